What follows belongs to an exercise in optimizing a design on an open flow for small area; a production flow would make more cautious choices. Where RTL was checked, it was by simulation tests only, not by an equivalence proof against the original. Runs are listed by start time; runs that overlapped did not see each other's results, and the first one shown may already differ from the original design. Some runs may be left out. An edit can pass the tests and still lose a function that they never use. No functional check of the RTL was part of runs 3 to 8. Power is estimated from default activity; no workload was simulated.

<file path="flow/design.v">
module pkt_framer #(
  parameter int PAYLOAD_BYTES  = 40,
  parameter int FCS_BYTES      = 4,
  parameter int TIMEOUT_CYCLES = 64
) (
  input  logic                       clk_i,
  input  logic                       rst_i,
  input  logic                       in_valid_i,
  input  logic [7:0]                 in_data_i,
  input  logic                       in_sof_i,
  output logic                       in_ready_o,
  output logic                       crc_valid_o,
  output logic [8*PAYLOAD_BYTES-1:0] crc_data_o,
  input  logic                       crc_done_i,
  input  logic [31:0]                crc_value_i,
  output logic [15:0]                stat_ok_o,
  output logic [15:0]                stat_bad_o,
  output logic [15:0]                stat_drop_o,
  output logic                       out_valid_o,
  input  logic                       out_ready_i,
  output logic [8*PAYLOAD_BYTES-1:0] out_payload_o,
  output logic                       out_crc_ok_o,
  output logic                       out_timeout_o
);
  localparam int PW = 8 * PAYLOAD_BYTES;
  localparam int FW = 8 * FCS_BYTES;
  localparam int CW = $clog2(PAYLOAD_BYTES);
  localparam int TW = $clog2(TIMEOUT_CYCLES);
  typedef enum logic [2:0] {
    S_IDLE, S_COLLECT, S_FCS, S_CRC_REQ, S_CRC_WAIT, S_OUTPUT
  } state_t;
  state_t         state_q;
  logic [CW-1:0]  cnt_q;
  logic [TW-1:0]  timer_q;
  logic [FW-1:0]  fcs_q;
  logic [PW-1:0]  payload_q;
  logic [PW-1:0]  out_payload_q;
  logic           in_ready_q;
  logic           crc_valid_q;
  logic           out_valid_q;
  logic           out_crc_ok_q;
  logic           out_timeout_q;
  logic           accept_d;
  assign accept_d = in_valid_i & in_ready_q;
  logic [15:0] stat_ok_q, stat_bad_q, stat_drop_q;
  function automatic logic [15:0] sat_inc(input logic [15:0] v);
    sat_inc = (v == 16'hFFFF) ? v : v + 16'd1;
  endfunction
  always_ff @(posedge clk_i or posedge rst_i) begin
    if (rst_i) begin
      state_q       <= S_IDLE;
      cnt_q         <= '0;
      timer_q       <= '0;
      fcs_q         <= '0;
      payload_q     <= '0;
      out_payload_q <= '0;
      in_ready_q    <= 1'b1;
      crc_valid_q   <= 1'b0;
      out_valid_q   <= 1'b0;
      out_crc_ok_q  <= 1'b0;
      out_timeout_q <= 1'b0;
      stat_ok_q     <= '0;
      stat_bad_q    <= '0;
      stat_drop_q   <= '0;
    end else begin
      crc_valid_q <= 1'b0;
      case (state_q)
        S_IDLE: begin
          if (accept_d && in_sof_i) begin
            payload_q <= {payload_q[PW-9:0], in_data_i};
            cnt_q     <= CW'(1);
            state_q   <= S_COLLECT;
          end
        end
        S_COLLECT, S_FCS: begin
          if (accept_d) begin
            if (in_sof_i) begin
              payload_q <= {payload_q[PW-9:0], in_data_i};
              cnt_q     <= CW'(1);
              state_q   <= S_COLLECT;
            end else if (state_q == S_COLLECT) begin
              payload_q <= {payload_q[PW-9:0], in_data_i};
              if (cnt_q == CW'(PAYLOAD_BYTES - 1)) begin
                cnt_q   <= '0;
                state_q <= S_FCS;
              end else begin
                cnt_q <= cnt_q + CW'(1);
              end
            end else begin
              fcs_q <= {in_data_i, fcs_q[FW-1:8]};
              if (cnt_q == CW'(FCS_BYTES - 1)) begin
                cnt_q       <= '0;
                in_ready_q  <= 1'b0;
                crc_valid_q <= 1'b1;
                state_q     <= S_CRC_REQ;
              end else begin
                cnt_q <= cnt_q + CW'(1);
              end
            end
          end
        end
        S_CRC_REQ: begin
          timer_q <= TW'(TIMEOUT_CYCLES - 1);
          state_q <= S_CRC_WAIT;
        end
        S_CRC_WAIT: begin
          if (crc_done_i) begin
            out_crc_ok_q  <= (crc_value_i == fcs_q);
            out_timeout_q <= 1'b0;
            out_payload_q <= payload_q;
            out_valid_q   <= 1'b1;
            state_q       <= S_OUTPUT;
          end else if (timer_q == '0) begin
            out_crc_ok_q  <= 1'b0;
            out_timeout_q <= 1'b1;
            out_payload_q <= payload_q;
            out_valid_q   <= 1'b1;
            state_q       <= S_OUTPUT;
          end else begin
            timer_q <= timer_q - TW'(1);
          end
        end
        S_OUTPUT: begin
          if (out_ready_i) begin
            out_valid_q <= 1'b0;
            in_ready_q  <= 1'b1;
            state_q     <= S_IDLE;
          end
        end
        default: state_q <= S_IDLE;
      endcase
      if (accept_d && ((state_q == S_IDLE && !in_sof_i) ||
                       ((state_q == S_COLLECT || state_q == S_FCS) && in_sof_i)))
        stat_drop_q <= sat_inc(stat_drop_q);
      if (state_q == S_OUTPUT && out_ready_i) begin
        if (out_crc_ok_q) stat_ok_q  <= sat_inc(stat_ok_q);
        else              stat_bad_q <= sat_inc(stat_bad_q);
      end
    end
  end
  assign in_ready_o    = in_ready_q;
  assign crc_valid_o   = crc_valid_q;
  assign crc_data_o    = payload_q;
  assign out_valid_o   = out_valid_q;
  assign out_payload_o = out_payload_q;
  assign out_crc_ok_o  = out_crc_ok_q;
  assign out_timeout_o = out_timeout_q;
  assign stat_ok_o     = stat_ok_q;
  assign stat_bad_o    = stat_bad_q;
  assign stat_drop_o   = stat_drop_q;
endmodule
</file>
<file path="flow/run.sh">
#!/bin/bash
# synth_recipe.tcl (not shown) runs the flow's synth.tcl, then flattens the netlist and writes it again
# the make line also repeats each setting of config.mk as NAME=value (left out here)
make -C /OpenROAD-flow-scripts/flow DESIGN_CONFIG=/design/flow/config.mk WORK_HOME=/design/flow/orfs CLKGATE_MAP_FILE= SYNTH_SCRIPT=/design/flow/synth_recipe.tcl finish
</file>
<file path="flow/config.mk">
export PLATFORM = sky130hd
export DESIGN_NAME = pkt_framer
export DESIGN_NICKNAME = pkt_framer
export VERILOG_FILES = /design/flow/design.v
export SDC_FILE = /design/flow/constraint.sdc
export NUM_CORES = 4
export LEC_CHECK = 0
export CAP_MARGIN = 20
export CORE_MARGIN = 2
export CORE_UTILIZATION = 40
export SLEW_MARGIN = 20
</file>
<file path="flow/constraint.sdc">
create_clock -name core_clock -period 4.0 [get_ports {clk_i}]
set_input_delay 0.8000 -clock core_clock [delete_from_list [all_inputs] [get_ports {clk_i}]]
set_output_delay 0.8000 -clock core_clock [all_outputs]
set_load 0.01 [all_outputs]
</file>
==> results of run 1 <==
==> layer usage <==
| layer | vias up | track usage |
|---|---|---|
| li1 | 7921 | - |
| met1 | 9487 | 0.2836 |
| met2 | 537 | 0.3792 |
| met3 | 98 | 0.05939 |
| met4 | 2 | 0.05574 |
| met5 | - | 0 |
==> final cells by class <==
| type | count | area [µm²] | share of cell area |
|---|---|---|---|
| Inverter | 10 | 41.29 | 0.001010 |
| Antenna cell | 3 | 7.507 | 0.0001837 |
| Clock inverter | 33 | 284.0 | 0.006950 |
| Tap cell | 969 | 1212 | 0.02967 |
| Sequential cell | 740 | 18520 | 0.4531 |
| Timing Repair Buffer | 774 | 7870 | 0.1926 |
| Clock buffer | 113 | 2307 | 0.05645 |
| Multi-Input combinational cell | 964 | 10630 | 0.2600 |
==> worst min-delay path by stage <==
stage / start / end / slack, ns / depth (start not counted)
floorplan: cnt_q[1] / cnt_q[1] / 0.47 / 2
global placement: stat_drop_q[13] / stat_drop_q[13] / 0.47 / 1
detailed placement: out_payload_q[291] / out_payload_q[291] / 0.48 / 1
CTS: out_payload_q[291] / out_payload_q[291] / 0.49 / 1
global route: out_payload_q[293] / out_payload_q[293] / 0.50 / 1
finish: out_payload_q[291] / out_payload_q[291] / 0.49 / 1
==> kinds of logic (layout without fill, tap and decap cells) <==
group | Yosys count | count (layout) | share of synthesized area
other | 0 | 3 | 0
DFF | 740 | 740 | 0.6222
xor gates and xnor gates | 80 | 80 | 0.02354
muxes | 675 | 675 | 0.2918
adders and majority gates | 6 | 6 | 0.002522
and+or+nand+nor | 160 | 160 | 0.02947
buffers and inverters | 91 | 930 | 0.02131
AOI/OAI and AO/OA | 43 | 43 | 0.009206
==> through the flow <==
step           cells  hold WS [ns]  setup WS [ns]  utilization
5_1_grt         3603        0.5043          1.276       0.5517
3_5_place_dp    3457        0.4799         0.9204       0.5167
2_1_floorplan   1795        0.4744         -6.941            -
4_1_cts         3603        0.4928          1.291       0.5517
6_report        3606        0.4863          1.339       0.5518
3_3_place_gp    3457        0.4742         0.9630       0.5167
==> flip-flops by register name, summed over array words and instances, names as in the netlist <==
| register | cells |
|---|---|
| cnt_q | 6 |
| crc_valid_q | 1 |
| fcs_q | 32 |
| in_ready_q | 1 |
| out_crc_ok_q | 1 |
| out_payload_q | 320 |
| out_timeout_q | 1 |
| out_valid_q | 1 |
| payload_q | 320 |
| stat_bad_q | 16 |
| stat_drop_q | 16 |
| stat_ok_q | 16 |
| state_q | 3 |
| timer_q | 6 |
==> cells in the mapped netlist, types with 4 or more instances <==
| library cell | count |
|---|---|
| dfrtp_1 | 739 |
| mux2_1 | 331 |
| mux2_4 | 289 |
| mux2_2 | 54 |
| xnor2_1 | 43 |
| buf_2 | 42 |
| xor2_1 | 37 |
| buf_6 | 32 |
| nand2_1 | 28 |
| nand3_1 | 23 |
| nor2_1 | 23 |
| nand4_1 | 18 |
| nor3_1 | 16 |
| o21ai_0 | 13 |
| and3_1 | 10 |
| inv_1 | 10 |
| and4_1 | 7 |
| nand2b_1 | 7 |
| nor4_1 | 7 |
| a21oi_1 | 6 |
| clkbuf_1 | 6 |
| ha_1 | 6 |
| a31oi_1 | 4 |
==> report_power, final <==
part           switching, mW  total (mW)  internal (mW)  leakage (nW)
registers               1.08        9.27           8.19          10.1
clock network           3.13        7.27           4.13          1.29
logic                   1.55        3.47           1.92          8.72
total                   5.76        20.0           14.2          20.1
==> run notes, run 1 <==
via count 18050; area leader, netlist dfrtp_1; Clock Tree Buf Depth 3; Sink Count 740; CP Class reg2out; post-synth top area share 0.6213; met3 WL 5665 µm; register area share after synthesis 0.6222; Max VDD drop 0.0004128 V; area growth from synthesis to layout 37.31%; CTS tree done; PwrDens 489.4 nW/µm²; initial antenna violation count 1; Die W 276.8 µm; DR pass1 iterations 6; critical-path cell list clkdlybuf4s50_1; startpoint types flip-flop; asr flop ratio synth 1.000; I/O Pins 739; Row Count 100; Slew headroom 0.3448; max layer used met5; final WL 86010 µm; r2r endpoint out_payload_q[23]; first-pass GRT wire length around 130000 µm; fin. max-slew vios 0; Fill cells 5976; EDFF count, synth 0; drc violations 0; Leak 20.13 nW; Setup Fix Bufs, Post-CTS 0; Root Driver clkbuf_16; largest net degree at the start of global routing 141; Tot GR Track Use 0.2232; Setup TNS Final 0 ns; CP peak stage delay 0.63 ns; Setup Skew ~0.026 ns; initial core utilization 0.4018; Data arrival, critical path 1.86 ns; post-route design area just over 40000 µm²; total power 20.00 mW; ys flop type dfrtp_1; Tcrit/Tclk final 0.6653; Worst R2R Path Depth 6; r2r startpoint state_q[2]; max cap viols 0; routed length per instance approximately 24 µm; WL met1 35970 µm; final setup violation count 0; crit path to crc_data_o[220]; fin crit period 2.661 ns; Max FO, Critical Path 4; Yosys warning count 1; Hold Crit Class reg2reg; reg-to-reg slack, setup 1.44 ns; Setup crit end kind output port; CTS clk-pin slew, worst paths 0.05 ns; Resized cells post-CTS 0; Area after DPL 38270 µm²; global route overflow 0; # hold bufs at CTS 0; RSZ-0062 raised after global routing false; syn_area_per_cell 16.58 µm²; WL met2 approximately 43000 µm; routability cong. 0.8424; main area contributors after synthesis dfrtp_1, mux2_4, mux2_1, mux2_2, xnor2_1; commonest non-fill, non-tap cells in the layout dfrtp_1, clkdlybuf4s50_1, mux2_1, mux2_4, clkbuf_16; vias in the first global route 18820; Starting DRT DRC Count 829; status complete, no violations; Top delay family on crit path buffers and inverters; Post-DP HPWL 63510 µm; Max H-tree Level 3; total CTS buffers 81; Worst-Margin Slew 0.9580 ns; Die H 276.8 µm; count of different cell masters after synthesis 54; clock latency (worst-skew pair) 0.64 ns; count of input and output buffers 738; Crit path required time 3.20 ns; CP Depth 1; # nets final 2623; CP max stage cell clkdlybuf4s50_1; fmax 375.8 MHz; Syn Inst Count 1795; synthesized flop and latch total 740; DIE AREA 76610 µm²; commonest non-fill, non-tap cell in the layout dfrtp_1; Core Area about 74000 µm²; share of post-route cells with drive strength above 1 0.1982; CP Buf/Inv Count 1; beginning of the critical path payload_q[220]; post-route ant nets 0; synthesized area about 30000 µm²; Vias/cell about 5; Hold Fails Final Rpt 0
==> run 2, diff against run 1 <==
==> flow/design.v (replaced) <==
module pkt_framer #(
  parameter int PAYLOAD_BYTES  = 40,
  parameter int FCS_BYTES      = 4,
  parameter int TIMEOUT_CYCLES = 64
) (
  input  logic                       clk_i,
  input  logic                       rst_i,
  input  logic                       in_valid_i,
  input  logic [7:0]                 in_data_i,
  input  logic                       in_sof_i,
  output logic                       in_ready_o,
  output logic                       crc_valid_o,
  output logic [8*PAYLOAD_BYTES-1:0] crc_data_o,
  input  logic                       crc_done_i,
  input  logic [31:0]                crc_value_i,
  output logic [15:0]                stat_ok_o,
  output logic [15:0]                stat_bad_o,
  output logic [15:0]                stat_drop_o,
  output logic                       out_valid_o,
  input  logic                       out_ready_i,
  output logic [8*PAYLOAD_BYTES-1:0] out_payload_o,
  output logic                       out_crc_ok_o,
  output logic                       out_timeout_o
);
  localparam int PW = 8 * PAYLOAD_BYTES;
  localparam int FW = 8 * FCS_BYTES;
  localparam int SW = PW + FW;
  logic [SW-1:0] sr_q;           
  logic [5:0]    cnt_q;
  logic          in_ready_q, active_q, crc_valid_q, out_valid_q;
  logic          ok_q, tmo_q;
  logic          accept, last_byte, waiting, tmo_hit, fcs_eq;
  logic [FW-1:0] fcs;
  assign accept    = in_valid_i & in_ready_q;
  assign last_byte = active_q & ~in_sof_i & cnt_q[5] & cnt_q[3] & cnt_q[1] & cnt_q[0];
  assign waiting   = ~in_ready_q & ~crc_valid_q & ~out_valid_q;
  assign tmo_hit   = (cnt_q == 6'd44);
  genvar j;
  generate
    for (j = 0; j < FCS_BYTES; j++) begin : g_fcs
      assign fcs[8*j +: 8] = sr_q[8*(FCS_BYTES-1-j) +: 8];
    end
  endgenerate
  assign fcs_eq = (crc_value_i == fcs);
  always_ff @(posedge clk_i or posedge rst_i) begin
    if (rst_i) begin
      in_ready_q  <= 1'b1;
      active_q    <= 1'b0;
      crc_valid_q <= 1'b0;
      out_valid_q <= 1'b0;
    end else begin
      active_q    <= in_ready_q & (active_q | (in_valid_i & in_sof_i));
      crc_valid_q <= accept & last_byte;
      if (in_ready_q) in_ready_q <= ~(in_valid_i & last_byte);
      else            in_ready_q <= out_valid_q & out_ready_i;
      if (out_valid_q) out_valid_q <= ~out_ready_i;
      else             out_valid_q <= waiting & (crc_done_i | tmo_hit);
    end
  end
  always_ff @(posedge clk_i) begin
    if (accept) sr_q <= {sr_q[SW-9:0], in_data_i};
    if (accept & in_sof_i)          cnt_q <= 6'd1;
    else if (in_valid_i | ~in_ready_q) cnt_q <= cnt_q + 6'd1;
    if (~out_valid_q) begin
      ok_q  <= crc_done_i & fcs_eq;
      tmo_q <= ~crc_done_i;
    end
  end
  logic [15:0] stat_ok_q, stat_bad_q, stat_drop_q;
  logic        hand_off;
  function automatic logic [15:0] sat_inc(input logic [15:0] v);
    sat_inc = (v == 16'hFFFF) ? v : v + 16'd1;
  endfunction
  assign hand_off = out_valid_q & out_ready_i;
  always_ff @(posedge clk_i or posedge rst_i) begin
    if (rst_i) begin
      stat_ok_q   <= '0;
      stat_bad_q  <= '0;
      stat_drop_q <= '0;
    end else begin
      if (accept & ~(active_q ^ in_sof_i)) stat_drop_q <= sat_inc(stat_drop_q);
      if (hand_off &  ok_q) stat_ok_q  <= sat_inc(stat_ok_q);
      if (hand_off & ~ok_q) stat_bad_q <= sat_inc(stat_bad_q);
    end
  end
  assign stat_ok_o   = stat_ok_q;
  assign stat_bad_o  = stat_bad_q;
  assign stat_drop_o = stat_drop_q;
  assign in_ready_o    = in_ready_q;
  assign crc_valid_o   = crc_valid_q;
  assign crc_data_o    = sr_q[SW-1:FW];
  assign out_valid_o   = out_valid_q;
  assign out_payload_o = sr_q[SW-1:FW];
  assign out_crc_ok_o  = ok_q;
  assign out_timeout_o = tmo_q;
endmodule
--- a/flow/config.mk
+++ b/flow/config.mk
@@ -7,2 +7,3 @@
 export LEC_CHECK = 0
+export ABC_AREA = 1
 export CAP_MARGIN = 20
==> run notes, run 2 <==
status complete, no violations; global route overflow 0 (unchanged); clock latency (worst-skew pair) 0.58 ns (-0.06 ns); Worst R2R Path Depth 9 (+3); Max H-tree Level 2 (-1); final non-filler cell total 2288 (-37%); Top delay family on crit path buffers and inverters; Hold Slack 0.4741 ns (-0.01219 ns); CP Buf/Inv Count 1 (unchanged); Setup Skew 0.01973 ns (-0.006628 ns); CP peak stage delay 0.69 ns (+0.06 ns); share of post-route cells with drive strength above 1 0.05152 (-0.1467); # hold bufs at CTS 0 (unchanged); Setup Fix Bufs, Post-CTS 0 (unchanged); initial antenna violation count 3 (+2); Tcrit/Tclk final 0.6744 (+0.009110); main area contributors after synthesis edfxtp_1, buf_4, dfrtp_1, nand2_1, inv_1; drc violations 0 (unchanged); Post-DP HPWL 48640 µm (-23%); register area share after synthesis 0.7147 (+0.09249); final setup violation count 0 (unchanged); total power 10.42 mW (-48%); worst hold stages 0 (-1); count of different cell masters after synthesis 31 (-43%); CP Depth 1 (unchanged); synth cell count leaders edfxtp_1, buf_4, nand2_1, inv_1, nor2_1; CP Class reg2out; syn_area_per_cell 13.54 µm² (-18%); Vias/cell 4.726 (-5.6%); vias in the first global route 10540 (-44%); fin crit period 2.698 ns (+0.03644 ns); Yosys warning count 1 (unchanged); max cap viols 0 (unchanged); fin. max-slew vios 0 (unchanged); Die H 209.3 µm (-24%); Leak 9.034 nW (-55%); Worst-Margin Slew 0.8573 ns (-0.1007 ns); DR pass1 iterations 5 (-1); Slew headroom 0.4264 (+0.08154); CTS clk-pin slew, worst paths 0.06 ns (about the same); critical-path cell list clkdlybuf4s50_1; Hold Fails Final Rpt 0 (unchanged); Core Area 41760 µm² (-44%); RSZ-0062 raised after global routing false; commonest non-fill, non-tap cells in the layout clkdlybuf4s50_1, edfxtp_1, nand2_1, nor2_1, inv_1; CP max stage cell clkdlybuf4s50_1; PwrDens 435.2 nW/µm² (-11%); commonest non-fill, non-tap cell in the layout clkdlybuf4s50_1; via count 10810 (-40%); total CTS buffers 44 (-46%); CTS tree done; area growth from synthesis to layout 41.96%; ys flop type edfxtp_1; post-synth top area share 0.6303 (+0.009018); Crit path required time 3.20 ns (about the same); Placed Instances 2205 (-36%); first-pass GRT wire length 82250 µm (-37%); final WL 60880 µm (-29%); most numerous cell in the Yosys netlist edfxtp_1; Root Driver clkbuf_16; routability cong. 0.9429 (+12%); Hold Crit Class reg2reg; Sink Count 412 (-44%); initial core utilization 0.4039 (+0.002024); startpoint types flip-flop; Max FO, Critical Path 4 (unchanged); routed length per instance 26.61 µm (+12%); number of flip-flops in the largest register roughly 350; EDFF count, synth 354 (+354); # nets final 1764 (-33%); Row Count 75 (-25%); fmax 370.7 MHz (-1.4%); Max VDD drop 0.0002508 V (-39%); Die W 209.3 µm (-24%); register bank with the most flops sr_q; synthesized flop and latch total 412 (-44%); Starting DRT DRC Count 754 (-9.0%); synthesized area 16860 µm² (-43%); Syn Inst Count 1246 (-31%); Resized cells post-CTS 0 (unchanged); Clock Tree Buf Depth 3 (unchanged); post-route ant nets 0 (unchanged); I/O Pins 739 (unchanged); area leader, netlist edfxtp_1; Setup crit end kind output port; DIE AREA 43820 µm² (-43%); count of input and output buffers 738 (unchanged); asr flop ratio synth 0.1262 (-0.8738); Tot GR Track Use 0.2697 (+0.04653); Data arrival, critical path 1.90 ns (+0.04 ns); largest net degree at the start of global routing 119 (-16%); Setup TNS Final 0 ns (unchanged)
==> run 2: changes by cell type after synthesis, moves of 54 or more <==
| cell | before | now |
|---|---|---|
| dfrtp_1 | 739 | 51 |
| nor2_1 | 23 | 82 |
| nand2_1 | 28 | 202 |
| mux2_4 | 289 | 0 |
| inv_1 | 10 | 84 |
| mux2_2 | 54 | 0 |
| mux2_1 | 331 | 0 |
| buf_4 | 0 | 320 |
| edfxtp_1 | 0 | 354 |
==> run 2: final timing paths <==
kind	start	endpoint	slack, ns
worst max-delay path	sr_q[322]	out_payload_o[290]	1.30
worst min-delay path	sr_q[7]	sr_q[15]	0.47
worst max register to register	stat_bad_q[1]	stat_bad_q[5]	1.77
worst min register to register	sr_q[7]	sr_q[15]	0.47
max in group asynchronous	rst_i	stat_bad_q[13]	2.61
min in group asynchronous	rst_i	stat_drop_q[4]	0.71
==> run 2: final cells by class <==
class,count,area [µm²]
clock inverter,26,186.4
antenna,2,5.005
timing repair buffer,744,7470
fill,3428,17820
tap,539,674.4
multi-input combinational,424,2064
clock buffer,55,1162
sequential,412,12050
inverter,86,326.6
==> run 2: routing by layer <==
metal | vias up | global-route usage | wire, µm
met1 | 5411 | 0.3097 | 22250
met5 | - | 0 | 13
met2 | 513 | 0.4651 | 30680
met3 | 89 | 0.08709 | 5202
met4 | 2 | 0.1135 | 2733
li1 | 4799 | - | -
==> run 2: worst reg2reg max path, stage by stage, from the launching register on <==
cell and delay [ns]:
dfrtp_1 0.44, ha_1 0.26, nand3_1 0.18, inv_1 0.10, nand2_1 0.08, nor2_2 0.05, nor2_1 0.65, inv_2 0.18
nand2_1 0.10, o21ai_0 0.08
==> run 2: report_power, final <==
part | switching, mW | internal, mW
clock network | 1.71 | 2.14
registers | 0.287 | 4.96
logic | 0.611 | 0.715
total | 2.61 | 7.81
==> run 2: through the flow <==
stage | setup slack [ns] | area (µm²) | utilization
after floorplan | -2.669 | 16880 | -
after global placement | 1.180 | 22590 | 0.5409
after detailed placement | 1.116 | 22590 | 0.5409
after CTS | 1.268 | 23940 | 0.5732
after global routing | 1.279 | 23940 | 0.5732
final | 1.302 | 23940 | 0.5733
==> run 2: kinds of logic after synthesis <==
logic type	count (synthesis)	synth area share
and+or+nand+nor	345	0.08532
buffers and inverters	410	0.1639
xor gates and xnor gates	40	0.02077
AOI/OAI and AO/OA	33	0.01091
DFF	412	0.7147
adders and majority gates	6	0.004451
==> run 3, diff against run 2 <==
--- a/flow/design.v
+++ b/flow/design.v
@@ -69,7 +69,13 @@
   logic [15:0] stat_ok_q, stat_bad_q, stat_drop_q;
-  logic        hand_off;
-  function automatic logic [15:0] sat_inc(input logic [15:0] v);
-    sat_inc = (v == 16'hFFFF) ? v : v + 16'd1;
+  logic        hand_off, drop_inc, ok_inc, bad_inc;
+  assign hand_off = out_valid_q & out_ready_i;
+  assign drop_inc = accept & ~(active_q ^ in_sof_i);
+  assign ok_inc   = hand_off & ok_q;
+  assign bad_inc  = hand_off & ~ok_q;
+  function automatic logic [15:0] sat_inc(input logic [15:0] v, input logic en);
+    logic [16:0] t;
+    t[0] = en & ~&v;
+    for (int i = 0; i < 16; i++) t[i+1] = t[i] & v[i];
+    sat_inc = v ^ t[15:0];
   endfunction
-  assign hand_off = out_valid_q & out_ready_i;
   always_ff @(posedge clk_i or posedge rst_i) begin
@@ -80,5 +86,5 @@
     end else begin
-      if (accept & ~(active_q ^ in_sof_i)) stat_drop_q <= sat_inc(stat_drop_q);
-      if (hand_off &  ok_q) stat_ok_q  <= sat_inc(stat_ok_q);
-      if (hand_off & ~ok_q) stat_bad_q <= sat_inc(stat_bad_q);
+      stat_drop_q <= sat_inc(stat_drop_q, drop_inc);
+      stat_ok_q   <= sat_inc(stat_ok_q,   ok_inc);
+      stat_bad_q  <= sat_inc(stat_bad_q,  bad_inc);
     end
==> flow/flow/run.sh (new file) <==
#!/bin/bash
# Standard ORFS layout, with the port buffers that global placement inserts taken from the
# smallest buffer cell instead of the one buffer_ports picks by default.
set -euo pipefail
bash standard.sh "BUFFER_PORTS_ARGS=-buffer_cell sky130_fd_sc_hd__buf_1" finish > standard_flow.log 2>&1
==> flow/standard.sh (new file) <==
#!/bin/bash
# synth_recipe.tcl (not shown) runs the flow's synth.tcl, then flattens the netlist and writes it again
# the make line also repeats each setting of config.mk as NAME=value (left out here)
make -C /OpenROAD-flow-scripts/flow DESIGN_CONFIG=/design/flow/config.mk WORK_HOME=/design/flow/orfs CLKGATE_MAP_FILE= SYNTH_SCRIPT=/design/flow/synth_recipe.tcl "${@:-finish}"
--- a/flow/config.mk
+++ b/flow/config.mk
@@ -7,3 +7,3 @@
 export LEC_CHECK = 0
-export ABC_AREA = 1
+export ABC_AREA = 0
 export CAP_MARGIN = 20
removed: flow/run.sh
==> run notes, run 3 <==
status aborted with a tool error; synth cell count leaders edfxtp_1, buf_4, dfrtp_1, ha_1, xor2_1; multiplexer share of the synthesized area 0 (unchanged); Compound-Gate Fraction of Synth Area 0.002700 (-0.008206); synthesized flop and latch total 412 (unchanged); area share of fa/ha/maj cells after synthesis 0.03812 (+0.03367); initial core utilization 0.4067 (+0.002821); Die W 202.5 µm (-3.3%); Err [ERROR PPL-0024] Number of IO pins (739) exceeds maximum number of available positions (726). Increase the die perimeter from 809.82um to 1005.04um.; Fail Step I/O pin placement; Yosys warning count 1 (unchanged); count of different cell masters after synthesis 23 (-26%); ys flop type edfxtp_1; XOR/XNOR share of the synthesized area 0.02168 (+0.0009091); EDFF count, synth 354 (unchanged); syn_area_per_cell 17.78 µm² (+31%); post-synth top area share 0.6748 (+0.04445); main area contributors after synthesis edfxtp_1, buf_4, dfrtp_1, ha_1, xor2_1; Die H 202.5 µm (-3.3%); post-synthesis simple-gate area fraction 0.01827 (-0.06705); most numerous cell in the Yosys netlist edfxtp_1; Syn Inst Count 886 (-29%); asr flop ratio synth 0.1262 (unchanged); largest family of logic cells by synthesized area buffers and inverters; Row Count 72 (-4.0%); area leader, netlist edfxtp_1; register area share after synthesis 0.7651 (+0.05040); synthesized area 15750 µm² (-6.6%)
## run 3: cell types whose count changed after synthesis, moves of 9 or more
cell	previous run	this run
inv_1	84	7
nand2_1	202	6
nand3_1	24	2
o21ai_0	17	3
ha_1	6	48
nor2_1	82	9
xor2_1	8	38
nor4_1	1	10
xnor2_1	32	1
## run 3: kinds of logic after synthesis
group | count (synthesis)
xor+xnor | 39
fa+ha+maj | 48
simple gates | 52
flops | 412
buf+inv | 327
compound gates | 8
==> run 4, diff against run 3 <==
--- a/flow/config.mk
+++ b/flow/config.mk
@@ -10,3 +10,4 @@
 export CORE_MARGIN = 2
-export CORE_UTILIZATION = 40
+export CORE_UTILIZATION = 60
+export CTS_BUF_LIST = sky130_fd_sc_hd__clkbuf_4
 export SLEW_MARGIN = 20
==> run notes, run 4 <==
synth cell count leaders edfxtp_1, buf_4, dfrtp_1, ha_1, xor2_1; syn_area_per_cell 17.78 µm² (unchanged); initial core utilization 0.6080 (+0.2013); register area share after synthesis 0.7651 (unchanged); Fail Step I/O pin placement; EDFF count, synth 354 (unchanged); status aborted with a tool error; Yosys warning count 1 (unchanged); Die H 166.0 µm (-18%); synthesized area 15750 µm² (unchanged); Row Count 59 (-18%); Syn Inst Count 886 (unchanged); asr flop ratio synth 0.1262 (unchanged); synthesized flop and latch total 412 (unchanged); area leader, netlist edfxtp_1; ys flop type edfxtp_1; main area contributors after synthesis edfxtp_1, buf_4, dfrtp_1, ha_1, xor2_1; count of different cell masters after synthesis 23 (unchanged); post-synth top area share 0.6748 (unchanged); Die W 166.0 µm (-18%); Err [ERROR PPL-0024] Number of IO pins (739) exceeds maximum number of available positions (594). Increase the die perimeter from 664.16um to 1005.04um.; most numerous cell in the Yosys netlist edfxtp_1
[run 4: cells by family after synthesis]
logic type      synth area share
xor+xnor                 0.02168
compound gates          0.002700
fa+ha+maj                0.03812
flops                     0.7651
simple gates             0.01827
buf+inv                   0.1542
==> run 5, diff against run 4 <==
--- a/flow/config.mk
+++ b/flow/config.mk
@@ -9,5 +9,6 @@
 export CAP_MARGIN = 20
-export CORE_MARGIN = 2
-export CORE_UTILIZATION = 60
+export CORE_AREA = 4 4 252 252
 export CTS_BUF_LIST = sky130_fd_sc_hd__clkbuf_4
+export DIE_AREA = 0 0 256 256
+export PLACE_DENSITY = 0.7
 export SLEW_MARGIN = 20
==> run notes, run 5 <==
status complete, no violations; final WL roughly 59000 µm; max cap viols 0; Syn Inst Count 886 (unchanged); critical-path cell list nand4_1, nor4_2, nor3_1, ha_1, ha_1, ha_1, ha_1, ha_1, ha_2, ha_2, ha_2, ha_2, ha_1, ha_1, ha_1, ha_2, ha_2, ha_1, xor2_1; vias in the first global route 9916; CP Class reg2reg; DIE AREA about 66000 µm²; synthesized flop and latch total 412 (unchanged); Max FO, Critical Path 3; Setup Skew 0.1058 ns; CP peak stage delay between 0.3 and 0.4 ns; register bank with the most flops sr_q; fin crit period 3.851 ns; sequential fraction of design power 0.529; Data arrival, critical path 4.55 ns; Slew headroom 0.3414; via count approximately 9600; initial antenna violation count 3; Setup crit end kind flip-flop; main area contributors after synthesis edfxtp_1, buf_4, dfrtp_1, ha_1, xor2_1; count of input and output buffers 738; Tot GR Track Use 0.1727; drc violations 0; Clk pwr share 0.360; reg-to-reg slack, setup approximately 0.15 ns; Post-DP HPWL approximately 47000 µm; WL met1 18750 µm; Place WS -0.08082 ns; Top cell by count, worst path ha_1; synthesized area 15750 µm² (unchanged); Tcrit/Tclk final 0.9628; total CTS buffers 110; share of post-route cells with drive strength above 1 0.1454; Root Driver clkbuf_4; commonest non-fill, non-tap cells in the layout buf_1, edfxtp_1, clkbuf_4, dfrtp_1, xor2_1; # nets final 1525; Starting DRT DRC Count 596; CTS tree done; routed length per instance 25.58 µm; total power 10.50 mW; Worst-Margin Slew 0.9878 ns; switch share 0.2951; Hold Fails Final Rpt 0; final setup violation count 0; beginning of the critical path stat_bad_q[7]; area growth from synthesis to layout 20.12%; DR pass1 iterations 5; Endpoint, Worst Hold sr_q[7]; max layer used met4; register area share after synthesis 0.7651 (unchanged); Logic pwr share 0.111; Clock Tree Buf Depth 3; Core Area a little over 60000 µm²; Yosys warning count 1 (unchanged); asr flop ratio synth 0.1262 (unchanged); Vias/cell about 4.2; Die W 256 µm (+54%); Hold Crit Class in2reg; Leak approximately 6.8 nW; clock latency (worst-skew pair) 0.90 ns; Sink Count ~400; r2r startpoint stat_bad_q[7]; Fill cells 6144; met3 WL 5134 µm; EDFF count, synth 354 (unchanged); Max VDD drop 0.0003805 V; fmax 259.7 MHz; hold_sp in_data_i[7]; CTS clk-pin slew, worst paths 0.07 ns; ys flop type edfxtp_1; area leader, netlist edfxtp_1; r2r endpoint stat_bad_q[15]; commonest non-fill, non-tap cell in the layout buf_1; post-route ant nets 0; CP max stage cell dfrtp_1; Max H-tree Level 3; worst hold stages 1; Top delay family on crit path adder cells; Crit path required time approximately 4.7 ns; fin. max-slew vios 0; largest net degree at the start of global routing 157; post-synth top area share 0.6748 (unchanged); Row Count 90 (+53%); PwrDens about 550 nW/µm²; count of different cell masters after synthesis 23 (unchanged); Sw Pwr 3.098 mW; I/O Pins 739; Worst R2R Path Depth 19; Int Power about 7.4 mW; WL met2 31610 µm; initial core utilization 0.2600 (-0.3480); CP Buf/Inv Count 0; syn_area_per_cell 17.78 µm² (unchanged); synth cell count leaders edfxtp_1, buf_4, dfrtp_1, ha_1, xor2_1; routability cong. 0.9448; first-pass GRT wire length 80340 µm; final worst slack ~0.15 ns; RSZ-0062 raised after global routing true; Die H 256 µm (+54%); global route overflow 0; number of flip-flops in the largest register roughly 350; most numerous cell in the Yosys netlist edfxtp_1; startpoint types flip-flop
run 5: cell counts after synthesis:
No cell type changed its count.
run 5: metal layers:
layer,track usage,vias to the layer above
li1,-,4045
met1,0.1653,4784
met2,0.3214,670
met3,0.06421,127
met4,0.08990,0
met5,0,-
run 5: kinds of logic (layout without fill, tap and decap cells):
kind of cell / after synthesis / in the layout / share of synthesized area
flops: 412 / 412 / 0.7651
compound gates: 8 / 8 / 0.002700
buf+inv: 327 / 961 / 0.1542
xor+xnor: 39 / 39 / 0.02168
fa+ha+maj: 48 / 48 / 0.03812
other cells: 0 / 6 / 0
simple gates: 52 / 52 / 0.01827
run 5: per-stage QoR:
step           cell area [µm²]  std cells  utilization  hold slack, ns  setup TNS, ns
2_1_floorplan            15930        886            -          0.4476         -12.87
3_3_place_gp             17340       2090       0.2861          0.4493              0
3_5_place_dp             17340       2090       0.2861          0.4587        -0.1736
4_1_cts                  18810       2294       0.3105        0.006639              0
5_1_grt                  18920       2307       0.3123       -0.003102       -0.07278
6_report                 18920       2308       0.3124          0.1270              0
run 5: power groups by stage:
stage	Clock [mW]	Sequential, mW	Combinational, mW
after global routing	4.18	5.60	1.25
after detailed placement	0	5.65	1.19
final	3.78	5.55	1.17
after global placement	0	5.62	1.18
after floorplan	0	5.64	0.660
after CTS	3.95	5.56	1.19
run 5: final cells by class:
type,count,area [µm²],area share
flip-flops and latches,412,12050,0.6369
repair buffers,753,2918,0.1542
multi-input cells,147,1493,0.07888
clock buffers,162,1216,0.06427
well taps,782,978.4,0.05171
clock inverters,39,222.7,0.01177
inverters,7,27.53,0.001455
diodes,6,15.01,0.0007934
run 5: worst max-delay path by stage:
stage	endpoint	slack, ns	depth (start not counted)
5_1_grt	stat_bad_q[15]	-0.05	19
3_5_place_dp	stat_bad_q[15]	-0.08	19
4_1_cts	stat_bad_q[15]	0.02	19
2_1_floorplan	stat_drop_q[15]	-1.61	19
6_report	stat_bad_q[15]	0.15	19
3_3_place_gp	stat_bad_q[15]	0.002	19
run 5: timing repair:
| item | in CTS | in global routing |
|---|---|---|
| setup buffers | 0 | 7 |
| endpoints found under the hold margin | 3 | 15 |
| hold buffers | 3 | 1 |
| pin swaps | 0 | 5 |
| gates resized for setup | 1 | 12 |
| cloned | 0 | 0 |
| endpoints found under the setup margin | 1 | 4 |
run 5: worst reg2reg max path: cells and delay by family (launching register included):
kind          cells  cell delay (ns)
xor+xnor          1             0.14
fa+ha+maj        15             2.67
simple gates      3             0.51
flops             1             0.38
==> run 6, diff against run 5 <==
--- a/flow/config.mk
+++ b/flow/config.mk
@@ -10,5 +10,3 @@
 export CORE_AREA = 4 4 252 252
-export CTS_BUF_LIST = sky130_fd_sc_hd__clkbuf_4
 export DIE_AREA = 0 0 256 256
-export PLACE_DENSITY = 0.7
 export SLEW_MARGIN = 20
==> run notes, run 6 <==
total power 10.74 mW (+2.3%); commonest non-fill, non-tap cell in the layout buf_1; Worst-Margin Slew 1.148 ns (+0.1601 ns); Syn Inst Count 886 (unchanged); Hold Fails Final Rpt 0 (unchanged); CTS tree done; vias in the first global route 9205 (-7.2%); Yosys warning count 1 (unchanged); status complete, no violations; register bank with the most flops sr_q; global route overflow 0 (unchanged); I/O Pins 739 (unchanged); r2r startpoint stat_ok_q[6]; Hold Crit Class in2async; DR pass1 iterations 5 (unchanged); Die H 256 µm (unchanged); count of input and output buffers 738 (unchanged); Leak 6.618 nW (-2.0%); routability cong. 0.9594 (+1.5%); initial core utilization 0.2600 (unchanged); DIE AREA 65540 µm² (unchanged); CP max stage cell dfrtp_1; max cap viols 0 (unchanged); Row Count 90 (unchanged); final WL 52680 µm (-11%); startpoint types flip-flop; asr flop ratio synth 0.1262 (unchanged); Tcrit/Tclk final 0.9565 (-0.006299); Max VDD drop 0.0003896 V (+2.4%); Setup Skew 0.02324 ns (-0.08259 ns); drc violations 0 (unchanged); EDFF count, synth 354 (unchanged); via count 8993 (-6.6%); Max FO, Critical Path 3 (unchanged); most numerous cell in the Yosys netlist edfxtp_1; Slew headroom 0.2347 (-0.1067); fin. max-slew vios 0 (unchanged); main area contributors after synthesis edfxtp_1, buf_4, dfrtp_1, ha_1, xor2_1; share of post-route cells with drive strength above 1 0.07703 (-0.06836); synthesized area 15750 µm² (unchanged); Place WS -0.1726 ns (-0.09181 ns); initial antenna violation count 1 (-2); Clock Tree Buf Depth 3 (unchanged); first-pass GRT wire length 72120 µm (-10%); Setup TNS Final 0 ns (unchanged); Tot GR Track Use 0.1519 (-0.02082); fin crit period 3.826 ns (-0.02520 ns); CTS clk-pin slew, worst paths 0.06 ns (about the same); CP peak stage delay 0.39 ns (about the same); clock latency (worst-skew pair) 0.57 ns (-0.33 ns); count of different cell masters after synthesis 23 (unchanged); area growth from synthesis to layout 20.01% (about the same); synthesized flop and latch total 412 (unchanged); Worst R2R Path Depth 19 (unchanged); Top cell by count, worst path ha_1; routed length per instance 24.10 µm (-5.8%); # nets final 1460 (-4.3%); Die W 256 µm (unchanged); CP Class reg2reg; syn_area_per_cell 17.78 µm² (unchanged); Post-DP HPWL 41880 µm (-11%); reg-to-reg slack, setup 0.17 ns (+0.03 ns); Sink Count 412 (unchanged); Root Driver clkbuf_16; Vias/cell 4.114 (-1.4%); final worst slack 0.1740 ns (+0.02520 ns); Area after DPL 17330 µm² (about the same); Hold Slack 0.3576 ns (+0.2306 ns); Data arrival, critical path 4.29 ns (-0.26 ns); Max H-tree Level 2 (-1); register area share after synthesis 0.7651 (unchanged); number of flip-flops in the largest register 352 (unchanged); largest net degree at the start of global routing 164 (+4.5%); final setup violation count 0 (unchanged); Starting DRT DRC Count 630 (+5.7%); total CTS buffers 46 (-58%); ys flop type edfxtp_1; post-route design area 18910 µm² (about the same); PwrDens 567.9 nW/µm² (+2.3%); Setup crit end kind flip-flop; area leader, netlist edfxtp_1; post-synth top area share 0.6748 (unchanged); critical-path cell list nand4_1, nor4_2, nor3b_1, ha_1, ha_1, ha_1, ha_1, ha_1, ha_1, ha_1, ha_1, ha_1, ha_1, ha_1, ha_2, ha_1, ha_1, ha_2, xor2_1; post-route ant nets 0 (unchanged); synth cell count leaders edfxtp_1, buf_4, dfrtp_1, ha_1, xor2_1; commonest non-fill, non-tap cells in the layout buf_1, edfxtp_1, dfrtp_1, clkbuf_16, xor2_1; r2r endpoint stat_ok_q[15]; Crit path required time 4.47 ns (-0.23 ns); Core Area 60580 µm² (unchanged); fmax 261.4 MHz (+0.66%)
run 6: cell counts after synthesis:
No cell type changed its count.
run 6: kinds of logic (layout without fill, tap and decap cells):
logic type               after synthesis  in the layout  share of synthesized area
flip-flops                           412            412                     0.7651
buffers and inverters                327            843                     0.1542
AND/OR/NAND/NOR                       52             52                    0.01827
adder cells (fa/ha/maj)               48             48                    0.03812
XOR/XNOR                              39             39                    0.02168
AO/OA/AOI/OAI                          8              8                   0.002700
other                                  0              2                          0
run 6: stage by stage:
step	util	std cells
after floorplan	-	886
after global placement	0.2860	2089
after detailed placement	0.2860	2089
after CTS	0.3101	2173
after global routing	0.3120	2185
final	0.3121	2186
run 6: power by group:
group / internal [mW] / switching, mW
clock: 2.33 / 1.76
combinational: 0.305 / 0.812
sequential: 5.15 / 0.384
run 6: worst max-delay path by stage:
stage | start | endpoint | slack (ns) | cells after the start
2_1_floorplan | in_valid_i | stat_drop_q[15] | -1.61 | 19
3_3_place_gp | out_ready_i | stat_bad_q[15] | 0.009 | 19
3_5_place_dp | out_ready_i | stat_bad_q[15] | -0.17 | 19
4_1_cts | stat_bad_q[15] | stat_bad_q[15] | 0.02 | 19
5_1_grt | stat_ok_q[6] | stat_ok_q[15] | -0.01 | 19
6_report | stat_ok_q[6] | stat_ok_q[15] | 0.17 | 19
run 6: critical path: cells and delay by family (launching register included):
| kind | cells | cell delay [ns] |
|---|---|---|
| flops | 1 | 0.39 |
| simple gates | 3 | 0.50 |
| xor+xnor | 1 | 0.13 |
| fa+ha+maj | 15 | 2.69 |
run 6: timing repair:
action	CTS	global route
endpoints found under the setup margin	0	4
resized for setup	0	9
setup buffers	0	11
hold buffers	0	0
run 6: area by class of cell:
class	count	area [µm²]
clock inverters	23	230.2
well taps	782	978.4
diodes	2	5.005
clock buffers	61	1227
multi-input cells	147	1485
repair buffers	752	2900
fillers	6056	41680
inverters	7	27.53
flip-flops and latches	412	12050
run 6: per-layer routing:
metal	global-route usage	routed length, µm
met2	0.2874	28420
met1	0.1448	16730
met3	0.05056	4632
met4	0.07999	2898
met5	0	0
==> run 7, diff against run 6 <==
==> flow/flow/run.sh (replaced) <==
#!/bin/bash
# Standard ORFS layout, with the port buffers that global placement inserts taken from the
# smallest buffer cell, and a clock tree built from larger sink clusters without dummy loads.
set -euo pipefail
bash standard.sh "BUFFER_PORTS_ARGS=-buffer_cell sky130_fd_sc_hd__buf_1" \
  "CTS_ARGS=-sink_clustering_enable -repair_clock_nets -sink_clustering_size 20 -sink_clustering_max_diameter 50 -buf_list sky130_fd_sc_hd__clkbuf_8 -dont_use_dummy_load" \
  finish > standard_flow.log 2>&1
--- a/flow/config.mk
+++ b/flow/config.mk
@@ -11,2 +11,3 @@
 export DIE_AREA = 0 0 256 256
+export PLACE_DENSITY = 0.6
 export SLEW_MARGIN = 20
==> run notes, run 7 <==
routed length per instance 24.28 µm (+0.77%); fin crit period 3.847 ns (+0.02114 ns); vias in the first global route 9158 (-0.51%); Root Driver clkbuf_8; commonest non-fill, non-tap cells in the layout buf_1, edfxtp_1, dfrtp_1, clkbuf_8, xor2_1; CTS tree done; r2r endpoint stat_bad_q[15]; WL met1 16630 µm (-0.59%); ys flop type edfxtp_1; count of different cell masters after synthesis 23 (unchanged); Crit path required time 4.50 ns (+0.03 ns); post-route ant nets 0 (unchanged); Data arrival, critical path 4.34 ns (+0.05 ns); main area contributors after synthesis edfxtp_1, buf_4, dfrtp_1, ha_1, xor2_1; routability cong. 0.9594 (unchanged); clock latency (worst-skew pair) 0.64 ns (+0.07 ns); DR pass1 iterations 5 (unchanged); global route overflow 0 (unchanged); Clock Tree Buf Depth 3 (unchanged); CP Class reg2reg; total power 9.098 mW (-15%); max layer used met4; count of input and output buffers 738 (unchanged); # hold bufs at CTS 0 (unchanged); synth cell count leaders edfxtp_1, buf_4, dfrtp_1, ha_1, xor2_1; share of post-route cells with drive strength above 1 0.06310 (-0.01394); max cap viols 0 (unchanged); Setup crit end kind flip-flop; WL met2 28020 µm (-1.4%); status complete, no violations; Hold Crit Class in2async; register area share after synthesis 0.7651 (unchanged); area growth from synthesis to layout 14.84%; largest family of logic cells by synthesized area buffers and inverters; r2r startpoint stat_bad_q[7]; multiplexer share of the synthesized area 0 (unchanged); # nets final 1459 (-0.068%); Row Count 90 (unchanged); via count 8901 (-1.0%); met3 WL 4457 µm (-3.8%); Vias/cell 4.146 (+0.77%); Max H-tree Level 2 (unchanged); asr flop ratio synth 0.1262 (unchanged); synthesized flop and latch total 412 (unchanged); PwrDens 502.9 nW/µm² (-11%); Max VDD drop 0.0003401 V (-13%); startpoint types flip-flop; Setup Skew 0.08557 ns (+0.06233 ns); area share of fa/ha/maj cells after synthesis 0.03812 (unchanged); post-synthesis simple-gate area fraction 0.01827 (unchanged); number of flip-flops in the largest register 352 (unchanged); reg-to-reg slack, setup 0.15 ns (-0.02 ns); final setup violation count 0 (unchanged); Die H 256 µm (unchanged); final WL 52130 µm (-1.0%); Compound-Gate Fraction of Synth Area 0.002700 (unchanged); Post-DP HPWL 41880 µm (unchanged); Die W 256 µm (unchanged); Hold Slack 0.3044 ns (-0.05324 ns); Core Area 60580 µm² (unchanged); Worst R2R Path Depth 19 (unchanged); Max FO, Critical Path 3 (unchanged); syn_area_per_cell 17.78 µm² (unchanged); most numerous cell in the Yosys netlist edfxtp_1; area leader, netlist edfxtp_1; fmax 259.9 MHz (-0.55%); Tcrit/Tclk final 0.9618 (+0.005284); first-pass GRT wire length 71350 µm (-1.1%); fin. max-slew vios 0 (unchanged); synthesized area 15750 µm² (unchanged); I/O Pins 739 (unchanged); initial antenna violation count 1 (unchanged); Tot GR Track Use 0.1503 (-0.001595); DIE AREA 65540 µm² (unchanged); Sink Count 412 (unchanged); commonest non-fill, non-tap cell in the layout buf_1; Hold Fails Final Rpt 0 (unchanged); Slew headroom 0.2525 (+0.01777); largest net degree at the start of global routing 164 (unchanged); Worst-Margin Slew 1.121 ns (-0.02665 ns); EDFF count, synth 354 (unchanged); post-synth top area share 0.6748 (unchanged); Syn Inst Count 886 (unchanged); total CTS buffers 49 (+6.5%); Starting DRT DRC Count 514 (-18%); XOR/XNOR share of the synthesized area 0.02168 (unchanged); initial core utilization 0.2600 (unchanged); Leak 6.245 nW (-5.6%); CTS clk-pin slew, worst paths 0.10 ns (+0.04 ns); drc violations 0 (unchanged); Yosys warning count 1 (unchanged); register bank with the most flops sr_q
==> run 7: cells by family after synthesis <==
kind of cell | count (synthesis)
and+or+nand+nor | 52
adders and majority gates | 48
buffers and inverters | 327
DFF | 412
AOI/OAI and AO/OA | 8
xor gates and xnor gates | 39
==> run 7: through the flow <==
stage / worst slack (ns) / instances / util / area [µm²] / setup TNS, ns
global route: -0.02018 / 2146 / 0.2986 / 18090 / -0.02018
detailed placement: -0.1726 / 2089 / 0.2860 / 17330 / -0.3865
CTS: 0.02341 / 2138 / 0.2972 / 18000 / 0
global placement: 0.008793 / 2089 / 0.2860 / 17330 / 0
floorplan: -1.606 / 886 / - / 15930 / -12.87
finish: 0.1529 / 2147 / 0.2986 / 18090 / 0
==> run 7: power by group <==
part           internal (mW)  switching (mW)
clock network           1.08            1.36
registers               5.15           0.385
logic                  0.307           0.815
==> run 7: how the worst max path moves through the flow <==
stage / from / end / slack, ns / depth (start not counted)
6_report: stat_bad_q[7] / stat_bad_q[15] / 0.15 / 19
5_1_grt: stat_bad_q[7] / stat_bad_q[15] / -0.02 / 19
4_1_cts: stat_bad_q[15] / stat_bad_q[15] / 0.02 / 19
3_5_place_dp: out_ready_i / stat_bad_q[15] / -0.17 / 19
3_3_place_gp: out_ready_i / stat_bad_q[15] / 0.009 / 19
2_1_floorplan: in_valid_i / stat_drop_q[15] / -1.61 / 19
==> run 7: worst max-delay path: stages, from the launching register on <==
cell and delay, ns:
dfrtp_1 0.38, nand4_1 0.13, nor4_2 0.32, nor3_2 0.07
ha_1 0.18, ha_1 0.19, ha_2 0.17, ha_2 0.17
ha_1 0.17, ha_1 0.18, ha_1 0.18, ha_1 0.19
ha_1 0.19, ha_1 0.18, ha_1 0.18, ha_1 0.18
ha_1 0.18, ha_2 0.18, ha_2 0.17, xor2_1 0.13
==> run 7: repair_timing <==
action,CTS,global route
setup buffers,0,7
endpoints found under the setup margin,0,4
resized for setup,0,8
endpoints found under the hold margin,0,0
==> run 7: layout make-up <==
cell class	count	area [µm²]
fill	6123	42490
multi-input combinational	147	1483
sequential	412	12050
inverter	7	27.53
clock buffer	49	674.4
tap	782	978.4
timing repair buffer	748	2870
antenna	2	5.005
==> run 7: routing by layer <==
| layer | GRT usage | up-vias |
|---|---|---|
| li1 | - | 3776 |
| met1 | 0.1430 | 4482 |
| met2 | 0.2850 | 549 |
| met3 | 0.04927 | 94 |
| met4 | 0.07984 | 0 |
| met5 | 0 | - |
==> run 8, diff against run 7 <==
==> flow/flow/run.sh (replaced) <==
#!/bin/bash
# Standard ORFS layout, with the port buffers that global placement inserts taken from the
# smallest buffer cell, and a clock tree built from larger sink clusters without dummy loads.
set -euo pipefail
bash standard.sh "BUFFER_PORTS_ARGS=-buffer_cell sky130_fd_sc_hd__buf_1" \
  "CTS_ARGS=-sink_clustering_enable -repair_clock_nets -sink_clustering_size 30 -sink_clustering_max_diameter 60 -buf_list sky130_fd_sc_hd__clkbuf_16 -dont_use_dummy_load" \
  finish > standard_flow.log 2>&1
==> run notes, run 8 <==
CP Class reg2reg; Yosys warning count 1 (unchanged); CTS tree done; PwrDens 526.7 nW/µm² (+4.7%); syn_area_per_cell 17.78 µm² (unchanged); # nets final 1449 (-0.69%); synthesized area 15750 µm² (unchanged); ys flop type edfxtp_1; synth cell count leaders edfxtp_1, buf_4, dfrtp_1, ha_1, xor2_1; global route overflow 0 (unchanged); post-route ant nets 0 (unchanged); Clock Tree Buf Depth 3 (unchanged); Hold Slack 0.3653 ns (+0.06099 ns); commonest non-fill, non-tap cells in the layout buf_1, edfxtp_1, dfrtp_1, xor2_1, clkbuf_16; routed length per instance 24.48 µm (+0.82%); count of different cell masters after synthesis 23 (unchanged); I/O Pins 739 (unchanged); Max VDD drop 0.0003476 V (+2.2%); status complete, no violations; main area contributors after synthesis edfxtp_1, buf_4, dfrtp_1, ha_1, xor2_1; Int Power 7.042 mW (+7.8%); Die H 256 µm (unchanged); via count 8817 (-0.94%); drc violations 0 (unchanged); reg-to-reg slack, setup 0.16 ns (about the same); Row Count 90 (unchanged); r2r endpoint stat_bad_q[15]; Syn Inst Count 886 (unchanged); synthesized flop and latch total 412 (unchanged); Sink Count 412 (unchanged); Crit path required time 4.43 ns (-0.07 ns); final WL 52320 µm (+0.35%); max cap viols 0 (unchanged); Hold Crit Class in2async; most numerous cell in the Yosys netlist edfxtp_1; final setup violation count 0 (unchanged); r2r startpoint stat_bad_q[2]; Clk pwr share 0.311 (+0.042); DIE AREA 65540 µm² (unchanged); first-pass GRT wire length 71280 µm (about the same); number of flip-flops in the largest register 352 (unchanged); Die W 256 µm (unchanged); DR pass1 iterations 4 (-1); Leak 6.344 nW (+1.6%); final non-filler cell total 2137 (-0.47%); vias in the first global route 9085 (-0.80%); switch share 0.2714 (-0.01051); Hold Fails Final Rpt 0 (unchanged); commonest non-fill, non-tap cell in the layout buf_1; Post-DP HPWL 41880 µm (unchanged); Root Driver clkbuf_16; fin crit period 3.836 ns (-0.01066 ns); Vias/cell 4.126 (-0.48%); Placed Instances 2089 (unchanged); initial antenna violation count 2 (+1); area leader, netlist edfxtp_1; asr flop ratio synth 0.1262 (unchanged); Starting DRT DRC Count 569 (+11%); sequential fraction of design power 0.572 (-0.036); fin. max-slew vios 0 (unchanged); count of input and output buffers 738 (unchanged); Max FO, Critical Path 3 (unchanged); EDFF count, synth 354 (unchanged); initial core utilization 0.2600 (unchanged); CTS clk-pin slew, worst paths 0.10 ns (about the same); register bank with the most flops sr_q; Tcrit/Tclk final 0.9591 (-0.002664); Tot GR Track Use 0.1503 (about the same); area growth from synthesis to layout 16.46%; largest net degree at the start of global routing 164 (unchanged); share of post-route cells with drive strength above 1 0.05839 (-0.004707); final worst slack 0.1636 ns (+0.01066 ns); Logic pwr share 0.116 (-0.007); Setup crit end kind flip-flop; Place WS -0.1726 ns (unchanged); Max H-tree Level 2 (unchanged); routability cong. 0.9594 (unchanged); Setup Skew 0.07957 ns (-0.005999 ns); register area share after synthesis 0.7651 (unchanged); Data arrival, critical path 4.27 ns (-0.07 ns); fmax 260.7 MHz (+0.28%); Core Area 60580 µm² (unchanged); startpoint types flip-flop; clock latency (worst-skew pair) 0.57 ns (-0.07 ns); Worst R2R Path Depth 19 (unchanged); total CTS buffers 36 (-27%); Sw Pwr 2.622 mW (+2.3%); post-synth top area share 0.6748 (unchanged); Worst-Margin Slew 1.157 ns (+0.03535 ns); Slew headroom 0.2289 (-0.02357)
## run 8: cell counts after synthesis
Identical to the previous run, type by type.
## run 8: worst max path at each step
stage	start	to	cells past startpoint
floorplan	in_valid_i	stat_drop_q[15]	19
global placement	out_ready_i	stat_bad_q[15]	19
detailed placement	out_ready_i	stat_bad_q[15]	19
CTS	stat_bad_q[3]	stat_bad_q[15]	19
global route	stat_ok_q[6]	stat_ok_q[15]	19
finish	stat_bad_q[2]	stat_bad_q[15]	19
## run 8: critical path: stages, from the launching register on
cell and delay (ns):
dfrtp_1 0.38, nand4_1 0.11, nor4_2 0.34, nor3_2 0.06, ha_1 0.18, ha_1 0.19
ha_2 0.17, ha_2 0.16, ha_1 0.17, ha_1 0.18, ha_1 0.18, ha_1 0.19
ha_2 0.17, ha_2 0.16, ha_1 0.17, ha_1 0.18, ha_1 0.18, ha_2 0.18
ha_2 0.17, xor2_1 0.13
## run 8: cell families (layout without fill, tap and decap cells)
logic type	Yosys count	count (layout)	share of synthesized area
DFF	412	412	0.7651
buffers and inverters	327	794	0.1542
and+or+nand+nor	52	52	0.01827
adders and majority gates	48	48	0.03812
xor gates and xnor gates	39	39	0.02168
AOI/OAI and AO/OA	8	8	0.002700
other	0	2	0
## run 8: metal layers
metal | vias to the layer above | GRT usage | wire length (µm)
met3 | 90 | 0.04937 | 4605
met1 | 4401 | 0.1419 | 16430
met2 | 557 | 0.2818 | 27980
met4 | 0 | 0.08914 | 3295
li1 | 3769 | - | -
met5 | - | 0 | 0
## run 8: through the flow
step | cell area (µm²) | power (mW) | util | TNS [ns]
2_1_floorplan | 15930 | 6.304 | - | -12.87
3_3_place_gp | 17330 | 6.746 | 0.2860 | 0
3_5_place_dp | 17330 | 6.773 | 0.2860 | -0.3865
4_1_cts | 18230 | 9.821 | 0.3009 | 0
5_1_grt | 18350 | 10.09 | 0.3029 | -0.01830
6_report | 18350 | 9.664 | 0.3029 | 0
## run 8: power groups by stage
stage / logic [mW] / registers (mW) / clock network, mW
6_report: 1.12 / 5.53 / 3.01
5_1_grt: 1.20 / 5.58 / 3.31
4_1_cts: 1.15 / 5.54 / 3.13
3_5_place_dp: 1.15 / 5.63 / 0
3_3_place_gp: 1.14 / 5.60 / 0
2_1_floorplan: 0.660 / 5.64 / 0
## run 8: area by class of cell
class | count | area (µm²)
multi-input combinational | 147 | 1490
inverter | 7 | 27.53
sequential | 412 | 12050
tap | 782 | 978.4
antenna | 2 | 5.005
fill | 6101 | 42240
timing repair buffer | 751 | 2893
clock buffer | 36 | 900.9
## run 8: repair_timing
| item | in CTS | in global routing |
|---|---|---|
| resized for setup | 0 | 11 |
| setup endpoints to repair | 0 | 4 |
| hold buffers | 0 | 0 |
| setup buffers | 0 | 10 |
==> run 9, diff against run 8 <==
--- a/flow/design.v
+++ b/flow/design.v
@@ -75,6 +75,11 @@
   function automatic logic [15:0] sat_inc(input logic [15:0] v, input logic en);
-    logic [16:0] t;
-    t[0] = en & ~&v;
-    for (int i = 0; i < 16; i++) t[i+1] = t[i] & v[i];
-    sat_inc = v ^ t[15:0];
+    logic [15:0] t;
+    logic        lo_ones, go;
+    lo_ones = &v[7:0];
+    go      = en & ~(lo_ones & (&v[15:8]));
+    t[0]    = go;
+    for (int i = 0; i < 7; i++) t[i+1] = t[i] & v[i];
+    t[8]    = go & lo_ones;
+    for (int i = 8; i < 15; i++) t[i+1] = t[i] & v[i];
+    sat_inc = v ^ t;
   endfunction
==> flow/flow/run.sh (replaced) <==
#!/bin/bash
# Standard ORFS layout, with the port buffers that global placement inserts taken from the
# smallest buffer cell, and a clock tree built from compact sink clusters without dummy loads.
set -euo pipefail
bash standard.sh "BUFFER_PORTS_ARGS=-buffer_cell sky130_fd_sc_hd__buf_1" \
  "CTS_ARGS=-sink_clustering_enable -repair_clock_nets -sink_clustering_size 30 -sink_clustering_max_diameter 40 -buf_list sky130_fd_sc_hd__clkbuf_8 -dont_use_dummy_load" \
  finish > standard_flow.log 2>&1
--- a/flow/config.mk
+++ b/flow/config.mk
@@ -11,3 +11,3 @@
 export DIE_AREA = 0 0 256 256
-export PLACE_DENSITY = 0.6
+export PLACE_DENSITY = 0.85
 export SLEW_MARGIN = 20
==> run notes, run 9 <==
status complete, no violations; Row Count 90 (unchanged); main area contributors after synthesis edfxtp_1, buf_4, dfrtp_1, ha_1, xor2_1; final setup violation count 0 (unchanged); fin. max-slew vios 0 (unchanged); DIE AREA 65540 µm² (unchanged); critical-path cell list nand4_1, nor4_1, nor3_1, ha_1, ha_1, ha_1, ha_1, ha_1, ha_1, ha_1, xor2_1; CP peak stage delay 0.39 ns (about the same); count of input and output buffers 738 (unchanged); final non-filler cell total 2166 (+1.4%); first-pass GRT wire length 84770 µm (+19%); Yosys warning count 1 (unchanged); Sw Pwr 2.835 mW (+8.1%); Clk pwr share 0.308 (-0.003); CP Buf/Inv Count 0 (unchanged); Int Power 6.945 mW (-1.4%); clock latency (worst-skew pair) 0.65 ns (+0.08 ns); most numerous cell in the Yosys netlist edfxtp_1; Die W 256 µm (unchanged); CP Class reg2reg; Starting DRT DRC Count 756 (+33%); Tot GR Track Use 0.1907 (+0.04042); Post-DP HPWL 54210 µm (+29%); post-synth top area share 0.6739 (-0.0009098); CP max stage cell dfrtp_1; Hold Fails Final Rpt 0 (unchanged); vias in the first global route 9396 (+3.4%); final WL 65180 µm (+25%); Clock Tree Buf Depth 3 (unchanged); number of flip-flops in the largest register 352 (unchanged); Setup crit end kind flip-flop; CTS clk-pin slew, worst paths 0.08 ns (-0.02 ns); area leader, netlist edfxtp_1; # nets final 1476 (+1.9%); via count 9326 (+5.8%); PwrDens 535.5 nW/µm² (+1.7%); Max VDD drop 0.0003527 V (+1.4%); routability cong. 0.9583 (-0.11%); share of post-route cells with drive strength above 1 0.06363 (+0.005241); Data arrival, critical path 3.02 ns (-1.25 ns); fin crit period 2.543 ns (-1.293 ns); RSZ-0062 raised after global routing false; Max FO, Critical Path 3 (unchanged); count of different cell masters after synthesis 22 (-4.3%); fmax 393.2 MHz (+51%); Vias/cell 4.306 (+4.4%); Syn Inst Count 894 (+0.90%); total CTS buffers 68 (+89%); synthesized flop and latch total 412 (unchanged); synthesized area 15780 µm² (+0.14%); Sink Count 412 (unchanged); EDFF count, synth 354 (unchanged); Tcrit/Tclk final 0.6358 (-0.3233); Setup Skew 0.1119 ns (+0.03236 ns); Leak 6.361 nW (+0.27%); area growth from synthesis to layout 15.78%; Logic pwr share 0.126 (+0.010); drc violations 0 (unchanged); ys flop type edfxtp_1; CTS tree done; Slew headroom 0.3265 (+0.09755); initial core utilization 0.2604 (+0.0003511); routed length per instance 30.09 µm (+23%); Die H 256 µm (unchanged); max cap viols 0 (unchanged); commonest non-fill, non-tap cell in the layout buf_1; largest net degree at the start of global routing 154 (-6.1%); global route overflow 0 (unchanged); Crit path required time 4.47 ns (+0.04 ns); switch share 0.2899 (+0.01855); Core Area 60580 µm² (unchanged); synth cell count leaders edfxtp_1, buf_4, dfrtp_1, ha_1, xor2_1; Worst-Margin Slew 1.010 ns (-0.1463 ns); Setup Fix Bufs, Post-CTS 0 (unchanged); Resized cells post-CTS 0 (unchanged); Root Driver clkbuf_8; asr flop ratio synth 0.1262 (unchanged); Hold Crit Class in2async; post-route ant nets 0 (unchanged); commonest non-fill, non-tap cells in the layout buf_1, edfxtp_1, clkbuf_8, dfrtp_1, xor2_1; DR pass1 iterations 6 (+2); Top delay family on crit path adder cells; Placed Instances 2097 (+0.38%); Fill cells 6077 (-0.39%); total power 9.780 mW (+1.2%); Top cell by count, worst path ha_1; register bank with the most flops sr_q; Max H-tree Level 3 (+1); I/O Pins 739 (unchanged); sequential fraction of design power 0.566 (-0.006); syn_area_per_cell 17.65 µm² (-0.76%); # hold bufs at CTS 0 (unchanged); startpoint types flip-flop; register area share after synthesis 0.7640 (-0.001032); initial antenna violation count 2 (unchanged)
-- run 9: cell types whose count changed after synthesis, sizes merged, moves of 2 or more --
cell   change
nor2       +4
xor2       +3
a21oi      +2
ha         -3
nand3      +3
-- run 9: layer usage --
metal / global-route usage / up-vias / share of wire
li1: - / 3827 / -
met1: 0.1708 / 4721 / 0.30
met2: 0.3556 / 653 / 0.53
met3: 0.08440 / 125 / 0.10
met4: 0.1056 / 0 / 0.063
met5: 0 / - / 0
-- run 9: metrics by stage --
step	hold slack, ns	setup TNS [ns]	worst slack (ns)	util	instance area [µm²]
2_1_floorplan	0.4476	-8.107	-0.8734	-	15930
3_3_place_gp	0.4499	0	1.207	0.2860	17320
3_5_place_dp	0.4575	0	1.169	0.2860	17320
4_1_cts	0.2474	0	1.465	0.3014	18260
5_1_grt	0.2661	0	1.323	0.3015	18260
6_report	0.3041	0	1.457	0.3015	18260
-- run 9: path summary, 6_finish.rpt --
path / startpoint / end / slack (ns) / cells past startpoint
max: stat_bad_q[1] / stat_bad_q[7] / 1.46 / 11
min: rst_i / stat_drop_q[0] / 0.30 / 2
max reg2reg: stat_bad_q[1] / stat_bad_q[7] / 1.46 / 11
min reg2reg: sr_q[261] / sr_q[269] / 0.41 / 0
max in group asynchronous: rst_i / stat_bad_q[7] / 3.12 / 2
min in group core_clock: in_data_i[1] / sr_q[1] / 0.33 / 1
-- run 9: power groups by stage --
stage	registers, mW	clock network, mW	logic [mW]
after floorplan	5.65	0	0.662
after global placement	5.60	0	1.26
after detailed placement	5.62	0	1.28
after CTS	5.54	3.14	1.28
after global routing	5.58	3.31	1.33
final	5.54	3.01	1.24
-- run 9: logic make-up (layout without fill, tap and decap cells) --
family,after synthesis,after routing,synth area share
flops,412,412,0.7640
other cells,0,1,0
fa+ha+maj,45,45,0.03569
buf+inv,327,816,0.1539
xor+xnor,42,42,0.02332
compound gates,11,11,0.003649
simple gates,57,57,0.01935
-- run 9: worst register-to-register path: stages, from the launching register on --
cell and delay, ns:
dfrtp_1 0.39, nand4_1 0.12, nor4_1 0.32, nor3_1 0.09, ha_1 0.19, ha_1 0.19
ha_1 0.19, ha_1 0.18, ha_1 0.18, ha_1 0.19, ha_1 0.19, xor2_1 0.16
-- run 9: cell type report --
type,instances,area (µm²),share of cell area
Timing Repair Buffer,741,2818,0.1543
Inverter,7,27.53,0.001507
Clock buffer,68,935.9,0.05124
Tap cell,782,978.4,0.05357
Multi-Input combinational cell,155,1449,0.07933
Antenna cell,1,2.502,0.0001370
Sequential cell,412,12050,0.6599
==> run 10, diff against run 9 <==
==> flow/flow/run.sh (replaced) <==
#!/bin/bash
# Standard ORFS layout, with the port buffers that global placement inserts taken from the
# smallest buffer cell, pins one track apart so that a small die holds them, and a clock tree
# built from compact sink clusters without dummy loads.
set -euo pipefail
bash standard.sh "BUFFER_PORTS_ARGS=-buffer_cell sky130_fd_sc_hd__buf_1" \
  "PLACE_PINS_ARGS=-min_distance 1 -min_distance_in_tracks" \
  "CTS_ARGS=-sink_clustering_enable -repair_clock_nets -sink_clustering_size 30 -sink_clustering_max_diameter 40 -buf_list sky130_fd_sc_hd__clkbuf_8 -dont_use_dummy_load" \
  finish > standard_flow.log 2>&1
--- a/flow/config.mk
+++ b/flow/config.mk
@@ -9,4 +9,4 @@
 export CAP_MARGIN = 20
-export CORE_AREA = 4 4 252 252
-export DIE_AREA = 0 0 256 256
+export CORE_AREA = 4 4 161 161
+export DIE_AREA = 0 0 165 165
 export PLACE_DENSITY = 0.85
==> run notes, run 10 <==
status complete, no violations; Sink Count 412 (unchanged); CTS clk-pin slew, worst paths 0.11 ns (+0.03 ns); CP Buf/Inv Count 0 (unchanged); via count 8850 (-5.1%); RSZ-0062 raised after global routing false; routed length per instance 21.15 µm (-30%); Max VDD drop 0.0003708 V (+5.1%); fin crit period 2.467 ns (-0.07658 ns); synth cell count leaders edfxtp_1, buf_4, dfrtp_1, ha_1, xor2_1; final setup violation count 0 (unchanged); fin. max-slew vios 0 (unchanged); max layer used met4; final core utilization 0.7121 (+0.4106); routability cong. 0.8701 (-9.2%); final WL 35560 µm (-45%); drc violations 0 (unchanged); total CTS buffers 42 (-38%); Tot GR Track Use 0.2428 (+0.05206); Core Area 24320 µm² (-60%); initial antenna violation count 0 (-2); Setup Skew 0.04934 ns (-0.06259 ns); Starting DRT DRC Count 888 (+17%); EDFF count, synth 354 (unchanged); met3 WL 4893 µm (-28%); final worst slack 1.533 ns (+0.07658 ns); Hold Crit Class in2async; WL met2 17310 µm (-50%); largest net degree at the start of global routing 198 (+29%); Post-DP HPWL 26670 µm (-51%); post-route ant nets 0 (unchanged); # hold bufs at CTS 0 (unchanged); vias in the first global route 8316 (-11%); CTS tree done; r2r endpoint stat_bad_q[7]; Row Count 57 (-37%); Setup crit end kind flip-flop; crit path to stat_bad_q[7]; initial core utilization 0.6487 (+0.3883); register area share after synthesis 0.7640 (unchanged); Worst R2R Path Depth 11 (unchanged); fmax 405.4 MHz (+3.1%); clock latency (worst-skew pair) 0.53 ns (-0.12 ns); Root Driver clkbuf_8; Hold Fails Final Rpt 0 (unchanged); Fill cells 1452 (-76%); synthesized area 15780 µm² (unchanged); Worst-Margin Slew 1.035 ns (+0.02436 ns); Crit path required time 4.43 ns (-0.04 ns); share of post-route cells with drive strength above 1 0.04569 (-0.01794); area growth from synthesis to layout 9.780%; CP Class reg2reg; Area after DPL 16740 µm² (-3.4%); reg-to-reg slack, setup 1.53 ns (+0.08 ns); synthesized flop and latch total 412 (unchanged); first-pass GRT wire length 49610 µm (-41%); Vias/cell 5.265 (+22%); r2r startpoint stat_bad_q[1]; WL met1 12080 µm (-38%); commonest non-fill, non-tap cell in the layout buf_1; max cap viols 0 (unchanged); # nets final 1450 (-1.8%); Resized cells post-CTS 0 (unchanged); Die W 165 µm (-36%); post-synth top area share 0.6739 (unchanged); Place WS 1.186 ns (+0.01679 ns); register bank with the most flops sr_q; Syn Inst Count 894 (unchanged); main area contributors after synthesis edfxtp_1, buf_4, dfrtp_1, ha_1, xor2_1; Clock Tree Buf Depth 3 (unchanged); Max FO, Critical Path 3 (unchanged); Data arrival, critical path 2.89 ns (-0.13 ns); critical-path cell list nand4_1, nor4_1, nor3_1, ha_1, ha_1, ha_1, ha_1, ha_1, ha_1, ha_1, xor2_1; DIE AREA 27230 µm² (-58%); beginning of the critical path stat_bad_q[1]; global route overflow 0 (unchanged); Top cell by count, worst path ha_1; Max H-tree Level 2 (-1); PwrDens 502.4 nW/µm² (-6.2%); count of different cell masters after synthesis 22 (unchanged); Die H 165 µm (-36%); DR pass1 iterations 5 (-1); Slew headroom 0.3102 (-0.01624); I/O Pins 739 (unchanged); Leak 6.169 nW (-3.0%); ys flop type edfxtp_1; asr flop ratio synth 0.1262 (unchanged); commonest non-fill, non-tap cells in the layout buf_1, edfxtp_1, dfrtp_1, clkbuf_8, xor2_1; number of flip-flops in the largest register 352 (unchanged); Top delay family on crit path adder cells; most numerous cell in the Yosys netlist edfxtp_1; Setup Fix Bufs, Post-CTS 0 (unchanged); post-route design area 17320 µm² (-5.2%); CP Depth 11 (unchanged); Tcrit/Tclk final 0.6167 (-0.01914); area leader, netlist edfxtp_1; syn_area_per_cell 17.65 µm² (unchanged); count of input and output buffers 738 (unchanged); Diodes inserted 0 (-1); total power 8.700 mW (-11%); CP max stage cell dfrtp_1; Yosys warning count 1 (unchanged); CP peak stage delay 0.40 ns (about the same); startpoint types flip-flop
[run 10: cell counts after synthesis]
Identical to the previous run, type by type.
[run 10: cell families after synthesis]
family                   count (synthesis)  synth area share
AO/OA/AOI/OAI                           11          0.003649
XOR/XNOR                                42           0.02332
adder cells (fa/ha/maj)                 45           0.03569
buffers and inverters                  327            0.1539
flip-flops                             412            0.7640
AND/OR/NAND/NOR                         57           0.01935
[run 10: area by class of cell]
class                           instances  area, µm²  area share
Inverter                                7      27.53    0.001589
Timing Repair Buffer                  741       2805      0.1620
Tap cell                              324      405.4     0.02341
Multi-Input combinational cell        155       1449     0.08366
Clock buffer                           42      578.1     0.03338
Sequential cell                       412      12050      0.6960
[run 10: worst register-to-register path, cell delays in order, from the launching register on]
cell and delay [ns]:
dfrtp_1 0.40, nand4_1 0.14, nor4_1 0.29, nor3_1 0.08, ha_1 0.20, ha_1 0.19, ha_1 0.18, ha_1 0.18
ha_1 0.18, ha_1 0.18, ha_1 0.18, xor2_1 0.16
[run 10: how the worst min path moves through the flow]
stage | start | to | slack [ns]
floorplan | sr_q[2] | sr_q[10] | 0.45
global placement | sr_q[9] | sr_q[17] | 0.45
detailed placement | sr_q[184] | sr_q[192] | 0.45
CTS | in_data_i[5] | sr_q[5] | 0.38
global route | in_data_i[2] | sr_q[2] | 0.38
finish | rst_i | stat_drop_q[15] | 0.35
[run 10: through the flow]
| stage | cells | hold WS, ns | setup TNS (ns) |
|---|---|---|---|
| after floorplan | 894 | 0.4476 | -8.107 |
| after global routing | 1681 | 0.3834 | 0 |
| after global placement | 1639 | 0.4495 | 0 |
| final | 1681 | 0.3497 | 0 |
| after detailed placement | 1639 | 0.4533 | 0 |
| after CTS | 1681 | 0.3822 | 0 |
[run 10: where the power goes]
group / switching, mW / internal, mW / leakage [nW]
Clock: 1.22 / 0.935 / 0.302
Combinational: 0.747 / 0.302 / 1.65
Sequential: 0.352 / 5.14 / 4.21
Total: 2.32 / 6.38 / 6.17
[run 10: layer usage]
metal  up-vias  track usage
li1       3764            -
met2       682       0.3983
met4         0       0.1006
met5         -            0
met3       102      0.09583
met1      4302       0.2883
==> run 11, diff against run 10 <==
==> flow/flow/run.sh (replaced) <==
#!/bin/bash
# Standard ORFS layout, with the port buffers that global placement inserts taken from the
# smallest buffer cell, and a clock tree
# built from compact sink clusters without dummy loads.
set -euo pipefail
bash standard.sh "BUFFER_PORTS_ARGS=-buffer_cell sky130_fd_sc_hd__buf_1" \
  "CTS_ARGS=-sink_clustering_enable -repair_clock_nets -sink_clustering_size 30 -sink_clustering_max_diameter 60 -buf_list sky130_fd_sc_hd__clkbuf_16 -dont_use_dummy_load" \
  REMOVE_ABC_BUFFERS=1 finish > standard_flow.log 2>&1
--- a/flow/config.mk
+++ b/flow/config.mk
@@ -9,5 +9,5 @@
 export CAP_MARGIN = 20
-export CORE_AREA = 4 4 161 161
-export DIE_AREA = 0 0 165 165
-export PLACE_DENSITY = 0.85
+export CORE_AREA = 4 4 252 252
+export DIE_AREA = 0 0 256 256
+export PLACE_DENSITY = 0.9
 export SLEW_MARGIN = 20
==> run notes, run 11 <==
status complete, no violations; Max VDD drop 0.0003611 V (-2.6%); Die H 256 µm (+55%); Root Driver clkbuf_16; I/O Pins 739 (unchanged); final setup violation count 0 (unchanged); post-route ant nets 0 (unchanged); main area contributors after synthesis edfxtp_1, buf_4, dfrtp_1, ha_1, xor2_1; register bank with the most flops sr_q; CP Class reg2reg; vias in the first global route 9131 (+9.8%); first-pass GRT wire length 94220 µm (+90%); Placed Instances 2097 (+28%); # hold bufs at CTS 0 (unchanged); Vias/cell 4.375 (-17%); Tcrit/Tclk final 0.6448 (+0.02806); Max H-tree Level 2 (unchanged); Max FO, Critical Path 3 (unchanged); Crit path required time 4.40 ns (-0.03 ns); DR pass1 iterations 6 (+1); Post-DP HPWL 63400 µm (+140%); Setup crit end kind flip-flop; total CTS buffers 39 (-7.1%); ys flop type edfxtp_1; commonest non-fill, non-tap cells in the layout buf_1, edfxtp_1, dfrtp_1, ha_1, xor2_1; total power 10.06 mW (+16%); initial antenna violation count 3 (+3); fmax 387.7 MHz (-4.4%); startpoint types flip-flop; PwrDens 554.2 nW/µm² (+10%); layer with the highest usage met2; Row Count 90 (+58%); GR met1 Demand/Resource 0.2026 (-0.08570); final WL 74500 µm (+110%); Syn Inst Count 894 (unchanged); max cap viols 0 (unchanged); Leak 6.384 nW (+3.5%); Worst-Margin Slew 1.128 ns (+0.09306 ns); Resized cells post-CTS 0 (unchanged); synthesized area 15780 µm² (unchanged); fin crit period 2.579 ns (+0.1122 ns); Yosys warning count 1 (unchanged); number of flip-flops in the largest register 352 (unchanged); Slew headroom 0.2482 (-0.06204); final core utilization 0.2996 (-0.4125); register area share after synthesis 0.7640 (unchanged); Setup Skew 0.06994 ns (+0.02060 ns); EDFF count, synth 354 (unchanged); routed length per instance 34.86 µm (+65%); CTS tree done; Fill cells 6105 (+320%); routability cong. 0.9611 (+10%); post-synth top area share 0.6739 (unchanged); synth cell count leaders edfxtp_1, buf_4, dfrtp_1, ha_1, xor2_1; Hold Crit Class in2async; syn_area_per_cell 17.65 µm² (unchanged); Clock Tree Buf Depth 3 (unchanged); count of different cell masters after synthesis 22 (unchanged); Starting DRT DRC Count 742 (-16%); share of post-route cells with drive strength above 1 0.03397 (-0.01172); via count 9350 (+5.6%); largest net degree at the start of global routing 170 (-14%); Data arrival, critical path 2.98 ns (+0.09 ns); commonest non-fill, non-tap cell in the layout buf_1; # nets final 1447 (-0.21%); Sink Count 412 (unchanged); fin. max-slew vios 0 (unchanged); global route overflow 0 (unchanged); most numerous cell in the Yosys netlist edfxtp_1; initial core utilization 0.2604 (-0.3883); Setup Fix Bufs, Post-CTS 0 (unchanged); Tot GR Track Use 0.2174 (-0.02538); asr flop ratio synth 0.1262 (unchanged); clock latency (worst-skew pair) 0.57 ns (+0.04 ns); area growth from synthesis to layout 15.06%; M3 GR Usage 0.08727 (-0.008566); synthesized flop and latch total 412 (unchanged); met2 Track Usage GR 0.4070 (+0.008697); FF+latch area 12050 µm² (unchanged); Die W 256 µm (+55%); final non-filler cell total 2137 (+27%); Hold Fails Final Rpt 0 (unchanged); Core Area 60580 µm² (+150%); count of input and output buffers 738 (unchanged); DIE AREA 65540 µm² (+140%); area of the multi-input gates 1296 µm² (-11%); CTS clk-pin slew, worst paths 0.08 ns (-0.03 ns); Setup TNS Final 0 ns (unchanged); drc violations 0 (unchanged); RSZ-0062 raised after global routing false; area leader, netlist edfxtp_1
[run 11: cell count changes in the layout (fill, tap and decap cells not counted), sizes merged]
cell	before	now
clkbuf	42	39
diode	0	1
[run 11: power by group]
part,switching [mW],internal [mW]
Sequential,0.392,5.15
Combinational,1.02,0.293
Clock,1.49,1.71
[run 11: final timing paths]
path                               startpoint             end  slack (ns)  depth (start not counted)
min in group core_clock          in_data_i[5]         sr_q[5]        0.40                          1
worst min register to register      sr_q[265]       sr_q[273]        0.46                          0
worst max register to register  stat_bad_q[4]   stat_bad_q[7]        1.42                         11
worst min-delay path                    rst_i   stat_bad_q[5]        0.36                          2
worst max-delay path            stat_bad_q[4]   stat_bad_q[7]        1.42                         11
max in group asynchronous               rst_i  stat_drop_q[6]        3.05                          2
[run 11: cell type report]
cell class / instances / share of cell area
Inverter: 7 / 0.001517
Sequential cell: 412 / 0.6640
Clock buffer: 39 / 0.05377
Tap cell: 782 / 0.05390
Multi-Input combinational cell: 155 / 0.07141
Antenna cell: 1 / 0.0001379
Timing Repair Buffer: 741 / 0.1552
[run 11: worst max-delay path, cell delays in order (launching register included)]
cell,delay [ns]
dfrtp_1,0.40
nand4_1,0.17
nor4_1,0.29
nor3_1,0.09
ha_1,0.20
ha_1,0.18
ha_1,0.18
ha_1,0.19
ha_1,0.20
ha_1,0.18
ha_1,0.18
xor2_1,0.15
[run 11: per-stage QoR]
step           setup WS, ns  hold slack (ns)  cell area, µm²
6_report              1.421           0.3636           18150
5_1_grt               1.300           0.3810           18150
3_3_place_gp          1.029           0.4509           17170
4_1_cts               1.454           0.3538           18150
3_5_place_dp         0.9505           0.4541           17170
2_1_floorplan        -6.837           0.4476           13370
[run 11: cell families (layout without fill, tap and decap cells)]
logic type,count (synthesis),in the layout,synth area share
xor gates and xnor gates,42,42,0.02332
DFF,412,412,0.7640
adders and majority gates,45,45,0.03569
buffers and inverters,327,787,0.1539
AOI/OAI and AO/OA,11,11,0.003649
other,0,1,0
and+or+nand+nor,57,57,0.01935
[run 11: per-layer routing]
| layer | routed length [µm] | share of wire |
|---|---|---|
| met1 | 22760 | 0.31 |
| met4 | 4495 | 0.060 |
| met2 | 39530 | 0.53 |
| met5 | 0 | 0 |
| met3 | 7708 | 0.10 |
==> run 12, diff against run 11 <==
==> flow/flow/run.sh (replaced) <==
#!/bin/bash
# Standard ORFS layout, with the port buffers that global placement inserts taken from the
# smallest buffer cell, and a clock tree
# built from compact sink clusters without dummy loads.
set -euo pipefail
bash standard.sh "BUFFER_PORTS_ARGS=-buffer_cell sky130_fd_sc_hd__buf_1" \
  "CTS_ARGS=-sink_clustering_enable -repair_clock_nets -sink_clustering_size 40 -sink_clustering_max_diameter 70 -buf_list sky130_fd_sc_hd__clkbuf_16 -dont_use_dummy_load" \
  REMOVE_ABC_BUFFERS=1 finish > standard_flow.log 2>&1
==> run notes, run 12 <==
status complete, no violations; initial core utilization 0.2604 (unchanged); first-pass GRT wire length 93760 µm (-0.49%); count of input and output buffers 738 (unchanged); Vias/cell 4.337 (-0.87%); Row Count 90 (unchanged); CTS tree done; count of different cell masters after synthesis 22 (unchanged); r2r endpoint stat_bad_q[7]; DR pass1 iterations 5 (-1); largest net degree at the start of global routing 170 (unchanged); CP peak stage delay 0.40 ns (about the same); Data arrival, critical path 2.97 ns (about the same); register area share after synthesis 0.7640 (unchanged); Worst-Margin Slew 1.090 ns (-0.03736 ns); Crit path required time 4.47 ns (+0.07 ns); RSZ-0062 raised after global routing false; final WL 74080 µm (-0.56%); post-synth top area share 0.6739 (unchanged); Yosys warning count 1 (unchanged); synthesized area 15780 µm² (unchanged); Resized cells post-CTS 0 (unchanged); Hold Fails Final Rpt 0 (unchanged); max cap viols 0 (unchanged); global route overflow 0 (unchanged); Tot GR Track Use 0.2157 (-0.001690); Clock Tree Buf Depth 3 (unchanged); Diodes inserted 0 (-1); Sw Pwr 2.798 mW (-3.8%); routed length per instance 34.84 µm (about the same); Max H-tree Level 1 (-1); asr flop ratio synth 0.1262 (unchanged); final non-filler cell total 2126 (-0.51%); CP Buf/Inv Count 0 (unchanged); CP Class reg2reg; # hold bufs at CTS 0 (unchanged); Slew headroom 0.2731 (+0.02490); r2r startpoint stat_bad_q[4]; initial antenna violation count 3 (unchanged); Sink Count 412 (unchanged); register bank with the most flops sr_q; total CTS buffers 29 (-26%); Root Driver clkbuf_16; Top cell by count, worst path ha_1; Hold Crit Class in2async; Tcrit/Tclk final 0.6266 (-0.01820); Setup TNS Final 0 ns (unchanged); ys flop type edfxtp_1; DIE AREA 65540 µm² (unchanged); CTS clk-pin slew, worst paths 0.12 ns (+0.04 ns); commonest non-fill, non-tap cells in the layout buf_1, edfxtp_1, dfrtp_1, ha_1, xor2_1; Die W 256 µm (unchanged); startpoint types flip-flop; synthesized flop and latch total 412 (unchanged); I/O Pins 739 (unchanged); Max VDD drop 0.0003813 V (+5.6%); commonest non-fill, non-tap cell in the layout buf_1; fin. max-slew vios 0 (unchanged); CP max stage cell dfrtp_1; area growth from synthesis to layout 13.46%; post-route design area 17900 µm² (-1.4%); routability cong. 0.9611 (unchanged); drc violations 0 (unchanged); Starting DRT DRC Count 768 (+3.5%); Worst R2R Path Depth 11 (unchanged); Syn Inst Count 894 (unchanged); Core Area 60580 µm² (unchanged); Die H 256 µm (unchanged); Max FO, Critical Path 3 (unchanged); area leader, netlist edfxtp_1; Top delay family on crit path adder cells; Setup Fix Bufs, Post-CTS 0 (unchanged); number of flip-flops in the largest register 352 (unchanged); EDFF count, synth 354 (unchanged); sequential fraction of design power 0.582 (+0.031); fin crit period 2.506 ns (-0.07280 ns); post-route ant nets 0 (unchanged); main area contributors after synthesis edfxtp_1, buf_4, dfrtp_1, ha_1, xor2_1; PwrDens 531.1 nW/µm² (-4.2%); reg-to-reg slack, setup 1.49 ns (+0.07 ns); fmax 399.0 MHz (+2.9%); clock latency (worst-skew pair) 0.62 ns (+0.05 ns); synth cell count leaders edfxtp_1, buf_4, dfrtp_1, ha_1, xor2_1; share of post-route cells with drive strength above 1 0.02679 (-0.007188); Clk pwr share 0.279 (-0.039); Logic pwr share 0.139 (+0.008); Fill cells 6136 (+0.51%); Post-DP HPWL 63400 µm (unchanged); switch share 0.2943 (+0.005098); Setup Skew 0.08000 ns (+0.01006 ns); # nets final 1437 (-0.69%); Placed Instances 2097 (unchanged); syn_area_per_cell 17.65 µm² (unchanged); Leak 6.261 nW (-1.9%); Area after DPL 17170 µm² (unchanged); most numerous cell in the Yosys netlist edfxtp_1; vias in the first global route 9045 (-0.94%); Setup crit end kind flip-flop; final setup violation count 0 (unchanged); critical-path cell list nand4_1, nor4_1, nor3_1, ha_1, ha_1, ha_1, ha_1, ha_1, ha_1, ha_1, xor2_1; Int Power 6.707 mW (-6.2%); via count 9221 (-1.4%)
[run 12: worst register-to-register path: stages (launching register included)]
cell	delay, ns
dfrtp_1	0.40
nand4_1	0.16
nor4_1	0.29
nor3_1	0.08
ha_1	0.19
ha_1	0.18
ha_1	0.18
ha_1	0.19
ha_1	0.19
ha_1	0.18
ha_1	0.18
xor2_1	0.15
[run 12: worst max-delay path by stage]
stage	from	end	slack [ns]	cells past startpoint
5_1_grt	in_ready_q	stat_drop_q[15]	1.33	11
3_3_place_gp	in_sof_i	stat_drop_q[15]	1.03	13
4_1_cts	sr_q[177]	crc_data_o[145]	1.45	1
2_1_floorplan	in_valid_i	stat_drop_q[15]	-6.84	11
3_5_place_dp	in_sof_i	stat_drop_q[7]	0.95	13
6_report	stat_bad_q[4]	stat_bad_q[7]	1.49	11
[run 12: per-layer routing]
layer  track usage  part of all wire  routed length [µm]  up-vias
li1              -                 -                   -     3749
met1        0.1977              0.30               22210     4721
met2        0.4052              0.53               39220      653
met3       0.09221              0.11                8038       98
met4        0.1076             0.062                4609        0
met5             0                 0                   0        -
[run 12: metrics by stage]
stage               hold WS [ns]  total power [mW]  worst slack, ns  utilization
finish                    0.3331             9.505            1.494       0.2954
global placement          0.4509             6.943            1.029       0.2834
CTS                       0.3345             9.648            1.453       0.2954
detailed placement        0.4541             6.980           0.9505       0.2834
global route              0.3572             9.872            1.326       0.2954
floorplan                 0.4476             6.022           -6.837            -
[run 12: cells by family after synthesis]
family          Yosys count  share of synthesized area
flops                   412                     0.7640
buf+inv                 327                     0.1539
simple gates             57                    0.01935
fa+ha+maj                45                    0.03569
xor+xnor                 42                    0.02332
compound gates           11                   0.003649
[run 12: final cells by class]
cell class,instances,area (µm²),share of cell area
timing repair buffer,741,2818,0.1574
inverter,7,27.53,0.001538
tap,782,978.4,0.05467
sequential,412,12050,0.6734
multi-input combinational,155,1296,0.07242
clock buffer,29,725.7,0.04055
[run 12: power by group through the flow]
| stage | clock (mW) | combinational (mW) | sequential (mW) |
|---|---|---|---|
| global route | 2.89 | 1.39 | 5.58 |
| finish | 2.65 | 1.32 | 5.53 |
| floorplan | 0 | 0.175 | 5.85 |
| global placement | 0 | 1.35 | 5.60 |
| CTS | 2.76 | 1.36 | 5.53 |
| detailed placement | 0 | 1.36 | 5.62 |
==> run 13, diff against run 12 <==
==> flow/flow/run.sh (replaced) <==
#!/bin/bash
# Standard ORFS layout with these changes:
# - the port buffers that global placement inserts use the smallest buffer cell;
# - pins may sit one routing track apart, so that a small die holds all 739 of them;
# - the buffers yosys/abc left are removed at floorplan instead of a pre-placement timing repair
#   (which only upsizes gates against unbuffered high-fanout nets);
# - the clock tree is built from compact sink clusters, with no dummy loads and no
#   double-spacing rule on the clock nets (it collides with the one-track pin spacing).
set -euo pipefail
bash standard.sh "BUFFER_PORTS_ARGS=-buffer_cell sky130_fd_sc_hd__buf_1" \
  "PLACE_PINS_ARGS=-min_distance 1 -min_distance_in_tracks" \
  "CTS_ARGS=-sink_clustering_enable -repair_clock_nets -sink_clustering_size 30 -sink_clustering_max_diameter 40 -buf_list sky130_fd_sc_hd__clkbuf_8 -dont_use_dummy_load -apply_ndr none" \
  REMOVE_ABC_BUFFERS=1 finish > standard_flow.log 2>&1
--- a/flow/config.mk
+++ b/flow/config.mk
@@ -9,5 +9,5 @@
 export CAP_MARGIN = 20
-export CORE_AREA = 4 4 252 252
-export DIE_AREA = 0 0 256 256
-export PLACE_DENSITY = 0.9
+export CORE_AREA = 4 4 161 161
+export DIE_AREA = 0 0 165 165
+export PLACE_DENSITY = 0.85
 export SLEW_MARGIN = 20
==> run notes, run 13 <==
register bank with the most flops sr_q; Clock Tree Buf Depth 3 (unchanged); ys flop type edfxtp_1; Die H 165 µm (-36%); Hold Crit Class in2async; commonest non-fill, non-tap cells in the layout buf_1, edfxtp_1, dfrtp_1, ha_1, clkbuf_8; Row Count 57 (-37%); most numerous cell in the Yosys netlist edfxtp_1; area of the multi-input gates 1296 µm² (unchanged); routability cong. 0.9315 (-3.1%); Post-DP HPWL 29190 µm (-54%); number of flip-flops in the largest register 352 (unchanged); Setup Skew 0.07381 ns (-0.006193 ns); Crit path required time 4.49 ns (+0.02 ns); share of post-route cells with drive strength above 1 0.03682 (+0.01003); Tcrit/Tclk final 0.6615 (+0.03490); synthesized area 15780 µm² (unchanged); EDFF count, synth 354 (unchanged); Starting DRT DRC Count 832 (+8.3%); max cap viols 0 (unchanged); clock latency (worst-skew pair) 0.56 ns (-0.06 ns); Hold Fails Final Rpt 0 (unchanged); Tot GR Track Use 0.2578 (+0.04212); count of input and output buffers 738 (unchanged); DIE AREA 27230 µm² (-58%); initial core utilization 0.6487 (+0.3883); final setup violation count 0 (unchanged); Leak 6.208 nW (-0.84%); Setup Fix Bufs, Post-CTS 0 (unchanged); synth cell count leaders edfxtp_1, buf_4, dfrtp_1, ha_1, xor2_1; syn_area_per_cell 17.65 µm² (unchanged); # hold bufs at CTS 0 (unchanged); area growth from synthesis to layout 8.899%; largest net degree at the start of global routing 197 (+16%); drc violations 0 (unchanged); commonest non-fill, non-tap cell in the layout buf_1; Die W 165 µm (-36%); Diodes inserted 0 (unchanged); post-synth top area share 0.6739 (unchanged); fin crit period 2.646 ns (+0.1396 ns); Root Driver clkbuf_8; startpoint types flip-flop; fin. max-slew vios 0 (unchanged); Worst-Margin Slew 1.126 ns (+0.03579 ns); asr flop ratio synth 0.1262 (unchanged); Core Area 24320 µm² (-60%); total CTS buffers 43 (+48%); RSZ-0062 raised after global routing false; Area after DPL 16590 µm² (-3.4%); Max H-tree Level 2 (+1); initial antenna violation count 0 (-3); CP Class reg2reg; Syn Inst Count 894 (unchanged); Setup crit end kind flip-flop; status complete, no violations; DR pass1 iterations 5 (unchanged); main area contributors after synthesis edfxtp_1, buf_4, dfrtp_1, ha_1, xor2_1; first-pass GRT wire length 52720 µm (-44%); vias in the first global route 8617 (-4.7%); post-route design area 17180 µm² (-4.0%); routed length per instance 22.80 µm (-35%); # nets final 1451 (+0.97%); total power 8.722 mW (-8.2%); Max FO, Critical Path 18 (+15); Slew headroom 0.2492 (-0.02386); Vias/cell 5.467 (+26%); CTS clk-pin slew, worst paths 0.11 ns (about the same); final WL 38350 µm (-48%); register area share after synthesis 0.7640 (unchanged); Resized cells post-CTS 0 (unchanged); area leader, netlist edfxtp_1; global route overflow 0 (unchanged); I/O Pins 739 (unchanged); final non-filler cell total 1682 (-21%); CTS tree done; post-route ant nets 0 (unchanged); Yosys warning count 1 (unchanged); fmax 378.0 MHz (-5.3%); count of different cell masters after synthesis 22 (unchanged); via count 9195 (-0.28%); synthesized flop and latch total 412 (unchanged); Fill cells 1478 (-76%); Placed Instances 1639 (-22%); Sink Count 412 (unchanged); PwrDens 507.7 nW/µm² (-4.4%); Data arrival, critical path 3.14 ns (+0.17 ns); Max VDD drop 0.0003847 V (+0.89%); FF+latch area 12050 µm² (unchanged)
## run 13: cell counts after synthesis
No cell type changed its count.
## run 13: power by group
group          leakage, nW  total, mW  switching (mW)  internal (mW)
clock network        0.309       2.17            1.21          0.957
logic                 1.69       1.05           0.755          0.292
registers             4.21       5.51           0.363           5.14
total                 6.21       8.72            2.33           6.39
## run 13: cell families (layout without fill, tap and decap cells)
group	count (synthesis)	in the layout	synth area share
simple gates	57	57	0.01935
compound gates	11	11	0.003649
fa+ha+maj	45	45	0.03569
buf+inv	327	791	0.1539
xor+xnor	42	42	0.02332
flops	412	412	0.7640
## run 13: cell type report
class                           count  share of cell area
Timing Repair Buffer              741              0.1633
Tap cell                          324             0.02360
Sequential cell                   412              0.7016
Clock buffer                       43             0.03445
Multi-Input combinational cell    155             0.07545
Inverter                            7            0.001602
## run 13: worst max-delay path, stage by stage (launching register included)
cell and delay, ns:
dfstp_2 0.62, and2_4 0.33, nand2_1 0.14, nor4_1 0.29
ha_1 0.20, ha_1 0.14, ha_1 0.14, ha_1 0.14
ha_1 0.14, ha_1 0.15, ha_1 0.16, xor2_1 0.14
## run 13: per-layer routing
metal  up-vias  wire length, µm  track usage  part of all wire
met4         0             2316       0.1335             0.060
met2       849            17570       0.4066              0.46
met3       153             5739      0.09658              0.15
met1      4424            12720       0.3128              0.33
met5         -                0     0.001894                 0
li1       3769                -            -                 -
## run 13: final timing paths
| path | start | end | slack [ns] | depth (start not counted) |
|---|---|---|---|---|
| min in group core_clock | in_data_i[5] | sr_q[5] | 0.43 | 1 |
| max in group asynchronous | rst_i | stat_bad_q[2] | 3.08 | 2 |
| worst max-delay path | in_ready_q | stat_drop_q[15] | 1.35 | 11 |
| worst min-delay path | rst_i | stat_drop_q[15] | 0.36 | 2 |
| worst min register to register | sr_q[260] | sr_q[268] | 0.44 | 0 |
| worst max register to register | in_ready_q | stat_drop_q[15] | 1.35 | 11 |
## run 13: stage by stage
| step | hold WS, ns | setup TNS (ns) | utilization | worst slack (ns) |
|---|---|---|---|---|
| 6_report | 0.3563 | 0 | 0.7064 | 1.354 |
| 5_1_grt | 0.3913 | 0 | 0.7064 | 1.071 |
| 4_1_cts | 0.3933 | 0 | 0.7063 | 1.334 |
| 3_5_place_dp | 0.4557 | 0 | 0.6820 | 0.9745 |
| 3_3_place_gp | 0.4504 | 0 | 0.6820 | 1.068 |
| 2_1_floorplan | 0.4476 | -2036.53 | - | -6.837 |
==> run 14, diff against run 13 <==
--- a/flow/flow/run.sh
+++ b/flow/flow/run.sh
@@ -11,3 +11,3 @@
   "PLACE_PINS_ARGS=-min_distance 1 -min_distance_in_tracks" \
-  "CTS_ARGS=-sink_clustering_enable -repair_clock_nets -sink_clustering_size 30 -sink_clustering_max_diameter 40 -buf_list sky130_fd_sc_hd__clkbuf_8 -dont_use_dummy_load -apply_ndr none" \
+  "CTS_ARGS=-sink_clustering_enable -repair_clock_nets -sink_clustering_size 30 -sink_clustering_max_diameter 50 -buf_list sky130_fd_sc_hd__clkbuf_16 -dont_use_dummy_load -apply_ndr none" \
   REMOVE_ABC_BUFFERS=1 finish > standard_flow.log 2>&1
==> run notes, run 14 <==
status complete, no violations; EDFF count, synth 354 (unchanged); CP Class reg2reg; Crit path required time 4.38 ns (-0.11 ns); first-pass GRT wire length 53920 µm (+2.3%); # nets final 1443 (-0.55%); Setup crit end kind flip-flop; DIE AREA 27230 µm² (unchanged); Row Count 57 (unchanged); area growth from synthesis to layout 10.70%; register area share after synthesis 0.7640 (unchanged); Die W 165 µm (unchanged); Placed Instances 1639 (unchanged); Yosys warning count 1 (unchanged); RSZ-0062 raised after global routing false; syn_area_per_cell 17.65 µm² (unchanged); Resized cells post-CTS 0 (unchanged); final worst slack 1.271 ns (-0.08353 ns); fin. max-slew vios 0 (unchanged); final setup violation count 0 (unchanged); Sw Pwr 2.434 mW (+4.5%); CP peak stage delay 0.45 ns (-0.17 ns); Hold Crit Class in2async; switch share 0.2585 (-0.008633); routability cong. 0.9315 (unchanged); Setup Fix Bufs, Post-CTS 0 (unchanged); CTS clk-pin slew, worst paths 0.07 ns (-0.04 ns); CP max stage cell nor4_1; drc violations 0 (unchanged); area leader, netlist edfxtp_1; # hold bufs at CTS 0 (unchanged); synthesized flop and latch total 412 (unchanged); post-route ant nets 0 (unchanged); Int Power 6.981 mW (+9.2%); Core Area 24320 µm² (unchanged); DR pass1 iterations 5 (unchanged); Leak 6.331 nW (+2.0%); largest net degree at the start of global routing 197 (unchanged); Top delay family on crit path adder cells; final WL 39240 µm (+2.3%); main area contributors after synthesis edfxtp_1, buf_4, dfrtp_1, ha_1, xor2_1; Tot GR Track Use 0.2649 (+0.007050); commonest non-fill, non-tap cells in the layout buf_1, edfxtp_1, dfrtp_1, ha_1, xor2_1; total CTS buffers 35 (-19%); Sink Count 412 (unchanged); global route overflow 0 (unchanged); vias in the first global route 8653 (+0.42%); Max VDD drop 0.0004485 V (+17%); synthesized area 15780 µm² (unchanged); Root Driver clkbuf_16; Hold Fails Final Rpt 0 (unchanged); asr flop ratio synth 0.1262 (unchanged); I/O Pins 739 (unchanged); Syn Inst Count 894 (unchanged); Die H 165 µm (unchanged); Starting DRT DRC Count 851 (+2.3%); clock latency (worst-skew pair) 0.50 ns (-0.06 ns); Clk pwr share 0.303 (+0.054); final core utilization 0.7181 (+0.01168); Data arrival, critical path 3.11 ns (-0.03 ns); Hold Slack 0.4275 ns (+0.07121 ns); Post-DP HPWL 29190 µm (unchanged); total power 9.415 mW (+7.9%); CP Buf/Inv Count 0 (unchanged); via count 9196 (+0.011%); share of post-route cells with drive strength above 1 0.03111 (-0.005708); critical-path cell list nand4_1, nor4_1, nor3_1, ha_1, ha_1, ha_1, ha_1, ha_1, ha_1, ha_1, xor2_1; Place WS 0.9745 ns (unchanged); Clock Tree Buf Depth 3 (unchanged); fin crit period 2.729 ns (+0.08353 ns); initial core utilization 0.6487 (unchanged); PwrDens 539.1 nW/µm² (+6.2%); Slew headroom 0.2883 (+0.03908); count of input and output buffers 738 (unchanged); startpoint types flip-flop; number of flip-flops in the largest register 352 (unchanged); initial antenna violation count 0 (unchanged); register bank with the most flops sr_q; routed length per instance 23.44 µm (+2.8%); ys flop type edfxtp_1; max cap viols 0 (unchanged); Max FO, Critical Path 3 (-15); Tcrit/Tclk final 0.6823 (+0.02088); count of different cell masters after synthesis 22 (unchanged); sequential fraction of design power 0.586 (-0.045); Diodes inserted 0 (unchanged); CTS tree done; post-synth top area share 0.6739 (unchanged); final non-filler cell total 1674 (-0.48%); Logic pwr share 0.112 (-0.008); Top cell by count, worst path ha_1; synth cell count leaders edfxtp_1, buf_4, dfrtp_1, ha_1, xor2_1; commonest non-fill, non-tap cell in the layout buf_1; fmax 366.4 MHz (-3.1%); Setup Skew 0.04049 ns (-0.03332 ns); Vias/cell 5.493 (+0.49%); Worst-Margin Slew 1.068 ns (-0.05862 ns); most numerous cell in the Yosys netlist edfxtp_1; Max H-tree Level 2 (unchanged)
## run 14: cell counts after synthesis
Identical to the previous run, type by type.
## run 14: cell type report
class	count	area, µm²
multi-input cells	155	1296
clock buffers	35	875.8
inverters	7	27.53
flip-flops and latches	412	12050
repair buffers	741	2805
well taps	324	405.4
fillers	1415	6857
## run 14: stage by stage
step	setup TNS [ns]	cell area, µm²
finish	0	17460
global route	0	17460
CTS	0	17460
detailed placement	0	16590
global placement	0	16590
floorplan	-2036.53	13370
## run 14: worst paths after layout
| kind | start | end | slack, ns | depth (start not counted) |
|---|---|---|---|---|
| hold reg to reg | sr_q[260] | sr_q[268] | 0.44 | 0 |
| setup reg to reg | stat_bad_q[3] | stat_bad_q[7] | 1.27 | 11 |
| min in group core_clock | sr_q[260] | sr_q[268] | 0.44 | 0 |
| setup / recovery | stat_bad_q[3] | stat_bad_q[7] | 1.27 | 11 |
| max in group asynchronous | rst_i | crc_valid_q | 3.04 | 2 |
| hold / removal | rst_i | stat_ok_q[3] | 0.43 | 2 |
## run 14: power groups by stage
stage | logic [mW] | registers [mW] | clock network (mW)
2_1_floorplan | 0.175 | 5.85 | 0
3_3_place_gp | 0.998 | 5.56 | 0
3_5_place_dp | 1.03 | 5.58 | 0
4_1_cts | 1.04 | 5.50 | 2.90
5_1_grt | 1.12 | 5.56 | 3.12
6_report | 1.05 | 5.51 | 2.85
## run 14: worst register-to-register path, delay by kind of cell (launching register included)
family,cells,cell delay [ns]
xor+xnor,1,0.15
simple gates,3,0.73
fa+ha+maj,7,1.33
flops,1,0.40
## run 14: metal layers
metal | vias to the layer above | GRT usage | routed length, µm
met5 | - | 0.001894 | 0
met4 | 0 | 0.1399 | 2421
met1 | 4410 | 0.3135 | 12880
met3 | 149 | 0.09783 | 5712
met2 | 874 | 0.4256 | 18230
li1 | 3763 | - | -
## run 14: cell families after synthesis
| group | Yosys count | share of synthesized area |
|---|---|---|
| adders and majority gates | 45 | 0.03569 |
| AOI/OAI and AO/OA | 11 | 0.003649 |
| DFF | 412 | 0.7640 |
| xor gates and xnor gates | 42 | 0.02332 |
| buffers and inverters | 327 | 0.1539 |
| and+or+nand+nor | 57 | 0.01935 |
==> run 15, diff against run 14 <==
--- a/flow/flow/run.sh
+++ b/flow/flow/run.sh
@@ -11,3 +11,3 @@
   "PLACE_PINS_ARGS=-min_distance 1 -min_distance_in_tracks" \
-  "CTS_ARGS=-sink_clustering_enable -repair_clock_nets -sink_clustering_size 30 -sink_clustering_max_diameter 50 -buf_list sky130_fd_sc_hd__clkbuf_16 -dont_use_dummy_load -apply_ndr none" \
+  "CTS_ARGS=-sink_clustering_enable -repair_clock_nets -sink_clustering_size 20 -sink_clustering_max_diameter 60 -buf_list sky130_fd_sc_hd__clkbuf_8 -dont_use_dummy_load -apply_ndr none" \
   REMOVE_ABC_BUFFERS=1 finish > standard_flow.log 2>&1
==> run notes, run 15 <==
global route overflow 0 (unchanged); switch share 0.2730 (+0.01452); Clock Tree Buf Depth 3 (unchanged); RSZ-0062 raised after global routing false; most numerous cell in the Yosys netlist edfxtp_1; Row Count 57 (unchanged); first-pass GRT wire length 52410 µm (-2.8%); clock latency (worst-skew pair) 0.61 ns (+0.11 ns); Sw Pwr 2.283 mW (-6.2%); post-route ant nets 0 (unchanged); Diodes inserted 0 (unchanged); register area share after synthesis 0.7640 (unchanged); Root Driver clkbuf_8; Core Area 24320 µm² (unchanged); vias in the first global route 8492 (-1.9%); Logic pwr share 0.125 (+0.013); Yosys warning count 1 (unchanged); synthesized area 15780 µm² (unchanged); Clk pwr share 0.217 (-0.086); Slew headroom 0.2680 (-0.02035); sequential fraction of design power 0.658 (+0.072); Setup Fix Bufs, Post-CTS 0 (unchanged); Setup Skew 0.06973 ns (+0.02924 ns); Crit path required time 4.51 ns (+0.13 ns); PwrDens 492.2 nW/µm² (-8.7%); # hold bufs at CTS 0 (unchanged); ys flop type edfxtp_1; fin. max-slew vios 0 (unchanged); area leader, netlist edfxtp_1; Setup TNS Final 0 ns (unchanged); Syn Inst Count 894 (unchanged); final worst slack 1.345 ns (+0.07427 ns); Hold Slack 0.3386 ns (-0.08886 ns); layer with the highest usage met2; I/O Pins 739 (unchanged); asr flop ratio synth 0.1262 (unchanged); Tcrit/Tclk final 0.6638 (-0.01857); Fill cells 1497 (+5.8%); EDFF count, synth 354 (unchanged); total CTS buffers 29 (-17%); Post-DP HPWL 29190 µm (unchanged); Die H 165 µm (unchanged); count of different cell masters after synthesis 22 (unchanged); Place WS 0.9745 ns (unchanged); Hold Fails Final Rpt 0 (unchanged); CP Class reg2reg; final core utilization 0.6985 (-0.01960); Data arrival, critical path 3.17 ns (+0.06 ns); largest net degree at the start of global routing 197 (unchanged); synth cell count leaders edfxtp_1, buf_4, dfrtp_1, ha_1, xor2_1; # nets final 1437 (-0.42%); area growth from synthesis to layout 7.678%; Max H-tree Level 1 (-1); routability cong. 0.9315 (unchanged); register bank with the most flops sr_q; Max VDD drop 0.0003799 V (-15%); commonest non-fill, non-tap cell in the layout buf_1; post-synth top area share 0.6739 (unchanged); Worst-Margin Slew 1.098 ns (+0.03052 ns); syn_area_per_cell 17.65 µm² (unchanged); share of post-route cells with drive strength above 1 0.02679 (-0.004325); Tot GR Track Use 0.2563 (-0.008643); Resized cells post-CTS 0 (unchanged); Vias/cell 5.440 (-0.97%); Starting DRT DRC Count 902 (+6.0%); max cap viols 0 (unchanged); count of input and output buffers 738 (unchanged); Setup crit end kind flip-flop; Leak 6.108 nW (-3.5%); post-route design area 16990 µm² (-2.7%); startpoint types flip-flop; via count 9074 (-1.3%); Hold Crit Class in2async; Int Power 6.078 mW (-13%); Die W 165 µm (unchanged); Sink Count 412 (unchanged); Max FO, Critical Path 18 (+15); main area contributors after synthesis edfxtp_1, buf_4, dfrtp_1, ha_1, xor2_1; CTS clk-pin slew, worst paths 0.10 ns (+0.03 ns); fin crit period 2.655 ns (-0.07427 ns); M3 GR Usage 0.08959 (-0.008236); final setup violation count 0 (unchanged); final WL 38260 µm (-2.5%); Area after DPL 16590 µm² (unchanged); DR pass1 iterations 6 (+1); status complete, no violations; GR met1 Demand/Resource 0.3144 (+0.0009255); fmax 376.6 MHz (+2.8%); CTS tree done; initial antenna violation count 0 (unchanged); number of flip-flops in the largest register 352 (unchanged); synthesized flop and latch total 412 (unchanged); met2 Track Usage GR 0.4089 (-0.01670); initial core utilization 0.6487 (unchanged); DIE AREA 27230 µm² (unchanged); drc violations 0 (unchanged); routed length per instance 22.93 µm (-2.1%); commonest non-fill, non-tap cells in the layout buf_1, edfxtp_1, dfrtp_1, ha_1, xor2_1
==> run 15: path summary, 6_finish.rpt <==
check	slack, ns	cells after the start	endpoint	startpoint
worst max-delay path	1.34	11	stat_drop_q[15]	in_ready_q
worst min-delay path	0.34	2	stat_bad_q[15]	rst_i
worst max register to register	1.34	11	stat_drop_q[15]	in_ready_q
worst min register to register	0.44	0	sr_q[63]	sr_q[55]
max in group asynchronous	3.12	2	stat_ok_q[15]	rst_i
min in group core_clock	0.35	1	sr_q[3]	in_data_i[3]
==> run 15: power groups by stage <==
| stage | Combinational, mW | Clock [mW] | Sequential, mW |
|---|---|---|---|
| floorplan | 0.175 | 0 | 5.85 |
| global placement | 0.998 | 0 | 5.56 |
| detailed placement | 1.03 | 0 | 5.58 |
| CTS | 1.04 | 1.86 | 5.49 |
| global route | 1.11 | 2.05 | 5.55 |
| finish | 1.05 | 1.82 | 5.50 |
==> run 15: critical path: stages (launching register included) <==
cell     delay (ns)
dfstp_2        0.62
and2_4         0.32
nand2_1        0.14
nor4_1         0.29
ha_1           0.20
ha_1           0.14
ha_1           0.14
ha_1           0.14
ha_1           0.14
ha_1           0.15
ha_1           0.16
xor2_1         0.14
==> run 15: cell type report <==
cell class	count	area (µm²)	area share
Tap cell	324	405.4	0.02387
Clock buffer	29	399.1	0.02350
Multi-Input combinational cell	155	1296	0.07631
Sequential cell	412	12050	0.7096
Timing Repair Buffer	741	2805	0.1651
Inverter	7	27.53	0.001621
==> run 15: routing by layer <==
| metal | wire length (µm) | vias to the layer above | part of all wire |
|---|---|---|---|
| met5 | 0 | - | 0 |
| met4 | 2240 | 0 | 0.059 |
| met3 | 5725 | 144 | 0.15 |
| met2 | 17630 | 825 | 0.46 |
| met1 | 12660 | 4365 | 0.33 |
| li1 | - | 3740 | - |
==> run 15: logic make-up (layout without fill, tap and decap cells) <==
family	after synthesis	in the layout	share of synthesized area
fa+ha+maj	45	45	0.03569
simple gates	57	57	0.01935
xor+xnor	42	42	0.02332
flops	412	412	0.7640
buf+inv	327	777	0.1539
compound gates	11	11	0.003649
==> run 15: stage by stage <==
step	total power, mW	cells
detailed placement	6.616	1639
finish	8.361	1668
global placement	6.554	1639
CTS	8.385	1668
floorplan	6.022	574
global route	8.715	1668
==> run 16, diff against run 15 <==
--- a/flow/flow/run.sh
+++ b/flow/flow/run.sh
@@ -11,3 +11,3 @@
   "PLACE_PINS_ARGS=-min_distance 1 -min_distance_in_tracks" \
-  "CTS_ARGS=-sink_clustering_enable -repair_clock_nets -sink_clustering_size 20 -sink_clustering_max_diameter 60 -buf_list sky130_fd_sc_hd__clkbuf_8 -dont_use_dummy_load -apply_ndr none" \
+  "CTS_ARGS=-sink_clustering_enable -repair_clock_nets -sink_clustering_size 32 -sink_clustering_max_diameter 80 -buf_list sky130_fd_sc_hd__clkbuf_16 -dont_use_dummy_load -apply_ndr none" \
   REMOVE_ABC_BUFFERS=1 finish > standard_flow.log 2>&1
==> run notes, run 16 <==
clock latency (worst-skew pair) 0.53 ns (-0.08 ns); PwrDens 497.3 nW/µm² (+1.0%); Hold Slack 0.3996 ns (+0.06100 ns); via count 9092 (+0.20%); # nets final 1425 (-0.84%); number of flip-flops in the largest register 352 (unchanged); global route overflow 0 (unchanged); Core Area 24320 µm² (unchanged); max cap viols 0 (unchanged); EDFF count, synth 354 (unchanged); Hold Crit Class in2async; Clk pwr share 0.226 (+0.009); Crit path required time 4.39 ns (-0.12 ns); Sink Count 412 (unchanged); Hold Fails Final Rpt 0 (unchanged); Starting DRT DRC Count 1127 (+25%); RSZ-0062 raised after global routing false; Die W 165 µm (unchanged); asr flop ratio synth 0.1262 (unchanged); Setup TNS Final 0 ns (unchanged); synthesized area 15780 µm² (unchanged); fin crit period 2.702 ns (+0.04672 ns); largest family of logic cells by synthesized area buffers and inverters; post-route ant nets 0 (unchanged); Place WS 0.9745 ns (unchanged); register bank with the most flops sr_q; Setup Skew 0.06631 ns (-0.003419 ns); share of post-route cells with drive strength above 1 0.01802 (-0.008768); final core utilization 0.6995 (+0.001080); vias in the first global route 8294 (-2.3%); area share of fa/ha/maj cells after synthesis 0.03569 (unchanged); Max H-tree Level 1 (unchanged); sequential fraction of design power 0.650 (-0.008); commonest non-fill, non-tap cells in the layout buf_1, edfxtp_1, dfrtp_1, ha_1, xor2_1; Tcrit/Tclk final 0.6754 (+0.01168); Compound-Gate Fraction of Synth Area 0.003648 (unchanged); area growth from synthesis to layout 7.844%; final non-filler cell total 1656 (-0.72%); initial antenna violation count 0 (unchanged); multiplexer share of the synthesized area 0 (unchanged); register area share after synthesis 0.7640 (unchanged); Sw Pwr 2.260 mW (-1.0%); CP Class reg2reg; Max VDD drop 0.0004479 V (+18%); syn_area_per_cell 17.65 µm² (unchanged); routability cong. 0.9315 (unchanged); most numerous cell in the Yosys netlist edfxtp_1; main area contributors after synthesis edfxtp_1, buf_4, dfrtp_1, ha_1, xor2_1; post-route design area 17010 µm² (+0.15%); final setup violation count 0 (unchanged); final WL 37870 µm (-1.0%); Setup Fix Bufs, Post-CTS 0 (unchanged); Logic pwr share 0.124 (about the same); CTS tree done; synthesized flop and latch total 412 (unchanged); routed length per instance 22.87 µm (-0.28%); synth cell count leaders edfxtp_1, buf_4, dfrtp_1, ha_1, xor2_1; Setup crit end kind flip-flop; DIE AREA 27230 µm² (unchanged); fin. max-slew vios 0 (unchanged); largest net degree at the start of global routing 197 (unchanged); Max FO, Critical Path 3 (-15); Placed Instances 1639 (unchanged); Root Driver clkbuf_16; ys flop type edfxtp_1; status complete, no violations; Data arrival, critical path 3.09 ns (-0.08 ns); count of different cell masters after synthesis 22 (unchanged); Row Count 57 (unchanged); Yosys warning count 1 (unchanged); commonest non-fill, non-tap cell in the layout buf_1; post-synthesis simple-gate area fraction 0.01935 (unchanged); Syn Inst Count 894 (unchanged); Tot GR Track Use 0.2542 (-0.002063); I/O Pins 739 (unchanged); count of input and output buffers 738 (unchanged); Int Power 6.200 mW (+2.0%); Worst R2R Path Depth 11 (unchanged); Resized cells post-CTS 0 (unchanged); Leak 6.109 nW (about the same); # hold bufs at CTS 0 (unchanged); total power 8.460 mW (+1.2%); area leader, netlist edfxtp_1; fmax 370.1 MHz (-1.7%); CTS clk-pin slew, worst paths 0.11 ns (about the same); switch share 0.2671 (-0.005910); drc violations 0 (unchanged); initial core utilization 0.6487 (unchanged); post-synth top area share 0.6739 (unchanged); Slew headroom 0.2549 (-0.01304); total CTS buffers 17 (-41%); Vias/cell 5.490 (+0.92%); Post-DP HPWL 29190 µm (unchanged); startpoint types flip-flop; Area after DPL 16590 µm² (unchanged); XOR/XNOR share of the synthesized area 0.02332 (unchanged); Clock Tree Buf Depth 3 (unchanged); Diodes inserted 0 (unchanged); final worst slack 1.298 ns (-0.04672 ns); Die H 165 µm (unchanged); Worst-Margin Slew 1.118 ns (+0.01956 ns); DR pass1 iterations 5 (-1); first-pass GRT wire length 51830 µm (-1.1%)
## run 16: changes by cell type in the layout (fill, tap and decap cells not counted), sizes merged
cell / change
clkbuf: -12
## run 16: cell families after synthesis
family | after synthesis
xor+xnor | 42
flops | 412
buf+inv | 327
compound gates | 11
simple gates | 57
fa+ha+maj | 45
## run 16: layout make-up
type	instances	area [µm²]
flip-flops and latches	412	12050
fillers	1493	7307
repair buffers	741	2805
multi-input cells	155	1296
clock buffers	17	425.4
well taps	324	405.4
inverters	7	27.53
## run 16: worst paths after layout
kind | from | to | slack, ns
max | stat_bad_q[15] | stat_bad_q[7] | 1.30
min | rst_i | out_valid_q | 0.40
max reg2reg | stat_bad_q[15] | stat_bad_q[7] | 1.30
min reg2reg | sr_q[103] | sr_q[111] | 0.43
max in group asynchronous | rst_i | crc_valid_q | 3.07
min in group core_clock | sr_q[103] | sr_q[111] | 0.43
## run 16: power by group through the flow
stage / clock, mW / sequential [mW] / combinational (mW)
3_5_place_dp: 0 / 5.58 / 1.03
5_1_grt: 2.16 / 5.54 / 1.11
6_report: 1.92 / 5.50 / 1.05
3_3_place_gp: 0 / 5.56 / 0.998
4_1_cts: 1.98 / 5.49 / 1.04
2_1_floorplan: 0 / 5.85 / 0.175
## run 16: per-layer routing
metal / global-route usage / part of all wire
met3: 0.08510 / 0.15
met2: 0.4074 / 0.46
met5: 0 / 0
met4: 0.1089 / 0.056
met1: 0.3202 / 0.33
## run 16: worst max-delay path, cell delays in order, from the launching register on
cell	delay, ns
dfrtp_1	0.42
nand4_1	0.14
nor4_1	0.39
nor3_1	0.15
ha_1	0.22
ha_1	0.19
ha_1	0.18
ha_1	0.18
ha_1	0.18
ha_1	0.18
ha_1	0.18
xor2_1	0.15
==> run 17, diff against run 16 <==
--- a/flow/design.v
+++ b/flow/design.v
@@ -28,5 +28,5 @@
   logic [SW-1:0] sr_q;           
-  logic [5:0]    cnt_q;
-  logic          in_ready_q, active_q, crc_valid_q, out_valid_q;
-  logic          ok_q, tmo_q;
+  logic [5:0]    cnt_q;          
+  logic          in_ready_q, active_q, out_valid_q;
+  logic          ok_q, tmo_q, verdict;    
   logic          accept, last_byte, waiting, tmo_hit, fcs_eq;
@@ -35,4 +35,7 @@
   assign last_byte = active_q & ~in_sof_i & cnt_q[5] & cnt_q[3] & cnt_q[1] & cnt_q[0];
-  assign waiting   = ~in_ready_q & ~crc_valid_q & ~out_valid_q;
+  assign waiting   = ~in_ready_q & ~active_q & ~out_valid_q;
   assign tmo_hit   = (cnt_q == 6'd44);
+  assign verdict   = waiting & (crc_done_i | tmo_hit);
+  assign ok_q      = cnt_q[1];
+  assign tmo_q     = cnt_q[0];
   genvar j;
@@ -48,3 +51,2 @@
       active_q    <= 1'b0;
-      crc_valid_q <= 1'b0;
       out_valid_q <= 1'b0;
@@ -52,3 +54,2 @@
       active_q    <= in_ready_q & (active_q | (in_valid_i & in_sof_i));
-      crc_valid_q <= accept & last_byte;
       if (in_ready_q) in_ready_q <= ~(in_valid_i & last_byte);
@@ -56,3 +57,3 @@
       if (out_valid_q) out_valid_q <= ~out_ready_i;
-      else             out_valid_q <= waiting & (crc_done_i | tmo_hit);
+      else             out_valid_q <= verdict;
     end
@@ -61,7 +62,6 @@
     if (accept) sr_q <= {sr_q[SW-9:0], in_data_i};
-    if (accept & in_sof_i)          cnt_q <= 6'd1;
-    else if (in_valid_i | ~in_ready_q) cnt_q <= cnt_q + 6'd1;
-    if (~out_valid_q) begin
-      ok_q  <= crc_done_i & fcs_eq;
-      tmo_q <= ~crc_done_i;
+    if (accept & in_sof_i) cnt_q <= 6'd1;
+    else if (in_ready_q ? in_valid_i : ~out_valid_q) begin
+      cnt_q <= cnt_q + 6'd1;
+      if (verdict) cnt_q[1:0] <= {crc_done_i & fcs_eq, ~crc_done_i};
     end
@@ -100,3 +100,3 @@
   assign in_ready_o    = in_ready_q;
-  assign crc_valid_o   = crc_valid_q;
+  assign crc_valid_o   = ~in_ready_q & active_q;
   assign crc_data_o    = sr_q[SW-1:FW];
--- a/flow/flow/run.sh
+++ b/flow/flow/run.sh
@@ -11,3 +11,3 @@
   "PLACE_PINS_ARGS=-min_distance 1 -min_distance_in_tracks" \
-  "CTS_ARGS=-sink_clustering_enable -repair_clock_nets -sink_clustering_size 32 -sink_clustering_max_diameter 80 -buf_list sky130_fd_sc_hd__clkbuf_16 -dont_use_dummy_load -apply_ndr none" \
+  "CTS_ARGS=-sink_clustering_enable -repair_clock_nets -sink_clustering_size 20 -sink_clustering_max_diameter 60 -buf_list sky130_fd_sc_hd__clkbuf_8 -dont_use_dummy_load -apply_ndr none" \
   REMOVE_ABC_BUFFERS=1 finish > standard_flow.log 2>&1
==> run notes, run 17 <==
# hold bufs at CTS 0 (unchanged); register area share after synthesis 0.7617 (-0.002312); share of post-route cells with drive strength above 1 0.02825 (+0.01023); global route overflow 0 (unchanged); count of input and output buffers 738 (unchanged); Diodes inserted 0 (unchanged); Fill cells 1491 (-0.13%); routed length per instance 21.51 µm (-6.0%); startpoint types flip-flop; Starting DRT DRC Count 952 (-16%); commonest non-fill, non-tap cells in the layout buf_1, edfxtp_1, dfrtp_1, ha_1, clkbuf_8; total CTS buffers 29 (+12); area leader, netlist edfxtp_1; RSZ-0062 raised after global routing false; Die H 165 µm (unchanged); asr flop ratio synth 0.1247 (-0.001519); Hold Slack 0.3346 ns (-0.06500 ns); CP Class reg2reg; DIE AREA 27230 µm² (unchanged); largest net degree at the start of global routing 162 (-18%); Leak 6.013 nW (-1.6%); count of different cell masters after synthesis 24 (+9.1%); Setup Skew 0.06296 ns (-0.003356 ns); via count 8949 (-1.6%); Die W 165 µm (unchanged); # nets final 1438 (+0.91%); Yosys warning count 1 (unchanged); Data arrival, critical path 3.15 ns (+0.06 ns); vias in the first global route 8332 (+0.46%); Setup TNS Final 0 ns (unchanged); first-pass GRT wire length 50100 µm (-3.3%); Root Driver clkbuf_8; Syn Inst Count 895 (+0.11%); total power 10.10 mW (+19%); Tcrit/Tclk final 0.6694 (-0.006005); Resized cells post-CTS 0 (unchanged); synthesized area 15710 µm² (-0.40%); area of the multi-input gates 1319 µm² (+1.7%); Row Count 57 (unchanged); Max VDD drop 0.0003956 V (-12%); Post-DP HPWL 27030 µm (-7.4%); Max FO, Critical Path 32 (+29); synth cell count leaders edfxtp_1, buf_4, dfrtp_1, ha_1, xnor2_1; CTS tree done; commonest non-fill, non-tap cell in the layout buf_1; fmax 373.4 MHz (+0.90%); synthesized flop and latch total 409 (-0.73%); Core Area 24320 µm² (unchanged); Sink Count 409 (-0.73%); final setup violation count 0 (unchanged); final core utilization 0.6960 (-0.003498); final WL 35900 µm (-5.2%); status complete, no violations; PwrDens 596.6 nW/µm² (+20%); initial core utilization 0.6460 (-0.002624); FF+latch area 11970 µm² (-0.71%); Setup crit end kind flip-flop; Hold Fails Final Rpt 0 (unchanged); I/O Pins 739 (unchanged); Worst-Margin Slew 1.070 ns (-0.04771 ns); drc violations 0 (unchanged); main area contributors after synthesis edfxtp_1, buf_4, dfrtp_1, ha_1, xnor2_1; area growth from synthesis to layout 7.741% (about the same); DR pass1 iterations 5 (unchanged); most numerous cell in the Yosys netlist edfxtp_1; Max H-tree Level 1 (unchanged); CTS clk-pin slew, worst paths 0.11 ns (about the same); ys flop type edfxtp_1; routability cong. 0.8686 (-6.8%); fin. max-slew vios 0 (unchanged); register bank with the most flops sr_q; Vias/cell 5.362 (-2.3%); Setup Fix Bufs, Post-CTS 0 (unchanged); Tot GR Track Use 0.2413 (-0.01289); EDFF count, synth 352 (-0.56%); Clock Tree Buf Depth 3 (unchanged); clock latency (worst-skew pair) 0.58 ns (+0.05 ns); post-synth top area share 0.6728 (-0.001086); initial antenna violation count 1 (+1); fin crit period 2.678 ns (-0.02402 ns); Hold Crit Class in2async; max cap viols 0 (unchanged); post-route ant nets 0 (unchanged); Crit path required time 4.48 ns (+0.09 ns); number of flip-flops in the largest register 352 (unchanged); Slew headroom 0.2867 (+0.03181); syn_area_per_cell 17.55 µm² (-0.52%)
-- run 17: power breakdown --
group          switching, mW  total, mW  internal, mW
combinational           1.45       2.00         0.544
clock                   1.16       1.81         0.648
sequential             0.660       6.29          5.63
total                   3.27       10.1          6.83
-- run 17: final timing paths --
path                         startpoint  cells after the start         endpoint  slack [ns]
min in group core_clock    in_data_i[2]                      1          sr_q[2]        0.38
max in group asynchronous         rst_i                      2    stat_bad_q[7]        3.12
max reg2reg                  in_ready_q                     12  stat_drop_q[15]        1.32
min                               rst_i                      2    stat_ok_q[15]        0.33
min reg2reg                    sr_q[24]                      0         sr_q[32]        0.46
max                          in_ready_q                     12  stat_drop_q[15]        1.32
-- run 17: cell type report --
| cell class | instances | area share |
|---|---|---|
| Clock buffer | 29 | 0.02358 |
| Inverter | 6 | 0.001848 |
| Timing Repair Buffer | 741 | 0.1657 |
| Sequential cell | 409 | 0.7070 |
| Multi-Input combinational cell | 160 | 0.07791 |
| Tap cell | 324 | 0.02395 |
-- run 17: routing by layer --
metal / part of all wire / up-vias / global-route usage
met5: 0 / - / 0
met4: 0.041 / 0 / 0.09187
met3: 0.14 / 113 / 0.07562
met2: 0.49 / 784 / 0.4096
met1: 0.33 / 4298 / 0.2911
li1: - / 3754 / -
-- run 17: cell families after synthesis --
| kind of cell | share of synthesized area |
|---|---|
| AO/OA/AOI/OAI | 0.004539 |
| XOR/XNOR | 0.02341 |
| adder cells (fa/ha/maj) | 0.03584 |
| buffers and inverters | 0.1543 |
| flip-flops | 0.7617 |
| AND/OR/NAND/NOR | 0.02015 |
-- run 17: worst max-delay path: stages (launching register included) --
cell     delay [ns]
dfstp_2        0.61
nand2_2        0.14
inv_8          0.22
nand2_1        0.13
nor4_1         0.30
ha_1           0.20
ha_1           0.14
ha_1           0.14
ha_1           0.14
ha_1           0.14
ha_1           0.14
ha_1           0.15
xor2_1         0.14
-- run 17: per-stage QoR --
step / setup WS [ns] / cells / cell area (µm²)
6_report: 1.322 / 1669 / 16930
5_1_grt: 1.024 / 1669 / 16930
4_1_cts: 1.309 / 1669 / 16930
3_5_place_dp: 0.9969 / 1640 / 16530
3_3_place_gp: 1.097 / 1640 / 16530
2_1_floorplan: -5.750 / 575 / 13310
==> run 18, diff against run 17 <==
--- a/flow/config.mk
+++ b/flow/config.mk
@@ -11,3 +11,3 @@
 export DIE_AREA = 0 0 165 165
-export PLACE_DENSITY = 0.85
+export PLACE_DENSITY = 0.95
 export SLEW_MARGIN = 20
==> run notes, run 18 <==
status complete, no violations; DR pass1 iterations 6 (+1); Hold Slack 0.1602 ns (-0.1744 ns); final non-filler cell total 1670 (+0.060%); Setup Fix Bufs, Post-CTS 0 (unchanged); Clock Tree Buf Depth 3 (unchanged); synth cell count leaders edfxtp_1, buf_4, dfrtp_1, ha_1, xnor2_1; commonest non-fill, non-tap cell in the layout buf_1; Max FO, Critical Path 75 (+130%); Diodes inserted 0 (unchanged); CP Class reg2reg; Root Driver clkbuf_8; Max H-tree Level 1 (unchanged); main area contributors after synthesis edfxtp_1, buf_4, dfrtp_1, ha_1, xnor2_1; CTS clk-pin slew, worst paths 0.11 ns (about the same); Setup crit end kind flip-flop; fin crit period 2.748 ns (+0.07035 ns); Logic pwr share 0.201 (+0.003); PwrDens 595.8 nW/µm² (-0.14%); # nets final 1439 (+0.070%); Die W 165 µm (unchanged); post-synth top area share 0.6728 (unchanged); register bank with the most flops sr_q; via count 9118 (+1.9%); multiplexer share of the synthesized area 0 (unchanged); first-pass GRT wire length 50960 µm (+1.7%); Sink Count 409 (unchanged); Int Power 6.827 mW (about the same); Compound-Gate Fraction of Synth Area 0.004539 (unchanged); register area share after synthesis 0.7617 (unchanged); CTS tree done; final core utilization 0.6963 (about the same); largest net degree at the start of global routing 206 (+27%); final setup violation count 0 (unchanged); area share of fa/ha/maj cells after synthesis 0.03584 (unchanged); ys flop type edfxtp_1; sequential fraction of design power 0.621 (-0.002); initial core utilization 0.6460 (unchanged); most numerous cell in the Yosys netlist edfxtp_1; Clk pwr share 0.178 (about the same); Sw Pwr 3.262 mW (-0.33%); Placed Instances 1641 (+0.061%); Vias/cell 5.460 (+1.8%); startpoint types flip-flop; Setup Skew 0.08696 ns (+0.02401 ns); DIE AREA 27230 µm² (unchanged); XOR/XNOR share of the synthesized area 0.02341 (unchanged); Hold Fails Final Rpt 0 (unchanged); share of post-route cells with drive strength above 1 0.02897 (+0.0007220); Yosys warning count 1 (unchanged); Post-DP HPWL 27480 µm (+1.7%); clock latency (worst-skew pair) 0.59 ns (about the same); synthesized area 15710 µm² (unchanged); count of input and output buffers 738 (unchanged); RSZ-0062 raised after global routing false; initial antenna violation count 0 (-1); Core Area 24320 µm² (unchanged); # hold bufs at CTS 0 (unchanged); Tot GR Track Use 0.2430 (+0.001654); fin. max-slew vios 0 (unchanged); area leader, netlist edfxtp_1; post-route ant nets 0 (unchanged); final worst slack 1.252 ns (-0.07035 ns); asr flop ratio synth 0.1247 (unchanged); largest family of logic cells by synthesized area buffers and inverters; Syn Inst Count 895 (unchanged); routed length per instance 21.88 µm (+1.7%); Crit path required time 4.16 ns (-0.32 ns); area growth from synthesis to layout 7.780% (about the same); Place WS 0.9132 ns (-0.08370 ns); vias in the first global route 8763 (+5.2%); drc violations 0 (unchanged); Worst-Margin Slew 1.204 ns (+0.1339 ns); global route overflow 0 (unchanged); Slew headroom 0.1975 (-0.08928); I/O Pins 739 (unchanged); Resized cells post-CTS 0 (unchanged); Starting DRT DRC Count 999 (+4.9%); count of different cell masters after synthesis 24 (unchanged); Data arrival, critical path 2.90 ns (-0.25 ns); commonest non-fill, non-tap cells in the layout buf_1, edfxtp_1, dfrtp_1, ha_1, clkbuf_8; total CTS buffers 29 (unchanged); final WL 36530 µm (+1.8%); max cap viols 0 (unchanged); synthesized flop and latch total 409 (unchanged); Die H 165 µm (unchanged); EDFF count, synth 352 (unchanged); Max VDD drop 0.0004333 V (+9.5%); number of flip-flops in the largest register 352 (unchanged); Tcrit/Tclk final 0.6870 (+0.01759); post-route design area 16930 µm² (about the same); Row Count 57 (unchanged); Area after DPL 16530 µm² (about the same); syn_area_per_cell 17.55 µm² (unchanged); switch share 0.3233 (-0.0007338); Leak 6.018 nW (about the same); routability cong. 0.8963 (+3.2%); Hold Crit Class in2async; fmax 363.9 MHz (-2.6%); post-synthesis simple-gate area fraction 0.02015 (unchanged)
==> run 18: cell counts after synthesis <==
No cell type changed its count.
==> run 18: logic make-up (layout without fill, tap and decap cells) <==
kind of cell | count (synthesis) | count (layout)
xor gates and xnor gates | 42 | 42
buffers and inverters | 326 | 777
adders and majority gates | 45 | 45
AOI/OAI and AO/OA | 13 | 13
and+or+nand+nor | 60 | 60
DFF | 409 | 409
==> run 18: worst max-delay path, stage by stage, from the launching register on <==
cell     delay [ns]
dfstp_2        0.63
nand2_2        0.15
inv_8          0.23
buf_4          0.49
buf_4          0.78
==> run 18: final cells by class <==
class	count	area, µm²
flip-flops and latches	409	11970
fillers	1426	7386
repair buffers	742	2813
multi-input cells	160	1319
well taps	324	405.4
clock buffers	29	399.1
inverters	6	30.03
==> run 18: power by group through the flow <==
stage	Sequential (mW)	Combinational, mW	Clock [mW]
floorplan	6.94	0.332	0
global placement	6.27	1.92	0
detailed placement	6.34	1.99	0
CTS	6.26	2.00	1.84
global route	6.35	2.15	2.04
finish	6.27	2.03	1.79
==> run 18: per-layer routing <==
layer | share of wire | wire [µm] | global-route usage
met4 | 0.060 | 2210 | 0.1289
met1 | 0.32 | 11710 | 0.2748
met3 | 0.12 | 4537 | 0.06763
met5 | 0 | 0 | 0
met2 | 0.49 | 18070 | 0.4198
==> run 18: final timing paths <==
path | start | end | slack [ns] | cells past startpoint
max | in_ready_q | sr_q[112] | 1.25 | 4
min | rst_i | stat_drop_q[7] | 0.16 | 2
max reg2reg | in_ready_q | sr_q[112] | 1.25 | 4
min reg2reg | sr_q[93] | sr_q[101] | 0.42 | 0
max in group asynchronous | rst_i | in_ready_q | 3.03 | 3
min in group core_clock | in_data_i[7] | sr_q[7] | 0.36 | 1
==> run 18: stage by stage <==
| step | setup TNS, ns | total power, mW |
|---|---|---|
| after floorplan | -1630.41 | 7.271 |
| after global placement | 0 | 8.189 |
| after detailed placement | 0 | 8.332 |
| after CTS | 0 | 10.10 |
| after global routing | 0 | 10.53 |
| final | 0 | 10.09 |
==> run 19, diff against run 18 <==
--- a/flow/flow/run.sh
+++ b/flow/flow/run.sh
@@ -11,3 +11,3 @@
   "PLACE_PINS_ARGS=-min_distance 1 -min_distance_in_tracks" \
-  "CTS_ARGS=-sink_clustering_enable -repair_clock_nets -sink_clustering_size 20 -sink_clustering_max_diameter 60 -buf_list sky130_fd_sc_hd__clkbuf_8 -dont_use_dummy_load -apply_ndr none" \
+  "CTS_ARGS=-sink_clustering_enable -repair_clock_nets -sink_clustering_size 28 -sink_clustering_max_diameter 70 -buf_list sky130_fd_sc_hd__clkbuf_16 -dont_use_dummy_load -apply_ndr none" \
   REMOVE_ABC_BUFFERS=1 finish > standard_flow.log 2>&1
--- a/flow/config.mk
+++ b/flow/config.mk
@@ -11,3 +11,3 @@
 export DIE_AREA = 0 0 165 165
-export PLACE_DENSITY = 0.95
+export PLACE_DENSITY = 0.85
 export SLEW_MARGIN = 20
==> run notes, run 19 <==
Die W 165 µm (unchanged); number of flip-flops in the largest register 352 (unchanged); Hold Fails Final Rpt 0 (unchanged); via count 8912 (-2.3%); area leader, netlist edfxtp_1; largest net degree at the start of global routing 162 (-21%); Core Area 24320 µm² (unchanged); Setup TNS Final 0 ns (unchanged); CP Class reg2reg; r2r endpoint stat_drop_q[15]; Setup Fix Bufs, Post-CTS 0 (unchanged); final core utilization 0.6992 (+0.002881); startpoint types flip-flop; RSZ-0062 raised after global routing false; Die H 165 µm (unchanged); Slew headroom 0.2937 (+0.09627); Starting DRT DRC Count 856 (-14%); vias in the first global route 8180 (-6.7%); total CTS buffers 19 (-34%); count of input and output buffers 738 (unchanged); # nets final 1428 (-0.76%); Tcrit/Tclk final 0.6751 (-0.01196); register bank with the most flops sr_q; initial core utilization 0.6460 (unchanged); area growth from synthesis to layout 8.226%; DIE AREA 27230 µm² (unchanged); post-synth top area share 0.6728 (unchanged); Clock Tree Buf Depth 3 (unchanged); routed length per instance 21.53 µm (-1.6%); CTS clk-pin slew, worst paths 0.10 ns (about the same); synthesized area 15710 µm² (unchanged); count of different cell masters after synthesis 24 (unchanged); clock latency (worst-skew pair) 0.52 ns (-0.07 ns); syn_area_per_cell 17.55 µm² (unchanged); Tot GR Track Use 0.2387 (-0.004304); DR pass1 iterations 5 (-1); reg-to-reg slack, setup 1.30 ns (+0.05 ns); post-route ant nets 0 (unchanged); commonest non-fill, non-tap cells in the layout buf_1, edfxtp_1, dfrtp_1, ha_1, xnor2_1; FF+latch area 11970 µm² (unchanged); main area contributors after synthesis edfxtp_1, buf_4, dfrtp_1, ha_1, xnor2_1; first-pass GRT wire length 49560 µm (-2.8%); Leak 6.038 nW (+0.34%); share of post-route cells with drive strength above 1 0.02097 (-0.008001); ys flop type edfxtp_1; status complete, no violations; fin crit period 2.700 ns (-0.04783 ns); Max VDD drop 0.0005699 V (+32%); Placed Instances 1640 (-0.061%); Sink Count 409 (unchanged); final setup violation count 0 (unchanged); Data arrival, critical path 3.11 ns (+0.21 ns); Post-DP HPWL 27030 µm (-1.6%); Worst R2R Path Depth 12 (+8); CTS tree done; global route overflow 0 (unchanged); commonest non-fill, non-tap cell in the layout buf_1; final non-filler cell total 1659 (-0.66%); Setup Skew 0.03737 ns (-0.04960 ns); routability cong. 0.8686 (-3.1%); EDFF count, synth 352 (unchanged); asr flop ratio synth 0.1247 (unchanged); most numerous cell in the Yosys netlist edfxtp_1; fin. max-slew vios 0 (unchanged); initial antenna violation count 1 (+1); Row Count 57 (unchanged); Setup crit end kind flip-flop; Crit path required time 4.41 ns (+0.25 ns); area of the multi-input gates 1319 µm² (unchanged); fmax 370.3 MHz (+1.8%); synth cell count leaders edfxtp_1, buf_4, dfrtp_1, ha_1, xnor2_1; Syn Inst Count 895 (unchanged); Fill cells 1476 (+3.5%); # hold bufs at CTS 0 (unchanged); final WL 35730 µm (-2.2%); PwrDens 604.9 nW/µm² (+1.5%); drc violations 0 (unchanged); I/O Pins 739 (unchanged); Vias/cell 5.372 (-1.6%); synthesized flop and latch total 409 (unchanged); total power 10.29 mW (+2.0%); register area share after synthesis 0.7617 (unchanged); Area after DPL 16530 µm² (about the same); Root Driver clkbuf_16; Yosys warning count 1 (unchanged); post-route design area 17000 µm² (+0.41%); Diodes inserted 0 (unchanged); Hold Crit Class in2async; Worst-Margin Slew 1.059 ns (-0.1444 ns); max cap viols 0 (unchanged); r2r startpoint in_ready_q; Max H-tree Level 1 (unchanged); Max FO, Critical Path 32 (-57%); Resized cells post-CTS 0 (unchanged)
## run 19: metrics by stage
step | hold slack [ns] | setup WS (ns)
floorplan | 0.4476 | -5.750
global placement | 0.4528 | 1.097
detailed placement | 0.4572 | 0.9969
CTS | 0.4290 | 1.302
global route | 0.4341 | 1.010
finish | 0.3946 | 1.300
## run 19: worst max path at each step
| stage | end | start | depth (start not counted) | slack [ns] |
|---|---|---|---|---|
| after floorplan | stat_drop_q[15] | in_valid_i | 12 | -5.75 |
| after global placement | stat_drop_q[15] | in_valid_i | 13 | 1.10 |
| after detailed placement | stat_drop_q[15] | in_valid_i | 13 | 1.0 |
| after CTS | stat_drop_q[15] | in_ready_q | 12 | 1.30 |
| after global routing | stat_drop_q[15] | in_ready_q | 12 | 1.01 |
| final | stat_drop_q[15] | in_ready_q | 12 | 1.30 |
## run 19: layout make-up
class	instances	share of cell area
clock buffer	19	0.02796
sequential	409	0.7038
inverter	6	0.001840
timing repair buffer	741	0.1650
tap	324	0.02384
multi-input combinational	160	0.07756
## run 19: worst max-delay path: stages, from the launching register on
cell	delay (ns)
dfstp_2	0.62
nand2_2	0.14
inv_8	0.22
nand2_1	0.12
nor4_1	0.30
ha_1	0.20
ha_1	0.14
ha_1	0.14
ha_1	0.14
ha_1	0.14
ha_1	0.14
ha_1	0.15
xor2_1	0.14
## run 19: power breakdown
group	total, mW	switching, mW	leakage, nW	internal, mW
clock	2.00	1.14	0.234	0.855
combinational	2.00	1.46	1.65	0.544
sequential	6.29	0.656	4.15	5.63
## run 19: cell families (layout without fill, tap and decap cells)
logic type,Yosys count,count (layout),share of synthesized area
fa+ha+maj,45,45,0.03584
flops,409,409,0.7617
xor+xnor,42,42,0.02341
simple gates,60,60,0.02015
buf+inv,326,766,0.1543
compound gates,13,13,0.004539
## run 19: per-layer routing
layer	global-route usage	part of all wire
met1	0.2904	0.34
met2	0.4102	0.49
met3	0.06489	0.12
met4	0.08998	0.043
met5	0	0
==> run 20, diff against run 19 <==
--- a/flow/flow/run.sh
+++ b/flow/flow/run.sh
@@ -11,3 +11,3 @@
   "PLACE_PINS_ARGS=-min_distance 1 -min_distance_in_tracks" \
-  "CTS_ARGS=-sink_clustering_enable -repair_clock_nets -sink_clustering_size 28 -sink_clustering_max_diameter 70 -buf_list sky130_fd_sc_hd__clkbuf_16 -dont_use_dummy_load -apply_ndr none" \
+  "CTS_ARGS=-sink_clustering_enable -repair_clock_nets -sink_clustering_size 24 -sink_clustering_max_diameter 70 -buf_list {sky130_fd_sc_hd__clkbuf_8 sky130_fd_sc_hd__clkbuf_16} -dont_use_dummy_load -apply_ndr none" \
   REMOVE_ABC_BUFFERS=1 finish > standard_flow.log 2>&1
==> run notes, run 20 <==
Die H 165 µm (unchanged); I/O Pins 739 (unchanged); startpoint types flip-flop; fin. max-slew vios 0 (unchanged); Clock Tree Buf Depth 3 (unchanged); ys flop type edfxtp_1; fmax 374.7 MHz (+1.2%); max layer used met4; # nets final 1430 (+0.14%); Setup Skew 0.01959 ns (-0.01778 ns); Max H-tree Level 1 (unchanged); vias in the first global route 8213 (+0.40%); share of post-route cells with drive strength above 1 0.02244 (+0.001465); DIE AREA 27230 µm² (unchanged); Die W 165 µm (unchanged); max cap viols 0 (unchanged); Setup crit end kind flip-flop; # hold bufs at CTS 0 (unchanged); syn_area_per_cell 17.55 µm² (unchanged); count of different cell masters after synthesis 24 (unchanged); CTS tree done; XOR/XNOR share of the synthesized area 0.02341 (unchanged); Compound-Gate Fraction of Synth Area 0.004539 (unchanged); Tot GR Track Use 0.2410 (+0.002375); total power 10.42 mW (+1.3%); register bank with the most flops sr_q; Data arrival, critical path 3.12 ns (about the same); Core Area 24320 µm² (unchanged); Worst-Margin Slew 1.052 ns (-0.007863 ns); register area share after synthesis 0.7617 (unchanged); Sink Count 409 (unchanged); number of flip-flops in the largest register 352 (unchanged); post-synth top area share 0.6728 (unchanged); routed length per instance 21.70 µm (+0.76%); Max VDD drop 0.0005267 V (-7.6%); Yosys warning count 1 (unchanged); area growth from synthesis to layout 8.545%; Leak 6.063 nW (+0.41%); commonest non-fill, non-tap cell in the layout buf_1; largest family of logic cells by synthesized area buffers and inverters; first-pass GRT wire length 50000 µm (+0.89%); fin crit period 2.669 ns (-0.03157 ns); multiplexer share of the synthesized area 0 (unchanged); Tcrit/Tclk final 0.6672 (-0.007892); post-route ant nets 0 (unchanged); area leader, netlist edfxtp_1; reg-to-reg slack, setup 1.33 ns (+0.03 ns); Root Driver clkbuf_16; Setup Fix Bufs, Post-CTS 0 (unchanged); count of input and output buffers 738 (unchanged); EDFF count, synth 352 (unchanged); Worst R2R Path Depth 12 (unchanged); Crit path required time 4.45 ns (+0.04 ns); Vias/cell 5.412 (+0.75%); Resized cells post-CTS 0 (unchanged); CP Class reg2reg; met3 WL 4771 µm (+7.7%); total CTS buffers 21 (+2); Hold Fails Final Rpt 0 (unchanged); final setup violation count 0 (unchanged); Syn Inst Count 895 (unchanged); synthesized area 15710 µm² (unchanged); CTS clk-pin slew, worst paths 0.09 ns (about the same); most numerous cell in the Yosys netlist edfxtp_1; final WL 36040 µm (+0.88%); final non-filler cell total 1661 (+0.12%); drc violations 0 (unchanged); FF+latch area 11970 µm² (unchanged); Slew headroom 0.2990 (+0.005242); RSZ-0062 raised after global routing false; Post-DP HPWL 27030 µm (unchanged); status complete, no violations; r2r startpoint in_ready_q; Max FO, Critical Path 32 (unchanged); Placed Instances 1640 (unchanged); synth cell count leaders edfxtp_1, buf_4, dfrtp_1, ha_1, xnor2_1; commonest non-fill, non-tap cells in the layout buf_1, edfxtp_1, dfrtp_1, ha_1, xnor2_1; global route overflow 0 (unchanged); initial antenna violation count 1 (unchanged); largest net degree at the start of global routing 162 (unchanged); area of the multi-input gates 1319 µm² (unchanged); asr flop ratio synth 0.1247 (unchanged); Starting DRT DRC Count 929 (+8.5%); Fill cells 1466 (-0.68%); clock latency (worst-skew pair) 0.52 ns (about the same); initial core utilization 0.6460 (unchanged); main area contributors after synthesis edfxtp_1, buf_4, dfrtp_1, ha_1, xnor2_1; area share of fa/ha/maj cells after synthesis 0.03584 (unchanged); Setup TNS Final 0 ns (unchanged); Diodes inserted 0 (unchanged); DR pass1 iterations 5 (unchanged); r2r endpoint stat_drop_q[15]; WL met1 11920 µm (-1.7%); WL met2 17640 µm (+0.15%); PwrDens 610.8 nW/µm² (+0.97%); synthesized flop and latch total 409 (unchanged); post-synthesis simple-gate area fraction 0.02015 (unchanged); Hold Slack 0.4111 ns (+0.01648 ns); Row Count 57 (unchanged); via count 8990 (+0.88%); Hold Crit Class in2async; routability cong. 0.8686 (unchanged)
[run 20: cell counts after synthesis]
Identical to the previous run, type by type.
[run 20: worst max-delay path by stage]
| stage | start | end | cells after the start | slack (ns) |
|---|---|---|---|---|
| after floorplan | in_valid_i | stat_drop_q[15] | 12 | -5.75 |
| after global placement | in_valid_i | stat_drop_q[15] | 13 | 1.10 |
| after detailed placement | in_valid_i | stat_drop_q[15] | 13 | 1.0 |
| after CTS | in_ready_q | stat_drop_q[15] | 12 | 1.33 |
| after global routing | in_ready_q | stat_drop_q[15] | 12 | 1.05 |
| final | in_ready_q | stat_drop_q[15] | 12 | 1.33 |
[run 20: layout make-up]
cell class / count / share of cell area
clock buffers: 21 / 0.03081
inverters: 6 / 0.001834
well taps: 324 / 0.02377
repair buffers: 741 / 0.1645
flip-flops and latches: 409 / 0.7018
multi-input cells: 160 / 0.07733
[run 20: layer usage]
metal  up-vias  track usage
met5         -            0
met2       787       0.4094
li1       3739            -
met4         0      0.09943
met3       118      0.06564
met1      4346       0.2939
[run 20: cells by family after synthesis]
family,Yosys count
buf+inv,326
xor+xnor,42
fa+ha+maj,45
flops,409
simple gates,60
compound gates,13
[run 20: critical path, cell delays in order, from the launching register on]
cell	delay [ns]
dfstp_2	0.62
nand2_2	0.14
inv_8	0.22
nand2_1	0.13
nor4_1	0.30
ha_1	0.19
ha_1	0.14
ha_1	0.14
ha_1	0.14
ha_1	0.14
ha_1	0.14
ha_1	0.15
xor2_1	0.14
[run 20: per-stage QoR]
| step | setup slack (ns) | instance area (µm²) | util |
|---|---|---|---|
| after CTS | 1.334 | 17050 | 0.7012 |
| after global routing | 1.053 | 17050 | 0.7012 |
| after floorplan | -5.750 | 13310 | - |
| after global placement | 1.097 | 16530 | 0.6796 |
| after detailed placement | 0.9969 | 16530 | 0.6796 |
| final | 1.331 | 17050 | 0.7012 |
[run 20: where the power goes]
group	internal [mW]	switching [mW]
clock network	0.939	1.17
registers	5.64	0.664
logic	0.544	1.46
total	7.12	3.30
==> run 21, diff against run 20 <==
--- a/flow/flow/run.sh
+++ b/flow/flow/run.sh
@@ -11,3 +11,3 @@
   "PLACE_PINS_ARGS=-min_distance 1 -min_distance_in_tracks" \
-  "CTS_ARGS=-sink_clustering_enable -repair_clock_nets -sink_clustering_size 24 -sink_clustering_max_diameter 70 -buf_list {sky130_fd_sc_hd__clkbuf_8 sky130_fd_sc_hd__clkbuf_16} -dont_use_dummy_load -apply_ndr none" \
+  "CTS_ARGS=-sink_clustering_enable -repair_clock_nets -sink_clustering_size 14 -sink_clustering_max_diameter 50 -buf_list {sky130_fd_sc_hd__clkbuf_4 sky130_fd_sc_hd__clkbuf_8} -dont_use_dummy_load -apply_ndr none" \
   REMOVE_ABC_BUFFERS=1 finish > standard_flow.log 2>&1
==> run notes, run 21 <==
Area after DPL 16530 µm² (unchanged); Resized cells post-CTS 0 (unchanged); Die H 165 µm (unchanged); Clock Tree Buf Depth 3 (unchanged); Die W 165 µm (unchanged); startpoint types flip-flop; share of post-route cells with drive strength above 1 0.03542 (+0.01299); Max H-tree Level 2 (+1); area of the multi-input gates 1319 µm² (unchanged); post-route design area 17070 µm² (about the same); final setup violation count 0 (unchanged); Core Area 24320 µm² (unchanged); Syn Inst Count 895 (unchanged); number of flip-flops in the largest register 352 (unchanged); initial core utilization 0.6460 (unchanged); Tcrit/Tclk final 0.6696 (+0.002380); Yosys warning count 1 (unchanged); count of input and output buffers 738 (unchanged); final core utilization 0.7017 (about the same); register area share after synthesis 0.7617 (unchanged); Post-DP HPWL 27030 µm (unchanged); initial antenna violation count 1 (unchanged); largest net degree at the start of global routing 162 (unchanged); synthesized area 15710 µm² (unchanged); final non-filler cell total 1679 (+1.1%); Slew headroom 0.2964 (-0.002613); Leak 6.084 nW (+0.36%); beginning of the critical path in_ready_q; Max VDD drop 0.0004021 V (-24%); post-synth top area share 0.6728 (unchanged); routability cong. 0.8686 (unchanged); synth cell count leaders edfxtp_1, buf_4, dfrtp_1, ha_1, xnor2_1; synthesized flop and latch total 409 (unchanged); area leader, netlist edfxtp_1; register bank with the most flops sr_q; Worst-Margin Slew 1.055 ns (+0.003918 ns); DIE AREA 27230 µm² (unchanged); fin crit period 2.678 ns (+0.009520 ns); RSZ-0062 raised after global routing false; r2r startpoint in_ready_q; Tot GR Track Use 0.2403 (-0.0007126); status complete, no violations; final worst slack 1.322 ns (-0.009520 ns); area growth from synthesis to layout 8.617% (about the same); fin. max-slew vios 0 (unchanged); # nets final 1448 (+1.3%); FF+latch area 11970 µm² (unchanged); total CTS buffers 39 (+86%); Data arrival, critical path 3.11 ns (about the same); Place WS 0.9969 ns (unchanged); Setup crit end kind flip-flop; I/O Pins 739 (unchanged); Hold Crit Class in2async; Setup Skew 0.05361 ns (+0.03402 ns); post-route ant nets 0 (unchanged); Row Count 57 (unchanged); syn_area_per_cell 17.55 µm² (unchanged); Crit path required time 4.44 ns (about the same); Vias/cell 5.373 (-0.72%); via count 9022 (+0.36%); CTS tree done; CTS clk-pin slew, worst paths 0.09 ns (about the same); Starting DRT DRC Count 930 (+0.11%); EDFF count, synth 352 (unchanged); commonest non-fill, non-tap cells in the layout buf_1, edfxtp_1, dfrtp_1, ha_1, clkbuf_8; Sink Count 409 (unchanged); Placed Instances 1640 (unchanged); commonest non-fill, non-tap cell in the layout buf_1; Diodes inserted 0 (unchanged); clock latency (worst-skew pair) 0.53 ns (about the same); count of different cell masters after synthesis 24 (unchanged); PwrDens 607.9 nW/µm² (-0.48%); Hold Fails Final Rpt 0 (unchanged); vias in the first global route 8351 (+1.7%); most numerous cell in the Yosys netlist edfxtp_1; final WL 36000 µm (-0.12%); first-pass GRT wire length 49950 µm (about the same); CP Class reg2reg; main area contributors after synthesis edfxtp_1, buf_4, dfrtp_1, ha_1, xnor2_1; Root Driver clkbuf_8; ys flop type edfxtp_1; total power 10.37 mW (-0.41%); global route overflow 0 (unchanged); routed length per instance 21.44 µm (-1.2%); DR pass1 iterations 5 (unchanged); Max FO, Critical Path 32 (unchanged); max cap viols 0 (unchanged); Setup Fix Bufs, Post-CTS 0 (unchanged); # hold bufs at CTS 0 (unchanged); fmax 373.4 MHz (-0.36%); Fill cells 1480 (+0.95%); asr flop ratio synth 0.1247 (unchanged); drc violations 0 (unchanged)
## run 21: cells by family (layout without fill, tap and decap cells)
group / Yosys count / after routing / synth area share
flops: 409 / 409 / 0.7617
fa+ha+maj: 45 / 45 / 0.03584
compound gates: 13 / 13 / 0.004539
buf+inv: 326 / 786 / 0.1543
simple gates: 60 / 60 / 0.02015
xor+xnor: 42 / 42 / 0.02341
## run 21: layer usage
metal	routed length (µm)	vias to the layer above	global-route usage
met3	4825	114	0.07537
met4	1457	0	0.09074
met2	17700	776	0.4094
met1	12010	4360	0.2887
met5	0	-	0
li1	-	3772	-
## run 21: worst max-delay path, stage by stage, from the launching register on
cell and delay (ns):
dfstp_2 0.61, nand2_2 0.14, inv_8 0.22, nand2_1 0.13, nor4_1 0.30, ha_1 0.19, ha_1 0.14, ha_1 0.14
ha_1 0.14, ha_1 0.14, ha_1 0.14, ha_1 0.15, xor2_1 0.14
## run 21: final timing paths
kind | endpoint | slack (ns) | cells past startpoint
min | stat_ok_q[15] | 0.39 | 2
min in group core_clock | sr_q[1] | 0.45 | 1
max reg2reg | stat_drop_q[15] | 1.32 | 12
max | stat_drop_q[15] | 1.32 | 12
min reg2reg | sr_q[146] | 0.47 | 0
max in group asynchronous | stat_drop_q[2] | 3.09 | 2
## run 21: final cells by class
class / instances / share of cell area
Sequential cell: 409 / 0.7013
Timing Repair Buffer: 741 / 0.1644
Multi-Input combinational cell: 160 / 0.07728
Clock buffer: 39 / 0.03145
Tap cell: 324 / 0.02376
Inverter: 6 / 0.001833
## run 21: per-stage QoR
stage / hold slack, ns / TNS [ns]
global placement: 0.4528 / 0
finish: 0.3943 / 0
detailed placement: 0.4572 / 0
global route: 0.4042 / 0
floorplan: 0.4476 / -1630.41
CTS: 0.4057 / 0
## run 21: report_power, final
part,total [mW],switching (mW),internal [mW]
registers,6.30,0.658,5.64
logic,2.00,1.45,0.544
clock network,2.08,1.21,0.872
==> run 22, diff against run 21 <==
--- a/flow/flow/run.sh
+++ b/flow/flow/run.sh
@@ -11,3 +11,3 @@
   "PLACE_PINS_ARGS=-min_distance 1 -min_distance_in_tracks" \
-  "CTS_ARGS=-sink_clustering_enable -repair_clock_nets -sink_clustering_size 14 -sink_clustering_max_diameter 50 -buf_list {sky130_fd_sc_hd__clkbuf_4 sky130_fd_sc_hd__clkbuf_8} -dont_use_dummy_load -apply_ndr none" \
+  "CTS_ARGS=-sink_clustering_enable -repair_clock_nets -sink_clustering_size 11 -sink_clustering_max_diameter 35 -buf_list sky130_fd_sc_hd__clkbuf_4 -dont_use_dummy_load -apply_ndr none" \
   REMOVE_ABC_BUFFERS=1 finish > standard_flow.log 2>&1
==> run notes, run 22 <==
area share of fa/ha/maj cells after synthesis 0.03584 (unchanged); I/O Pins 739 (unchanged); Diodes inserted 0 (unchanged); DIE AREA 27230 µm² (unchanged); post-route ant nets 0 (unchanged); first-pass GRT wire length 50410 µm (+0.92%); area leader, netlist edfxtp_1; area growth from synthesis to layout 7.733%; Area after DPL 16530 µm² (unchanged); count of input and output buffers 738 (unchanged); Clock Tree Buf Depth 3 (unchanged); startpoint types flip-flop; Tcrit/Tclk final 0.6828 (+0.01326); sequential fraction of design power 0.623 (+0.016); post-synth top area share 0.6728 (unchanged); initial antenna violation count 0 (-1); Setup Fix Bufs, Post-CTS 0 (unchanged); Row Count 57 (unchanged); fin crit period 2.731 ns (+0.05305 ns); CP max stage cell dfstp_2; Slew headroom 0.2926 (-0.003739); Leak 6.048 nW (-0.60%); number of flip-flops in the largest register 352 (unchanged); Hold Crit Class in2async; multiplexer share of the synthesized area 0 (unchanged); synthesized area 15710 µm² (unchanged); Syn Inst Count 895 (unchanged); Die W 165 µm (unchanged); via count 9137 (+1.3%); CTS tree done; CP Class reg2reg; final core utilization 0.6960 (-0.005711); Setup crit end kind flip-flop; critical-path cell list nand2_2, inv_8, nand2_1, nor4_1, ha_1, ha_1, ha_1, ha_1, ha_1, ha_1, ha_1, xor2_1; synthesized flop and latch total 409 (unchanged); initial core utilization 0.6460 (unchanged); Tot GR Track Use 0.2421 (+0.001799); Place WS 0.9969 ns (unchanged); Logic pwr share 0.198 (+0.005); # hold bufs at CTS 0 (unchanged); main area contributors after synthesis edfxtp_1, buf_4, dfrtp_1, ha_1, xnor2_1; Post-DP HPWL 27030 µm (unchanged); post-synthesis simple-gate area fraction 0.02015 (unchanged); Top delay family on crit path adder cells; commonest non-fill, non-tap cells in the layout buf_1, edfxtp_1, clkbuf_4, dfrtp_1, ha_1; status complete, no violations; Compound-Gate Fraction of Synth Area 0.004539 (unchanged); Placed Instances 1640 (unchanged); Yosys warning count 1 (unchanged); final non-filler cell total 1693 (+0.83%); Sink Count 409 (unchanged); routed length per instance 21.27 µm (-0.77%); Data arrival, critical path 3.25 ns (+0.14 ns); max cap viols 0 (unchanged); Hold Fails Final Rpt 0 (unchanged); fin. max-slew vios 0 (unchanged); Max FO, Critical Path 32 (unchanged); syn_area_per_cell 17.55 µm² (unchanged); register area share after synthesis 0.7617 (unchanged); Sw Pwr 3.309 mW (-0.32%); post-route design area 16930 µm² (-0.81%); CP Buf/Inv Count 1 (unchanged); largest net degree at the start of global routing 162 (unchanged); register bank with the most flops sr_q; Vias/cell 5.397 (+0.44%); Worst-Margin Slew 1.061 ns (+0.005609 ns); Setup Skew 0.08200 ns (+0.02839 ns); Hold Slack 0.2511 ns (-0.1432 ns); Starting DRT DRC Count 881 (-5.3%); share of post-route cells with drive strength above 1 0.04529 (+0.009864); XOR/XNOR share of the synthesized area 0.02341 (unchanged); most numerous cell in the Yosys netlist edfxtp_1; Clk pwr share 0.178 (-0.022); vias in the first global route 8524 (+2.1%); Setup TNS Final 0 ns (unchanged); Max VDD drop 0.0004195 V (+4.3%); Crit path required time 4.52 ns (+0.08 ns); switch share 0.3278 (+0.007740); largest family of logic cells by synthesized area buffers and inverters; synth cell count leaders edfxtp_1, buf_4, dfrtp_1, ha_1, xnor2_1; count of different cell masters after synthesis 24 (unchanged); # nets final 1462 (+0.97%); Root Driver clkbuf_4; drc violations 0 (unchanged); Resized cells post-CTS 0 (unchanged); RSZ-0062 raised after global routing false; Core Area 24320 µm² (unchanged); Die H 165 µm (unchanged); CTS clk-pin slew, worst paths 0.10 ns (about the same); Int Power 6.787 mW (-3.8%); PwrDens 596.5 nW/µm² (-1.9%); total power 10.10 mW (-2.7%); asr flop ratio synth 0.1247 (unchanged); total CTS buffers 53 (+36%); final WL 36020 µm (about the same); final worst slack 1.269 ns (-0.05305 ns); routability cong. 0.8686 (unchanged); EDFF count, synth 352 (unchanged); ys flop type edfxtp_1; final setup violation count 0 (unchanged); global route overflow 0 (unchanged); fmax 366.1 MHz (-1.9%); Max H-tree Level 2 (unchanged); DR pass1 iterations 5 (unchanged); clock latency (worst-skew pair) 0.66 ns (+0.13 ns); commonest non-fill, non-tap cell in the layout buf_1; CP peak stage delay 0.62 ns (about the same); Top cell by count, worst path ha_1
[run 22: changes by cell type in the layout (fill, tap and decap cells not counted), sizes merged]
cell and change:
clkbuf +14
[run 22: final timing paths]
check,startpoint,end,slack (ns),cells past startpoint
worst max-delay path,in_ready_q,stat_drop_q[15],1.27,12
worst min-delay path,rst_i,stat_ok_q[12],0.25,2
worst max register to register,in_ready_q,stat_drop_q[15],1.27,12
worst min register to register,sr_q[343],sr_q[351],0.45,0
max in group asynchronous,rst_i,stat_drop_q[7],3.18,2
min in group core_clock,in_data_i[6],sr_q[6],0.31,1
[run 22: final cells by class]
| cell class | count | area [µm²] |
|---|---|---|
| inverters | 6 | 31.28 |
| flip-flops and latches | 409 | 11970 |
| well taps | 324 | 405.4 |
| multi-input cells | 160 | 1319 |
| fillers | 1512 | 7393 |
| repair buffers | 741 | 2805 |
| clock buffers | 53 | 397.9 |
[run 22: per-layer routing]
metal	up-vias	track usage	part of all wire
li1	3817	-	-
met1	4400	0.2905	0.33
met2	809	0.4094	0.49
met3	111	0.07687	0.14
met4	0	0.09716	0.043
met5	-	0	0
[run 22: power by group through the flow]
stage	combinational [mW]	sequential, mW	clock, mW
after floorplan	0.332	6.94	0
after global placement	1.93	6.32	0
after detailed placement	1.98	6.36	0
after CTS	1.98	6.28	1.87
after global routing	2.13	6.38	2.07
final	2.00	6.29	1.80
[run 22: worst reg2reg max path: stages (launching register included)]
cell	delay [ns]
dfstp_2	0.62
nand2_2	0.14
inv_8	0.22
nand2_1	0.13
nor4_1	0.30
ha_1	0.19
ha_1	0.14
ha_1	0.14
ha_1	0.14
ha_1	0.14
ha_1	0.14
ha_1	0.15
xor2_1	0.14
[run 22: cells by family after synthesis]
| kind of cell | count (synthesis) |
|---|---|
| XOR/XNOR | 42 |
| adder cells (fa/ha/maj) | 45 |
| AO/OA/AOI/OAI | 13 |
| flip-flops | 409 |
| AND/OR/NAND/NOR | 60 |
| buffers and inverters | 326 |
==> run 23, diff against run 22 <==
--- a/flow/flow/run.sh
+++ b/flow/flow/run.sh
@@ -11,3 +11,3 @@
   "PLACE_PINS_ARGS=-min_distance 1 -min_distance_in_tracks" \
-  "CTS_ARGS=-sink_clustering_enable -repair_clock_nets -sink_clustering_size 11 -sink_clustering_max_diameter 35 -buf_list sky130_fd_sc_hd__clkbuf_4 -dont_use_dummy_load -apply_ndr none" \
+  "CTS_ARGS=-sink_clustering_enable -repair_clock_nets -sink_clustering_size 10 -sink_clustering_max_diameter 40 -buf_list sky130_fd_sc_hd__clkbuf_4 -dont_use_dummy_load -apply_ndr none" \
   REMOVE_ABC_BUFFERS=1 finish > standard_flow.log 2>&1
==> run notes, run 23 <==
Hold Slack 0.2843 ns (+0.03314 ns); post-synth top area share 0.6728 (unchanged); Post-DP HPWL 27030 µm (unchanged); count of different cell masters after synthesis 24 (unchanged); fin. max-slew vios 0 (unchanged); Data arrival, critical path 3.22 ns (-0.03 ns); post-route ant nets 0 (unchanged); Setup TNS Final 0 ns (unchanged); CTS tree done; total power 10.02 mW (-0.79%); Root Driver clkbuf_4; Max FO, Critical Path 32 (unchanged); Area after DPL 16530 µm² (unchanged); routability cong. 0.8686 (unchanged); main area contributors after synthesis edfxtp_1, buf_4, dfrtp_1, ha_1, xnor2_1; EDFF count, synth 352 (unchanged); syn_area_per_cell 17.55 µm² (unchanged); first-pass GRT wire length 49760 µm (-1.3%); Setup Skew 0.05136 ns (-0.03064 ns); post-route design area 16900 µm² (-0.18%); startpoint types flip-flop; commonest non-fill, non-tap cell in the layout buf_1; Syn Inst Count 895 (unchanged); final setup violation count 0 (unchanged); CP Class reg2reg; Row Count 57 (unchanged); Leak 6.029 nW (-0.30%); total CTS buffers 49 (-7.5%); Max H-tree Level 2 (unchanged); Clock Tree Buf Depth 3 (unchanged); commonest non-fill, non-tap cells in the layout buf_1, edfxtp_1, dfrtp_1, clkbuf_4, ha_1; initial core utilization 0.6460 (unchanged); area growth from synthesis to layout 7.542%; most numerous cell in the Yosys netlist edfxtp_1; area leader, netlist edfxtp_1; Setup Fix Bufs, Post-CTS 0 (unchanged); register bank with the most flops sr_q; max cap viols 0 (unchanged); Diodes inserted 0 (unchanged); Tcrit/Tclk final 0.6710 (-0.01180); RSZ-0062 raised after global routing false; clock latency (worst-skew pair) 0.64 ns (-0.02 ns); Crit path required time 4.53 ns (about the same); synthesized area 15710 µm² (unchanged); Max VDD drop 0.0004147 V (-1.1%); Starting DRT DRC Count 914 (+3.7%); Vias/cell 5.348 (-0.90%); Placed Instances 1640 (unchanged); initial antenna violation count 0 (unchanged); CTS clk-pin slew, worst paths 0.11 ns (about the same); DIE AREA 27230 µm² (unchanged); via count 9033 (-1.1%); synthesized flop and latch total 409 (unchanged); final non-filler cell total 1689 (-0.24%); drc violations 0 (unchanged); Tot GR Track Use 0.2391 (-0.003021); synth cell count leaders edfxtp_1, buf_4, dfrtp_1, ha_1, xnor2_1; fmax 372.6 MHz (+1.8%); final core utilization 0.6948 (-0.001235); Die W 165 µm (unchanged); register area share after synthesis 0.7617 (unchanged); count of input and output buffers 738 (unchanged); ys flop type edfxtp_1; status complete, no violations; # hold bufs at CTS 0 (unchanged); asr flop ratio synth 0.1247 (unchanged); PwrDens 592.8 nW/µm² (-0.61%); Place WS 0.9969 ns (unchanged); share of post-route cells with drive strength above 1 0.04249 (-0.002798); final WL 35710 µm (-0.84%); routed length per instance 21.15 µm (-0.60%); Resized cells post-CTS 0 (unchanged); Hold Crit Class in2async; Die H 165 µm (unchanged); global route overflow 0 (unchanged); Hold Fails Final Rpt 0 (unchanged); number of flip-flops in the largest register 352 (unchanged); largest net degree at the start of global routing 162 (unchanged); DR pass1 iterations 5 (unchanged); # nets final 1458 (-0.27%); Sink Count 409 (unchanged); Core Area 24320 µm² (unchanged); fin crit period 2.684 ns (-0.04722 ns); vias in the first global route 8455 (-0.81%); Setup crit end kind flip-flop; final worst slack 1.316 ns (+0.04722 ns); Worst-Margin Slew 1.066 ns (+0.005292 ns); Yosys warning count 1 (unchanged); I/O Pins 739 (unchanged); Slew headroom 0.2891 (-0.003528)
run 23: cell types whose count changed in the layout (fill, tap and decap cells not counted):
cell	change
clkbuf_4	-4
run 23: power by group:
group / switching (mW) / internal [mW]
Sequential: 0.651 / 5.64
Combinational: 1.46 / 0.544
Clock: 1.17 / 0.566
run 23: kinds of logic after synthesis:
kind of cell               Yosys count  share of synthesized area
DFF                                409                     0.7617
buffers and inverters              326                     0.1543
and+or+nand+nor                     60                    0.02015
adders and majority gates           45                    0.03584
xor gates and xnor gates            42                    0.02341
AOI/OAI and AO/OA                   13                   0.004539
run 23: worst max-delay path: stages (launching register included):
cell and delay, ns:
dfstp_2 0.62, nand2_2 0.14, inv_8 0.22, nand2_1 0.13, nor4_1 0.30, ha_1 0.19
ha_1 0.14, ha_1 0.14, ha_1 0.14, ha_1 0.14, ha_1 0.14, ha_1 0.15
xor2_1 0.14
run 23: worst paths after layout:
check	startpoint	end	slack [ns]	cells after the start
setup reg to reg	in_ready_q	stat_drop_q[15]	1.32	12
min in group core_clock	in_data_i[5]	sr_q[5]	0.34	1
hold / removal	rst_i	active_q	0.28	2
setup / recovery	in_ready_q	stat_drop_q[15]	1.32	12
max in group asynchronous	rst_i	stat_drop_q[7]	3.17	2
hold reg to reg	sr_q[17]	sr_q[25]	0.47	0
run 23: cell type report:
cell class | instances | area [µm²]
sequential | 409 | 11970
fill | 1511 | 7423
tap | 324 | 405.4
timing repair buffer | 741 | 2805
inverter | 6 | 31.28
clock buffer | 49 | 367.9
multi-input combinational | 160 | 1319
run 23: per-layer routing:
layer / vias up / track usage / share of wire
li1: 3813 / - / -
met1: 4343 / 0.2842 / 0.34
met2: 765 / 0.4076 / 0.49
met3: 112 / 0.07712 / 0.13
met4: 0 / 0.09301 / 0.041
met5: - / 0 / 0
==> run 24, diff against run 23 <==
--- a/flow/flow/run.sh
+++ b/flow/flow/run.sh
@@ -11,3 +11,3 @@
   "PLACE_PINS_ARGS=-min_distance 1 -min_distance_in_tracks" \
-  "CTS_ARGS=-sink_clustering_enable -repair_clock_nets -sink_clustering_size 10 -sink_clustering_max_diameter 40 -buf_list sky130_fd_sc_hd__clkbuf_4 -dont_use_dummy_load -apply_ndr none" \
+  "CTS_ARGS=-sink_clustering_enable -repair_clock_nets -sink_clustering_size 12 -sink_clustering_max_diameter 38 -buf_list sky130_fd_sc_hd__clkbuf_4 -dont_use_dummy_load -apply_ndr none" \
   REMOVE_ABC_BUFFERS=1 finish > standard_flow.log 2>&1
==> run notes, run 24 <==
status complete, no violations; area leader, netlist edfxtp_1; max cap viols 0 (unchanged); EDFF count, synth 352 (unchanged); total CTS buffers 49 (unchanged); Yosys warning count 1 (unchanged); Sink Count 409 (unchanged); clock latency (worst-skew pair) 0.65 ns (about the same); Slew headroom 0.2942 (+0.005061); routability cong. 0.8686 (unchanged); CP max stage cell dfstp_2; Place WS 0.9969 ns (unchanged); Worst-Margin Slew 1.059 ns (-0.007592 ns); Clock Tree Buf Depth 3 (unchanged); routed length per instance 21.21 µm (+0.33%); initial core utilization 0.6460 (unchanged); register area share after synthesis 0.7617 (unchanged); register bank with the most flops sr_q; Diodes inserted 0 (unchanged); syn_area_per_cell 17.55 µm² (unchanged); Max VDD drop 0.0004247 V (+2.4%); commonest non-fill, non-tap cell in the layout buf_1; I/O Pins 739 (unchanged); # hold bufs at CTS 0 (unchanged); synth cell count leaders edfxtp_1, buf_4, dfrtp_1, ha_1, xnor2_1; DR pass1 iterations 5 (unchanged); asr flop ratio synth 0.1247 (unchanged); DIE AREA 27230 µm² (unchanged); Leak 6.029 nW (unchanged); CTS tree done; number of flip-flops in the largest register 352 (unchanged); Setup Fix Bufs, Post-CTS 0 (unchanged); Post-DP HPWL 27030 µm (unchanged); Tot GR Track Use 0.2404 (+0.001330); initial antenna violation count 0 (unchanged); drc violations 0 (unchanged); CP peak stage delay 0.62 ns (about the same); fin crit period 2.653 ns (-0.03071 ns); Starting DRT DRC Count 920 (+0.66%); Die W 165 µm (unchanged); post-synth top area share 0.6728 (unchanged); Hold Slack 0.2726 ns (-0.01167 ns); count of different cell masters after synthesis 24 (unchanged); final worst slack 1.347 ns (+0.03071 ns); Row Count 57 (unchanged); share of post-route cells with drive strength above 1 0.04249 (unchanged); synthesized flop and latch total 409 (unchanged); area growth from synthesis to layout 7.542% (unchanged); r2r startpoint in_ready_q; fin. max-slew vios 0 (unchanged); Resized cells post-CTS 0 (unchanged); total power 10.04 mW (+0.21%); CP Buf/Inv Count 1 (unchanged); most numerous cell in the Yosys netlist edfxtp_1; Max H-tree Level 2 (unchanged); vias in the first global route 8462 (+0.083%); largest net degree at the start of global routing 162 (unchanged); Max FO, Critical Path 32 (unchanged); fmax 376.9 MHz (+1.2%); commonest non-fill, non-tap cells in the layout buf_1, edfxtp_1, dfrtp_1, clkbuf_4, ha_1; final setup violation count 0 (unchanged); CP Class reg2reg; Top delay family on crit path adder cells; ys flop type edfxtp_1; CTS clk-pin slew, worst paths 0.10 ns (about the same); PwrDens 594.0 nW/µm² (+0.21%); RSZ-0062 raised after global routing false; count of input and output buffers 738 (unchanged); Data arrival, critical path 3.22 ns (about the same); via count 9108 (+0.83%); Hold Crit Class in2async; # nets final 1458 (unchanged); Hold Fails Final Rpt 0 (unchanged); final WL 35830 µm (+0.33%); post-route ant nets 0 (unchanged); Vias/cell 5.393 (+0.83%); Syn Inst Count 895 (unchanged); startpoint types flip-flop; Core Area 24320 µm² (unchanged); Die H 165 µm (unchanged); beginning of the critical path in_ready_q; Top cell by count, worst path ha_1; Crit path required time 4.57 ns (+0.04 ns); critical-path cell list nand2_2, inv_8, nand2_1, nor4_1, ha_1, ha_1, ha_1, ha_1, ha_1, ha_1, ha_1, xor2_1; Setup crit end kind flip-flop; global route overflow 0 (unchanged); Tcrit/Tclk final 0.6633 (-0.007678); main area contributors after synthesis edfxtp_1, buf_4, dfrtp_1, ha_1, xnor2_1; Root Driver clkbuf_4; first-pass GRT wire length 50050 µm (+0.60%); synthesized area 15710 µm² (unchanged); Setup Skew 0.06008 ns (+0.008725 ns)
[run 24: final timing paths]
path / to / slack, ns / cells past startpoint
min reg2reg: sr_q[171] / 0.46 / 0
max in group asynchronous: stat_bad_q[2] / 3.21 / 2
min in group core_clock: sr_q[6] / 0.31 / 1
min: stat_drop_q[12] / 0.27 / 2
max reg2reg: stat_drop_q[15] / 1.35 / 12
max: stat_drop_q[15] / 1.35 / 12
[run 24: report_power, final]
part / internal (mW) / total, mW / switching, mW
logic: 0.544 / 2.00 / 1.45
registers: 5.64 / 6.29 / 0.654
clock network: 0.564 / 1.75 / 1.19
total: 6.74 / 10.0 / 3.29
[run 24: per-stage QoR]
step	cell area, µm²	setup TNS [ns]	util	cells
2_1_floorplan	13310	-1630.41	-	575
3_3_place_gp	16530	0	0.6796	1640
3_5_place_dp	16530	0	0.6796	1640
4_1_cts	16900	0	0.6947	1689
5_1_grt	16900	0	0.6948	1689
6_report	16900	0	0.6948	1689
[run 24: cells by family after synthesis]
| group | Yosys count | share of synthesized area |
|---|---|---|
| AOI/OAI and AO/OA | 13 | 0.004539 |
| xor gates and xnor gates | 42 | 0.02341 |
| adders and majority gates | 45 | 0.03584 |
| buffers and inverters | 326 | 0.1543 |
| DFF | 409 | 0.7617 |
| and+or+nand+nor | 60 | 0.02015 |
[run 24: per-layer routing]
metal	part of all wire	global-route usage
met5	0	0
met1	0.33	0.2907
met2	0.49	0.4092
met3	0.14	0.07312
met4	0.041	0.09112
[run 24: worst reg2reg max path, cell delays in order (launching register included)]
cell and delay (ns):
dfstp_2 0.62, nand2_2 0.14, inv_8 0.22, nand2_1 0.13, nor4_1 0.30, ha_1 0.20, ha_1 0.14, ha_1 0.14
ha_1 0.14, ha_1 0.14, ha_1 0.14, ha_1 0.15, xor2_1 0.14
[run 24: area by class of cell]
cell class	count	area, µm²
Tap cell	324	405.4
Clock buffer	49	367.9
Fill cell	1506	7423
Inverter	6	31.28
Multi-Input combinational cell	160	1319
Sequential cell	409	11970
Timing Repair Buffer	741	2805
==> run 25, diff against run 24 <==
--- a/flow/flow/run.sh
+++ b/flow/flow/run.sh
@@ -11,3 +11,3 @@
   "PLACE_PINS_ARGS=-min_distance 1 -min_distance_in_tracks" \
-  "CTS_ARGS=-sink_clustering_enable -repair_clock_nets -sink_clustering_size 12 -sink_clustering_max_diameter 38 -buf_list sky130_fd_sc_hd__clkbuf_4 -dont_use_dummy_load -apply_ndr none" \
+  "CTS_ARGS=-sink_clustering_enable -repair_clock_nets -sink_clustering_size 10 -sink_clustering_max_diameter 40 -buf_list sky130_fd_sc_hd__clkbuf_4 -dont_use_dummy_load -apply_ndr none" \
   REMOVE_ABC_BUFFERS=1 finish > standard_flow.log 2>&1
--- a/flow/config.mk
+++ b/flow/config.mk
@@ -9,4 +9,4 @@
 export CAP_MARGIN = 20
-export CORE_AREA = 4 4 161 161
-export DIE_AREA = 0 0 165 165
+export CORE_AREA = 4 4 151 151
+export DIE_AREA = 0 0 155 155
 export PLACE_DENSITY = 0.85
==> run notes, run 25 <==
total CTS buffers 49 (unchanged); EDFF count, synth 352 (unchanged); total power 10.09 mW (+0.48%); Max FO, Critical Path 8 (-75%); asr flop ratio synth 0.1247 (unchanged); Fill cells 1082 (-28%); Core Area 21150 µm² (-13%); clock latency (worst-skew pair) 0.65 ns (about the same); Worst R2R Path Depth 12 (unchanged); register bank with the most flops sr_q; Max VDD drop 0.0003681 V (-13%); CP Class reg2reg; Leak 6.029 nW (unchanged); DR pass1 iterations 5 (unchanged); Diodes inserted 0 (unchanged); register area share after synthesis 0.7617 (unchanged); post-route ant nets 0 (unchanged); Setup Fix Bufs, Post-CTS 0 (unchanged); Setup Skew 0.05171 ns (-0.008375 ns); most numerous cell in the Yosys netlist edfxtp_1; first-pass GRT wire length 55300 µm (+10%); drc violations 0 (unchanged); status complete, no violations; main area contributors after synthesis edfxtp_1, buf_4, dfrtp_1, ha_1, xnor2_1; Tot GR Track Use 0.3017 (+0.06128); Hold Fails Final Rpt 0 (unchanged); via count 9194 (+0.94%); Tcrit/Tclk final 0.6298 (-0.03354); routed length per instance 23.19 µm (+9.3%); Slew headroom 0.3226 (+0.02849); final setup violation count 0 (unchanged); largest net degree at the start of global routing 197 (+22%); global route overflow 0 (unchanged); Starting DRT DRC Count 698 (-24%); DIE AREA 24030 µm² (-12%); initial core utilization 0.7427 (+0.09667); post-synth top area share 0.6728 (unchanged); CTS tree done; initial antenna violation count 2 (+2); fin crit period 2.519 ns (-0.1342 ns); M3 GR Usage 0.1218 (+0.04871); Die W 155 µm (-6.1%); startpoint types flip-flop; Setup crit end kind flip-flop; routability cong. 0.8887 (+2.3%); met2 Track Usage GR 0.4846 (+0.07533); synthesized area 15710 µm² (unchanged); area leader, netlist edfxtp_1; synth cell count leaders edfxtp_1, buf_4, dfrtp_1, ha_1, xnor2_1; number of flip-flops in the largest register 352 (unchanged); Yosys warning count 1 (unchanged); Sink Count 409 (unchanged); Data arrival, critical path 3.06 ns (-0.16 ns); fin. max-slew vios 0 (unchanged); count of input and output buffers 738 (unchanged); Max H-tree Level 2 (unchanged); Resized cells post-CTS 0 (unchanged); CTS clk-pin slew, worst paths 0.11 ns (about the same); syn_area_per_cell 17.55 µm² (unchanged); RSZ-0062 raised after global routing false; share of post-route cells with drive strength above 1 0.04249 (unchanged); commonest non-fill, non-tap cells in the layout buf_1, edfxtp_1, dfrtp_1, clkbuf_4, ha_1; Clock Tree Buf Depth 3 (unchanged); vias in the first global route 9038 (+6.8%); final worst slack 1.481 ns (+0.1342 ns); # hold bufs at CTS 0 (unchanged); Place WS 1.030 ns (+0.03338 ns); Row Count 53 (-7.0%); Hold Crit Class in2async; Hold Slack 0.2630 ns (-0.009613 ns); fmax 397.0 MHz (+5.3%); GR met1 Demand/Resource 0.3655 (+0.07481); synthesized flop and latch total 409 (unchanged); final WL 38040 µm (+6.2%); Post-DP HPWL 28940 µm (+7.1%); Worst-Margin Slew 1.016 ns (-0.04273 ns); Root Driver clkbuf_4; Crit path required time 4.54 ns (-0.03 ns); Syn Inst Count 895 (unchanged); ys flop type edfxtp_1; commonest non-fill, non-tap cell in the layout buf_1; Die H 155 µm (-6.1%); count of different cell masters after synthesis 24 (unchanged); I/O Pins 739 (unchanged); # nets final 1458 (unchanged); area growth from synthesis to layout 7.151%; reg-to-reg slack, setup 1.48 ns (+0.13 ns); layer with the highest usage met2; max cap viols 0 (unchanged); PwrDens 599.1 nW/µm² (+0.85%); Vias/cell 5.606 (+4.0%)
==> run 25: logic make-up after synthesis <==
family                   share of synthesized area
AND/OR/NAND/NOR                            0.02015
adder cells (fa/ha/maj)                    0.03584
buffers and inverters                       0.1543
AO/OA/AOI/OAI                             0.004539
XOR/XNOR                                   0.02341
flip-flops                                  0.7617
==> run 25: per-stage QoR <==
| stage | std cells | utilization | instance area, µm² | setup TNS, ns |
|---|---|---|---|---|
| floorplan | 575 | - | 13310 | -1630.41 |
| global placement | 1591 | 0.7784 | 16470 | 0 |
| detailed placement | 1591 | 0.7784 | 16470 | 0 |
| CTS | 1640 | 0.7958 | 16830 | 0 |
| global route | 1640 | 0.7958 | 16830 | 0 |
| finish | 1640 | 0.7958 | 16830 | 0 |
==> run 25: layout make-up <==
cell class / instances / area, µm² / area share
sequential: 409 / 11970 / 0.7109
clock buffer: 49 / 367.9 / 0.02185
multi-input combinational: 160 / 1319 / 0.07833
tap: 275 / 344.1 / 0.02044
inverter: 6 / 31.28 / 0.001858
timing repair buffer: 741 / 2805 / 0.1666
==> run 25: routing by layer <==
metal | up-vias | share of wire
li1 | 3806 | -
met1 | 4378 | 0.33
met2 | 852 | 0.48
met3 | 154 | 0.15
met4 | 4 | 0.040
met5 | - | 0.00058
==> run 25: critical path: stages (launching register included) <==
cell and delay (ns):
dfstp_2 0.62, nand2_2 0.14, inv_8 0.09, nand2_1 0.07, nor4_1 0.29, ha_1 0.21, ha_1 0.15, ha_1 0.14
ha_1 0.13, ha_1 0.14, ha_1 0.14, ha_1 0.15, xor2_1 0.15
==> run 25: final timing paths <==
check,start,to
worst max register to register,in_ready_q,stat_drop_q[15]
max in group asynchronous,rst_i,stat_bad_q[13]
min in group core_clock,in_data_i[3],sr_q[3]
worst min register to register,sr_q[97],sr_q[105]
worst min-delay path,rst_i,stat_ok_q[3]
worst max-delay path,in_ready_q,stat_drop_q[15]
==> run 25: power breakdown <==
| part | switching, mW | internal [mW] |
|---|---|---|
| Combinational | 1.48 | 0.545 |
| Clock | 1.19 | 0.565 |
| Sequential | 0.665 | 5.64 |
==> run 26, diff against run 25 <==
--- a/flow/config.mk
+++ b/flow/config.mk
@@ -9,4 +9,4 @@
 export CAP_MARGIN = 20
-export CORE_AREA = 4 4 151 151
-export DIE_AREA = 0 0 155 155
+export CORE_AREA = 4 4 171 171
+export DIE_AREA = 0 0 175 175
 export PLACE_DENSITY = 0.85
==> run notes, run 26 <==
vias in the first global route 8926 (-1.2%); Starting DRT DRC Count 768 (+10%); global route overflow 0 (unchanged); reg-to-reg slack, setup 1.17 ns (-0.31 ns); Vias/cell 5.315 (-5.2%); crit path to stat_drop_q[15]; Post-DP HPWL 29460 µm (+1.8%); # hold bufs at CTS 0 (unchanged); Die W 175 µm (+13%); count of different cell masters after synthesis 24 (unchanged); RSZ-0062 raised after global routing false; CTS tree done; total CTS buffers 51 (+4.1%); largest net degree at the start of global routing 201 (+2.0%); first-pass GRT wire length 55750 µm (+0.81%); Root Driver clkbuf_4; number of flip-flops in the largest register 352 (unchanged); Placed Instances 1687 (+6.0%); synthesized flop and latch total 409 (unchanged); Sink Count 409 (unchanged); PwrDens 598.8 nW/µm² (about the same); Setup Skew 0.1024 ns (+0.05069 ns); routed length per instance 22.37 µm (-3.5%); fin crit period 2.828 ns (+0.3092 ns); r2r endpoint stat_drop_q[15]; I/O Pins 739 (unchanged); syn_area_per_cell 17.55 µm² (unchanged); commonest non-fill, non-tap cell in the layout buf_1; final setup violation count 0 (unchanged); fmax 353.6 MHz (-11%); Fill cells 1907 (+76%); Crit path required time 4.57 ns (+0.03 ns); initial core utilization 0.5781 (-0.1646); EDFF count, synth 352 (unchanged); count of input and output buffers 738 (unchanged); Worst R2R Path Depth 12 (unchanged); total power 10.17 mW (+0.81%); max cap viols 0 (unchanged); commonest non-fill, non-tap cells in the layout buf_1, edfxtp_1, clkbuf_4, dfrtp_1, ha_1; Tcrit/Tclk final 0.7071 (+0.07730); most numerous cell in the Yosys netlist edfxtp_1; Setup crit end kind flip-flop; DIE AREA 30630 µm² (+27%); initial antenna violation count 1 (-1); final WL 38910 µm (+2.3%); post-synth top area share 0.6728 (unchanged); CTS clk-pin slew, worst paths 0.11 ns (about the same); register area share after synthesis 0.7617 (unchanged); drc violations 0 (unchanged); final core utilization 0.6248 (-0.1711); r2r startpoint in_ready_q; Setup Fix Bufs, Post-CTS 0 (unchanged); Row Count 60 (+13%); synth cell count leaders edfxtp_1, buf_4, dfrtp_1, ha_1, xnor2_1; startpoint types flip-flop; Clock Tree Buf Depth 3 (unchanged); Max VDD drop 0.0004211 V (+14%); Yosys warning count 1 (unchanged); CP Class reg2reg; Tot GR Track Use 0.2338 (-0.06795); Leak 6.038 nW (+0.14%); beginning of the critical path in_ready_q; post-route design area 16980 µm² (+0.85%); post-route ant nets 0 (unchanged); Worst-Margin Slew 1.072 ns (+0.05608 ns); via count 9243 (+0.53%); Slew headroom 0.2853 (-0.03739); status complete, no violations; Max H-tree Level 2 (unchanged); clock latency (worst-skew pair) 0.70 ns (+0.05 ns); Area after DPL 16590 µm² (+0.77%); Data arrival, critical path 3.40 ns (+0.34 ns); routability cong. 0.9333 (+5.0%); Hold Fails Final Rpt 0 (unchanged); Resized cells post-CTS 0 (unchanged); fin. max-slew vios 0 (unchanged); ys flop type edfxtp_1; share of post-route cells with drive strength above 1 0.04319 (+0.0007010); Core Area 27180 µm² (+28%); Syn Inst Count 895 (unchanged); DR pass1 iterations 5 (unchanged); synthesized area 15710 µm² (unchanged); area growth from synthesis to layout 8.067%; Hold Crit Class in2async; register bank with the most flops sr_q; final non-filler cell total 1739 (+6.0%); # nets final 1459 (+0.069%); asr flop ratio synth 0.1247 (unchanged); Max FO, Critical Path 28 (+20); area leader, netlist edfxtp_1; main area contributors after synthesis edfxtp_1, buf_4, dfrtp_1, ha_1, xnor2_1; Die H 175 µm (+13%)
-- run 26: cell counts after synthesis --
No cell type changed its count.
-- run 26: worst max-delay path: stages, from the launching register on --
cell and delay [ns]:
dfstp_2 0.64, nand2_2 0.16, inv_8 0.21, nand2_1 0.11
nor4_1 0.34, ha_1 0.22, ha_1 0.15, ha_1 0.15
ha_1 0.15, ha_1 0.14, ha_1 0.13, ha_1 0.15
xor2_1 0.15
-- run 26: how the worst min path moves through the flow --
stage / startpoint / endpoint / slack (ns)
2_1_floorplan: sr_q[4] / sr_q[12] / 0.45
3_3_place_gp: sr_q[15] / sr_q[23] / 0.45
3_5_place_dp: sr_q[56] / sr_q[64] / 0.45
4_1_cts: in_data_i[6] / sr_q[6] / 0.22
5_1_grt: in_data_i[6] / sr_q[6] / 0.21
6_report: rst_i / stat_drop_q[13] / 0.22
-- run 26: report_power, final --
part,internal (mW),switching [mW]
sequential,5.64,0.671
combinational,0.546,1.51
clock,0.585,1.22
-- run 26: final cells by class --
class | count | area [µm²] | area share
clock buffer | 51 | 382.9 | 0.02255
inverter | 6 | 31.28 | 0.001842
antenna | 1 | 2.502 | 0.0001474
multi-input combinational | 160 | 1319 | 0.07767
sequential | 409 | 11970 | 0.7049
tap | 372 | 465.4 | 0.02741
timing repair buffer | 740 | 2810 | 0.1655
-- run 26: cells by family after synthesis --
kind of cell             after synthesis  share of synthesized area
buffers and inverters                326                     0.1543
AND/OR/NAND/NOR                       60                    0.02015
XOR/XNOR                              42                    0.02341
AO/OA/AOI/OAI                         13                   0.004539
adder cells (fa/ha/maj)               45                    0.03584
flip-flops                           409                     0.7617
-- run 26: metrics by stage --
stage	setup TNS, ns	hold WS, ns	setup WS (ns)
floorplan	-1630.41	0.4476	-5.750
global placement	0	0.4503	1.074
detailed placement	0	0.4541	0.9239
CTS	0	0.2200	1.143
global route	0	0.2078	0.9298
finish	0	0.2155	1.172
-- run 26: layer usage --
| layer | global-route usage | part of all wire | up-vias |
|---|---|---|---|
| li1 | - | - | 3809 |
| met1 | 0.2683 | 0.33 | 4427 |
| met2 | 0.3844 | 0.46 | 864 |
| met3 | 0.08546 | 0.14 | 141 |
| met4 | 0.1267 | 0.064 | 2 |
| met5 | 0 | 0.00033 | - |

==> port drivers added, routing unchanged <==
Ports are ideal in the flow. The routed layouts listed here were re-timed in OpenROAD. Step 1: set_driving_cell puts a clkbuf_16 on clk_i and a buf_2 on each other input, an assumption about the parent block. Step 2 moves the port delays by t, midway between the first and last clock arrival at a register: inputs arrive t later, outputs are due t later. That takes back most of the time a late clock gives input paths. Slacks: ideal / step 1 / step 2; pairs: ideal / step 1.
run | t (ns) | slack for setup (ns) | clock arrival spread, ns | worst data-port slew with drivers (ns) | pins driven straight from the clock port
run 1 | 0.684 | 1.339 / 1.279 / 0.891 | 0.029 / 0.029 | 0.06 | 1
run 2 | 0.625 | 1.302 / 1.245 / 1.095 | 0.029 / 0.029 | 0.10 | 1
run 5 | 0.895 | 0.149 / 0.149 / -0.038 | 0.108 / 0.109 | 0.08 | 1
run 6 | 0.617 | 0.174 / 0.174 / -0.037 | 0.026 / 0.027 | 0.10 | 1
run 7 | 0.639 | 0.153 / 0.153 / -0.018 | 0.097 / 0.097 | 0.10 | 1
run 8 | 0.586 | 0.164 / 0.164 / -0.052 | 0.082 / 0.081 | 0.09 | 1
run 9 | 0.654 | 1.457 / 1.457 / 1.164 | 0.113 / 0.113 | 0.07 | 1
run 10 | 0.567 | 1.533 / 1.533 / 1.203 | 0.090 / 0.090 | 0.07 | 1
run 11 | 0.605 | 1.421 / 1.421 / 0.879 | 0.075 / 0.075 | 0.10 | 1
run 12 | 0.639 | 1.494 / 1.494 / 0.937 | 0.084 / 0.083 | 0.10 | 1
run 13 | 0.558 | 1.354 / 1.354 / 1.007 | 0.074 / 0.074 | 0.06 | 1
run 14 | 0.524 | 1.271 / 1.271 / 0.950 | 0.045 / 0.045 | 0.06 | 1
run 15 | 0.604 | 1.345 / 1.345 / 0.966 | 0.085 / 0.085 | 0.06 | 1
run 16 | 0.537 | 1.298 / 1.298 / 0.975 | 0.066 / 0.067 | 0.06 | 1
run 17 | 0.588 | 1.322 / 1.322 / 0.989 | 0.064 / 0.064 | 0.07 | 1
run 18 | 0.594 | 1.252 / 1.252 / 0.923 | 0.089 / 0.089 | 0.06 | 1
run 19 | 0.544 | 1.300 / 1.300 / 0.966 | 0.039 / 0.039 | 0.07 | 1
run 20 | 0.549 | 1.331 / 1.331 / 0.998 | 0.020 / 0.020 | 0.07 | 1
run 21 | 0.542 | 1.322 / 1.322 / 1.003 | 0.054 / 0.054 | 0.07 | 1
run 22 | 0.659 | 1.269 / 1.269 / 0.969 | 0.089 / 0.089 | 0.07 | 1
run 23 | 0.653 | 1.316 / 1.316 / 0.988 | 0.062 / 0.061 | 0.07 | 1
run 24 | 0.661 | 1.347 / 1.347 / 1.017 | 0.085 / 0.085 | 0.07 | 1
run 25 | 0.670 | 1.481 / 1.481 / 1.018 | 0.069 / 0.068 | 0.08 | 1
run 26 | 0.694 | 1.172 / 1.172 / 0.919 | 0.102 / 0.102 | 0.06 | 1
Met with ideal ports but missed after step 2: setup timing in run 5, run 6, run 7 and run 8. For run 12, which loses most, drivers alone change the setup slack by 0.000 ns; drivers and shift together by -0.557 ns.
